Source: an optimization exercise on an open RTL-to-GDS flow (aim: small area, a short achievable clock period and few clock cycles per item). Production flows keep margins and buffers that such runs may drop.
Function was checked by simulation only, so behaviour that the tests miss may differ from the original.
The runs stand in the order in which they began. Some may have run side by side, so a run need not build on the results above it, and the first need not be the original design.
Not every run is shown, and edits may drop behaviour that the tests do not exercise.
Power and IR drop assume default switching activity.

<file path="design.v">
module atomik_delta_accumulator_mc #(
   parameter int DATA_WIDTH    = 64,
   parameter int NUM_CHANNELS  = 4,
   parameter int HISTORY_DEPTH = 8
) (
   input  logic                    clk,
   input  logic                    rst,
   input  logic                    cmd_valid,
   output logic                    cmd_ready,
   input  logic [1:0]              cmd_op,
   input  logic [((NUM_CHANNELS > 1) ? $clog2(NUM_CHANNELS) : 1)-1:0] cmd_ch,
   input  logic [DATA_WIDTH-1:0]   cmd_data,
   output logic                    rsp_valid,
   output logic [((NUM_CHANNELS > 1) ? $clog2(NUM_CHANNELS) : 1)-1:0] rsp_ch,
   output logic [DATA_WIDTH-1:0]   rsp_data,
   output logic                    rsp_zero,
   output logic                    rsp_err,
   output logic [NUM_CHANNELS-1:0] acc_zero
);
   localparam int CH_W      = (NUM_CHANNELS > 1) ? $clog2(NUM_CHANNELS) : 1;
   localparam int CNT_W     = $clog2(HISTORY_DEPTH + 1);
   localparam int PTR_W     = (HISTORY_DEPTH > 1) ? $clog2(HISTORY_DEPTH) : 1;
   localparam int MEM_DEPTH = NUM_CHANNELS * HISTORY_DEPTH;
   localparam int AW        = (MEM_DEPTH > 1) ? $clog2(MEM_DEPTH) : 1;
   localparam logic [1:0] OP_LOAD     = 2'd0;
   localparam logic [1:0] OP_ACCUM    = 2'd1;
   localparam logic [1:0] OP_READ     = 2'd2;
   localparam logic [1:0] OP_ROLLBACK = 2'd3;
   typedef enum logic {S_IDLE, S_ROLLBACK} state_t;
   function automatic logic [PTR_W-1:0] ptr_inc(input logic [PTR_W-1:0] p);
      ptr_inc = (int'(p) == HISTORY_DEPTH - 1) ? '0 : p + PTR_W'(1);
   endfunction
   function automatic logic [PTR_W-1:0] ptr_dec(input logic [PTR_W-1:0] p);
      ptr_dec = (p == '0) ? PTR_W'(HISTORY_DEPTH - 1) : p - PTR_W'(1);
   endfunction
   state_t                  r_state;
   logic                    r_cmd_ready;
   logic [CH_W-1:0]         r_rb_ch;
   logic [CNT_W-1:0]        r_rb_left;
   logic                    r_rb_err;
   logic                    r_rsp_valid;
   logic [CH_W-1:0]         r_rsp_ch;
   logic [DATA_WIDTH-1:0]   r_rsp_data;
   logic                    r_rsp_zero;
   logic                    r_rsp_err;
   logic [DATA_WIDTH-1:0]   r_hist [MEM_DEPTH];
   logic [DATA_WIDTH-1:0]   r_pop_data;
   logic [DATA_WIDTH-1:0]   w_init [NUM_CHANNELS];
   logic [DATA_WIDTH-1:0]   w_acc  [NUM_CHANNELS];
   logic [CNT_W-1:0]        w_cnt  [NUM_CHANNELS];
   logic [PTR_W-1:0]        w_ptr  [NUM_CHANNELS];
   logic [NUM_CHANNELS-1:0] w_acc_zero;
   logic                    w_ready;
   logic                    w_accept;
   logic                    w_ch_ok;
   logic [CH_W-1:0]         w_ch_idx;
   logic [CH_W-1:0]         w_sel_ch;
   logic [DATA_WIDTH-1:0]   w_sel_init;
   logic [DATA_WIDTH-1:0]   w_sel_acc;
   logic [CNT_W-1:0]        w_sel_cnt;
   logic [PTR_W-1:0]        w_sel_ptr;
   logic [CNT_W-1:0]        w_n;
   logic [PTR_W-1:0]        w_rd_idx;
   logic [AW-1:0]           w_rd_addr;
   logic [AW-1:0]           w_wr_addr;
   logic                    w_mem_we;
   logic [DATA_WIDTH-1:0]   w_acc_after_accum;
   logic [DATA_WIDTH-1:0]   w_acc_after_pop;
   assign w_ready  = r_cmd_ready & ~rst;
   assign w_accept = cmd_valid & w_ready;
   assign w_ch_ok  = (int'(cmd_ch) < NUM_CHANNELS);
   assign w_ch_idx = w_ch_ok ? cmd_ch : '0;
   assign w_sel_ch = (r_state == S_ROLLBACK) ? r_rb_ch : w_ch_idx;
   assign w_sel_init = w_init[w_sel_ch];
   assign w_sel_acc  = w_acc[w_sel_ch];
   assign w_sel_cnt  = w_cnt[w_sel_ch];
   assign w_sel_ptr  = w_ptr[w_sel_ch];
   assign w_n        = cmd_data[CNT_W-1:0];
   assign w_rd_idx  = (r_state == S_ROLLBACK) ? ptr_dec(ptr_dec(w_sel_ptr)) : ptr_dec(w_sel_ptr);
   assign w_rd_addr = AW'(int'(w_sel_ch) * HISTORY_DEPTH + int'(w_rd_idx));
   assign w_wr_addr = AW'(int'(w_ch_idx) * HISTORY_DEPTH + int'(w_sel_ptr));
   assign w_mem_we  = w_accept && w_ch_ok && (cmd_op == OP_ACCUM) && (r_state == S_IDLE);
   assign w_acc_after_accum = w_sel_acc ^ cmd_data;
   assign w_acc_after_pop   = w_sel_acc ^ r_pop_data;
   always_ff @(posedge clk) begin
      if (w_mem_we) begin
         r_hist[w_wr_addr] <= cmd_data;
      end
      r_pop_data <= r_hist[w_rd_addr];
   end
   generate
      for (genvar gi = 0; gi < NUM_CHANNELS; gi++) begin : g_ch
         logic [DATA_WIDTH-1:0] r_init;
         logic [DATA_WIDTH-1:0] r_acc;
         logic [CNT_W-1:0]      r_cnt;
         logic [PTR_W-1:0]      r_ptr;
         logic                  r_zero;
         logic                  w_hit;
         logic                  w_pop;
         assign w_hit = w_accept && w_ch_ok && (r_state == S_IDLE) && (int'(cmd_ch) == gi);
         assign w_pop = (r_state == S_ROLLBACK) && (int'(r_rb_ch) == gi);
         always_ff @(posedge clk) begin
            if (rst) begin
               r_init <= '0;
               r_acc  <= '0;
               r_cnt  <= '0;
               r_ptr  <= '0;
               r_zero <= 1'b1;
            end else if (w_pop) begin
               r_acc  <= r_acc ^ r_pop_data;
               r_zero <= ((r_acc ^ r_pop_data) == '0);
               r_cnt  <= r_cnt - CNT_W'(1);
               r_ptr  <= ptr_dec(r_ptr);
            end else if (w_hit) begin
               case (cmd_op)
                  OP_LOAD: begin
                     r_init <= cmd_data;
                     r_acc  <= '0;
                     r_cnt  <= '0;
                     r_zero <= 1'b1;
                  end
                  OP_ACCUM: begin
                     r_acc  <= r_acc ^ cmd_data;
                     r_zero <= ((r_acc ^ cmd_data) == '0);
                     r_ptr  <= ptr_inc(r_ptr);
                     if (int'(r_cnt) != HISTORY_DEPTH) begin
                        r_cnt <= r_cnt + CNT_W'(1);
                     end
                  end
                  default: ;
               endcase
            end
         end
         assign w_init[gi]     = r_init;
         assign w_acc[gi]      = r_acc;
         assign w_cnt[gi]      = r_cnt;
         assign w_ptr[gi]      = r_ptr;
         assign w_acc_zero[gi] = r_zero;
      end
   endgenerate
   always_ff @(posedge clk) begin
      if (rst) begin
         r_state     <= S_IDLE;
         r_cmd_ready <= 1'b1;
         r_rb_ch     <= '0;
         r_rb_left   <= '0;
         r_rb_err    <= 1'b0;
         r_rsp_valid <= 1'b0;
         r_rsp_ch    <= '0;
         r_rsp_data  <= '0;
         r_rsp_zero  <= 1'b0;
         r_rsp_err   <= 1'b0;
      end else begin
         r_rsp_valid <= 1'b0;
         case (r_state)
            S_IDLE: begin
               if (w_accept) begin
                  r_rsp_valid <= 1'b1;
                  r_rsp_ch    <= cmd_ch;
                  r_rsp_err   <= 1'b0;
                  if (!w_ch_ok) begin
                     r_rsp_err  <= 1'b1;
                     r_rsp_data <= '0;
                     r_rsp_zero <= 1'b0;
                  end else begin
                     case (cmd_op)
                        OP_LOAD: begin
                           r_rsp_data <= cmd_data;
                           r_rsp_zero <= 1'b1;
                        end
                        OP_ACCUM: begin
                           r_rsp_data <= w_sel_init ^ w_acc_after_accum;
                           r_rsp_zero <= (w_acc_after_accum == '0);
                        end
                        OP_ROLLBACK: begin
                           if ((w_n == '0) || (w_sel_cnt == '0)) begin
                              r_rsp_data <= w_sel_init ^ w_sel_acc;
                              r_rsp_zero <= (w_sel_acc == '0);
                              r_rsp_err  <= (w_n != '0);
                           end else begin
                              r_rsp_valid <= 1'b0;
                              r_state     <= S_ROLLBACK;
                              r_cmd_ready <= 1'b0;
                              r_rb_ch     <= cmd_ch;
                              r_rb_left   <= (w_n > w_sel_cnt) ? w_sel_cnt : w_n;
                              r_rb_err    <= (w_n > w_sel_cnt);
                           end
                        end
                        default: begin
                           r_rsp_data <= w_sel_init ^ w_sel_acc;
                           r_rsp_zero <= (w_sel_acc == '0);
                        end
                     endcase
                  end
               end
            end
            S_ROLLBACK: begin
               r_rb_left <= r_rb_left - CNT_W'(1);
               if (r_rb_left == CNT_W'(1)) begin
                  r_state     <= S_IDLE;
                  r_cmd_ready <= 1'b1;
                  r_rsp_valid <= 1'b1;
                  r_rsp_ch    <= r_rb_ch;
                  r_rsp_data  <= w_sel_init ^ w_acc_after_pop;
                  r_rsp_zero  <= (w_acc_after_pop == '0);
                  r_rsp_err   <= r_rb_err;
               end
            end
            default: r_state <= S_IDLE;
         endcase
      end
   end
   assign cmd_ready = w_ready;
   assign rsp_valid = r_rsp_valid;
   assign rsp_ch    = r_rsp_ch;
   assign rsp_data  = r_rsp_data;
   assign rsp_zero  = r_rsp_zero;
   assign rsp_err   = r_rsp_err;
   assign acc_zero  = w_acc_zero;
endmodule
</file>
<file path="constraint.sdc">
create_clock -name core_clock -period 5.0 [get_ports {clk}]
set_input_delay 1.0000 -clock core_clock [delete_from_list [all_inputs] [get_ports {clk}]]
set_output_delay 1.0000 -clock core_clock [all_outputs]
set_load 0.01 [all_outputs]
</file>
<file path="config.mk">
export PLATFORM = sky130hd
export DESIGN_NAME = atomik_delta_accumulator_mc
export DESIGN_NICKNAME = atomik_delta_accumulator_mc
export VERILOG_FILES = /design/flow/design.v
export SDC_FILE = /design/flow/constraint.sdc
export NUM_CORES = 4
export LEC_CHECK = 0
export CAP_MARGIN = 20
export CORE_MARGIN = 2
export CORE_UTILIZATION = 40
export SLEW_MARGIN = 20
</file>
<file path="run.sh">
#!/bin/bash
# synth_recipe.tcl (not shown) runs the flow's synth.tcl, then flattens the netlist and writes it again
# the make line also repeats each setting of config.mk as NAME=value (left out here)
make -C /OpenROAD-flow-scripts/flow DESIGN_CONFIG=/design/flow/config.mk WORK_HOME=/design/flow/orfs CLKGATE_MAP_FILE= SYNTH_SCRIPT=/design/flow/synth_recipe.tcl finish
</file>
==> qor.txt, run 1 <==
Fmax: 0.2276 GHz
clk_skew: 0.08159 ns
Reg clk slew, reported paths: 0.06 ns
CTS tree: built
Async S/R FF share, synth: 0
Max Cap Violations: 0
Final period util: 0.8789
RSZ-0062 raised after global routing: false
Final Hold Slack: 0.3321 ns
area grow syn2layout: 16.16%
CTS H-Tree Depth: 5
clock latency at the later pin of the worst-skew pair: 0.97 ns
grt ovf: 0
vias per inst: 6.771
Post-synth top cells: edfxtp_1 (2048), clkbuf_1 (1121), nand2_1 (970)
Starting DRT DRC Count: 17703
Via Count: 112974
routed len/inst: 34.79 um
Port Buffers: 144
Worst Tran Pin Value: 1.288 ns
Crit Path Max Fanout: 31
yosys warns: 5
routed wire length: 580400 um
dominant cells by area after synthesis: edfxtp_1 (46%), dfxtp_1 (10%), xor2_1 (4.7%)
Initial DRT Pass Iterations: 10
row count: 213
DPL Wire Length: 376300 um
Netlist Area Pre-Place: 0.1349 mm^2
area of the multi-input gates: 0.05497 mm^2
GRT Overall Usage: 0.3270
Initial Util: 0.4015
Net Count, Synth: 12044
Routed Antenna Nets: 0
Placement Setup Slack: -0.2803 ns
static leakage: 0.04988 uW
die area: 0.3420 mm^2
EDFF count, synth: 2048
Distinct cells, synth: 61
ratio of cells with drive above 1 in the final layout: 0.1753
# IOs: 145
count of final max-slew check failures: 0
number of buffers created by CTS: 313
Setup Fix Bufs, Post-CTS: 0
min Tclk post-route: 4.394 ns
sequential share of the synthesized area: 0.5576
Post-route DRC: 0
core area: 0.3361 mm^2
count leader, synth: edfxtp_1
setup ws final: 0.6055 ns
number of global-route vias before repair: 105211
post-CTS sizing: 0
PD cells: 329.1 mW/mm^2
area share of the largest cell type after synthesis: 0.4558
first-pass GRT wire length: 804600 um
register area: 0.07524 mm^2
Req. time, crit path: 5.85 ns
Syn Area/Cell: 11.31 um^2
# hold bufs at CTS: 0
Setup CP Type: in -> reg
Non-Filler Instances: 16684
antenna violations before repair: 45
Fin. Hold Viols: 0
Hold Crit Class: in -> reg
layout net count: 12017
die span in y: 584.8 um
Synth Flop Type: edfxtp_1
Longest Clk Path Bufs: 4
GPL Wtd Cong: 1.047
Final Core Density: 0.4664
#FFs+latches synth: 2734
Cells after Synth: 11933
status: no timing/DRC/antenna violations
placed cell count: 16103
Worst slew margin: 0.1400
Clock Sinks: 2734
Setup crit start kind: input pin
setup violators final: 0
# fillers: 29888
largest net degree at the start of global routing: 301
CP Capture Type: flip-flop
maximum vdd ir drop: 0.0002818 V
CTS Root Cell: clkbuf_16
die width: 584.8 um
critical path arrival: 5.24 ns
post-synth top area cell: edfxtp_1
-- per-layer routing --
metal | wire length (um) | vias up | track usage
met2 | 253400 | 8129 | 0.4922
met5 | 96 | - | 0
li1 | - | 46584 | -
met4 | 36790 | 14 | 0.1797
met3 | 65030 | 1629 | 0.06984
met1 | 225100 | 56618 | 0.4391
-- where the power goes --
part	switching, uW	internal, uW
logic	2660	1020
clock network	9760	13400
registers	303	24500
-- layout by cell type (no fill, tap or decap), types with 52 or more instances in the layout --
cell / synthesis / final
a21oi_1: 564 / 562
nor3_1: 403 / 400
nor3b_1: 198 / 197
nand4_1: 52 / 52
edfxtp_1: 2048 / 2048
o22ai_1: 331 / 331
mux4_2: 187 / 186
nor2_1: 541 / 499
buf_4: 12 / 605
buf_12: 0 / 245
xor2_1: 726 / 725
clkbuf_16: 0 / 321
mux2_2: 455 / 455
nor4_1: 185 / 180
nand3_1: 415 / 411
clkdlybuf4s50_1: 0 / 79
nand2_1: 970 / 964
dfxtp_1: 686 / 682
buf_2: 85 / 65
o211ai_1: 241 / 241
clkbuf_1: 1121 / 61
o311ai_0: 158 / 156
a31oi_1: 84 / 83
o221ai_1: 513 / 513
clkinv_2: 0 / 62
a211oi_1: 196 / 196
a22oi_1: 301 / 301
a221oi_1: 261 / 261
o21ai_0: 645 / 644
-- final timing paths --
check | startpoint | end | slack, ns | depth (start not counted)
max | cmd_ch[0] | r_rsp_data[46] | 0.61 | 12
min reg2reg | g_ch[1].r_init[60] | g_ch[1].r_init[60] | 0.45 | 2
min | rst | r_rsp_ch[1] | 0.33 | 2
max reg2reg | r_state | r_rsp_data[46] | 0.65 | 11
-- final cells by class --
class,instances,share of cell area
flip-flops and latches,2734,0.4800
multi-input cells,7832,0.3507
repair buffers,997,0.06769
clock buffers,411,0.05526
well taps,4515,0.03604
clock inverters,153,0.009356
inverters,28,0.0007184
diodes,14,0.0002235
-- cells by family after synthesis --
logic type      Yosys count  share of synthesized area
xor+xnor                771                    0.05005
buf+inv                1367                    0.03932
fa+ha+maj                40                   0.003709
compound gates         3476                     0.1775
mux                     692                    0.07330
flops                  2734                     0.5576
simple gates           2853                    0.09862
-- critical path: stages --
cell	delay, ns
clkdlybuf4s50_1	0.48
mux2i_4	0.25
buf_4	0.21
buf_4	0.22
buf_4	0.62
mux4_2	0.70
xor2_1	0.31
a21oi_1	0.12
o311ai_1	0.86
buf_4	0.26
o21ai_0	0.08
nor2_1	0.08
-- through the flow --
stage	power [uW]	instance area, um^2	setup TNS, ns
CTS	51580	156600	0
global placement	28700	146500	-8.855
global route	52690	156700	0
finish	51590	156700	0
detailed placement	28750	146500	-9.186
floorplan	26770	135100	-251.31
-- state kept, by name, summed over array words and instances, names as in the netlist, 2 cells and up --
register	flops
g_ch.r_init	256
r_hist	2048
g_ch.r_ptr	12
g_ch.r_cnt	16
r_rb_ch	2
r_rsp_data	64
r_rb_left	4
r_pop_data	64
r_rsp_ch	2
g_ch.r_acc	256
g_ch.r_zero	4
Testbench counts, summed over its fixed seeds: cycles 6,654, commands 4,800.
==> run 2: changes to the inputs <==
==> design.v (replaced) <==
module atomik_delta_accumulator_mc #(
   parameter int DATA_WIDTH    = 64,
   parameter int NUM_CHANNELS  = 4,
   parameter int HISTORY_DEPTH = 8
) (
   input  logic                    clk,
   input  logic                    rst,
   input  logic                    cmd_valid,
   output logic                    cmd_ready,
   input  logic [1:0]              cmd_op,
   input  logic [((NUM_CHANNELS > 1) ? $clog2(NUM_CHANNELS) : 1)-1:0] cmd_ch,
   input  logic [DATA_WIDTH-1:0]   cmd_data,
   output logic                    rsp_valid,
   output logic [((NUM_CHANNELS > 1) ? $clog2(NUM_CHANNELS) : 1)-1:0] rsp_ch,
   output logic [DATA_WIDTH-1:0]   rsp_data,
   output logic                    rsp_zero,
   output logic                    rsp_err,
   output logic [NUM_CHANNELS-1:0] acc_zero
);
   localparam int DW   = DATA_WIDTH;
   localparam int NC   = NUM_CHANNELS;
   localparam int HD   = HISTORY_DEPTH;
   localparam int NS   = HD + 1;                     
   localparam int CH_W = (NC > 1) ? $clog2(NC) : 1;
   localparam logic [1:0] OP_LOAD     = 2'd0;
   localparam logic [1:0] OP_ACCUM    = 2'd1;
   localparam logic [1:0] OP_READ     = 2'd2;
   localparam logic [1:0] OP_ROLLBACK = 2'd3;
   assign cmd_ready = ~rst;
   logic [NC-1:0]   w_hit;
   logic            w_v;
   logic            w_load, w_accum, w_rb;
   logic [DW-1:0]   w_d;
   assign w_v     = cmd_valid & ~rst;
   assign w_load  = (cmd_op == OP_LOAD);
   assign w_accum = (cmd_op == OP_ACCUM);
   assign w_rb    = (cmd_op == OP_ROLLBACK);
   assign w_d     = cmd_data;
   always_comb begin
      for (int c = 0; c < NC; c++) w_hit[c] = w_v & (int'(cmd_ch) == c);
   end
   logic [15:0] w_n_th;
   logic [15:0] w_n_oh;
   always_comb begin
      for (int m = 0; m < 16; m++) begin
         w_n_th[m] = (int'(w_d[3:0]) >= m);
         w_n_oh[m] = (int'(w_d[3:0]) == m);
      end
   end
   logic [DW-1:0] w_init [NC];
   logic [NC-1:0] w_zinit;
   logic [DW-1:0] w_acc  [NC];
   logic [NC-1:0] w_err;
   generate
      for (genvar c = 0; c < NC; c++) begin : g_ch
         logic [DW-1:0] r_init;
         logic          r_zinit;               
         logic [DW-1:0] r_slot [NS];
         logic [NS-1:0] r_ptr;                 
         logic [HD:1]   r_cnt;                 
         logic          r_bz;                  
         logic          w_pz;                  
         logic [DW-1:0] w_rd;
         logic [DW-1:0] w_wd;
         logic [NS-1:0] w_ptr_inc;
         logic          w_acc_hit, w_load_hit, w_rb_hit;
         logic [HD:1]   w_k_th;
         logic [HD:0]   w_k_oh;
         logic          w_to_base;
         logic [NS-1:0] w_ptr_rb;
         logic [HD:1]   w_cnt_rb;
         assign w_pz = ~|r_ptr;
         always_comb begin
            w_rd = '0;
            for (int j = 0; j < NS; j++) w_rd = w_rd | (r_slot[j] & {DW{r_ptr[j]}});
         end
         assign w_acc_hit  = w_hit[c] & w_accum;
         assign w_load_hit = w_hit[c] & w_load;
         assign w_rb_hit   = w_hit[c] & w_rb;
         assign w_wd      = w_rd ^ w_d;
         assign w_ptr_inc = {r_ptr[NS-2:0], r_ptr[NS-1] | w_pz};
         always_ff @(posedge clk) begin
            for (int j = 0; j < NS; j++) begin
               if (w_acc_hit && w_ptr_inc[j]) r_slot[j] <= w_wd;
            end
         end
         always_comb begin
            for (int m = 1; m <= HD; m++) w_k_th[m] = w_n_th[m] & r_cnt[m];
            w_k_oh[0] = ~w_k_th[1];
            for (int m = 1; m < HD; m++) w_k_oh[m] = w_k_th[m] & ~w_k_th[m+1];
            w_k_oh[HD] = w_k_th[HD];
            for (int j = 0; j < NS; j++) begin
               w_ptr_rb[j] = 1'b0;
               for (int m = 0; m <= HD; m++) w_ptr_rb[j] = w_ptr_rb[j] | (r_ptr[(j + m) % NS] & w_k_oh[m]);
            end
            for (int m = 1; m <= HD; m++) begin
               w_cnt_rb[m] = 1'b0;
               for (int j = 0; j + m <= HD; j++) w_cnt_rb[m] = w_cnt_rb[m] | (w_n_oh[j] & r_cnt[m + j]);
            end
         end
         assign w_to_base = r_bz & ~w_cnt_rb[1];
         assign w_err[c]  = w_n_th[HD+1] | |(w_n_th[HD:1] & ~r_cnt);
         always_ff @(posedge clk) begin
            if (w_load_hit) r_init <= w_d;
         end
         always_ff @(posedge clk) begin
            if (rst) begin
               r_zinit <= 1'b1;
               r_ptr   <= '0;
               r_cnt   <= '0;
               r_bz    <= 1'b1;
            end else if (w_load_hit) begin
               r_zinit <= 1'b0;
               r_ptr   <= '0;
               r_cnt   <= '0;
               r_bz    <= 1'b1;
            end else if (w_acc_hit) begin
               r_ptr <= w_ptr_inc;
               r_cnt <= {r_cnt[HD-1:1], 1'b1};
               if (r_cnt[HD]) r_bz <= 1'b0;
            end else if (w_rb_hit) begin
               r_ptr <= w_to_base ? '0 : w_ptr_rb;
               r_cnt <= w_cnt_rb;
            end
         end
         assign w_init[c]  = r_init;
         assign w_zinit[c] = r_zinit;
         assign w_acc[c]   = w_rd;
      end
   endgenerate
   logic            r2_v;
   logic [NC-1:0]   r2_hit;
   logic [CH_W-1:0] r2_ch;
   logic            r2_err;
   always_ff @(posedge clk) begin
      r2_v   <= w_v;
      r2_hit <= w_hit;
      r2_ch  <= cmd_ch;
      r2_err <= w_rb & |(w_hit & w_err);
   end
   logic [DW-1:0]   w_sel_init;
   logic [DW-1:0]   w_sel_acc;
   logic [DW/4-1:0] w_sel_nz;         
   always_comb begin
      w_sel_init = '0;
      w_sel_acc  = '0;
      w_sel_nz   = '0;
      for (int c = 0; c < NC; c++) begin
         w_sel_init = w_sel_init | (w_init[c] & {DW{r2_hit[c] & ~w_zinit[c]}});
         w_sel_acc  = w_sel_acc  | (w_acc[c] & {DW{r2_hit[c]}});
         for (int i = 0; i < DW/4; i++) w_sel_nz[i] = w_sel_nz[i] | (r2_hit[c] & |w_acc[c][4*i +: 4]);
      end
   end
   logic            r3_v;
   logic [NC-1:0]   r3_hit;
   logic [CH_W-1:0] r3_ch;
   logic            r3_err;
   logic [DW-1:0]   r3_data;
   logic [DW/4-1:0] r3_nz;
   always_ff @(posedge clk) begin
      r3_v    <= r2_v & ~rst;
      r3_hit  <= r2_hit;
      r3_ch   <= r2_ch;
      r3_err  <= r2_err;
      r3_data <= w_sel_init ^ w_sel_acc;
      r3_nz   <= w_sel_nz;
   end
   logic            r_rsp_valid;
   logic [CH_W-1:0] r_rsp_ch;
   logic [DW-1:0]   r_rsp_data;
   logic            r_rsp_zero;
   logic            r_rsp_err;
   logic [NC-1:0]   r_acc_zero;
   logic            w_r3_zero;
   assign w_r3_zero = ~|r3_nz;
   always_ff @(posedge clk) begin
      r_rsp_valid <= r3_v & ~rst;
      r_rsp_ch    <= r3_ch;
      r_rsp_data  <= r3_data;
      r_rsp_zero  <= w_r3_zero;
      r_rsp_err   <= r3_err;
      for (int c = 0; c < NC; c++) begin
         if (rst)                    r_acc_zero[c] <= 1'b1;
         else if (r3_v && r3_hit[c]) r_acc_zero[c] <= w_r3_zero;
      end
   end
   assign rsp_valid = r_rsp_valid;
   assign rsp_ch    = r_rsp_ch;
   assign rsp_data  = r_rsp_data;
   assign rsp_zero  = r_rsp_zero;
   assign rsp_err   = r_rsp_err;
   assign acc_zero  = r_acc_zero;
endmodule
--- a/config.mk
+++ b/config.mk
@@ -8,4 +8,7 @@
 export CAP_MARGIN = 20
 export CORE_MARGIN = 2
-export CORE_UTILIZATION = 40
+export CORE_UTILIZATION = 45
+export CTS_CLUSTER_DIAMETER = 80
+export CTS_CLUSTER_SIZE = 24
+export SETUP_SLACK_MARGIN = 2.4
 export SLEW_MARGIN = 20
==> run 2 against run 1 <==
Net effect: synthesized area decreased by 22%; design area is 23% lower; clock power fell by 44%; sequential share of layout area grew 20 points; clock-buffer cell count shrank 210; core utilization is 5.5 points higher; global-route usage shrank 4.0 points; sequential power increased by 3%; die area is 31% lower; largest cell class unchanged.
==> qor.txt, run 2 <==
status: no timing/DRC/antenna violations
final setup TNS: 0 ns
Compound-Gate Fraction of Synth Area: 0.1380
Post-synth top cells: edfxtp_1 (2560), a22oi_1 (369), a221oi_1 (359)
grt ovf: 0
ratio of cells with drive above 1 in the final layout: 0.1762
mux share of post-synthesis cell area: 0.001958
largest net degree at the start of global routing: 66
Synth Flop Type: edfxtp_1
leading registers by flop count: g_ch.r_slot x2304, g_ch.r_init x256
largest family of logic cells by synthesized area: compound AO/OA/AOI/OAI gates
max reg flops: 2304
count leader, synth: edfxtp_1
Final period util: 0.5479
Distinct cells, synth: 77
Max Cap Violations: 0
core area: 0.2321 mm^2
RSZ-0062 raised after global routing: true
Post-route DRC: 0
Initial DRT Pass Iterations: 9
Starting DRT DRC Count: 10744
Hold Crit Class: reg -> reg
clk_skew: 0.03824 ns
placed cell count: 9125
Longest Clk Path Bufs: 3
flop-to-flop setup slack: 2.31 ns
#FFs+latches synth: 2805
number of buffers created by CTS: 139
min-delay src: r3_data[63]
# fillers: 18494
Worst slew margin: 0.1232
Crit Path Max Fanout: 19
CTS H-Tree Depth: 4
min Tclk post-route: 2.739 ns
Async S/R FF share, synth: 0
Fin. Hold Viols: 0
post-synth top area cell: edfxtp_1
maximum vdd ir drop: 0.0003435 V
endpoint of the worst register-to-register path: r3_data[59]
CP Capture Type: flip-flop
Clock Sinks: 2805
Non-Filler Instances: 9602
clock latency at the later pin of the worst-skew pair: 0.87 ns
GRT Overall Usage: 0.2869
most frequent cells in the layout: edfxtp_1 (2560), a22oi_1 (369), a22o_1 (332)
first-pass GRT wire length: 480300 um
Setup CP Type: in -> reg
DPL Wire Length: 213300 um
Netlist Area Pre-Place: 0.1048 mm^2
commonest non-fill, non-tap cell in the layout: edfxtp_1
Worst Tran Pin Value: 1.311 ns
Routed Antenna Nets: 0
layout net count: 6508
count of final max-slew check failures: 0
# IOs: 145
antenna violations before repair: 32
Worst Hold Path EP: r_rsp_data[63]
die span in y: 486.5 um
EDFF count, synth: 2560
Hold Path Stages: 0
number of global-route vias before repair: 60249
Syn Area/Cell: 17.23 um^2
routed len/inst: 36.52 um
static leakage: 0.03909 uW
Fmax: 0.3650 GHz
Cells after Synth: 6082
Via Count: 64539
Adder-Cell Fraction of Synth Area: 0
FF-to-FF path depth: 8
Initial Util: 0.4514
Top reg by flops: g_ch.r_slot
Reg clk slew, reported paths: 0.09 ns
Setup crit start kind: input pin
die width: 486.5 um
Req. time, crit path: 5.74 ns
Net Count, Synth: 6153
CTS tree: built
PD cells: 326.7 mW/mm^2
critical path arrival: 3.48 ns
row count: 177
die area: 0.2367 mm^2
area share of and/or/nand/nor cells after synthesis: 0.03510
sequential share of the synthesized area: 0.7805
area grow syn2layout: 15.55%
setup violators final: 0
worst r2r src: g_ch[3].r_ptr[1]
area share of the largest cell type after synthesis: 0.7337
GPL Wtd Cong: 0.9075
routed wire length: 350700 um
vias per inst: 6.721
yosys warns: 7
dominant cells by area after synthesis: edfxtp_1 (73%), dfxtp_1 (4.7%), a221oi_1 (3.0%)
CTS Root Cell: clkbuf_16
xor/xnor share of the synthesized area: 0.02675
Port Buffers: 144
run 2: cell count changes after synthesis, sizes merged, moves of 454 or more:
cell | before | now
clkbuf | 1121 | 297
nand2 | 970 | 161
xor2 | 726 | 227
mux2 | 456 | 2
edfxtp | 2048 | 2560
a21oi | 564 | 106
o221ai | 513 | 18
o21ai | 664 | 72
run 2: power breakdown:
group          internal, uW  leakage (uW)  switching [uW]
combinational           213        0.0120             803
sequential            25600        0.0250            34.6
clock                  5530       0.00202            7390
total                 31300        0.0391            8230
run 2: cell families after synthesis:
kind of cell | Yosys count
and+or+nand+nor | 727
AOI/OAI and AO/OA | 1745
buffers and inverters | 466
xor gates and xnor gates | 320
muxes | 19
DFF | 2805
run 2: final cells by class:
cell class	instances	area (um^2)	share of cell area
Timing Repair Buffer	633	6860	0.05667
Sequential cell	2805	81940	0.6768
Clock inverter	31	369.1	0.003049
Antenna cell	31	77.57	0.0006408
Clock buffer	201	3806	0.03144
Multi-Input combinational cell	2823	24040	0.1986
Tap cell	3043	3807	0.03145
Inverter	35	162.7	0.001344
run 2: critical path, cell delays in order:
cell,delay (ns)
buf_2,0.22
buf_4,0.28
nand4bb_1,0.60
a21boi_2,0.68
a22o_1,0.24
a221oi_1,0.05
and4_1,0.24
o22ai_1,0.15
run 2: worst max-delay path by stage:
stage	startpoint	end	slack, ns
global placement	cmd_op[0]	g_ch[3].r_ptr[7]	0.72
floorplan	cmd_op[1]	g_ch[1].r_ptr[0]	1.47
finish	cmd_data[3]	g_ch[3].r_ptr[8]	2.26
detailed placement	cmd_op[0]	g_ch[3].r_slot[7][52]	0.71
CTS	g_ch[3].r_ptr[1]	r3_data[23]	2.25
global route	cmd_data[3]	g_ch[3].r_ptr[8]	2.26
run 2: what timing repair did:
| item | 4_1_cts | 5_1_grt |
|---|---|---|
| endpoints found under the setup margin | 3637 | 1054 |
| resized for setup | 391 | 183 |
| gates cloned | 12 | 1 |
| hold buffers | 0 | 0 |
| pin swaps | 89 | 78 |
| setup buffers | 138 | 62 |
run 2: metal layers:
layer  wire length [um]  part of all wire  track usage  vias to the layer above
met5                 92           0.00026            0                        -
met4              14700             0.042       0.1060                       12
met3              43680              0.12      0.06378                      543
met2             160900              0.46       0.4420                     4307
met1             131300              0.37       0.4009                    33518
li1                   -                 -            -                    26159
run 2: per-stage QoR:
stage / util / area (um^2) / power [uW] / setup WS, ns / hold WS, ns
2_1_floorplan: - / 105000 / 26540 / 1.470 / 0.3096
3_3_place_gp: 0.4818 / 111800 / 27050 / 0.7234 / 0.3105
3_5_place_dp: 0.4819 / 111800 / 27080 / 0.7052 / 0.3121
4_1_cts: 0.5138 / 119200 / 39650 / 2.252 / 0.3291
5_1_grt: 0.5215 / 121000 / 40520 / 2.258 / 0.3358
6_report: 0.5216 / 121100 / 39550 / 2.261 / 0.3262
Testbench counts for the RTL of run 2, summed over its fixed seeds: cycles 4,824, commands 4,800.
==> run 3: changes to the inputs <==
--- a/config.mk
+++ b/config.mk
@@ -8,7 +8,7 @@
 export CAP_MARGIN = 20
 export CORE_MARGIN = 2
-export CORE_UTILIZATION = 45
-export CTS_CLUSTER_DIAMETER = 80
-export CTS_CLUSTER_SIZE = 24
-export SETUP_SLACK_MARGIN = 2.4
+export CORE_UTILIZATION = 50
+export CTS_CLUSTER_DIAMETER = 100
+export CTS_CLUSTER_SIZE = 28
+export SETUP_SLACK_MARGIN = 2.6
 export SLEW_MARGIN = 20
==> run 3 against run 2 <==
Net effect: core utilization rose by 8.1 points; wire length grew 8.7%; clock skew grew 0.010 ns; combinational power is 11% higher; sequential share of layout area decreased by 2.6 points; die area down 9.9%; power is 3.0% lower; synthesized area did not move; first-iteration DRC count up 8.8%; via count is 4.2% higher; flip-flop and latch count is the same; global-route usage increased by 5.9 points; critical path type is now reg -> reg; critical endpoint is now r3_data[63].
==> qor.txt, run 3 <==
status: no timing/DRC/antenna violations
flop-to-flop setup slack: 2.41 ns
Top reg by flops: g_ch.r_slot
Post-synth top cells: edfxtp_1 (2560), a22oi_1 (369), a221oi_1 (359)
Adder-Cell Fraction of Synth Area: 0
die span in y: 461.8 um
sequential share of the synthesized area: 0.7805
leading registers by flop count: g_ch.r_slot x2304, g_ch.r_init x256
most frequent cells in the layout: edfxtp_1 (2560), buf_4 (444), a22oi_1 (364)
Distinct cells, synth: 77
placed cell count: 8888
Cells after Synth: 6082
PD cells: 304.7 mW/mm^2
Via Count: 67273
first-pass GRT wire length: 509900 um
Compound-Gate Fraction of Synth Area: 0.1380
worst r2r src: g_ch[3].r_ptr[1]
mux share of post-synthesis cell area: 0.001958
Routed Antenna Nets: 0
Syn Area/Cell: 17.23 um^2
largest family of logic cells by synthesized area: compound AO/OA/AOI/OAI gates
Reg clk slew, reported paths: 0.12 ns
Port Buffers: 144
DPL Wire Length: 213500 um
max reg flops: 2304
critical path arrival: 3.33 ns
setup violators final: 0
largest net degree at the start of global routing: 66
clock latency at the later pin of the worst-skew pair: 0.85 ns
Netlist Area Pre-Place: 0.1048 mm^2
Placement Setup Slack: 0.8520 ns
count of final max-slew check failures: 0
Final period util: 0.5187
Fin. Hold Viols: 0
Critical Path Sink: r3_data[63]
# IOs: 145
Worst slew margin: 0.1204
Hold Crit Class: in -> reg
Initial DRT Pass Iterations: 12
RSZ-0062 raised after global routing: true
layout net count: 6765
Net Count, Synth: 6153
Synth Flop Type: edfxtp_1
area share of and/or/nand/nor cells after synthesis: 0.03510
Setup crit start kind: flip-flop
Worst Tran Pin Value: 1.315 ns
grt ovf: 0
antenna violations before repair: 26
clk_skew: 0.04840 ns
Starting DRT DRC Count: 11690
maximum vdd ir drop: 0.0002987 V
Final Hold Slack: 0.3217 ns
FF-to-FF path depth: 9
EDFF count, synth: 2560
# fillers: 15431
GRT Overall Usage: 0.3463
number of buffers created by CTS: 113
Initial Util: 0.5015
die area: 0.2132 mm^2
CP Capture Type: flip-flop
Fmax: 0.3856 GHz
register area: 0.08197 mm^2
vias per inst: 7.005
area share of the largest cell type after synthesis: 0.7337
GPL Wtd Cong: 0.9573
Async S/R FF share, synth: 0
CTS Root Cell: clkbuf_16
CTS H-Tree Depth: 3
dominant cells by area after synthesis: edfxtp_1 (73%), dfxtp_1 (4.7%), a221oi_1 (3.0%)
routed len/inst: 39.70 um
count leader, synth: edfxtp_1
die width: 461.8 um
Req. time, crit path: 5.74 ns
area grow syn2layout: 20.17%
min Tclk post-route: 2.593 ns
Post-route DRC: 0
core area: 0.2089 mm^2
Clock Sinks: 2805
CTS tree: built
final setup TNS: 0 ns
ratio of cells with drive above 1 in the final layout: 0.2633
setup ws final: 2.407 ns
row count: 168
routed wire length: 381200 um
xor/xnor share of the synthesized area: 0.02675
Non-Filler Instances: 9603
post-synth top area cell: edfxtp_1
Crit Path Max Fanout: 7
Setup crit start: g_ch[3].r_ptr[1]
Longest Clk Path Bufs: 3
number of global-route vias before repair: 61908
Setup CP Type: reg -> reg
area of the multi-input gates: 0.02640 mm^2
Max Cap Violations: 0
static leakage: 0.04142 uW
commonest non-fill, non-tap cell in the layout: edfxtp_1
endpoint of the worst register-to-register path: r3_data[63]
#FFs+latches synth: 2805
yosys warns: 7
[run 3: stage by stage]
step           power (uW)    util  instance area [um^2]
5_1_grt             39160  0.6025                125900
3_5_place_dp        27110  0.5333                111400
2_1_floorplan       26540       -                105000
3_3_place_gp        27090  0.5334                111400
6_report            38370  0.6026                125900
4_1_cts             38320  0.5839                122000
[run 3: layout make-up]
type                    count  area share
inverters                  35    0.001431
multi-input cells        2827      0.2097
clock inverters            13    0.001749
diodes                     23   0.0004571
clock buffers             183     0.02521
flip-flops and latches   2805      0.6510
well taps                2805     0.02787
repair inverters            1  0.00003975
repair buffers            911     0.08255
[run 3: timing repair]
action                                   CTS  global route
hold buffers                               0             0
pin swaps                                210           223
endpoints found under the setup margin  4571          1281
gates resized for setup                  959           374
gates cloned                              21            19
setup buffers                            327           129
hold endpoints to repair                   0             0
[run 3: report_power, final]
part | internal [uW] | switching (uW) | total [uW]
clock network | 4510 | 7110 | 11600
logic | 254 | 874 | 1130
registers | 25600 | 34.4 | 25600
[run 3: layer usage]
layer	part of all wire	up-vias	track usage
met5	0.00029	-	0
met4	0.061	8	0.1785
met3	0.13	783	0.08295
met2	0.45	5055	0.5155
met1	0.36	34804	0.4770
li1	-	26623	-
[run 3: cells by family (layout without fill, tap and decap cells)]
logic type | count (synthesis) | after routing
simple gates | 727 | 742
xor+xnor | 320 | 321
mux | 19 | 19
flops | 2805 | 2805
other cells | 0 | 23
buf+inv | 466 | 1143
compound gates | 1745 | 1745
[run 3: critical path: stages (launching register included)]
cell,delay [ns]
dfxtp_4,0.44
buf_12,0.19
buf_16,0.17
clkbuf_8,0.20
a222oi_1,0.33
nand3_1,0.12
buf_4,0.20
a22o_1,0.22
a221oi_4,0.31
xor2_2,0.28
[run 3: worst min-delay path by stage]
stage / to / slack (ns) / start / cells after the start
after floorplan: r3_ch[0] / 0.31 / r2_ch[0] / 0
after global placement: r_rsp_data[33] / 0.31 / r3_data[33] / 0
after detailed placement: r_rsp_data[34] / 0.31 / r3_data[34] / 0
after CTS: r_rsp_data[40] / 0.33 / r3_data[40] / 0
after global routing: r3_v / 0.31 / rst / 2
final: r3_v / 0.32 / rst / 2
==> run 4: changes to the inputs <==
--- a/config.mk
+++ b/config.mk
@@ -11,4 +11,4 @@
 export CTS_CLUSTER_DIAMETER = 100
 export CTS_CLUSTER_SIZE = 28
-export SETUP_SLACK_MARGIN = 2.6
+export SETUP_SLACK_MARGIN = 2.2
 export SLEW_MARGIN = 20
==> run 4 against run 3 <==
Net effect: still clean; core utilization is 4.1 points lower; combinational power is 7% lower; flip-flop and latch count unchanged; global-route usage is 2.3 points lower; design area is 6.8% lower; synthesized area stayed put; highest routed layer unchanged.
==> qor.txt, run 4 <==
Async S/R FF share, synth: 0
max reg flops: 2304
RSZ-0062 raised after global routing: true
Non-Filler Instances: 9184
switch share: 0.2074
Final Hold Slack: 0.3361 ns
CTS tree: built
CP Capture Type: flip-flop
Setup CP Type: reg -> reg
CP max stage delay: 0.51 ns
DR WL met2: 156300 um
static leakage: 0.03709 uW
Net Count, Synth: 6153
final design instance area without fill: 0.1174 mm^2
number of global-route vias before repair: 59293
antenna violations before repair: 31
#FFs+latches synth: 2805
setup violators final: 0
area grow syn2layout: 12.02%
largest net degree at the start of global routing: 66
layout net count: 6361
Fmax: 0.3448 GHz
clock latency at the later pin of the worst-skew pair: 0.86 ns
Post-route DRC: 0
# hold bufs at CTS: 0
row count: 168
yosys warns: 7
routed wire length: 353800 um
final setup TNS: 0 ns
Netlist Area Pre-Place: 0.1048 mm^2
critical path arrival: 3.58 ns
Req. time, crit path: 5.68 ns
die area: 0.2132 mm^2
# IOs: 145
DPL Wire Length: 213400 um
Cells after Synth: 6082
count of final max-slew check failures: 0
Via Count: 64400
sequential share of the synthesized area: 0.7805
met1 WL: 135900 um
EDFF count, synth: 2560
most frequent cells in the layout: edfxtp_1 (2560), a22oi_1 (369), a22o_1 (334)
CTS Root Cell: clkbuf_16
Worst Tran Pin Value: 1.264 ns
Final period util: 0.5801
GPL Wtd Cong: 0.9439
min Tclk post-route: 2.901 ns
Port Buffers: 144
routed len/inst: 38.53 um
Post-synth top cells: edfxtp_1 (2560), a22oi_1 (369), a221oi_1 (359)
Fin. Hold Viols: 0
Reg clk slew, reported paths: 0.11 ns
post-synth top area cell: edfxtp_1
commonest non-fill, non-tap cell in the layout: edfxtp_1
core area: 0.2089 mm^2
maximum vdd ir drop: 0.0002883 V
Switch Pwr: 7897 uW
CP max-delay cell: dfxtp_4
Distinct cells, synth: 77
combinational share of power: 0.028
metal3 WL: 45440 um
Top reg by flops: g_ch.r_slot
ratio of cells with drive above 1 in the final layout: 0.1360
Syn Area/Cell: 17.23 um^2
Final Total Pwr: 38080 uW
dominant cells by area after synthesis: edfxtp_1 (73%), dfxtp_1 (4.7%), a221oi_1 (3.0%)
die width: 461.8 um
critical-path cell list: buf_6 -> a22o_1 -> a221oi_1 -> nand3_2 -> a22o_4 -> a221oi_1 -> xor2_1
Synth Flop Type: edfxtp_1
GRT Overall Usage: 0.3232
die span in y: 461.8 um
Max Cap Violations: 0
CP dominant cell by count: a221oi_1
PD cells: 324.4 mW/mm^2
Clk pwr share: 0.300
DR top layer: met5
Initial DRT Pass Iterations: 11
first-pass GRT wire length: 481300 um
placed cell count: 8872
status: no timing/DRC/antenna violations
grt ovf: 0
Crit Path Max Fanout: 18
Worst slew margin: 0.1546
area share of the largest cell type after synthesis: 0.7337
Hold Crit Class: reg -> reg
Longest Clk Path Bufs: 3
Clock Sinks: 2805
number of buffers created by CTS: 111
sequential fraction of design power: 0.673
Starting DRT DRC Count: 11382
Initial Util: 0.5015
leading registers by flop count: g_ch.r_slot x2304, g_ch.r_init x256
count leader, synth: edfxtp_1
Setup crit start kind: flip-flop
vias per inst: 7.012
Pint: 30180 uW
area post-placement: 0.1112 mm^2
CTS H-Tree Depth: 3
clk_skew: 0.05268 ns
Routed Antenna Nets: 0
## run 4: what timing repair did
| item | 4_1_cts | 5_1_grt |
|---|---|---|
| setup buffers | 53 | 44 |
| gates resized for setup | 218 | 91 |
| gates cloned | 9 | 4 |
| pin swaps | 35 | 28 |
| endpoints found under the setup margin | 1728 | 575 |
## run 4: through the flow
step / utilization / worst slack, ns
finish: 0.5617 / 2.099
global route: 0.5617 / 2.136
CTS: 0.5569 / 2.084
detailed placement: 0.5320 / 0.9824
global placement: 0.5319 / 1.095
floorplan: - / 1.470
## run 4: layer usage
| layer | track usage | vias up |
|---|---|---|
| met4 | 0.1287 | 6 |
| met5 | 0 | - |
| li1 | - | 25817 |
| met2 | 0.4778 | 4366 |
| met3 | 0.08262 | 611 |
| met1 | 0.4603 | 33600 |
## run 4: final timing paths
| check | endpoint | depth (start not counted) | slack, ns | start |
|---|---|---|---|---|
| worst min register to register | r_rsp_ch[1] | 0 | 0.34 | r3_ch[1] |
| worst min-delay path | r_rsp_ch[1] | 0 | 0.34 | r3_ch[1] |
| worst max register to register | r3_data[4] | 7 | 2.10 | g_ch[3].r_ptr[0] |
| worst max-delay path | r3_data[4] | 7 | 2.10 | g_ch[3].r_ptr[0] |
## run 4: area by class of cell
type	count	area, um^2
diodes	13	32.53
clock buffers	179	3128
clock inverters	10	131.4
fillers	16224	91570
inverters	35	162.7
multi-input cells	2822	23100
flip-flops and latches	2805	81930
well taps	2805	3510
repair buffers	514	5369
repair inverters	1	5.005
## run 4: critical path, delay by kind of cell (launching register included)
family	cells	cell delay [ns]
AOI/OAI and AO/OA	4	1.21
xor gates and xnor gates	1	0.48
and+or+nand+nor	1	0.21
buffers and inverters	1	0.26
DFF	1	0.51
## run 4: kinds of logic (layout without fill, tap and decap cells)
kind of cell / count (synthesis) / in the layout / synth area share
flops: 2805 / 2805 / 0.7805
compound gates: 1745 / 1745 / 0.1380
simple gates: 727 / 738 / 0.03510
buf+inv: 466 / 739 / 0.01770
xor+xnor: 320 / 320 / 0.02675
mux: 19 / 19 / 0.001958
other cells: 0 / 13 / 0
## run 4: power groups by stage
stage          Combinational [uW]  Sequential (uW)  Clock, uW
6_report                     1050            25600      11400
5_1_grt                      1080            25600      12200
4_1_cts                      1010            25600      11500
3_5_place_dp                  979            26200          0
3_3_place_gp                  954            26200          0
2_1_floorplan                 391            26200          0
==> run 5: changes to the inputs <==
--- a/design.v
+++ b/design.v
@@ -156,5 +156,6 @@
    logic [CH_W-1:0] r3_ch;
    logic            r3_err;
-   logic [DW-1:0]   r3_data;
+   logic [DW-1:0]   r3_init;
+   logic [DW-1:0]   r3_acc;
    logic [DW/4-1:0] r3_nz;
    always_ff @(posedge clk) begin
@@ -163,5 +164,6 @@
       r3_ch   <= r2_ch;
       r3_err  <= r2_err;
-      r3_data <= w_sel_init ^ w_sel_acc;
+      r3_init <= w_sel_init;
+      r3_acc  <= w_sel_acc;
       r3_nz   <= w_sel_nz;
    end
@@ -177,5 +179,5 @@
       r_rsp_valid <= r3_v & ~rst;
       r_rsp_ch    <= r3_ch;
-      r_rsp_data  <= r3_data;
+      r_rsp_data  <= r3_init ^ r3_acc;
       r_rsp_zero  <= w_r3_zero;
       r_rsp_err   <= r3_err;
--- a/config.mk
+++ b/config.mk
@@ -11,4 +11,4 @@
 export CTS_CLUSTER_DIAMETER = 100
 export CTS_CLUSTER_SIZE = 28
-export SETUP_SLACK_MARGIN = 2.2
+export SETUP_SLACK_MARGIN = 2.6
 export SLEW_MARGIN = 20
==> run 5 against run 4 <==
Net effect: still clean on timing, DRC and antenna; die area up 1.1%; sequential share of layout area fell by 2.0 points; sequential power up 2%; core utilization rose by 2.3 points; clock power up 4%; synthesized area increased by 1.1%; register-to-register slack gained 0.34 ns; critical endpoint is now r3_nz[10]; largest power group unchanged.
==> qor.txt, run 5 <==
status: no timing/DRC/antenna violations
Final period util: 0.5112
Net Count, Synth: 6269
sequential share of the synthesized area: 0.7840
Fin. Hold Viols: 0
static leakage: 0.04106 uW
clk_skew: 0.04597 ns
Worst Tran Pin Value: 1.318 ns
Port Buffers: 144
final design instance area without fill: 0.1228 mm^2
CP Capture Type: flip-flop
Via Count: 66370
Setup CP Type: reg -> reg
core area: 0.2102 mm^2
post-synth top area cell: edfxtp_1
count of final max-slew check failures: 0
Longest Clk Path Bufs: 3
area share of the largest cell type after synthesis: 0.7256
final setup TNS: 0 ns
critical-path cell list: buf_12 -> a222oi_1 -> nand3_1 -> o21ai_2 -> nand2_1 -> a211oi_2 -> nand4_1
Async S/R FF share, synth: 0
Top reg by flops: g_ch.r_slot
RSZ-0062 raised after global routing: true
DPL Wire Length: 206900 um
Cells after Synth: 6198
max reg flops: 2304
GPL Wtd Cong: 0.9181
Hold Crit Class: reg -> reg
die area: 0.2156 mm^2
Clock Sinks: 2869
Starting DRT DRC Count: 12291
Worst slew margin: 0.1189
min Tclk post-route: 2.556 ns
largest net degree at the start of global routing: 67
Syn Area/Cell: 17.09 um^2
Distinct cells, synth: 74
Max Cap Violations: 0
vias per inst: 6.917
routed wire length: 367300 um
number of buffers created by CTS: 115
Setup crit start kind: flip-flop
# hold bufs at CTS: 0
CP max stage delay: 0.48 ns
Initial Util: 0.5040
area grow syn2layout: 15.94%
commonest non-fill, non-tap cell in the layout: edfxtp_1
Post-route DRC: 0
Initial DRT Pass Iterations: 13
ratio of cells with drive above 1 in the final layout: 0.2108
PD cells: 317.7 mW/mm^2
clock latency at the later pin of the worst-skew pair: 0.83 ns
critical path arrival: 3.18 ns
Routed Antenna Nets: 0
count leader, synth: edfxtp_1
maximum vdd ir drop: 0.0003564 V
dominant cells by area after synthesis: edfxtp_1 (73%), dfxtp_1 (5.8%), a22oi_1 (3.7%)
Reg clk slew, reported paths: 0.11 ns
CP delay by family, top: compound AO/OA/AOI/OAI gates
CTS tree: built
setup violators final: 0
EDFF count, synth: 2560
#FFs+latches synth: 2869
die span in y: 464.3 um
Bufs and invs on worst path: 1
area post-placement: 0.1122 mm^2
Synth Flop Type: edfxtp_1
CP max-delay cell: dfxtp_4
Fmax: 0.3913 GHz
leading registers by flop count: g_ch.r_slot x2304, g_ch.r_init x256
layout net count: 6754
first-pass GRT wire length: 494900 um
die width: 464.3 um
Netlist Area Pre-Place: 0.1059 mm^2
GRT Overall Usage: 0.3273
yosys warns: 7
# IOs: 145
Crit Path Max Fanout: 19
grt ovf: 0
Post-synth top cells: edfxtp_1 (2560), a22oi_1 (527), a222oi_1 (339)
routed len/inst: 38.28 um
most frequent cells in the layout: edfxtp_1 (2560), a22oi_1 (527), buf_4 (430)
row count: 168
Req. time, crit path: 5.63 ns
CTS H-Tree Depth: 3
CTS Root Cell: clkbuf_16
antenna violations before repair: 34
number of global-route vias before repair: 60638
==> run 5: cell type report <==
| class | count | area, um^2 |
|---|---|---|
| fillers | 15900 | 87370 |
| flip-flops and latches | 2869 | 83250 |
| multi-input cells | 2900 | 24260 |
| repair buffers | 776 | 8210 |
| well taps | 2805 | 3510 |
| clock buffers | 193 | 3306 |
| clock inverters | 15 | 161.4 |
| inverters | 21 | 101.3 |
| diodes | 16 | 40.04 |
==> run 5: timing repair <==
action | 4_1_cts | 5_1_grt
pin swaps | 80 | 118
gates resized for setup | 629 | 261
setup buffers | 205 | 154
setup endpoints to repair | 4635 | 1874
gates cloned | 35 | 6
==> run 5: cells by family after synthesis <==
kind of cell	synth area share
flops	0.7840
buf+inv	0.01686
simple gates	0.03752
compound gates	0.1322
xor+xnor	0.02645
mux	0.002941
==> run 5: layer usage <==
metal  GRT usage  vias to the layer above  share of wire  wire (um)
met5           0                        -        0.00013         47
met4      0.1220                        6          0.048      17730
met3     0.06635                      634           0.12      44550
met2      0.4960                     4603           0.45     166100
met1      0.4708                    34528           0.38     138900
li1            -                    26599              -          -
==> run 5: report_power, final <==
group / internal, uW / switching (uW)
clock network: 4610 / 7190
logic: 244 / 843
registers: 26100 / 34.4
==> run 5: per-stage QoR <==
stage | util | hold WS, ns | setup slack [ns] | power, uW | cells
after floorplan | - | 0.3096 | 1.670 | 27070 | 6198
after CTS | 0.5701 | 0.3369 | 2.388 | 39020 | 9418
after global routing | 0.5843 | 0.3447 | 2.441 | 39880 | 9589
after detailed placement | 0.5337 | 0.3121 | 0.9956 | 27620 | 8970
final | 0.5844 | 0.3385 | 2.444 | 39020 | 9595
after global placement | 0.5338 | 0.3140 | 1.055 | 27590 | 8969
==> run 5: worst register-to-register path: stages (launching register included) <==
cell,delay (ns)
dfxtp_4,0.48
buf_12,0.24
a222oi_1,0.40
nand3_1,0.17
o21ai_2,0.39
nand2_1,0.12
a211oi_2,0.27
nand4_1,0.29
==> run 5: path summary, 6_finish.rpt <==
kind | startpoint | end | slack [ns] | cells after the start
setup / recovery | g_ch[0].r_ptr[0] | r3_nz[10] | 2.44 | 7
hold / removal | r2_ch[1] | r3_ch[1] | 0.34 | 0
setup reg to reg | g_ch[0].r_ptr[0] | r3_nz[10] | 2.44 | 7
hold reg to reg | r2_ch[1] | r3_ch[1] | 0.34 | 0
Testbench counts for the RTL of run 5, summed over its fixed seeds: cycles 4,824, commands 4,800.
==> run 6: changes to the inputs <==
--- a/design.v
+++ b/design.v
@@ -141,13 +141,10 @@
    logic [DW-1:0]   w_sel_init;
    logic [DW-1:0]   w_sel_acc;
-   logic [DW/4-1:0] w_sel_nz;         
    always_comb begin
       w_sel_init = '0;
       w_sel_acc  = '0;
-      w_sel_nz   = '0;
       for (int c = 0; c < NC; c++) begin
          w_sel_init = w_sel_init | (w_init[c] & {DW{r2_hit[c] & ~w_zinit[c]}});
          w_sel_acc  = w_sel_acc  | (w_acc[c] & {DW{r2_hit[c]}});
-         for (int i = 0; i < DW/4; i++) w_sel_nz[i] = w_sel_nz[i] | (r2_hit[c] & |w_acc[c][4*i +: 4]);
       end
    end
@@ -158,5 +155,4 @@
    logic [DW-1:0]   r3_init;
    logic [DW-1:0]   r3_acc;
-   logic [DW/4-1:0] r3_nz;
    always_ff @(posedge clk) begin
       r3_v    <= r2_v & ~rst;
@@ -166,5 +162,4 @@
       r3_init <= w_sel_init;
       r3_acc  <= w_sel_acc;
-      r3_nz   <= w_sel_nz;
    end
    logic            r_rsp_valid;
@@ -175,5 +170,5 @@
    logic [NC-1:0]   r_acc_zero;
    logic            w_r3_zero;
-   assign w_r3_zero = ~|r3_nz;
+   assign w_r3_zero = (r3_acc == '0);
    always_ff @(posedge clk) begin
       r_rsp_valid <= r3_v & ~rst;
==> run 6 against run 5 <==
Net effect: setup slack gained 0.035 ns; synthesized cell count shrank 0.18%; first-iteration DRC count shrank 3.5%; core utilization shrank 0.93 points; power grew 0.65%; hold slack lost 0.014 ns; critical path depth shrank 5; flip-flop and latch count shrank 16; critical path type is now in -> reg; highest routed layer unchanged.
==> qor.txt, run 6 <==
critical-path cell list: clkdlybuf4s50_1 -> xor2_1
# fillers: 16013
# IOs: 145
Crit Path Max Fanout: 9
Initial DRT Pass Iterations: 11
Worst slew margin: 0.05803
Syn Area/Cell: 17.13 um^2
CTS Root Cell: clkbuf_16
count leader, synth: edfxtp_1
RSZ-0062 raised after global routing: true
Synth Flop Type: edfxtp_1
Distinct cells, synth: 100
Starting DRT DRC Count: 11858
CP delay by family, top: buffers and inverters
layout net count: 6424
Clock Sinks: 2853
#FFs+latches synth: 2853
GPL Wtd Cong: 0.8743
Reg clk slew, reported paths: 0.11 ns
Req. time, crit path: 5.52 ns
CTS H-Tree Depth: 3
first-pass GRT wire length: 462000 um
Final Core Density: 0.5751
area share of the largest cell type after synthesis: 0.7254
grt ovf: 0
post-synth top area cell: edfxtp_1
Top reg by flops: g_ch.r_slot
die span in y: 464.4 um
sequential share of the synthesized area: 0.7807
Final Total Pwr: 39270 uW
count of final max-slew check failures: 0
number of global-route vias before repair: 58850
Port Buffers: 144
final setup TNS: 0 ns
Fin. Hold Viols: 0
routed wire length: 335800 um
EDFF count, synth: 2560
leading registers by flop count: g_ch.r_slot x2304, g_ch.r_init x256
Netlist Area Pre-Place: 0.1060 mm^2
Routed Antenna Nets: 0
Bufs and invs on worst path: 1
Setup CP Type: in -> reg
Post-route DRC: 0
Cells after Synth: 6187
Worst Tran Pin Value: 1.409 ns
status: no timing/DRC/antenna violations
critical path arrival: 3.04 ns
Fmax: 0.3967 GHz
PD cells: 324.9 mW/mm^2
static leakage: 0.03880 uW
DR WL met2: 154500 um
CP Capture Type: flip-flop
CP max-delay cell: clkdlybuf4s50_1
Hold Crit Class: reg -> reg
area of the multi-input gates: 0.02496 mm^2
Via Count: 63671
DPL Wire Length: 198400 um
setup violators final: 0
metal3 WL: 37030 um
dominant cells by area after synthesis: edfxtp_1 (73%), dfxtp_1 (5.5%), a22oi_1 (3.9%)
clk_skew: 0.03431 ns
ratio of cells with drive above 1 in the final layout: 0.1751
DR top layer: met5
Setup crit start kind: input pin
most frequent cells in the layout: edfxtp_1 (2560), a22oi_1 (512), a222oi_1 (269)
vias per inst: 6.881
area grow syn2layout: 14.06%
Async S/R FF share, synth: 0
Initial Util: 0.5042
antenna violations before repair: 15
Max Cap Violations: 0
routed len/inst: 36.30 um
Final Hold Slack: 0.3245 ns
Net Count, Synth: 6258
maximum vdd ir drop: 0.0003555 V
largest net degree at the start of global routing: 66
CTS tree: built
clock latency at the later pin of the worst-skew pair: 0.83 ns
Post-synth top cells: edfxtp_1 (2560), a22oi_1 (554), clkbuf_1 (335)
CP max stage delay: 1.09 ns
Final period util: 0.5041
commonest non-fill, non-tap cell in the layout: edfxtp_1
core area: 0.2102 mm^2
min Tclk post-route: 2.521 ns
yosys warns: 7
# hold bufs at CTS: 0
max reg flops: 2304
met1 WL: 135000 um
register area: 0.08293 mm^2
number of buffers created by CTS: 114
die width: 464.4 um
GRT Overall Usage: 0.2999
row count: 168
die area: 0.2157 mm^2
Longest Clk Path Bufs: 3
run 6: path summary, 6_finish.rpt:
check / cells after the start / start / to / slack [ns]
max: 2 / cmd_data[53] / g_ch[1].r_slot[6][53] / 2.48
min: 0 / r3_err / r_rsp_err / 0.32
max reg2reg: 6 / r3_acc[28] / r_acc_zero[2] / 2.57
min reg2reg: 0 / r3_err / r_rsp_err / 0.32
run 6: logic make-up (layout without fill, tap and decap cells):
family	count (synthesis)	count (layout)	share of synthesized area
buffers and inverters	509	755	0.01946
AOI/OAI and AO/OA	1682	1682	0.1321
DFF	2853	2853	0.7807
and+or+nand+nor	793	802	0.03778
muxes	30	30	0.003495
other	0	6	0
xor gates and xnor gates	320	320	0.02645
run 6: layer usage:
metal | global-route usage | up-vias
li1 | - | 25886
met3 | 0.05644 | 429
met1 | 0.4476 | 33215
met2 | 0.4569 | 4139
met4 | 0.07463 | 2
met5 | 0 | -
run 6: through the flow:
step	instance area, um^2	setup slack, ns	instances
floorplan	106300	1.312	6187
global placement	111700	0.7505	8878
detailed placement	111700	0.7457	8879
CTS	118800	2.261	9202
global route	120900	2.528	9251
finish	120900	2.479	9253
run 6: worst reg2reg max path, stage by stage, from the launching register on:
cell     delay (ns)
dfxtp_1        0.40
nor4_2         0.58
nand4_1        0.25
nor4_4         0.56
buf_4          0.32
nand3_1        0.11
nand3_1        0.14
run 6: power by group:
part	internal [uW]	switching, uW
logic	347	1080
clock network	4510	7140
registers	26100	73.5
run 6: final cells by class:
| class | instances | area share |
|---|---|---|
| Timing Repair Buffer | 498 | 0.04831 |
| Clock buffer | 192 | 0.02637 |
| Tap cell | 2805 | 0.02903 |
| Inverter | 52 | 0.002060 |
| Antenna cell | 6 | 0.0001242 |
| Sequential cell | 2853 | 0.6861 |
| Clock inverter | 13 | 0.001573 |
| Multi-Input combinational cell | 2834 | 0.2065 |
run 6: timing repair:
item | 4_1_cts | 5_1_grt
setup buffers | 105 | 39
pin swaps | 27 | 22
endpoints found under the hold margin | 0 | 0
resized for setup | 686 | 216
endpoints found under the setup margin | 4794 | 2912
cloned | 13 | 5
Testbench counts for the RTL of run 6, summed over its fixed seeds: cycles 4,824, commands 4,800.
==> run 7: changes to the inputs <==
==> flow/run.sh (new file) <==
#!/bin/bash
# Layout flow: the standard flow (standard.sh, unchanged), with the port buffers that
# global placement inserts on every input and output made sky130_fd_sc_hd__buf_4 instead of
# the buffer_ports default choice (a clkdlybuf4s delay cell). ORFS's full output goes to
# standard.log in this folder.
set -euo pipefail
bash standard.sh "BUFFER_PORTS_ARGS=-buffer_cell sky130_fd_sc_hd__buf_4" finish > standard.log 2>&1
==> standard.sh (new file) <==
#!/bin/bash
# synth_recipe.tcl (not shown) runs the flow's synth.tcl, then flattens the netlist and writes it again
# the make line also repeats each setting of config.mk as NAME=value (left out here)
make -C /OpenROAD-flow-scripts/flow DESIGN_CONFIG=/design/flow/config.mk WORK_HOME=/design/flow/orfs CLKGATE_MAP_FILE= SYNTH_SCRIPT=/design/flow/synth_recipe.tcl "${@:-finish}"
removed: run.sh
==> run 7 against run 6 <==
Net effect: wire length up 3.5%; design area down 1.2%; first-iteration DRC count down 6.8%; clock-buffer cell count up 3.
==> qor.txt, run 7 <==
Via Count: 63995
leading registers by flop count: g_ch.r_slot x2304, g_ch.r_init x256
static leakage: 0.03841 uW
Crit Path Max Fanout: 5
row count: 168
grt ovf: 0
most frequent cells in the layout: edfxtp_1 (2560), a22oi_1 (514), buf_4 (321)
Distinct cells, synth: 100
max reg flops: 2304
Reg clk slew, reported paths: 0.11 ns
# hold bufs at CTS: 0
# IOs: 145
area share of the largest cell type after synthesis: 0.7254
post-synth top area cell: edfxtp_1
number of global-route vias before repair: 59423
first-pass GRT wire length: 475100 um
Max Cap Violations: 0
Worst slew margin: 0.2458
final design instance area without fill: 0.1195 mm^2
CP Capture Type: flip-flop
Bufs and invs on worst path: 1
antenna violations before repair: 27
area post-placement: 0.1109 mm^2
CTS Root Cell: clkbuf_16
Post-synth top cells: edfxtp_1 (2560), a22oi_1 (554), clkbuf_1 (335)
Syn Area/Cell: 17.13 um^2
Async S/R FF share, synth: 0
layout net count: 6405
routed wire length: 347500 um
CP max-delay cell: dfxtp_1
count leader, synth: edfxtp_1
GRT Overall Usage: 0.3107
number of buffers created by CTS: 115
setup violators final: 0
core area: 0.2102 mm^2
Routed Antenna Nets: 0
Final period util: 0.4884
routed len/inst: 37.60 um
final setup TNS: 0 ns
clk_skew: 0.04037 ns
CP delay by family, top: simple AND/OR/NAND/NOR gates
Setup CP Type: reg -> reg
Synth Flop Type: edfxtp_1
#FFs+latches synth: 2853
commonest non-fill, non-tap cell in the layout: edfxtp_1
Initial Util: 0.5042
sequential share of the synthesized area: 0.7807
Netlist Area Pre-Place: 0.1060 mm^2
Final Core Density: 0.5683
CTS tree: built
clock latency at the later pin of the worst-skew pair: 0.84 ns
CTS H-Tree Depth: 3
Setup crit start kind: flip-flop
DPL Wire Length: 198800 um
Hold Crit Class: reg -> reg
PD cells: 329.3 mW/mm^2
Post-route DRC: 0
Top reg by flops: g_ch.r_slot
Fin. Hold Viols: 0
area grow syn2layout: 12.72%
count of final max-slew check failures: 0
Req. time, crit path: 5.77 ns
Starting DRT DRC Count: 11052
Clock Sinks: 2853
CP max stage delay: 0.46 ns
min Tclk post-route: 2.442 ns
yosys warns: 7
EDFF count, synth: 2560
critical-path cell list: nor4_2 -> nand4_1 -> nor4_4 -> buf_4 -> nand3_1 -> nand3_1
vias per inst: 6.924
die width: 464.4 um
ratio of cells with drive above 1 in the final layout: 0.1676
Fmax: 0.4095 GHz
RSZ-0062 raised after global routing: true
critical path arrival: 3.22 ns
Final Total Pwr: 39340 uW
Final Hold Slack: 0.3391 ns
maximum vdd ir drop: 0.0003316 V
Net Count, Synth: 6258
dominant cells by area after synthesis: edfxtp_1 (73%), dfxtp_1 (5.5%), a22oi_1 (3.9%)
Worst Tran Pin Value: 1.126 ns
die area: 0.2157 mm^2
Initial DRT Pass Iterations: 9
Cells after Synth: 6187
largest net degree at the start of global routing: 69
CP dominant cell by count: nand3_1
GPL Wtd Cong: 0.8795
die span in y: 464.4 um
status: no timing/DRC/antenna violations
Port Buffers: 144
Longest Clk Path Bufs: 3
## run 7: cell counts after synthesis
No cell type changed its count.
## run 7: logic make-up after synthesis
logic type,after synthesis,synth area share
compound gates,1682,0.1321
xor+xnor,320,0.02645
buf+inv,509,0.01946
flops,2853,0.7807
mux,30,0.003495
simple gates,793,0.03778
## run 7: what timing repair did
item | in CTS | in global routing
gates resized for setup | 262 | 176
gates cloned | 13 | 10
endpoints found under the setup margin | 3632 | 1732
pin swaps | 17 | 29
setup buffers | 75 | 84
## run 7: stage by stage
step | setup WS (ns) | instances
6_report | 2.558 | 9243
5_1_grt | 2.487 | 9235
4_1_cts | 2.376 | 9136
3_5_place_dp | 0.9712 | 8840
3_3_place_gp | 1.027 | 8839
2_1_floorplan | 1.312 | 6187
## run 7: cell type report
type	instances	area, um^2
well taps	2805	3510
inverters	52	245.2
multi-input cells	2840	24170
clock buffers	195	3277
diodes	13	32.53
flip-flops and latches	2853	82900
clock inverters	13	176.4
repair inverters	6	45.04
fillers	16161	90740
repair buffers	466	5104
## run 7: path summary, 6_finish.rpt
| check | start | to | slack, ns | depth (start not counted) |
|---|---|---|---|---|
| setup reg to reg | r3_acc[9] | r_acc_zero[1] | 2.56 | 6 |
| hold / removal | r3_ch[1] | r_rsp_ch[1] | 0.34 | 0 |
| setup / recovery | r3_acc[9] | r_acc_zero[1] | 2.56 | 6 |
| hold reg to reg | r3_ch[1] | r_rsp_ch[1] | 0.34 | 0 |
## run 7: power by group
group	internal, uW	switching (uW)	leakage (uW)	total [uW]
registers	26100	71.8	0.0254	26200
clock network	4590	7170	0.00165	11800
logic	321	1070	0.0113	1400
## run 7: layer usage
layer | GRT usage | part of all wire | routed length [um] | vias up
met4 | 0.08501 | 0.029 | 9974 | 6
met3 | 0.06441 | 0.11 | 38750 | 410
met5 | 0 | 0.00011 | 38 | -
met1 | 0.4588 | 0.40 | 139700 | 33685
li1 | - | - | - | 25877
met2 | 0.4706 | 0.46 | 159000 | 4017
==> run 8: changes to the inputs <==
--- a/design.v
+++ b/design.v
@@ -60,4 +60,7 @@
          logic [HD:1]   r_cnt;                 
          logic          r_bz;                  
+         logic [NS-1:0] r_bptr;                
+         logic          w_lt;                  
+         logic [NS-1:0] w_ptr_n;               
          logic          w_pz;                  
          logic [DW-1:0] w_rd;
@@ -65,7 +68,4 @@
          logic [NS-1:0] w_ptr_inc;
          logic          w_acc_hit, w_load_hit, w_rb_hit;
-         logic [HD:1]   w_k_th;
-         logic [HD:0]   w_k_oh;
-         logic          w_to_base;
          logic [NS-1:0] w_ptr_rb;
          logic [HD:1]   w_cnt_rb;
@@ -86,12 +86,11 @@
          end
          always_comb begin
-            for (int m = 1; m <= HD; m++) w_k_th[m] = w_n_th[m] & r_cnt[m];
-            w_k_oh[0] = ~w_k_th[1];
-            for (int m = 1; m < HD; m++) w_k_oh[m] = w_k_th[m] & ~w_k_th[m+1];
-            w_k_oh[HD] = w_k_th[HD];
+            w_lt = 1'b0;
+            for (int m = 0; m < HD; m++) w_lt = w_lt | (w_n_oh[m] & r_cnt[m+1]);
             for (int j = 0; j < NS; j++) begin
-               w_ptr_rb[j] = 1'b0;
-               for (int m = 0; m <= HD; m++) w_ptr_rb[j] = w_ptr_rb[j] | (r_ptr[(j + m) % NS] & w_k_oh[m]);
+               w_ptr_n[j] = 1'b0;
+               for (int m = 0; m < HD; m++) w_ptr_n[j] = w_ptr_n[j] | (r_ptr[(j + m) % NS] & w_n_oh[m]);
             end
+            w_ptr_rb = w_lt ? w_ptr_n : (r_bz ? '0 : r_bptr);
             for (int m = 1; m <= HD; m++) begin
                w_cnt_rb[m] = 1'b0;
@@ -99,5 +98,4 @@
             end
          end
-         assign w_to_base = r_bz & ~w_cnt_rb[1];
          assign w_err[c]  = w_n_th[HD+1] | |(w_n_th[HD:1] & ~r_cnt);
          always_ff @(posedge clk) begin
@@ -118,7 +116,10 @@
                r_ptr <= w_ptr_inc;
                r_cnt <= {r_cnt[HD-1:1], 1'b1};
-               if (r_cnt[HD]) r_bz <= 1'b0;
+               if (r_cnt[HD]) begin
+                  r_bz   <= 1'b0;
+                  r_bptr <= {w_ptr_inc[NS-2:0], w_ptr_inc[NS-1]};
+               end
             end else if (w_rb_hit) begin
-               r_ptr <= w_to_base ? '0 : w_ptr_rb;
+               r_ptr <= w_ptr_rb;
                r_cnt <= w_cnt_rb;
             end
==> run 8 against run 7 <==
Net effect: combinational power down 19%; final cell count fell by 1.5%; critical path type unchanged; design area up 0.27%; non-clock buffer count rose by 3; setup slack worse by 0.098 ns; sequential power barely moved.
==> qor.txt, run 8 <==
status: no timing/DRC/antenna violations
Synth Flop Type: edfxtp_1
Setup crit start: g_ch[0].r_ptr[7]
Fmax: 0.3937 GHz
Placement Setup Slack: 1.379 ns
placed cell count: 8689
number of global-route vias before repair: 58419
#FFs+latches synth: 2889
xor/xnor share of the synthesized area: 0.02655
Routed Antenna Nets: 0
# fillers: 16067
clock latency at the later pin of the worst-skew pair: 0.86 ns
Compound-Gate Fraction of Synth Area: 0.1228
vias per inst: 6.928
Top reg by flops: g_ch.r_slot
Port Buffers: 144
routed len/inst: 40.69 um
Syn Area/Cell: 17.64 um^2
die area: 0.2148 mm^2
max reg flops: 2304
core area: 0.2098 mm^2
min-delay src: r3_ch[0]
Post-synth top cells: edfxtp_1 (2596), a22oi_1 (558), clkbuf_1 (342)
largest family of logic cells by synthesized area: compound AO/OA/AOI/OAI gates
Clock Sinks: 2889
largest net degree at the start of global routing: 66
count of final max-slew check failures: 0
most frequent cells in the layout: edfxtp_1 (2596), a22oi_1 (501), buf_4 (315)
Adder-Cell Fraction of Synth Area: 0
layout net count: 6270
die width: 463.5 um
critical path arrival: 3.25 ns
Initial Util: 0.5032
flop-to-flop setup slack: 2.46 ns
area share of the largest cell type after synthesis: 0.7384
die span in y: 463.5 um
ratio of cells with drive above 1 in the final layout: 0.1847
PD cells: 328.8 mW/mm^2
antenna violations before repair: 20
grt ovf: 0
row count: 168
routed wire length: 370300 um
count leader, synth: edfxtp_1
critical-path cell list: buf_12 -> buf_4 -> a22o_1 -> a221oi_1 -> nand3_1 -> a22oi_2 -> o211ai_1
Setup crit start kind: flip-flop
Post-route DRC: 0
first-pass GRT wire length: 494300 um
Req. time, crit path: 5.71 ns
Netlist Area Pre-Place: 0.1056 mm^2
CP Capture Type: flip-flop
yosys warns: 7
Reg clk slew, reported paths: 0.10 ns
CP max stage delay: 0.56 ns
Initial DRT Pass Iterations: 8
DR WL met2: 166400 um
CP max-delay cell: a22oi_2
Cells after Synth: 5983
setup violators final: 0
Max Cap Violations: 0
met1 WL: 135800 um
GPL Wtd Cong: 0.9007
CTS tree: built
RSZ-0062 raised after global routing: true
Async S/R FF share, synth: 0
Fin. Hold Viols: 0
Crit Path Max Fanout: 15
commonest non-fill, non-tap cell in the layout: edfxtp_1
final setup TNS: 0 ns
min Tclk post-route: 2.540 ns
dominant cells by area after synthesis: edfxtp_1 (74%), dfxtp_1 (5.6%), a22oi_1 (4.0%)
area grow syn2layout: 13.46%
leading registers by flop count: g_ch.r_slot x2304, g_ch.r_init x256
sequential share of the synthesized area: 0.7940
CTS H-Tree Depth: 3
# IOs: 145
metal3 WL: 43510 um
DR top layer: met5
Hold Crit Class: reg -> reg
CP delay by family, top: compound AO/OA/AOI/OAI gates
Net Count, Synth: 6054
post-synth top area cell: edfxtp_1
Longest Clk Path Bufs: 3
Final Core Density: 0.5710
mux share of post-synthesis cell area: 0.008794
Final period util: 0.5080
Via Count: 63042
clk_skew: 0.05838 ns
EDFF count, synth: 2596
maximum vdd ir drop: 0.0003152 V
Worst slew margin: 0.3049
worst r2r src: g_ch[0].r_ptr[7]
Setup CP Type: reg -> reg
Bufs and invs on worst path: 2
area share of and/or/nand/nor cells after synthesis: 0.03162
DPL Wire Length: 209600 um
Non-Filler Instances: 9100
Distinct cells, synth: 74
Worst Tran Pin Value: 1.040 ns
GRT Overall Usage: 0.3335
Starting DRT DRC Count: 11202
CTS Root Cell: clkbuf_16
static leakage: 0.03869 uW
number of buffers created by CTS: 117
setup ws final: 2.460 ns
## run 8: cell count changes after synthesis, moves of 27 or more
| cell | before | now |
|---|---|---|
| nand3_1 | 319 | 276 |
| buf_1 | 67 | 27 |
| a22o_1 | 237 | 199 |
| edfxtp_1 | 2560 | 2596 |
| mux2i_1 | 19 | 49 |
| nand2_1 | 216 | 188 |
| a21oi_1 | 55 | 82 |
## run 8: area by class of cell
cell class	count	area, um^2	share of cell area
Sequential cell	2889	83990	0.7012
Inverter	28	123.9	0.001034
Clock buffer	185	3204	0.02675
Timing Repair inverter	1	7.507	0.00006268
Multi-Input combinational cell	2693	23460	0.1959
Antenna cell	13	32.53	0.0002716
Tap cell	2805	3510	0.02930
Timing Repair Buffer	469	5176	0.04321
Clock inverter	17	272.8	0.002277
## run 8: timing repair
item,CTS,global route
gates resized for setup,319,167
setup endpoints to repair,3288,1992
hold buffers,0,0
gates cloned,26,11
pin swaps,64,60
setup buffers,87,72
## run 8: metrics by stage
| stage | total power, uW | area (um^2) | hold slack, ns |
|---|---|---|---|
| 5_1_grt | 40190 | 119800 | 0.3378 |
| 3_3_place_gp | 27840 | 110600 | 0.3163 |
| 6_report | 39380 | 119800 | 0.3366 |
| 3_5_place_dp | 27870 | 110700 | 0.3121 |
| 4_1_cts | 39370 | 117700 | 0.3253 |
| 2_1_floorplan | 27290 | 105800 | 0.3096 |
## run 8: cells by family after synthesis
kind of cell,Yosys count
DFF,2889
AOI/OAI and AO/OA,1590
and+or+nand+nor,667
buffers and inverters,432
xor gates and xnor gates,320
muxes,85
## run 8: path summary, 6_finish.rpt
| check | cells after the start | endpoint |
|---|---|---|
| setup / recovery | 7 | r3_acc[38] |
| hold / removal | 0 | r_rsp_ch[0] |
| setup reg to reg | 7 | r3_acc[38] |
| hold reg to reg | 0 | r_rsp_ch[0] |
## run 8: where the power goes
part	leakage, uW	switching (uW)	internal (uW)
clock network	0.00165	7370	4550
registers	0.0258	39.9	26300
logic	0.0113	905	229
total	0.0387	8310	31100
## run 8: routing by layer
metal	vias up	track usage
met5	-	0
met3	661	0.07638
met4	8	0.1914
met1	33090	0.4520
li1	25254	-
met2	4029	0.4986
Testbench counts for the RTL of run 8, summed over its fixed seeds: cycles 4,824, commands 4,800.
==> run 9: changes to the inputs <==
--- a/config.mk
+++ b/config.mk
@@ -8,7 +8,7 @@
 export CAP_MARGIN = 20
 export CORE_MARGIN = 2
-export CORE_UTILIZATION = 50
+export CORE_UTILIZATION = 56
 export CTS_CLUSTER_DIAMETER = 100
 export CTS_CLUSTER_SIZE = 28
-export SETUP_SLACK_MARGIN = 2.6
+export SETUP_SLACK_MARGIN = 2.7
 export SLEW_MARGIN = 20
==> run 9 against run 8 <==
Net effect: power decreased by 0.21%; first-iteration DRC count decreased by 3.5%; clock-buffer cell count increased by 24; synthesized cell count unchanged; wire length decreased by 1.2%; non-clock buffer count increased by 41; global-route usage increased by 3.6 points; die area decreased by 11%; largest cell class unchanged.
==> qor.txt, run 9 <==
area grow syn2layout: 14.77%
CTS Root Cell: clkbuf_16
routed len/inst: 41.32 um
Starting DRT DRC Count: 10806
Crit Path Max Fanout: 4
Switch Pwr: 8170 uW
min Tclk post-route: 2.532 ns
Clock Sinks: 2889
routed wire length: 365700 um
clk_skew: 0.03871 ns
sequential fraction of design power: 0.670
final design instance area without fill: 0.1212 mm^2
critical path arrival: 3.18 ns
post-synth top area cell: edfxtp_1
yosys warns: 7
Hold Crit Class: reg -> reg
critical-path cell list: buf_4 -> a22o_1 -> a221oi_1 -> nand3_1 -> a22oi_1 -> o211ai_1
count leader, synth: edfxtp_1
Port Buffers: 144
metal3 WL: 48920 um
die span in y: 438.2 um
PD cells: 324.4 mW/mm^2
die width: 438.2 um
antenna violations before repair: 15
most frequent cells in the layout: edfxtp_1 (2596), a22oi_1 (510), buf_4 (268)
die area: 0.1920 mm^2
maximum vdd ir drop: 0.0003427 V
CP Capture Type: flip-flop
Via Count: 63669
largest net degree at the start of global routing: 66
Fin. Hold Viols: 0
Initial DRT Pass Iterations: 9
Final Hold Slack: 0.3323 ns
static leakage: 0.03940 uW
core area: 0.1876 mm^2
CTS tree: built
Clk pwr share: 0.299
Post-synth top cells: edfxtp_1 (2596), a22oi_1 (558), clkbuf_1 (342)
Setup CP Type: reg -> reg
Routed Antenna Nets: 0
area share of the largest cell type after synthesis: 0.7384
switch share: 0.2079
Setup crit start kind: flip-flop
combinational share of power: 0.031
clock latency at the later pin of the worst-skew pair: 0.84 ns
met1 WL: 133000 um
CP delay by family, top: compound AO/OA/AOI/OAI gates
CP max stage delay: 0.86 ns
Async S/R FF share, synth: 0
area post-placement: 0.1101 mm^2
DR top layer: met5
Final period util: 0.5063
DR WL met2: 163900 um
FF-to-FF path depth: 6
Max Cap Violations: 0
CP max-delay cell: a22oi_1
leading registers by flop count: g_ch.r_slot x2304, g_ch.r_init x256
GPL Wtd Cong: 0.9294
final setup TNS: 0 ns
Netlist Area Pre-Place: 0.1056 mm^2
Pint: 31130 uW
GRT Overall Usage: 0.3691
Fmax: 0.3950 GHz
EDFF count, synth: 2596
# IOs: 145
Synth Flop Type: edfxtp_1
dominant cells by area after synthesis: edfxtp_1 (74%), dfxtp_1 (5.6%), a22oi_1 (4.0%)
DPL Wire Length: 206200 um
status: no timing/DRC/antenna violations
ratio of cells with drive above 1 in the final layout: 0.2090
Reg clk slew, reported paths: 0.11 ns
number of buffers created by CTS: 114
Syn Area/Cell: 17.64 um^2
first-pass GRT wire length: 487300 um
vias per inst: 7.194
#FFs+latches synth: 2889
layout net count: 6321
count of final max-slew check failures: 0
commonest non-fill, non-tap cell in the layout: edfxtp_1
Req. time, crit path: 5.65 ns
number of global-route vias before repair: 57945
sequential share of the synthesized area: 0.7940
setup violators final: 0
Distinct cells, synth: 74
Initial Util: 0.5627
grt ovf: 0
Net Count, Synth: 6054
max reg flops: 2304
Post-route DRC: 0
Top reg by flops: g_ch.r_slot
RSZ-0062 raised after global routing: true
Hold Path Stages: 0
Longest Clk Path Bufs: 3
Bufs and invs on worst path: 1
CTS H-Tree Depth: 3
Worst slew margin: 0.3158
Cells after Synth: 5983
Crit. path cell count: 6
Worst Tran Pin Value: 1.022 ns
row count: 159
run 9: cell counts after synthesis:
Identical to the previous run, type by type.
run 9: power groups by stage:
stage                     combinational [uW]  clock (uW)  sequential (uW)
final                                   1200       11800            26300
after global routing                    1230       12600            26300
after CTS                               1100       11800            26300
after detailed placement                 968           0            26900
after global placement                   944           0            26900
after floorplan                          407           0            26900
run 9: layout make-up:
cell class	instances	area, um^2
Antenna cell	5	12.51
Clock buffer	209	3326
Clock inverter	7	68.82
Fill cell	12836	66440
Inverter	28	127.6
Multi-Input combinational cell	2702	24400
Sequential cell	2889	84040
Tap cell	2495	3122
Timing Repair Buffer	510	6035
Timing Repair inverter	5	32.53
run 9: cell families (layout without fill, tap and decap cells):
group | Yosys count | count (layout) | share of synthesized area
flip-flops | 2889 | 2889 | 0.7940
AO/OA/AOI/OAI | 1590 | 1590 | 0.1228
AND/OR/NAND/NOR | 667 | 705 | 0.03162
buffers and inverters | 432 | 759 | 0.01627
XOR/XNOR | 320 | 322 | 0.02655
multiplexers | 85 | 85 | 0.008794
other | 0 | 5 | 0
run 9: final timing paths:
path                                        from          to  slack [ns]
worst max-delay path            g_ch[0].r_ptr[7]  r3_acc[26]        2.47
worst min-delay path                      r3_err   r_rsp_err        0.33
worst max register to register  g_ch[0].r_ptr[7]  r3_acc[26]        2.47
worst min register to register            r3_err   r_rsp_err        0.33
run 9: repair_timing:
action | in CTS | in global routing
pin swaps | 88 | 78
setup buffers | 114 | 92
setup endpoints to repair | 4447 | 2301
cloned | 43 | 18
gates resized for setup | 540 | 218
hold buffers | 0 | 0
run 9: through the flow:
stage	total power [uW]	std cells	util	setup WS, ns
2_1_floorplan	27290	5983	-	1.637
5_1_grt	40140	8846	0.6458	2.511
3_5_place_dp	27860	8362	0.5867	1.295
3_3_place_gp	27830	8362	0.5867	1.367
6_report	39300	8850	0.6459	2.468
4_1_cts	39260	8735	0.6321	2.499
run 9: per-layer routing:
metal,vias up,global-route usage
li1,25341,-
met5,-,0
met1,33394,0.5118
met4,6,0.1712
met3,575,0.1001
met2,4353,0.5494
==> run 10: changes to the inputs <==
--- a/config.mk
+++ b/config.mk
@@ -8,7 +8,7 @@
 export CAP_MARGIN = 20
 export CORE_MARGIN = 2
-export CORE_UTILIZATION = 56
-export CTS_CLUSTER_DIAMETER = 100
-export CTS_CLUSTER_SIZE = 28
-export SETUP_SLACK_MARGIN = 2.7
+export CORE_UTILIZATION = 53
+export CTS_CLUSTER_DIAMETER = 80
+export CTS_CLUSTER_SIZE = 26
+export SETUP_SLACK_MARGIN = 2.6
 export SLEW_MARGIN = 20
==> run 10 against run 9 <==
Net effect: flip-flop and latch count is the same; still clean on timing, DRC and antenna; critical path type unchanged; critical endpoint is now r3_acc[36]; clock power grew 15%; first-iteration DRC count shrank 1.7%; synthesized cell count is the same.
==> qor.txt, run 10 <==
layout net count: 6270
die span in y: 450.3 um
Final Total Pwr: 41040 uW
switch share: 0.2104
static leakage: 0.03915 uW
yosys warns: 7
number of global-route vias before repair: 58075
Req. time, crit path: 5.59 ns
FF-to-FF path depth: 6
Starting DRT DRC Count: 10622
commonest non-fill, non-tap cell in the layout: edfxtp_1
Port Buffers: 144
Worst slew margin: 0.2731
# IOs: 145
maximum vdd ir drop: 0.0003240 V
EDFF count, synth: 2596
Cells after Synth: 5983
core area: 0.1976 mm^2
Longest Clk Path Bufs: 3
# fillers: 14307
dominant cells by area after synthesis: edfxtp_1 (74%), dfxtp_1 (5.6%), a22oi_1 (4.0%)
DPL Wire Length: 203700 um
Hold Crit Class: reg -> reg
number of buffers created by CTS: 140
area share of the largest cell type after synthesis: 0.7384
Initial Util: 0.5342
CP Capture Type: flip-flop
Net Count, Synth: 6054
PD cells: 341.3 mW/mm^2
Worst Hold Path EP: r3_ch[0]
die area: 0.2028 mm^2
Setup CP Type: reg -> reg
first-pass GRT wire length: 487800 um
grt ovf: 0
most frequent cells in the layout: edfxtp_1 (2596), a22oi_1 (500), buf_4 (291)
endpoint of the worst register-to-register path: r3_acc[36]
min Tclk post-route: 2.561 ns
Routed Antenna Nets: 0
largest net degree at the start of global routing: 66
Final period util: 0.5123
Crit Path Max Fanout: 7
CTS H-Tree Depth: 4
final setup TNS: 0 ns
count leader, synth: edfxtp_1
Async S/R FF share, synth: 0
CTS tree: built
sequential fraction of design power: 0.642
clock latency at the later pin of the worst-skew pair: 0.84 ns
clk_skew: 0.04325 ns
Reg clk slew, reported paths: 0.10 ns
Clock Sinks: 2889
Switch Pwr: 8635 uW
antenna violations before repair: 20
Top reg by flops: g_ch.r_slot
worst r2r src: g_ch[0].r_ptr[0]
Clk pwr share: 0.331
Setup crit start kind: flip-flop
Post-route DRC: 0
GRT Overall Usage: 0.3497
routed len/inst: 40.73 um
final design instance area without fill: 0.1202 mm^2
max reg flops: 2304
critical-path cell list: buf_6 -> buf_4 -> a221oi_2 -> nand3_2 -> a22oi_2 -> o211ai_1
Worst Tran Pin Value: 1.086 ns
Hold Path Stages: 0
RSZ-0062 raised after global routing: true
Via Count: 62743
# hold bufs at CTS: 0
setup violators final: 0
area post-placement: 0.1103 mm^2
Distinct cells, synth: 74
Fmax: 0.3904 GHz
vias per inst: 7.018
Max Cap Violations: 0
Fin. Hold Viols: 0
Post-synth top cells: edfxtp_1 (2596), a22oi_1 (558), clkbuf_1 (342)
CP delay by family, top: compound AO/OA/AOI/OAI gates
sequential share of the synthesized area: 0.7940
#FFs+latches synth: 2889
CTS Root Cell: clkbuf_16
min-delay src: r2_ch[0]
flop-to-flop setup slack: 2.44 ns
leading registers by flop count: g_ch.r_slot x2304, g_ch.r_init x256
post-synth top area cell: edfxtp_1
Bufs and invs on worst path: 2
Initial DRT Pass Iterations: 10
count of final max-slew check failures: 0
area grow syn2layout: 13.89%
combinational share of power: 0.028
Netlist Area Pre-Place: 0.1056 mm^2
Pint: 32410 uW
routed wire length: 364100 um
CP max-delay cell: a22oi_2
GPL Wtd Cong: 0.9476
Synth Flop Type: edfxtp_1
die width: 450.3 um
status: no timing/DRC/antenna violations
row count: 163
Syn Area/Cell: 17.64 um^2
ratio of cells with drive above 1 in the final layout: 0.1877
critical path arrival: 3.15 ns
CP max stage delay: 0.59 ns
-- run 10: cell counts after synthesis --
Identical to the previous run, type by type.
-- run 10: power groups by stage --
stage,clock network (uW),registers [uW],logic [uW]
finish,13600,26300,1130
global route,14500,26300,1150
CTS,13700,26300,1050
detailed placement,0,26900,989
global placement,0,26900,965
floorplan,0,26900,407
-- run 10: how the worst max path moves through the flow --
stage                                 from                    end  slack, ns  cells after the start
after global placement           cmd_op[0]  g_ch[0].r_slot[6][52]       1.18                      5
final                     g_ch[0].r_ptr[0]             r3_acc[36]       2.44                      6
after CTS                 g_ch[0].r_ptr[0]             r3_acc[24]       2.44                      5
after floorplan                  cmd_valid   g_ch[2].r_slot[0][0]       1.64                      3
after detailed placement         cmd_op[0]  g_ch[0].r_slot[6][56]       1.09                      5
after global routing      g_ch[0].r_ptr[1]   g_ch[0].r_slot[8][8]       2.48                      6
-- run 10: routing by layer --
layer  vias to the layer above  global-route usage  wire (um)
met5                         -                   0          0
met4                         0              0.1952      23580
li1                      25276                   -          -
met1                     32698              0.4942     136200
met3                       526             0.06959      42770
met2                      4243              0.5121     161600
-- run 10: final cells by class --
| cell class | count | area, um^2 | area share |
|---|---|---|---|
| inverters | 28 | 120.1 | 0.0009990 |
| repair buffers | 447 | 5121 | 0.04259 |
| flip-flops and latches | 2889 | 83980 | 0.6985 |
| clock inverters | 39 | 485.5 | 0.004038 |
| diodes | 7 | 17.52 | 0.0001457 |
| well taps | 2640 | 3303 | 0.02747 |
| multi-input cells | 2693 | 23210 | 0.1931 |
| clock buffers | 197 | 3995 | 0.03323 |
-- run 10: cells by family after synthesis --
family | Yosys count | synth area share
DFF | 2889 | 0.7940
AOI/OAI and AO/OA | 1590 | 0.1228
and+or+nand+nor | 667 | 0.03162
buffers and inverters | 432 | 0.01627
xor gates and xnor gates | 320 | 0.02655
muxes | 85 | 0.008794
-- run 10: per-stage QoR --
step / utilization / setup slack [ns] / cells / hold WS [ns]
final: 0.6084 / 2.439 / 8940 / 0.3356
after global routing: 0.6083 / 2.483 / 8934 / 0.3417
after detailed placement: 0.5583 / 1.092 / 8501 / 0.3146
after floorplan: - / 1.637 / 5983 / 0.3096
after CTS: 0.5982 / 2.438 / 8854 / 0.3372
after global placement: 0.5582 / 1.178 / 8500 / 0.3129
-- run 10: repair_timing --
item                                    in CTS  in global routing
setup buffers                               87                 71
cloned                                      30                  8
pin swaps                                   87                 88
endpoints found under the setup margin    4288               1771
resized for setup                          277                188
==> run 11: changes to the inputs <==
--- a/design.v
+++ b/design.v
@@ -60,7 +60,4 @@
          logic [HD:1]   r_cnt;                 
          logic          r_bz;                  
-         logic [NS-1:0] r_bptr;                
-         logic          w_lt;                  
-         logic [NS-1:0] w_ptr_n;               
          logic          w_pz;                  
          logic [DW-1:0] w_rd;
@@ -68,4 +65,7 @@
          logic [NS-1:0] w_ptr_inc;
          logic          w_acc_hit, w_load_hit, w_rb_hit;
+         logic [HD:1]   w_k_th;
+         logic [HD:0]   w_k_oh;
+         logic          w_to_base;
          logic [NS-1:0] w_ptr_rb;
          logic [HD:1]   w_cnt_rb;
@@ -86,11 +86,12 @@
          end
          always_comb begin
-            w_lt = 1'b0;
-            for (int m = 0; m < HD; m++) w_lt = w_lt | (w_n_oh[m] & r_cnt[m+1]);
+            for (int m = 1; m <= HD; m++) w_k_th[m] = w_n_th[m] & r_cnt[m];
+            w_k_oh[0] = ~w_k_th[1];
+            for (int m = 1; m < HD; m++) w_k_oh[m] = w_k_th[m] & ~w_k_th[m+1];
+            w_k_oh[HD] = w_k_th[HD];
             for (int j = 0; j < NS; j++) begin
-               w_ptr_n[j] = 1'b0;
-               for (int m = 0; m < HD; m++) w_ptr_n[j] = w_ptr_n[j] | (r_ptr[(j + m) % NS] & w_n_oh[m]);
+               w_ptr_rb[j] = 1'b0;
+               for (int m = 0; m <= HD; m++) w_ptr_rb[j] = w_ptr_rb[j] | (r_ptr[(j + m) % NS] & w_k_oh[m]);
             end
-            w_ptr_rb = w_lt ? w_ptr_n : (r_bz ? '0 : r_bptr);
             for (int m = 1; m <= HD; m++) begin
                w_cnt_rb[m] = 1'b0;
@@ -98,4 +99,5 @@
             end
          end
+         assign w_to_base = r_bz & ~w_cnt_rb[1];
          assign w_err[c]  = w_n_th[HD+1] | |(w_n_th[HD:1] & ~r_cnt);
          always_ff @(posedge clk) begin
@@ -116,10 +118,7 @@
                r_ptr <= w_ptr_inc;
                r_cnt <= {r_cnt[HD-1:1], 1'b1};
-               if (r_cnt[HD]) begin
-                  r_bz   <= 1'b0;
-                  r_bptr <= {w_ptr_inc[NS-2:0], w_ptr_inc[NS-1]};
-               end
+               if (r_cnt[HD]) r_bz <= 1'b0;
             end else if (w_rb_hit) begin
-               r_ptr <= w_ptr_rb;
+               r_ptr <= w_to_base ? '0 : w_ptr_rb;
                r_cnt <= w_cnt_rb;
             end
--- a/config.mk
+++ b/config.mk
@@ -8,7 +8,7 @@
 export CAP_MARGIN = 20
 export CORE_MARGIN = 2
-export CORE_UTILIZATION = 53
-export CTS_CLUSTER_DIAMETER = 80
-export CTS_CLUSTER_SIZE = 26
-export SETUP_SLACK_MARGIN = 2.6
+export CORE_UTILIZATION = 50
+export CTS_CLUSTER_DIAMETER = 100
+export CTS_CLUSTER_SIZE = 28
+export SETUP_SLACK_MARGIN = 2.8
 export SLEW_MARGIN = 20
==> run 11 against run 10 <==
Net effect: sequential share of layout area shrank 3.4 points; core utilization shrank 1.4 points; synthesized cell count grew 3.4%; clock power shrank 13%; flip-flop and latch count shrank 36; global-route usage shrank 2.2 points; setup slack gained 0.20 ns; critical path type is now in -> reg; critical endpoint is now g_ch[1].r_ptr[6]; largest cell class unchanged; largest power group unchanged.
==> qor.txt, run 11 <==
Cells after Synth: 6187
vias per inst: 6.987
Setup crit start kind: input pin
post-synth top area cell: edfxtp_1
first-pass GRT wire length: 496300 um
Worst Tran Pin Value: 1.102 ns
clk_skew: 0.03942 ns
flop-to-flop setup slack: 2.70 ns
Hold Path Stages: 0
DPL Wire Length: 198800 um
Setup CP Type: in -> reg
Port Buffers: 144
Fmax: 0.4239 GHz
Longest Clk Path Bufs: 3
CTS tree: built
number of buffers created by CTS: 115
Placement Setup Slack: 0.9712 ns
GPL Wtd Cong: 0.8795
Final period util: 0.4718
number of global-route vias before repair: 60670
clock latency at the later pin of the worst-skew pair: 0.83 ns
Worst Hold Path EP: r_rsp_ch[1]
routed len/inst: 38.94 um
Via Count: 66006
Net Count, Synth: 6258
RSZ-0062 raised after global routing: true
layout net count: 6613
core area: 0.2102 mm^2
area grow syn2layout: 17.92%
grt ovf: 0
row count: 168
Post-route DRC: 0
placed cell count: 8840
#FFs+latches synth: 2853
commonest non-fill, non-tap cell in the layout: edfxtp_1
maximum vdd ir drop: 0.0003570 V
final setup TNS: 0 ns
worst r2r src: g_ch[0].r_ptr[0]
Max Cap Violations: 0
# IOs: 145
Netlist Area Pre-Place: 0.1060 mm^2
Initial DRT Pass Iterations: 9
Clock Sinks: 2853
setup violators final: 0
Worst slew margin: 0.2621
max reg flops: 2304
FF-to-FF path depth: 7
GRT Overall Usage: 0.3281
Routed Antenna Nets: 0
Syn Area/Cell: 17.13 um^2
area share of the largest cell type after synthesis: 0.7254
CP Capture Type: flip-flop
PD cells: 316.4 mW/mm^2
status: no timing/DRC/antenna violations
leading registers by flop count: g_ch.r_slot x2304, g_ch.r_init x256
dominant cells by area after synthesis: edfxtp_1 (73%), dfxtp_1 (5.5%), a22oi_1 (3.9%)
Async S/R FF share, synth: 0
Final Total Pwr: 39540 uW
critical path arrival: 3.06 ns
Fin. Hold Viols: 0
# fillers: 15512
Req. time, crit path: 5.70 ns
die area: 0.2157 mm^2
Post-synth top cells: edfxtp_1 (2560), a22oi_1 (554), clkbuf_1 (335)
Distinct cells, synth: 100
Starting DRT DRC Count: 11944
Hold Crit Class: reg -> reg
count of final max-slew check failures: 0
min Tclk post-route: 2.359 ns
setup ws final: 2.641 ns
Initial Util: 0.5042
CP max stage delay: 0.66 ns
static leakage: 0.04078 uW
CP max-delay cell: a2111oi_1
Crit Path Max Fanout: 48
ratio of cells with drive above 1 in the final layout: 0.2329
die width: 464.4 um
min-delay src: r3_ch[1]
largest net degree at the start of global routing: 69
antenna violations before repair: 17
critical-path cell list: buf_12 -> buf_8 -> and4b_2 -> o21ai_4 -> o2111ai_1 -> a2111oi_1 -> a221oi_1
count leader, synth: edfxtp_1
most frequent cells in the layout: edfxtp_1 (2560), a22oi_1 (501), buf_4 (348)
Final Hold Slack: 0.3394 ns
CTS H-Tree Depth: 3
die span in y: 464.4 um
routed wire length: 367900 um
endpoint of the worst register-to-register path: r3_acc[48]
Top reg by flops: g_ch.r_slot
EDFF count, synth: 2560
CTS Root Cell: clkbuf_16
Synth Flop Type: edfxtp_1
Non-Filler Instances: 9447
sequential share of the synthesized area: 0.7807
Reg clk slew, reported paths: 0.12 ns
yosys warns: 7
run 11: cell count changes after synthesis, moves of 22 or more:
cell	previous run	this run
a22o_1	199	237
buf_1	27	67
edfxtp_1	2596	2560
mux2_2	28	6
o22ai_1	47	21
nand3_1	276	319
nand2_1	188	216
xor2_1	248	274
xnor2_1	72	46
mux2i_1	49	19
a21oi_1	82	55
run 11: how the worst max path moves through the flow:
stage	from	to	slack (ns)	depth (start not counted)
2_1_floorplan	rst	g_ch[0].r_slot[0][0]	1.31	3
3_3_place_gp	cmd_op[1]	g_ch[1].r_slot[2][41]	1.03	7
3_5_place_dp	cmd_op[1]	g_ch[1].r_slot[2][49]	0.97	7
4_1_cts	r_rsp_data[35]	rsp_data[35]	2.61	1
5_1_grt	r_rsp_data[35]	rsp_data[35]	2.63	1
6_report	cmd_data[1]	g_ch[1].r_ptr[6]	2.64	7
run 11: report_power, final:
| group | switching, uW | leakage, uW | total [uW] | internal (uW) |
|---|---|---|---|---|
| registers | 64.0 | 0.0254 | 26200 | 26100 |
| logic | 1150 | 0.0137 | 1560 | 407 |
| clock network | 7220 | 0.00165 | 11800 | 4590 |
run 11: timing repair:
action                     4_1_cts  5_1_grt
cloned                          35       14
hold buffers                     0        0
gates resized for setup        678      275
setup endpoints to repair     4749     2278
pin swaps                       89      135
setup buffers                  242       99
run 11: critical path, delay by kind of cell:
kind | cells | cell delay [ns]
and+or+nand+nor | 1 | 0.35
AOI/OAI and AO/OA | 4 | 1.29
buffers and inverters | 2 | 0.38
run 11: layout make-up:
| class | count | area [um^2] | area share |
|---|---|---|---|
| diodes | 9 | 22.52 | 0.0001802 |
| clock buffers | 195 | 3277 | 0.02622 |
| clock inverters | 13 | 176.4 | 0.001412 |
| inverters | 52 | 255.2 | 0.002042 |
| multi-input cells | 2842 | 26260 | 0.2101 |
| flip-flops and latches | 2853 | 82990 | 0.6641 |
| well taps | 2805 | 3510 | 0.02808 |
| repair buffers | 672 | 8433 | 0.06748 |
| repair inverters | 6 | 45.04 | 0.0003604 |
run 11: kinds of logic after synthesis:
| logic type | Yosys count | share of synthesized area |
|---|---|---|
| buffers and inverters | 509 | 0.01946 |
| AOI/OAI and AO/OA | 1682 | 0.1321 |
| and+or+nand+nor | 793 | 0.03778 |
| xor gates and xnor gates | 320 | 0.02645 |
| muxes | 30 | 0.003495 |
| DFF | 2853 | 0.7807 |
run 11: per-stage QoR:
step                instance area (um^2)  utilization
floorplan                         106300            -
global placement                  110900       0.5278
detailed placement                110900       0.5278
CTS                               121800       0.5796
global route                      125000       0.5945
finish                            125000       0.5945
run 11: layer usage:
metal | global-route usage | share of wire | routed length, um
met4 | 0.1019 | 0.036 | 13300
met2 | 0.5040 | 0.46 | 169900
met3 | 0.06956 | 0.12 | 43840
met5 | 0 | 0.000057 | 21
met1 | 0.4722 | 0.38 | 140800
Testbench counts for the RTL of run 11, summed over its fixed seeds: cycles 4,824, commands 4,800.
==> run 12: changes to the inputs <==
--- a/design.v
+++ b/design.v
@@ -38,5 +38,5 @@
    assign w_d     = cmd_data;
    always_comb begin
-      for (int c = 0; c < NC; c++) w_hit[c] = w_v & (int'(cmd_ch) == c);
+      for (int c = 0; c < NC; c++) w_hit[c] = cmd_valid & (int'(cmd_ch) == c);
    end
    logic [15:0] w_n_th;
@@ -60,4 +60,7 @@
          logic [HD:1]   r_cnt;                 
          logic          r_bz;                  
+         logic [NS-1:0] r_bptr;                
+         logic          w_lt;                  
+         logic [NS-1:0] w_ptr_n;               
          logic          w_pz;                  
          logic [DW-1:0] w_rd;
@@ -65,7 +68,4 @@
          logic [NS-1:0] w_ptr_inc;
          logic          w_acc_hit, w_load_hit, w_rb_hit;
-         logic [HD:1]   w_k_th;
-         logic [HD:0]   w_k_oh;
-         logic          w_to_base;
          logic [NS-1:0] w_ptr_rb;
          logic [HD:1]   w_cnt_rb;
@@ -86,12 +86,11 @@
          end
          always_comb begin
-            for (int m = 1; m <= HD; m++) w_k_th[m] = w_n_th[m] & r_cnt[m];
-            w_k_oh[0] = ~w_k_th[1];
-            for (int m = 1; m < HD; m++) w_k_oh[m] = w_k_th[m] & ~w_k_th[m+1];
-            w_k_oh[HD] = w_k_th[HD];
+            w_lt = 1'b0;
+            for (int m = 0; m < HD; m++) w_lt = w_lt | (w_n_oh[m] & r_cnt[m+1]);
             for (int j = 0; j < NS; j++) begin
-               w_ptr_rb[j] = 1'b0;
-               for (int m = 0; m <= HD; m++) w_ptr_rb[j] = w_ptr_rb[j] | (r_ptr[(j + m) % NS] & w_k_oh[m]);
+               w_ptr_n[j] = 1'b0;
+               for (int m = 0; m < HD; m++) w_ptr_n[j] = w_ptr_n[j] | (r_ptr[(j + m) % NS] & w_n_oh[m]);
             end
+            w_ptr_rb = w_lt ? w_ptr_n : (r_bz ? '0 : r_bptr);
             for (int m = 1; m <= HD; m++) begin
                w_cnt_rb[m] = 1'b0;
@@ -99,5 +98,4 @@
             end
          end
-         assign w_to_base = r_bz & ~w_cnt_rb[1];
          assign w_err[c]  = w_n_th[HD+1] | |(w_n_th[HD:1] & ~r_cnt);
          always_ff @(posedge clk) begin
@@ -118,7 +116,10 @@
                r_ptr <= w_ptr_inc;
                r_cnt <= {r_cnt[HD-1:1], 1'b1};
-               if (r_cnt[HD]) r_bz <= 1'b0;
+               if (r_cnt[HD]) begin
+                  r_bz   <= 1'b0;
+                  r_bptr <= {w_ptr_inc[NS-2:0], w_ptr_inc[NS-1]};
+               end
             end else if (w_rb_hit) begin
-               r_ptr <= w_to_base ? '0 : w_ptr_rb;
+               r_ptr <= w_ptr_rb;
                r_cnt <= w_cnt_rb;
             end
--- a/config.mk
+++ b/config.mk
@@ -11,4 +11,4 @@
 export CTS_CLUSTER_DIAMETER = 100
 export CTS_CLUSTER_SIZE = 28
-export SETUP_SLACK_MARGIN = 2.8
+export SETUP_SLACK_MARGIN = 2.6
 export SLEW_MARGIN = 20
==> run 12 against run 11 <==
Net effect: core utilization decreased by 2.8 points; power increased by 0.22%; largest cell class unchanged; global-route usage fell by 2.3 points; setup slack lost 0.12 ns; via count is 7.4% lower; sequential power barely moved; combinational power decreased by 15%; maximum frequency down 4.7%; non-clock buffer count down 285.
==> qor.txt, run 12 <==
status: no timing/DRC/antenna violations
Routed Antenna Nets: 0
largest family of logic cells by synthesized area: compound AO/OA/AOI/OAI gates
core area: 0.2100 mm^2
area share of the largest cell type after synthesis: 0.7372
Synth Flop Type: edfxtp_1
clk_skew: 0.06289 ns
FF-to-FF path depth: 7
Pint: 31290 uW
grt ovf: 0
xor/xnor share of the synthesized area: 0.02651
flop-to-flop setup slack: 2.52 ns
min-delay src: r2_ch[0]
die width: 463.9 um
Clock Sinks: 2889
Clk pwr share: 0.299
Crit Path Max Fanout: 16
Initial Util: 0.5036
routed wire length: 337300 um
Starting DRT DRC Count: 10078
area grow syn2layout: 12.42%
number of global-route vias before repair: 57362
Fmax: 0.4040 GHz
Port Buffers: 144
die span in y: 463.9 um
CTS tree: built
endpoint of the worst register-to-register path: r3_acc[3]
antenna violations before repair: 25
area share of and/or/nand/nor cells after synthesis: 0.03242
area of the multi-input gates: 0.02367 mm^2
Max Cap Violations: 0
number of buffers created by CTS: 116
register area: 0.08398 mm^2
Worst Tran Pin Value: 1.103 ns
Adder-Cell Fraction of Synth Area: 0
Hold Crit Class: reg -> reg
#FFs+latches synth: 2889
yosys warns: 7
first-pass GRT wire length: 462600 um
Compound-Gate Fraction of Synth Area: 0.1185
Bufs and invs on worst path: 2
setup ws final: 2.525 ns
Worst slew margin: 0.2648
Placement Setup Slack: 1.325 ns
Async S/R FF share, synth: 0
maximum vdd ir drop: 0.0003142 V
mux share of post-synthesis cell area: 0.01371
layout net count: 6133
sequential fraction of design power: 0.668
min Tclk post-route: 2.475 ns
clock latency at the later pin of the worst-skew pair: 0.85 ns
Longest Clk Path Bufs: 3
static leakage: 0.03839 uW
switch share: 0.2105
count of final max-slew check failures: 0
Hold Path Stages: 0
# IOs: 145
Req. time, crit path: 5.67 ns
commonest non-fill, non-tap cell in the layout: edfxtp_1
row count: 168
Netlist Area Pre-Place: 0.1057 mm^2
Final Total Pwr: 39630 uW
CTS Root Cell: clkbuf_16
Initial DRT Pass Iterations: 10
count leader, synth: edfxtp_1
Fin. Hold Viols: 0
# fillers: 15844
Syn Area/Cell: 17.78 um^2
GPL Wtd Cong: 0.8868
RSZ-0062 raised after global routing: true
final setup TNS: 0 ns
Final period util: 0.4950
die area: 0.2152 mm^2
max reg flops: 2304
worst r2r src: g_ch[0].r_ptr[1]
most frequent cells in the layout: edfxtp_1 (2596), a22oi_1 (513), buf_4 (268)
Setup crit start kind: flip-flop
CP max stage delay: 0.55 ns
PD cells: 333.4 mW/mm^2
Switch Pwr: 8342 uW
Setup CP Type: reg -> reg
ratio of cells with drive above 1 in the final layout: 0.1693
sequential share of the synthesized area: 0.7927
Reg clk slew, reported paths: 0.12 ns
routed len/inst: 37.67 um
Net Count, Synth: 6018
CP max-delay cell: a22oi_1
Distinct cells, synth: 73
DPL Wire Length: 192700 um
CTS H-Tree Depth: 3
critical-path cell list: buf_4 -> buf_12 -> a22o_1 -> a221oi_1 -> nand3_1 -> a22oi_1 -> nand2_1
largest net degree at the start of global routing: 68
setup violators final: 0
CP delay by family, top: compound AO/OA/AOI/OAI gates
GRT Overall Usage: 0.3050
critical path arrival: 3.14 ns
Worst Hold Path EP: r3_ch[0]
EDFF count, synth: 2596
vias per inst: 6.827
post-synth top area cell: edfxtp_1
Post-route DRC: 0
Final Hold Slack: 0.3452 ns
Post-synth top cells: edfxtp_1 (2596), a22oi_1 (555), clkbuf_1 (314)
leading registers by flop count: g_ch.r_slot x2304, g_ch.r_init x256
CP Capture Type: flip-flop
Cells after Synth: 5947
combinational share of power: 0.033
dominant cells by area after synthesis: edfxtp_1 (74%), dfxtp_1 (5.5%), a22oi_1 (3.9%)
Via Count: 61130
Top reg by flops: g_ch.r_slot
-- run 12: cell families after synthesis --
| group | after synthesis |
|---|---|
| buffers and inverters | 425 |
| flip-flops | 2889 |
| multiplexers | 114 |
| AND/OR/NAND/NOR | 694 |
| XOR/XNOR | 320 |
| AO/OA/AOI/OAI | 1505 |
-- run 12: routing by layer --
layer | share of wire | global-route usage | routed length [um] | vias up
met4 | 0.038 | 0.09510 | 12950 | 4
met3 | 0.12 | 0.06439 | 39100 | 476
met2 | 0.45 | 0.4614 | 152000 | 3753
met1 | 0.39 | 0.4455 | 133100 | 32127
li1 | - | - | - | 24770
met5 | 0.000080 | 0 | 27 | -
-- run 12: layout make-up --
cell class / instances / share of cell area
inverter: 12 / 0.0005263
timing repair inverter: 1 / 0.00004210
tap: 2805 / 0.02952
antenna: 5 / 0.0001053
multi-input combinational: 2655 / 0.1991
timing repair buffer: 387 / 0.03521
sequential: 2889 / 0.7065
clock buffer: 185 / 0.02731
clock inverter: 15 / 0.001737
-- run 12: repair_timing --
item / CTS / global route
pin swaps: 25 / 25
setup buffers: 61 / 45
setup endpoints to repair: 3293 / 1686
hold buffers: 0 / 0
cloned: 18 / 5
resized for setup: 261 / 209
-- run 12: power groups by stage --
stage	clock network, uW	logic, uW	registers, uW
CTS	12000	1220	26500
global route	12700	1370	26500
global placement	0	1090	27000
detailed placement	0	1120	27000
floorplan	0	506	27000
finish	11900	1320	26500
-- run 12: metrics by stage --
| stage | instance area [um^2] | cells | util |
|---|---|---|---|
| 4_1_cts | 116800 | 8899 | 0.5562 |
| 6_report | 118900 | 8954 | 0.5661 |
| 3_3_place_gp | 110600 | 8620 | 0.5267 |
| 5_1_grt | 118900 | 8950 | 0.5660 |
| 3_5_place_dp | 110600 | 8620 | 0.5267 |
| 2_1_floorplan | 106000 | 5947 | - |
-- run 12: worst max-delay path by stage --
stage,slack (ns),cells past startpoint,startpoint,end
after floorplan,1.92,5,cmd_op[1],g_ch[3].r_bptr[0]
after global placement,1.39,5,cmd_ch[1],g_ch[1].r_slot[3][28]
after detailed placement,1.32,5,cmd_ch[1],g_ch[1].r_slot[3][9]
after CTS,2.48,6,r3_acc[62],r_acc_zero[1]
after global routing,2.49,7,g_ch[0].r_ptr[1],r3_acc[3]
final,2.52,7,g_ch[0].r_ptr[1],r3_acc[3]
-- run 12: worst register-to-register path, cell delays in order, from the launching register on --
cell and delay, ns:
dfxtp_4 0.47, buf_4 0.21, buf_12 0.16, a22o_1 0.29, a221oi_1 0.22, nand3_1 0.20
a22oi_1 0.55, nand2_1 0.25
Testbench counts for the RTL of run 12, summed over its fixed seeds: cycles 4,824, commands 4,800.
==> run 13: changes to the inputs <==
--- a/config.mk
+++ b/config.mk
@@ -8,7 +8,7 @@
 export CAP_MARGIN = 20
 export CORE_MARGIN = 2
-export CORE_UTILIZATION = 50
+export CORE_UTILIZATION = 55
 export CTS_CLUSTER_DIAMETER = 100
 export CTS_CLUSTER_SIZE = 28
-export SETUP_SLACK_MARGIN = 2.6
+export SETUP_SLACK_MARGIN = 2.7
 export SLEW_MARGIN = 20
==> run 13 against run 12 <==
Net effect: still clean; power decreased by 0.59%; synthesized cell count did not move; final cell count is 2.4% lower; register-to-register slack got worse by 0.03 ns; core utilization is 6.4 points higher; clock power hardly changed; synthesized area unchanged; wire length rose by 6.6%; global-route usage grew 5.4 points; flip-flop and latch count stayed put.
==> qor.txt, run 13 <==
Setup crit start: g_ch[0].r_ptr[1]
RSZ-0062 raised after global routing: true
Cells after Synth: 5947
# hold bufs at CTS: 0
FF-to-FF path depth: 7
largest net degree at the start of global routing: 67
Starting DRT DRC Count: 11415
Switch Pwr: 8271 uW
sequential fraction of design power: 0.671
CP delay by family, top: compound AO/OA/AOI/OAI gates
Critical Path Sink: r3_acc[36]
setup ws final: 2.495 ns
#FFs+latches synth: 2889
die width: 442.5 um
routed wire length: 359600 um
Initial DRT Pass Iterations: 10
Crit. path cell count: 7
Async S/R FF share, synth: 0
EDFF count, synth: 2596
layout net count: 6215
Netlist Area Pre-Place: 0.1057 mm^2
static leakage: 0.03921 uW
clock latency at the later pin of the worst-skew pair: 0.83 ns
setup violators final: 0
first-pass GRT wire length: 483500 um
core area: 0.1906 mm^2
# IOs: 145
Clock Sinks: 2889
ratio of cells with drive above 1 in the final layout: 0.2053
critical path arrival: 3.18 ns
status: no timing/DRC/antenna violations
PD cells: 327.9 mW/mm^2
GRT Overall Usage: 0.3588
final design instance area without fill: 0.1202 mm^2
flop-to-flop setup slack: 2.50 ns
maximum vdd ir drop: 0.0004009 V
switch share: 0.2099
CP max-delay cell: a22oi_2
Net Count, Synth: 6018
Fin. Hold Viols: 0
grt ovf: 0
Req. time, crit path: 5.68 ns
Worst slew margin: 0.2725
clk_skew: 0.04257 ns
Via Count: 62240
Placement Setup Slack: 1.329 ns
Post-synth top cells: edfxtp_1 (2596), a22oi_1 (555), clkbuf_1 (314)
final setup TNS: 0 ns
post-synth top area cell: edfxtp_1
Hold Crit Class: reg -> reg
CTS tree: built
Post-route DRC: 0
row count: 160
Crit Path Max Fanout: 8
vias per inst: 7.125
antenna violations before repair: 21
area post-placement: 0.1100 mm^2
Max Cap Violations: 0
yosys warns: 7
Setup CP Type: reg -> reg
Setup crit start kind: flip-flop
commonest non-fill, non-tap cell in the layout: edfxtp_1
CP Capture Type: flip-flop
number of buffers created by CTS: 113
min Tclk post-route: 2.505 ns
Fmax: 0.3992 GHz
count of final max-slew check failures: 0
Routed Antenna Nets: 0
Reg clk slew, reported paths: 0.11 ns
critical-path cell list: buf_12 -> buf_12 -> a22o_1 -> a221oi_2 -> nand3_2 -> a22oi_2 -> o211ai_1
Clk pwr share: 0.293
dominant cells by area after synthesis: edfxtp_1 (74%), dfxtp_1 (5.5%), a22oi_1 (3.9%)
CTS H-Tree Depth: 3
Port Buffers: 144
area grow syn2layout: 13.63%
endpoint of the worst register-to-register path: r3_acc[36]
Final period util: 0.5009
area share of the largest cell type after synthesis: 0.7372
CP max stage delay: 0.66 ns
Initial Util: 0.5548
Syn Area/Cell: 17.78 um^2
Pint: 31120 uW
combinational share of power: 0.035
Top reg by flops: g_ch.r_slot
CTS Root Cell: clkbuf_16
leading registers by flop count: g_ch.r_slot x2304, g_ch.r_init x256
DPL Wire Length: 197400 um
worst r2r src: g_ch[0].r_ptr[1]
routed len/inst: 41.17 um
number of global-route vias before repair: 57619
GPL Wtd Cong: 0.9298
Distinct cells, synth: 73
Worst Tran Pin Value: 1.090 ns
count leader, synth: edfxtp_1
Longest Clk Path Bufs: 3
die area: 0.1958 mm^2
CP dominant cell by count: buf_12
max reg flops: 2304
Bufs and invs on worst path: 2
Synth Flop Type: edfxtp_1
die span in y: 442.5 um
most frequent cells in the layout: edfxtp_1 (2596), a22oi_1 (477), a222oi_1 (262)
sequential share of the synthesized area: 0.7927
-- run 13: per-stage QoR --
stage | utilization | total power, uW | hold WS (ns) | cells
3_3_place_gp | 0.5772 | 28130 | 0.3110 | 8324
2_1_floorplan | - | 27490 | 0.3096 | 5947
5_1_grt | 0.6304 | 40230 | 0.3463 | 8729
4_1_cts | 0.6196 | 39340 | 0.3338 | 8660
3_5_place_dp | 0.5773 | 28150 | 0.3121 | 8327
6_report | 0.6305 | 39400 | 0.3345 | 8736
-- run 13: cells by family after synthesis --
kind of cell / count (synthesis) / share of synthesized area
buf+inv: 425 / 0.01615
compound gates: 1505 / 0.1185
xor+xnor: 320 / 0.02651
mux: 114 / 0.01371
simple gates: 694 / 0.03242
flops: 2889 / 0.7927
-- run 13: cell type report --
type | count | area [um^2]
tap | 2511 | 3142
antenna | 9 | 22.52
clock buffer | 179 | 3139
clock inverter | 8 | 86.33
fill | 13437 | 70430
sequential | 2889 | 84080
multi-input combinational | 2664 | 24230
timing repair buffer | 464 | 5391
inverter | 12 | 62.56
-- run 13: worst min path at each step --
stage | start | to | slack, ns | cells after the start
after global placement | r2_ch[1] | r3_ch[1] | 0.31 | 0
after detailed placement | r2_ch[1] | r3_ch[1] | 0.31 | 0
after CTS | r2_ch[1] | r3_ch[1] | 0.33 | 0
after global routing | r2_ch[1] | r3_ch[1] | 0.35 | 0
after floorplan | r2_ch[0] | r3_ch[0] | 0.31 | 0
final | r2_ch[1] | r3_ch[1] | 0.33 | 0
-- run 13: power by group through the flow --
stage	clock network (uW)	registers, uW	logic (uW)
after floorplan	0	27000	506
after global placement	0	27000	1110
after detailed placement	0	27000	1140
after CTS	11600	26500	1290
after global routing	12300	26500	1430
final	11600	26400	1400
-- run 13: metal layers --
layer / wire length, um / vias to the layer above / track usage
met4: 24270 / 4 / 0.2044
li1: - / 24917 / -
met3: 43640 / 543 / 0.07521
met2: 158100 / 4309 / 0.5204
met5: 32 / - / 0
met1: 133600 / 32467 / 0.5092
-- run 13: repair_timing --
action	4_1_cts	5_1_grt
gates cloned	25	12
setup buffers	121	55
pin swaps	74	70
setup endpoints to repair	4514	1996
resized for setup	506	208
==> run 14: changes to the inputs <==
--- a/config.mk
+++ b/config.mk
@@ -8,7 +8,7 @@
 export CAP_MARGIN = 20
 export CORE_MARGIN = 2
-export CORE_UTILIZATION = 55
-export CTS_CLUSTER_DIAMETER = 100
-export CTS_CLUSTER_SIZE = 28
+export CORE_UTILIZATION = 50
+export CTS_CLUSTER_DIAMETER = 90
+export CTS_CLUSTER_SIZE = 26
 export SETUP_SLACK_MARGIN = 2.7
 export SLEW_MARGIN = 20
==> run 14 against run 13 <==
Net effect: critical path depth decreased by 1; first-iteration DRC count shrank 5.6%; power increased by 3.6%; largest power group unchanged.
==> qor.txt, run 14 <==
Starting DRT DRC Count: 10779
Hold Crit Class: reg -> reg
Bufs and invs on worst path: 3
mux share of post-synthesis cell area: 0.01371
final design instance area without fill: 0.1216 mm^2
area share of and/or/nand/nor cells after synthesis: 0.03242
antenna violations before repair: 32
die span in y: 463.9 um
Post-route DRC: 0
leading registers by flop count: g_ch.r_slot x2304, g_ch.r_init x256
Clock Sinks: 2889
count leader, synth: edfxtp_1
layout net count: 6236
ratio of cells with drive above 1 in the final layout: 0.2073
Compound-Gate Fraction of Synth Area: 0.1185
DPL Wire Length: 192700 um
critical-path cell list: buf_4 -> nand2b_4 -> nor3_4 -> buf_4 -> and2_4 -> buf_12
number of buffers created by CTS: 135
status: no timing/DRC/antenna violations
Crit Path Max Fanout: 40
RSZ-0062 raised after global routing: true
maximum vdd ir drop: 0.0004115 V
Req. time, crit path: 5.50 ns
Adder-Cell Fraction of Synth Area: 0
setup violators final: 0
dominant cells by area after synthesis: edfxtp_1 (74%), dfxtp_1 (5.5%), a22oi_1 (3.9%)
Via Count: 62350
Final period util: 0.4831
CP Capture Type: flip-flop
CP max-delay cell: and2_4
Syn Area/Cell: 17.78 um^2
commonest non-fill, non-tap cell in the layout: edfxtp_1
# fillers: 15513
count of final max-slew check failures: 0
Fmax: 0.4140 GHz
area share of the largest cell type after synthesis: 0.7372
Synth Flop Type: edfxtp_1
Max Cap Violations: 0
number of global-route vias before repair: 57838
GRT Overall Usage: 0.3116
Reg clk slew, reported paths: 0.10 ns
Post-synth top cells: edfxtp_1 (2596), a22oi_1 (555), clkbuf_1 (314)
Distinct cells, synth: 73
die area: 0.2152 mm^2
clk_skew: 0.04198 ns
Async S/R FF share, synth: 0
Initial Util: 0.5036
routed len/inst: 38.26 um
grt ovf: 0
CTS H-Tree Depth: 4
most frequent cells in the layout: edfxtp_1 (2596), a22oi_1 (497), a222oi_1 (262)
final setup TNS: 0 ns
Top reg by flops: g_ch.r_slot
#FFs+latches synth: 2889
GPL Wtd Cong: 0.8868
min Tclk post-route: 2.415 ns
max reg flops: 2304
Initial DRT Pass Iterations: 9
Net Count, Synth: 6018
Final Hold Slack: 0.3210 ns
Netlist Area Pre-Place: 0.1057 mm^2
xor/xnor share of the synthesized area: 0.02651
CP dominant cell by count: buf_4
# IOs: 145
CTS Root Cell: clkbuf_16
Worst slew margin: 0.3082
Routed Antenna Nets: 0
PD cells: 335.7 mW/mm^2
CP delay by family, top: simple AND/OR/NAND/NOR gates
EDFF count, synth: 2596
CP max stage delay: 0.57 ns
CTS tree: built
Setup CP Type: in -> reg
Port Buffers: 144
core area: 0.2100 mm^2
Setup crit start kind: input pin
routed wire length: 346900 um
yosys warns: 7
Worst Tran Pin Value: 1.037 ns
die width: 463.9 um
Longest Clk Path Bufs: 3
largest family of logic cells by synthesized area: compound AO/OA/AOI/OAI gates
static leakage: 0.03965 uW
vias per inst: 6.877
post-synth top area cell: edfxtp_1
first-pass GRT wire length: 469900 um
row count: 168
Cells after Synth: 5947
Fin. Hold Viols: 0
area grow syn2layout: 15.02%
sequential share of the synthesized area: 0.7927
clock latency at the later pin of the worst-skew pair: 0.84 ns
largest net degree at the start of global routing: 68
critical path arrival: 2.91 ns
area post-placement: 0.1106 mm^2
run 14: cell counts after synthesis:
Identical to the previous run, type by type.
run 14: where the power goes:
group	internal, uW	switching, uW
Clock	5480	7520
Combinational	338	1040
Sequential	26400	65.5
run 14: per-layer routing:
metal  part of all wire  routed length [um]  track usage  vias up
met3               0.12               41210      0.06820      484
li1                   -                   -            -    25000
met2               0.45              157600       0.4678     4103
met5            0.00012                  40            0        -
met1               0.39              135000       0.4552    32757
met4              0.038               13030       0.1015        6
run 14: worst paths after layout:
| kind | startpoint | end | slack, ns | depth (start not counted) |
|---|---|---|---|---|
| setup / recovery | cmd_ch[0] | g_ch[2].r_slot[8][52] | 2.58 | 6 |
| hold / removal | r3_err | r_rsp_err | 0.32 | 0 |
| setup reg to reg | r3_acc[51] | r_acc_zero[3] | 2.60 | 6 |
| hold reg to reg | r3_err | r_rsp_err | 0.32 | 0 |
run 14: layout make-up:
class | instances | area [um^2] | share of cell area
repair buffers | 465 | 5550 | 0.04564
repair inverters | 1 | 5.005 | 0.00004115
inverters | 12 | 62.56 | 0.0005144
flip-flops and latches | 2889 | 84070 | 0.6912
clock inverters | 26 | 312.8 | 0.002572
multi-input cells | 2661 | 24310 | 0.1998
well taps | 2805 | 3510 | 0.02886
diodes | 10 | 25.02 | 0.0002057
clock buffers | 198 | 3784 | 0.03111
run 14: worst register-to-register path, delay by kind of cell, from the launching register on:
family / cells / cell delay [ns]
and+or+nand+nor: 5 / 1.73
DFF: 1 / 0.37
buffers and inverters: 1 / 0.25
run 14: logic make-up (layout without fill, tap and decap cells):
logic type,Yosys count,in the layout
flip-flops,2889,2889
AO/OA/AOI/OAI,1505,1505
AND/OR/NAND/NOR,694,720
buffers and inverters,425,702
XOR/XNOR,320,322
multiplexers,114,114
other,0,10
run 14: repair_timing:
item                                     CTS  global route
pin swaps                                 39            62
gates resized for setup                  514           216
setup buffers                             87            90
hold buffers                               0             0
endpoints found under the setup margin  3967          1867
cloned                                    25            11
run 14: through the flow:
stage	power (uW)	utilization	worst slack, ns	cells
after floorplan	27490	-	1.919	5947
after global placement	28090	0.5267	1.386	8620
after detailed placement	28130	0.5267	1.325	8620
after CTS	40850	0.5667	2.495	8956
after global routing	41810	0.5791	2.612	9062
final	40830	0.5792	2.585	9067
==> run 15: changes to the inputs <==
--- a/config.mk
+++ b/config.mk
@@ -8,7 +8,7 @@
 export CAP_MARGIN = 20
 export CORE_MARGIN = 2
-export CORE_UTILIZATION = 50
-export CTS_CLUSTER_DIAMETER = 90
-export CTS_CLUSTER_SIZE = 26
+export CORE_UTILIZATION = 58
+export CTS_CLUSTER_DIAMETER = 100
+export CTS_CLUSTER_SIZE = 28
 export SETUP_SLACK_MARGIN = 2.7
 export SLEW_MARGIN = 20
==> run 15 against run 14 <==
Net effect: die area decreased by 14%; global-route usage increased by 6.5 points; first-iteration DRC count increased by 0.32%; final cell count decreased by 4.9%; design area decreased by 0.98%; non-clock buffer count increased by 38; wire length increased by 3.1%; largest cell class unchanged.
==> qor.txt, run 15 <==
final setup TNS: 0 ns
Final Total Pwr: 39430 uW
Max Cap Violations: 0
grt ovf: 0
core area: 0.1809 mm^2
clock latency at the later pin of the worst-skew pair: 0.82 ns
PD cells: 327.4 mW/mm^2
area of the multi-input gates: 0.02417 mm^2
Pint: 31220 uW
Clk pwr share: 0.294
Initial Util: 0.5844
layout net count: 6248
DPL Wire Length: 200000 um
Crit Path Max Fanout: 9
sequential share of the synthesized area: 0.7927
max reg flops: 2304
Port Buffers: 144
sequential fraction of design power: 0.671
Setup crit start kind: flip-flop
Initial DRT Pass Iterations: 9
# hold bufs at CTS: 0
area share of the largest cell type after synthesis: 0.7372
row count: 156
min-delay src: r2_ch[1]
post-synth top area cell: edfxtp_1
clk_skew: 0.02896 ns
area post-placement: 0.1101 mm^2
Via Count: 62427
Async S/R FF share, synth: 0
switch share: 0.2081
count of final max-slew check failures: 0
Hold Crit Class: reg -> reg
CP Capture Type: flip-flop
Post-synth top cells: edfxtp_1 (2596), a22oi_1 (555), clkbuf_1 (314)
min Tclk post-route: 2.401 ns
status: no timing/DRC/antenna violations
ratio of cells with drive above 1 in the final layout: 0.2086
Top reg by flops: g_ch.r_slot
routed len/inst: 41.48 um
Starting DRT DRC Count: 10814
static leakage: 0.03941 uW
die width: 431.0 um
Setup crit start: g_ch[0].r_ptr[1]
area grow syn2layout: 13.89%
Clock Sinks: 2889
Routed Antenna Nets: 0
CTS H-Tree Depth: 3
count leader, synth: edfxtp_1
RSZ-0062 raised after global routing: true
yosys warns: 7
Worst slew margin: 0.2767
first-pass GRT wire length: 478500 um
leading registers by flop count: g_ch.r_slot x2304, g_ch.r_init x256
vias per inst: 7.241
# fillers: 12226
routed wire length: 357600 um
Worst Tran Pin Value: 1.085 ns
Fmax: 0.4165 GHz
critical path arrival: 3.09 ns
Post-route DRC: 0
combinational share of power: 0.036
GPL Wtd Cong: 0.9014
antenna violations before repair: 27
worst r2r src: g_ch[0].r_ptr[1]
commonest non-fill, non-tap cell in the layout: edfxtp_1
most frequent cells in the layout: edfxtp_1 (2596), a22oi_1 (489), buf_4 (269)
setup ws final: 2.599 ns
Distinct cells, synth: 73
Synth Flop Type: edfxtp_1
dominant cells by area after synthesis: edfxtp_1 (74%), dfxtp_1 (5.5%), a22oi_1 (3.9%)
die area: 0.1857 mm^2
# IOs: 145
register area: 0.08406 mm^2
Setup CP Type: reg -> reg
Netlist Area Pre-Place: 0.1057 mm^2
largest net degree at the start of global routing: 65
Net Count, Synth: 6018
Final Hold Slack: 0.3385 ns
Req. time, crit path: 5.68 ns
CTS tree: built
Switch Pwr: 8207 uW
Reg clk slew, reported paths: 0.10 ns
die span in y: 431.0 um
final design instance area without fill: 0.1204 mm^2
Longest Clk Path Bufs: 3
Final period util: 0.4802
Placement Setup Slack: 1.308 ns
number of buffers created by CTS: 113
maximum vdd ir drop: 0.0004186 V
Cells after Synth: 5947
GRT Overall Usage: 0.3766
number of global-route vias before repair: 57415
Syn Area/Cell: 17.78 um^2
CTS Root Cell: clkbuf_16
#FFs+latches synth: 2889
setup violators final: 0
Fin. Hold Viols: 0
EDFF count, synth: 2596
## run 15: changes by cell type in the layout (fill, tap and decap cells not counted), moves of 11 or more
| cell | delta |
|---|---|
| xor2_2 | +32 |
| clkbuf_16 | -25 |
| a221oi_2 | +12 |
| buf_12 | -13 |
| xor2_1 | -11 |
| xor2_4 | -23 |
| buf_4 | +31 |
| a221oi_1 | -13 |
## run 15: worst max-delay path, stage by stage, from the launching register on
cell,delay [ns]
dfxtp_4,0.39
buf_12,0.16
a22o_1,0.21
a221oi_1,0.25
nand3_1,0.41
a22oi_1,0.69
nand2_1,0.12
## run 15: cell families after synthesis
| group | share of synthesized area |
|---|---|
| compound gates | 0.1185 |
| buf+inv | 0.01615 |
| xor+xnor | 0.02651 |
| simple gates | 0.03242 |
| mux | 0.01371 |
| flops | 0.7927 |
## run 15: stage by stage
step,cells,util
after floorplan,5947,-
after global placement,8195,0.6081
after detailed placement,8198,0.6083
after CTS,8522,0.6525
after global routing,8616,0.6655
final,8621,0.6656
## run 15: path summary, 6_finish.rpt
kind	depth (start not counted)	slack, ns	end
worst max-delay path	6	2.60	r3_acc[14]
worst min-delay path	0	0.34	r3_ch[1]
worst max register to register	6	2.60	r3_acc[14]
worst min register to register	0	0.34	r3_ch[1]
## run 15: cell type report
cell class / instances / area share
repair inverters: 1 / 0.00006234
clock buffers: 176 / 0.02659
diodes: 9 / 0.0001870
clock inverters: 4 / 0.0004987
multi-input cells: 2657 / 0.2007
repair buffers: 503 / 0.04882
inverters: 12 / 0.0004779
flip-flops and latches: 2889 / 0.6980
well taps: 2370 / 0.02462
## run 15: routing by layer
metal | up-vias | wire length, um | GRT usage
li1 | 24966 | - | -
met3 | 557 | 43080 | 0.07983
met2 | 4052 | 161300 | 0.5582
met5 | - | 25 | 0
met4 | 4 | 20300 | 0.1890
met1 | 32848 | 132900 | 0.5353
## run 15: what timing repair did
action / 4_1_cts / 5_1_grt
setup endpoints to repair: 4281 / 2168
cloned: 23 / 6
gates resized for setup: 505 / 214
pin swaps: 69 / 57
endpoints found under the hold margin: 0 / 0
setup buffers: 121 / 84
## run 15: power groups by stage
stage,clock network [uW],registers (uW),logic (uW)
finish,11600,26500,1400
global route,12300,26500,1440
CTS,11600,26500,1300
detailed placement,0,27000,1150
global placement,0,27000,1130
floorplan,0,27000,506
==> run 16: changes to the inputs <==
--- a/config.mk
+++ b/config.mk
@@ -8,7 +8,7 @@
 export CAP_MARGIN = 20
 export CORE_MARGIN = 2
-export CORE_UTILIZATION = 58
+export CORE_UTILIZATION = 55
 export CTS_CLUSTER_DIAMETER = 100
 export CTS_CLUSTER_SIZE = 28
-export SETUP_SLACK_MARGIN = 2.7
+export SETUP_SLACK_MARGIN = 2.8
 export SLEW_MARGIN = 20
==> run 16 against run 15 <==
Net effect: largest power group unchanged; final cell count is 3.1% higher; register-to-register slack is essentially flat; wire length rose by 3.5%; die area increased by 5.4%; non-clock buffer count increased by 97; via count is 1.8% higher; critical path depth rose by 2; global-route usage is 0.88 points lower; highest routed layer unchanged; sequential power barely moved; clock power is essentially flat; setup slack got worse by 0.013 ns; still clean on timing, DRC and antenna; design area rose by 2.5%.
==> qor.txt, run 16 <==
Netlist Area Pre-Place: 0.1057 mm^2
Clock Sinks: 2889
Global Route met2 Usage: 0.5317
number of global-route vias before repair: 58563
CP Capture Type: flip-flop
min Tclk post-route: 2.414 ns
worst r2r src: g_ch[0].r_ptr[1]
Crit Path Max Fanout: 7
Final Total Pwr: 39470 uW
first-pass GRT wire length: 494000 um
Port Buffers: 144
critical-path cell list: buf_12 -> buf_12 -> buf_8 -> a22o_1 -> a221oi_2 -> nand3_4 -> a22oi_2 -> o211ai_1
final setup TNS: 0 ns
met1 usage: 0.5141
routed wire length: 370100 um
area grow syn2layout: 16.73%
CP dominant cell by count: buf_12
Async S/R FF share, synth: 0
maximum vdd ir drop: 0.0004034 V
Hold Crit Class: reg -> reg
Req. time, crit path: 5.67 ns
Worst slew margin: 0.2305
# IOs: 145
vias per inst: 7.146
max reg flops: 2304
sequential share of the synthesized area: 0.7927
Syn Area/Cell: 17.78 um^2
Via Count: 63544
setup violators final: 0
GRT busiest layer: met2
layout net count: 6369
number of buffers created by CTS: 113
die area: 0.1958 mm^2
largest net degree at the start of global routing: 67
Final Hold Slack: 0.3336 ns
Distinct cells, synth: 73
Fin. Hold Viols: 0
Longest Clk Path Bufs: 3
Max Cap Violations: 0
DPL Wire Length: 197400 um
leading registers by flop count: g_ch.r_slot x2304, g_ch.r_init x256
GPL Wtd Cong: 0.9298
Hold Path Stages: 0
Net Count, Synth: 6018
Synth Flop Type: edfxtp_1
yosys warns: 7
commonest non-fill, non-tap cell in the layout: edfxtp_1
# hold bufs at CTS: 0
PD cells: 319.8 mW/mm^2
routed len/inst: 41.62 um
clock latency at the later pin of the worst-skew pair: 0.83 ns
CP max-delay cell: a22oi_2
CTS H-Tree Depth: 3
FF-to-FF path depth: 8
Bufs and invs on worst path: 3
EDFF count, synth: 2596
critical path arrival: 3.09 ns
Fmax: 0.4143 GHz
flop-to-flop setup slack: 2.59 ns
dominant cells by area after synthesis: edfxtp_1 (74%), dfxtp_1 (5.5%), a22oi_1 (3.9%)
min-delay src: r2_ch[1]
#FFs+latches synth: 2889
ratio of cells with drive above 1 in the final layout: 0.2446
count of final max-slew check failures: 0
die span in y: 442.5 um
CTS Root Cell: clkbuf_16
CTS tree: built
CP delay by family, top: compound AO/OA/AOI/OAI gates
Final period util: 0.4827
Setup CP Type: reg -> reg
grt ovf: 0
Initial Util: 0.5548
antenna violations before repair: 23
Starting DRT DRC Count: 11646
CP max stage delay: 0.59 ns
static leakage: 0.04081 uW
Routed Antenna Nets: 0
Worst Tran Pin Value: 1.153 ns
post-synth top area cell: edfxtp_1
RSZ-0062 raised after global routing: true
die width: 442.5 um
Post-route DRC: 0
Cells after Synth: 5947
Setup crit start kind: flip-flop
status: no timing/DRC/antenna violations
count leader, synth: edfxtp_1
Final Core Density: 0.6477
GRT Overall Usage: 0.3679
Reg clk slew, reported paths: 0.11 ns
clk_skew: 0.03431 ns
row count: 160
most frequent cells in the layout: edfxtp_1 (2596), a22oi_1 (476), buf_4 (314)
endpoint of the worst register-to-register path: r3_acc[35]
Post-synth top cells: edfxtp_1 (2596), a22oi_1 (555), clkbuf_1 (314)
GR met3 Demand/Resource: 0.08682
Initial DRT Pass Iterations: 10
Worst Hold Path EP: r3_ch[1]
area share of the largest cell type after synthesis: 0.7372
core area: 0.1906 mm^2
Top reg by flops: g_ch.r_slot
==> run 16: cell counts after synthesis <==
No cell type changed its count.
==> run 16: worst max-delay path by stage <==
stage	startpoint	to	slack [ns]	cells after the start
after floorplan	cmd_op[1]	g_ch[3].r_bptr[0]	1.92	5
after global placement	cmd_ch[1]	g_ch[1].r_slot[4][47]	1.35	5
after detailed placement	cmd_valid	g_ch[0].r_slot[2][34]	1.33	5
after CTS	r_rsp_data[0]	rsp_data[0]	2.57	1
after global routing	r_rsp_data[7]	rsp_data[7]	2.56	1
final	g_ch[0].r_ptr[1]	r3_acc[35]	2.59	8
==> run 16: power breakdown <==
| group | leakage [uW] | total (uW) | internal (uW) | switching [uW] |
|---|---|---|---|---|
| clock network | 0.00156 | 11500 | 4420 | 7120 |
| registers | 0.0258 | 26500 | 26400 | 63.7 |
| logic | 0.0135 | 1480 | 364 | 1120 |
==> run 16: metrics by stage <==
| stage | area [um^2] | instances | setup WS, ns |
|---|---|---|---|
| 2_1_floorplan | 106000 | 5947 | 1.919 |
| 3_3_place_gp | 110000 | 8324 | 1.352 |
| 3_5_place_dp | 110000 | 8327 | 1.329 |
| 4_1_cts | 120400 | 8760 | 2.573 |
| 5_1_grt | 123400 | 8884 | 2.565 |
| 6_report | 123400 | 8892 | 2.586 |
==> run 16: repair_timing <==
item	CTS	global route
pin swaps	141	171
setup buffers	203	99
hold endpoints to repair	0	0
gates cloned	43	22
setup endpoints to repair	4876	2200
resized for setup	692	280
==> run 16: area by class of cell <==
type                    count  area (um^2)
fillers                 13074        67150
flip-flops and latches   2889        84080
inverters                  12        65.06
repair buffers            600         7221
diodes                     11        27.53
multi-input cells        2682        25670
clock buffers             179         3139
well taps                2511         3142
clock inverters             8        86.33
==> run 16: metal layers <==
| layer | routed length, um | vias to the layer above |
|---|---|---|
| met4 | 25460 | 2 |
| li1 | - | 25246 |
| met3 | 47480 | 605 |
| met2 | 162200 | 4517 |
| met1 | 134900 | 33174 |
| met5 | 13 | - |
==> run 16: cell families after synthesis <==
| group | share of synthesized area |
|---|---|
| AO/OA/AOI/OAI | 0.1185 |
| XOR/XNOR | 0.02651 |
| buffers and inverters | 0.01615 |
| flip-flops | 0.7927 |
| multiplexers | 0.01371 |
| AND/OR/NAND/NOR | 0.03242 |
==> run 17: changes to the inputs <==
--- a/config.mk
+++ b/config.mk
@@ -8,7 +8,7 @@
 export CAP_MARGIN = 20
 export CORE_MARGIN = 2
-export CORE_UTILIZATION = 55
+export CORE_UTILIZATION = 62
 export CTS_CLUSTER_DIAMETER = 100
 export CTS_CLUSTER_SIZE = 28
-export SETUP_SLACK_MARGIN = 2.8
+export SETUP_SLACK_MARGIN = 2.7
 export SLEW_MARGIN = 20
==> run 17 against run 16 <==
Net effect: still clean on timing, DRC and antenna; first-iteration DRC count fell by 2.3%; power shrank 0.26%; setup slack got worse by 0.010 ns; register-to-register slack hardly changed; flip-flop and latch count stayed put; die area fell by 11%; combinational power down 4%; synthesized area unchanged; largest power group unchanged.
==> qor.txt, run 17 <==
status: no timing/DRC/antenna violations
number of global-route vias before repair: 57369
Longest Clk Path Bufs: 3
area share of the largest cell type after synthesis: 0.7372
Async S/R FF share, synth: 0
CTS H-Tree Depth: 3
Routed Antenna Nets: 0
sequential share of the synthesized area: 0.7927
final setup TNS: 0 ns
ratio of cells with drive above 1 in the final layout: 0.2062
most frequent cells in the layout: edfxtp_1 (2596), a22oi_1 (482), a222oi_1 (262)
routed len/inst: 41.55 um
core area: 0.1695 mm^2
Clock Sinks: 2889
die span in y: 417.0 um
Initial Util: 0.6239
grt ovf: 0
Post-synth top cells: edfxtp_1 (2596), a22oi_1 (555), clkbuf_1 (314)
row count: 151
yosys warns: 7
Syn Area/Cell: 17.78 um^2
CP Capture Type: output pin
leading registers by flop count: g_ch.r_slot x2304, g_ch.r_init x256
Placement Setup Slack: 1.372 ns
critical path arrival: 1.42 ns
Net Count, Synth: 6018
DPL Wire Length: 198200 um
Via Count: 62412
die area: 0.1739 mm^2
die width: 417.0 um
CP delay by family, top: buffers and inverters
#FFs+latches synth: 2889
Setup CP Type: in -> out
GRT Overall Usage: 0.3976
Fin. Hold Viols: 0
Worst slew margin: 0.2296
count of final max-slew check failures: 0
critical-path cell list: buf_12 -> clkinvlp_4 -> buf_6
PD cells: 328.2 mW/mm^2
Cells after Synth: 5947
Reg clk slew, reported paths: 0.10 ns
Bufs and invs on worst path: 3
Synth Flop Type: edfxtp_1
Distinct cells, synth: 73
area grow syn2layout: 13.43%
Netlist Area Pre-Place: 0.1057 mm^2
Top reg by flops: g_ch.r_slot
RSZ-0062 raised after global routing: true
Max Cap Violations: 0
Req. time, crit path: 4.00 ns
clk_skew: 0.02961 ns
CP max stage delay: 0.18 ns
Setup crit start kind: input pin
CP max-delay cell: buf_6
largest net degree at the start of global routing: 65
Fmax: 0.4125 GHz
vias per inst: 7.392
commonest non-fill, non-tap cell in the layout: edfxtp_1
clock latency at the later pin of the worst-skew pair: 0.82 ns
GPL Wtd Cong: 0.9466
Final period util: 0.4848
min Tclk post-route: 2.424 ns
static leakage: 0.03923 uW
Starting DRT DRC Count: 11373
# hold bufs at CTS: 0
Initial DRT Pass Iterations: 9
EDFF count, synth: 2596
Crit Path Max Fanout: 2
Worst Tran Pin Value: 1.153 ns
dominant cells by area after synthesis: edfxtp_1 (74%), dfxtp_1 (5.5%), a22oi_1 (3.9%)
antenna violations before repair: 23
max reg flops: 2304
first-pass GRT wire length: 471300 um
CTS tree: built
# fillers: 10628
post-synth top area cell: edfxtp_1
CTS Root Cell: clkbuf_16
Hold Crit Class: reg -> reg
number of buffers created by CTS: 113
Port Buffers: 144
count leader, synth: edfxtp_1
# IOs: 145
setup violators final: 0
Post-route DRC: 0
layout net count: 6207
setup ws final: 2.576 ns
maximum vdd ir drop: 0.0003349 V
routed wire length: 350800 um
## run 17: power breakdown
group	switching (uW)	internal, uW
combinational	1090	331
clock	7060	4450
sequential	58.7	26400
total	8200	31200
## run 17: repair_timing
action                                 4_1_cts  5_1_grt
cloned                                      21        6
setup buffers                              115       56
pin swaps                                   72       75
endpoints found under the hold margin        0        0
setup endpoints to repair                 4100     2037
gates resized for setup                    506      216
## run 17: path summary, 6_finish.rpt
path	from	end	slack, ns	depth (start not counted)
setup / recovery	rst	cmd_ready	2.58	3
hold / removal	r3_ch[1]	r_rsp_ch[1]	0.34	0
setup reg to reg	g_ch[0].r_ptr[3]	r3_acc[54]	2.60	5
hold reg to reg	r3_ch[1]	r_rsp_ch[1]	0.34	0
## run 17: worst register-to-register path, delay by kind of cell (launching register included)
family                 cells  cell delay [ns]
AOI/OAI and AO/OA          3             1.26
DFF                        1             0.46
buffers and inverters      1             0.28
and+or+nand+nor            1             0.25
## run 17: cell type report
class	instances	area [um^2]	area share
Clock buffer	183	3154	0.02630
Sequential cell	2889	84050	0.7007
Clock inverter	7	116.4	0.0009701
Timing Repair inverter	1	7.507	0.00006259
Antenna cell	14	35.03	0.0002921
Inverter	12	60.06	0.0005007
Multi-Input combinational cell	2655	24400	0.2034
Tap cell	2218	2775	0.02314
Timing Repair Buffer	464	5348	0.04458
## run 17: kinds of logic after synthesis
kind of cell           Yosys count  share of synthesized area
multiplexers                   114                    0.01371
XOR/XNOR                       320                    0.02651
AND/OR/NAND/NOR                694                    0.03242
flip-flops                    2889                     0.7927
AO/OA/AOI/OAI                 1505                     0.1185
buffers and inverters          425                    0.01615
## run 17: metal layers
metal	vias up	track usage	part of all wire	wire length (um)
met1	32353	0.5662	0.36	126100
met5	-	0	0.000031	11
li1	24873	-	-	-
met2	4588	0.5670	0.44	153400
met3	596	0.09842	0.14	47950
met4	2	0.2275	0.067	23340
## run 17: through the flow
| stage | instances | power [uW] | area (um^2) | hold WS [ns] | util |
|---|---|---|---|---|---|
| after floorplan | 5947 | 27490 | 106000 | 0.3096 | - |
| after global placement | 8037 | 28120 | 109700 | 0.3128 | 0.6474 |
| after detailed placement | 8041 | 28150 | 109800 | 0.3121 | 0.6477 |
| after CTS | 8367 | 39290 | 117800 | 0.3374 | 0.6952 |
| after global routing | 8430 | 40190 | 119900 | 0.3430 | 0.7076 |
| final | 8443 | 39370 | 119900 | 0.3361 | 0.7078 |
==> run 18: changes to the inputs <==
--- a/config.mk
+++ b/config.mk
@@ -8,7 +8,7 @@
 export CAP_MARGIN = 20
 export CORE_MARGIN = 2
-export CORE_UTILIZATION = 62
+export CORE_UTILIZATION = 60
 export CTS_CLUSTER_DIAMETER = 100
 export CTS_CLUSTER_SIZE = 28
-export SETUP_SLACK_MARGIN = 2.7
+export SETUP_SLACK_MARGIN = 2.75
 export SLEW_MARGIN = 20
==> run 18 against run 17 <==
Net effect: largest cell class unchanged; final cell count increased by 2.7%; flip-flop and latch count unchanged; die area increased by 3.3%; non-clock buffer count increased by 94; design area increased by 1.4%; setup slack got worse by 0.072 ns; still clean on timing, DRC and antenna; critical endpoint is now r3_acc[23]; clock power about the same; critical path depth increased by 2; hold slack got worse by 0.00055 ns.
==> qor.txt, run 18 <==
sequential share of the synthesized area: 0.7927
ratio of cells with drive above 1 in the final layout: 0.2274
static leakage: 0.04005 uW
Fmax: 0.4007 GHz
FF-to-FF path depth: 5
Worst slew margin: 0.1585
die span in y: 423.8 um
GPL Wtd Cong: 0.9298
min Tclk post-route: 2.496 ns
final setup TNS: 0 ns
Req. time, crit path: 5.61 ns
number of global-route vias before repair: 57356
count leader, synth: edfxtp_1
Initial DRT Pass Iterations: 8
# hold bufs at CTS: 0
clock latency at the later pin of the worst-skew pair: 0.85 ns
critical path arrival: 3.10 ns
Initial Util: 0.6024
most frequent cells in the layout: edfxtp_1 (2596), a22oi_1 (480), buf_4 (299)
Routed Antenna Nets: 0
Setup crit start: g_ch[0].r_ptr[3]
flop-to-flop setup slack: 2.50 ns
leading registers by flop count: g_ch.r_slot x2304, g_ch.r_init x256
max reg flops: 2304
min-delay src: r3_ch[1]
Top reg by flops: g_ch.r_slot
Final period util: 0.4991
Longest Clk Path Bufs: 3
Reg clk slew, reported paths: 0.11 ns
status: no timing/DRC/antenna violations
Net Count, Synth: 6018
area grow syn2layout: 14.97%
Crit Path Max Fanout: 6
first-pass GRT wire length: 478700 um
RSZ-0062 raised after global routing: true
count of final max-slew check failures: 0
Netlist Area Pre-Place: 0.1057 mm^2
Clock Sinks: 2889
dominant cells by area after synthesis: edfxtp_1 (74%), dfxtp_1 (5.5%), a22oi_1 (3.9%)
Worst Hold Path EP: r_rsp_ch[1]
CTS Root Cell: clkbuf_16
CP Capture Type: flip-flop
EDFF count, synth: 2596
#FFs+latches synth: 2889
area of the multi-input gates: 0.02473 mm^2
Final Core Density: 0.6926
worst r2r src: g_ch[0].r_ptr[3]
die width: 423.8 um
Max Cap Violations: 0
Setup CP Type: reg -> reg
Post-route DRC: 0
grt ovf: 0
Async S/R FF share, synth: 0
largest net degree at the start of global routing: 67
yosys warns: 7
Syn Area/Cell: 17.78 um^2
Worst Tran Pin Value: 1.257 ns
commonest non-fill, non-tap cell in the layout: edfxtp_1
Post-synth top cells: edfxtp_1 (2596), a22oi_1 (555), clkbuf_1 (314)
Hold Path Stages: 0
DPL Wire Length: 195500 um
Hold Crit Class: reg -> reg
area post-placement: 0.1098 mm^2
CTS H-Tree Depth: 3
Final Hold Slack: 0.3355 ns
routed wire length: 363200 um
PD cells: 323.6 mW/mm^2
Port Buffers: 144
die area: 0.1796 mm^2
final design instance area without fill: 0.1216 mm^2
Fin. Hold Viols: 0
GRT Overall Usage: 0.3909
Starting DRT DRC Count: 11281
# IOs: 145
vias per inst: 7.312
Distinct cells, synth: 73
maximum vdd ir drop: 0.0004067 V
setup violators final: 0
core area: 0.1755 mm^2
layout net count: 6314
register area: 0.08406 mm^2
# fillers: 11363
endpoint of the worst register-to-register path: r3_acc[23]
row count: 154
Setup crit start kind: flip-flop
Cells after Synth: 5947
antenna violations before repair: 33
area share of the largest cell type after synthesis: 0.7372
CTS tree: built
clk_skew: 0.05091 ns
Synth Flop Type: edfxtp_1
Via Count: 63399
number of buffers created by CTS: 113
routed len/inst: 41.89 um
post-synth top area cell: edfxtp_1
run 18: cell counts after synthesis:
Identical to the previous run, type by type.
run 18: cells by family (layout without fill, tap and decap cells):
group | Yosys count | count (layout) | synth area share
AO/OA/AOI/OAI | 1505 | 1505 | 0.1185
XOR/XNOR | 320 | 321 | 0.02651
buffers and inverters | 425 | 761 | 0.01615
flip-flops | 2889 | 2889 | 0.7927
multiplexers | 114 | 114 | 0.01371
other | 0 | 12 | 0
AND/OR/NAND/NOR | 694 | 728 | 0.03242
run 18: per-layer routing:
layer  wire (um)  vias up  global-route usage
met4       23470       12              0.2074
met5          80        -                   0
met2      160500     4613              0.5615
li1            -    25103                   -
met3       50730      648              0.1061
met1      128400    33023              0.5517
run 18: layout make-up:
class                           instances  area share
Tap cell                             2340     0.02408
Sequential cell                      2889      0.6914
Antenna cell                           12   0.0002470
Timing Repair inverter                  1  0.00004117
Timing Repair Buffer                  558     0.05382
Clock inverter                          8   0.0007925
Clock buffer                          182     0.02565
Inverter                               12   0.0005249
Multi-Input combinational cell       2668      0.2034
run 18: worst max-delay path by stage:
stage / to / slack [ns] / depth (start not counted)
5_1_grt: r3_acc[23] / 2.50 / 5
3_5_place_dp: g_ch[2].r_ptr[2] / 1.29 / 7
4_1_cts: g_ch[0].r_slot[5][16] / 2.50 / 6
2_1_floorplan: g_ch[3].r_bptr[0] / 1.92 / 5
6_report: r3_acc[23] / 2.50 / 5
3_3_place_gp: g_ch[2].r_ptr[2] / 1.28 / 7
run 18: critical path, stage by stage, from the launching register on:
cell and delay [ns]:
dfxtp_4 0.46, buf_6 0.16, a222oi_1 0.35, nand3_2 0.27, a22oi_2 0.60, o211ai_1 0.42
run 18: what timing repair did:
action	CTS	global route
endpoints found under the hold margin	0	0
endpoints found under the setup margin	4287	2723
resized for setup	583	264
pin swaps	82	114
cloned	19	25
setup buffers	129	134
run 18: where the power goes:
part / internal (uW) / total, uW / leakage, uW / switching, uW
Clock: 4350 / 11400 / 0.00154 / 7090
Combinational: 342 / 1460 / 0.0127 / 1110
Sequential: 26400 / 26400 / 0.0258 / 57.4
run 18: stage by stage:
step,total power (uW),instances,worst slack (ns)
4_1_cts,39230,8499,2.504
2_1_floorplan,27490,5947,1.919
3_5_place_dp,28160,8161,1.291
3_3_place_gp,28140,8158,1.283
6_report,39340,8670,2.504
5_1_grt,40150,8661,2.497

## static timing again, ports no longer ideal
How much do the figures lean on ideal ports? The routed layouts below were timed once more, with nothing changed but the port constraints.
Step 1 assumes that a clkbuf_16 drives the clock port and a buf_2 every other input.
Step 2 also shifts input and output timing later by t, the mid clock arrival at the registers, as if the neighbouring blocks saw the same clock.
a / b / c = no drivers / after step 1 / after step 2; a / b = the first two.
run | shift t [ns] | setup WS [ns] | clock arrival spread, ns | worst slew at a driven data input, ns
run 1 | 1.048 | 0.606 / 0.650 / -0.346 | 0.090 / 0.090 | 0.37
run 2 | 0.950 | 2.261 / 2.312 / 1.390 | 0.044 / 0.044 | 0.17
run 3 | 0.912 | 2.407 / 2.407 / 1.578 | 0.052 / 0.052 | 0.24
run 4 | 0.909 | 2.099 / 2.020 / 1.110 | 0.055 / 0.055 | 0.26
run 5 | 0.905 | 2.444 / 2.439 / 1.689 | 0.051 / 0.051 | 0.23
run 6 | 0.901 | 2.479 / 2.538 / 1.642 | 0.042 / 0.041 | 0.17
run 7 | 0.907 | 2.558 / 2.533 / 1.625 | 0.045 / 0.045 | 0.19
run 8 | 0.920 | 2.460 / 2.429 / 1.509 | 0.062 / 0.062 | 0.24
run 9 | 0.915 | 2.468 / 2.468 / 1.690 | 0.040 / 0.041 | 0.15
run 10 | 0.906 | 2.439 / 2.439 / 1.599 | 0.052 / 0.052 | 0.19
run 11 | 0.907 | 2.641 / 2.579 / 1.684 | 0.045 / 0.045 | 0.22
run 12 | 0.905 | 2.525 / 2.525 / 1.708 | 0.065 / 0.064 | 0.21
run 13 | 0.909 | 2.495 / 2.482 / 1.695 | 0.049 / 0.049 | 0.17
run 14 | 0.911 | 2.585 / 2.594 / 1.722 | 0.044 / 0.043 | 0.21
run 15 | 0.907 | 2.599 / 2.373 / 1.627 | 0.036 / 0.036 | 0.25
run 16 | 0.901 | 2.586 / 2.518 / 1.734 | 0.044 / 0.044 | 0.29
run 17 | 0.897 | 2.576 / 2.412 / 1.732 | 0.036 / 0.036 | 0.18
run 18 | 0.913 | 2.504 / 2.471 / 1.731 | 0.054 / 0.054 | 0.30
With both steps, setup timing fails in run 1, where it was met with ideal ports. For run 4, which loses most, drivers alone change the setup slack by -0.079 ns; drivers and shift together by -0.989 ns.
